What follows belongs to an exercise in optimizing a design on an open flow for small area, a short achievable clock period and few clock cycles; a production flow would make more cautious choices. The RTL was checked by simulation tests, not by an equivalence proof against the original design. Order is by start time. A run may have started before the one above it ended, and the first run may already hold edits. Some runs may be left out. An edit can pass the tests and still lose a function that they never use. Power is estimated from default activity; no workload was simulated.

===== flow/config.mk =====
export PLATFORM = sky130hd
export DESIGN_NAME = cpu
export DESIGN_NICKNAME = cpu
export VERILOG_FILES = /design/flow/design.v
export SDC_FILE = /design/flow/constraint.sdc
export NUM_CORES = 4
export LEC_CHECK = 0
export CAP_MARGIN = 20
export CORE_MARGIN = 2
export CORE_UTILIZATION = 40
export SLEW_MARGIN = 20

===== flow/constraint.sdc =====
create_clock -name core_clock -period 5.5 [get_ports {clk}]
set_input_delay 1.1000 -clock core_clock [delete_from_list [all_inputs] [get_ports {clk}]]
set_output_delay 1.1000 -clock core_clock [all_outputs]
set_load 0.01 [all_outputs]

===== flow/design.v =====
package cpu_pkg;
    localparam int data_w    = 8;
    localparam int instr_w   = 16;
    localparam int reg_count = 16;
    localparam int op_lsb  = 12;
    localparam int rd_lsb  = 8;
    localparam int rs1_lsb = 4;
    localparam int rs2_lsb = 0;
    typedef logic [3:0]        reg_addr_t;
    typedef logic [data_w-1:0] data_t;
    typedef enum logic [3:0] {
        op_nop  = 4'd0,
        op_add  = 4'd1,
        op_sub  = 4'd2,
        op_and  = 4'd3,
        op_or   = 4'd4,
        op_xor  = 4'd5,
        op_shl  = 4'd6,
        op_shr  = 4'd7,
        op_ldi  = 4'd8,
        op_mul  = 4'd9,
        op_in   = 4'd10,
        op_out  = 4'd11,
        op_halt = 4'd15
    } opcode_t;
    typedef enum logic {
        unit_alu,
        unit_mul
    } unit_t;
endpackage
module instr_decoder (
    input  logic               clk,
    input  logic               rst,
    input  logic [cpu_pkg::instr_w-1:0] instr,
    input  logic               instr_valid,
    input  logic               issue_take,
    output logic               stall,
    output logic               dec_valid,
    output cpu_pkg::opcode_t            dec_op,
    output cpu_pkg::unit_t              dec_unit,
    output cpu_pkg::reg_addr_t          dec_rd,
    output cpu_pkg::reg_addr_t          dec_rs1,
    output cpu_pkg::reg_addr_t          dec_rs2,
    output cpu_pkg::data_t              dec_imm,
    output logic               dec_write
);
    logic [3:0] op_code;
    cpu_pkg::opcode_t    next_op;
    logic       load;
    logic       release_entry;
    assign op_code = instr[cpu_pkg::op_lsb +: 4];
    always_comb begin
        if ((op_code == 4'd12) || (op_code == 4'd13) || (op_code == 4'd14)) begin
            next_op = cpu_pkg::op_nop;
        end else begin
            next_op = cpu_pkg::opcode_t'(op_code);
        end
    end
    assign release_entry = issue_take && (dec_op != cpu_pkg::op_halt);
    assign stall = dec_valid && !release_entry;
    assign load  = instr_valid && !stall;
    always_ff @(posedge clk) begin
        if (rst) begin
            dec_valid <= 1'b0;
        end else if (load) begin
            dec_valid <= 1'b1;
        end else if (release_entry) begin
            dec_valid <= 1'b0;
        end
    end
    always_ff @(posedge clk) begin
        if (load) begin
            dec_op    <= next_op;
            dec_unit  <= (next_op == cpu_pkg::op_mul) ? cpu_pkg::unit_mul : cpu_pkg::unit_alu;
            dec_rd    <= instr[cpu_pkg::rd_lsb +: 4];
            dec_rs1   <= instr[cpu_pkg::rs1_lsb +: 4];
            dec_rs2   <= instr[cpu_pkg::rs2_lsb +: 4];
            dec_imm   <= instr[7:0];
            dec_write <= !((next_op == cpu_pkg::op_nop) || (next_op == cpu_pkg::op_out) ||
                           (next_op == cpu_pkg::op_halt));
        end
    end
endmodule
module issue_control #(
    parameter int rob_depth = 8
) (
    input  logic                         clk,
    input  logic                         rst,
    input  logic                         dec_valid,
    input  cpu_pkg::opcode_t                      dec_op,
    input  cpu_pkg::unit_t                        dec_unit,
    input  cpu_pkg::reg_addr_t                    dec_rd,
    input  cpu_pkg::reg_addr_t                    dec_rs1,
    input  cpu_pkg::reg_addr_t                    dec_rs2,
    input  cpu_pkg::data_t                        dec_imm,
    input  logic                         dec_write,
    input  logic                         rob_full,
    input  logic [$clog2(rob_depth)-1:0] alloc_tag,
    input  logic                         retire_valid,
    input  logic [$clog2(rob_depth)-1:0] retire_tag,
    input  cpu_pkg::data_t                        rs1_value,
    input  cpu_pkg::data_t                        rs2_value,
    input  logic [15:0]                  sw,
    output logic                         issue_take,
    output logic                         alloc,
    output cpu_pkg::reg_addr_t                    rs1_addr,
    output cpu_pkg::reg_addr_t                    rs2_addr,
    output logic                         alu_start,
    output logic                         mul_start,
    output cpu_pkg::opcode_t                      start_op,
    output cpu_pkg::data_t                        start_a,
    output cpu_pkg::data_t                        start_b,
    output logic [$clog2(rob_depth)-1:0] start_tag,
    output cpu_pkg::reg_addr_t                    start_rd,
    output logic                         start_write
);
    localparam int tag_w = $clog2(rob_depth);
    logic [cpu_pkg::reg_count-1:0] pending;
    logic [tag_w-1:0]     last_tag [cpu_pkg::reg_count];
    logic                 halted;
    logic                 uses_rs1;
    logic                 uses_rs2;
    logic                 src_busy;
    assign uses_rs1 = (dec_op == cpu_pkg::op_add) || (dec_op == cpu_pkg::op_sub) ||
                      (dec_op == cpu_pkg::op_and) || (dec_op == cpu_pkg::op_or)  ||
                      (dec_op == cpu_pkg::op_xor) || (dec_op == cpu_pkg::op_shl) ||
                      (dec_op == cpu_pkg::op_shr) || (dec_op == cpu_pkg::op_mul) ||
                      (dec_op == cpu_pkg::op_out);
    assign uses_rs2 = (dec_op == cpu_pkg::op_add) || (dec_op == cpu_pkg::op_sub) ||
                      (dec_op == cpu_pkg::op_and) || (dec_op == cpu_pkg::op_or)  ||
                      (dec_op == cpu_pkg::op_xor) || (dec_op == cpu_pkg::op_shl) ||
                      (dec_op == cpu_pkg::op_shr) || (dec_op == cpu_pkg::op_mul);
    assign src_busy = (uses_rs1 && pending[dec_rs1]) || (uses_rs2 && pending[dec_rs2]);
    assign issue_take = dec_valid && !rob_full && !src_busy && !halted;
    assign alloc      = issue_take;
    assign alu_start  = issue_take && (dec_unit == cpu_pkg::unit_alu);
    assign mul_start  = issue_take && (dec_unit == cpu_pkg::unit_mul);
    assign rs1_addr    = dec_rs1;
    assign rs2_addr    = dec_rs2;
    assign start_op    = dec_op;
    assign start_a     = (dec_op == cpu_pkg::op_in) ? sw[cpu_pkg::data_w-1:0] : rs1_value;
    assign start_b     = rs2_value;
    assign start_tag   = alloc_tag;
    assign start_rd    = dec_rd;
    assign start_write = dec_write;
    always_ff @(posedge clk) begin
        if (rst) begin
            pending <= '0;
            halted  <= 1'b0;
        end else begin
            for (int r = 0; r < cpu_pkg::reg_count; r++) begin
                if (retire_valid && pending[r] && (last_tag[r] == retire_tag)) begin
                    pending[r] <= 1'b0;
                end
            end
            if (issue_take && dec_write) begin
                pending[dec_rd] <= 1'b1;
            end
            if (issue_take && (dec_op == cpu_pkg::op_halt)) begin
                halted <= 1'b1;
            end
        end
    end
    always_ff @(posedge clk) begin
        if (issue_take && dec_write) begin
            last_tag[dec_rd] <= alloc_tag;
        end
    end
endmodule
module alu_unit #(
    parameter int rob_depth = 8
) (
    input  logic                         clk,
    input  logic                         rst,
    input  logic                         alu_start,
    input  cpu_pkg::opcode_t                      start_op,
    input  cpu_pkg::data_t                        start_a,
    input  cpu_pkg::data_t                        start_b,
    input  cpu_pkg::data_t                        start_imm,
    input  logic [$clog2(rob_depth)-1:0] start_tag,
    input  cpu_pkg::reg_addr_t                    start_rd,
    input  logic                         start_write,
    output logic                         alu_done,
    output logic [$clog2(rob_depth)-1:0] alu_tag,
    output cpu_pkg::reg_addr_t                    alu_rd,
    output cpu_pkg::data_t                        alu_value,
    output logic                         alu_write
);
    cpu_pkg::data_t result;
    always_comb begin
        case (start_op)
            cpu_pkg::op_add:  result = start_a + start_b;
            cpu_pkg::op_sub:  result = start_a - start_b;
            cpu_pkg::op_and:  result = start_a & start_b;
            cpu_pkg::op_or:   result = start_a | start_b;
            cpu_pkg::op_xor:  result = start_a ^ start_b;
            cpu_pkg::op_shl:  result = start_a << start_b[2:0];
            cpu_pkg::op_shr:  result = start_a >> start_b[2:0];
            cpu_pkg::op_ldi:  result = start_imm;
            default: result = start_a;
        endcase
    end
    always_ff @(posedge clk) begin
        if (rst) begin
            alu_done <= 1'b0;
        end else begin
            alu_done <= alu_start;
        end
    end
    always_ff @(posedge clk) begin
        if (alu_start) begin
            alu_tag   <= start_tag;
            alu_rd    <= start_rd;
            alu_value <= result;
            alu_write <= start_write;
        end
    end
endmodule
module mult_unit #(
    parameter int rob_depth = 8
) (
    input  logic                         clk,
    input  logic                         rst,
    input  logic                         mul_start,
    input  cpu_pkg::data_t                        start_a,
    input  cpu_pkg::data_t                        start_b,
    input  logic [$clog2(rob_depth)-1:0] start_tag,
    input  cpu_pkg::reg_addr_t                    start_rd,
    input  logic                         start_write,
    output logic                         mul_done,
    output logic [$clog2(rob_depth)-1:0] mul_tag,
    output cpu_pkg::reg_addr_t                    mul_rd,
    output cpu_pkg::data_t                        mul_value,
    output logic                         mul_write
);
    localparam int tag_w = $clog2(rob_depth);
    logic             s1_valid, s2_valid;
    cpu_pkg::data_t            s1_a, s1_b;
    logic [tag_w-1:0] s1_tag, s2_tag;
    cpu_pkg::reg_addr_t        s1_rd, s2_rd;
    logic             s1_write, s2_write;
    cpu_pkg::data_t            lo_full, hi_full;
    cpu_pkg::data_t            pp_lo;
    logic [3:0]       pp_hi;
    assign lo_full = s1_a * {4'b0000, s1_b[3:0]};
    assign hi_full = s1_a * {4'b0000, s1_b[7:4]};
    always_ff @(posedge clk) begin
        if (rst) begin
            s1_valid <= 1'b0;
            s2_valid <= 1'b0;
            mul_done <= 1'b0;
        end else begin
            s1_valid <= mul_start;
            s2_valid <= s1_valid;
            mul_done <= s2_valid;
        end
    end
    always_ff @(posedge clk) begin
        s1_a      <= start_a;
        s1_b      <= start_b;
        s1_tag    <= start_tag;
        s1_rd     <= start_rd;
        s1_write  <= start_write;
        pp_lo     <= lo_full;
        pp_hi     <= hi_full[3:0];
        s2_tag    <= s1_tag;
        s2_rd     <= s1_rd;
        s2_write  <= s1_write;
        mul_value <= pp_lo + {pp_hi, 4'b0000};
        mul_tag   <= s2_tag;
        mul_rd    <= s2_rd;
        mul_write <= s2_write;
    end
endmodule
module reorder_buffer #(
    parameter int rob_depth = 8
) (
    input  logic                         clk,
    input  logic                         rst,
    input  logic                         alloc,
    input  logic                         alloc_is_out,
    input  logic                         alu_done,
    input  logic [$clog2(rob_depth)-1:0] alu_tag,
    input  cpu_pkg::reg_addr_t                    alu_rd,
    input  cpu_pkg::data_t                        alu_value,
    input  logic                         alu_write,
    input  logic                         mul_done,
    input  logic [$clog2(rob_depth)-1:0] mul_tag,
    input  cpu_pkg::reg_addr_t                    mul_rd,
    input  cpu_pkg::data_t                        mul_value,
    input  logic                         mul_write,
    output logic                         rob_full,
    output logic [$clog2(rob_depth)-1:0] alloc_tag,
    output logic                         retire_valid,
    output logic [$clog2(rob_depth)-1:0] retire_tag,
    output cpu_pkg::reg_addr_t                    retire_rd,
    output cpu_pkg::data_t                        retire_value,
    output logic                         retire_write,
    output cpu_pkg::data_t                        led
);
    localparam int tag_w = $clog2(rob_depth);
    logic [tag_w-1:0]     head;
    logic [tag_w-1:0]     tail;
    logic [tag_w:0]       count;
    logic [rob_depth-1:0] busy;
    logic [rob_depth-1:0] done;
    logic [rob_depth-1:0] write_q;
    logic [rob_depth-1:0] is_out_q;
    cpu_pkg::reg_addr_t            rd_q [rob_depth];
    cpu_pkg::data_t                value_q [rob_depth];
    assign rob_full  = (count == (tag_w + 1)'(rob_depth));
    assign alloc_tag = tail;
    assign retire_valid = busy[head] && done[head];
    assign retire_tag   = head;
    assign retire_rd    = rd_q[head];
    assign retire_value = value_q[head];
    assign retire_write = write_q[head];
    always_ff @(posedge clk) begin
        if (rst) begin
            head  <= '0;
            tail  <= '0;
            count <= '0;
            busy  <= '0;
            done  <= '0;
            led   <= '0;
        end else begin
            if (retire_valid) begin
                busy[head] <= 1'b0;
                done[head] <= 1'b0;
                head       <= head + 1'b1;
                if (is_out_q[head]) begin
                    led <= value_q[head];
                end
            end
            if (alloc) begin
                busy[tail] <= 1'b1;
                done[tail] <= 1'b0;
                tail       <= tail + 1'b1;
            end
            if (alu_done) begin
                done[alu_tag] <= 1'b1;
            end
            if (mul_done) begin
                done[mul_tag] <= 1'b1;
            end
            case ({alloc, retire_valid})
                2'b10:   count <= count + 1'b1;
                2'b01:   count <= count - 1'b1;
                default: count <= count;
            endcase
        end
    end
    always_ff @(posedge clk) begin
        if (alloc) begin
            is_out_q[tail] <= alloc_is_out;
        end
        if (alu_done) begin
            rd_q[alu_tag]    <= alu_rd;
            value_q[alu_tag] <= alu_value;
            write_q[alu_tag] <= alu_write;
        end
        if (mul_done) begin
            rd_q[mul_tag]    <= mul_rd;
            value_q[mul_tag] <= mul_value;
            write_q[mul_tag] <= mul_write;
        end
    end
endmodule
module reg_file (
    input  logic      clk,
    input  logic      rst,
    input  cpu_pkg::reg_addr_t rs1_addr,
    input  cpu_pkg::reg_addr_t rs2_addr,
    input  logic      retire_valid,
    input  logic      retire_write,
    input  cpu_pkg::reg_addr_t retire_rd,
    input  cpu_pkg::data_t     retire_value,
    output cpu_pkg::data_t     rs1_value,
    output cpu_pkg::data_t     rs2_value
);
    cpu_pkg::data_t regs [cpu_pkg::reg_count];
    always_ff @(posedge clk) begin
        if (rst) begin
            for (int i = 0; i < cpu_pkg::reg_count; i++) begin
                regs[i] <= '0;
            end
        end else if (retire_valid && retire_write) begin
            regs[retire_rd] <= retire_value;
        end
    end
    assign rs1_value = regs[rs1_addr];
    assign rs2_value = regs[rs2_addr];
endmodule
module cpu #(
    parameter int rob_depth = 8
) (
    input  logic               clk,
    input  logic               rst,
    input  logic [cpu_pkg::instr_w-1:0] instr,
    input  logic               instr_valid,
    input  logic [15:0]        sw,
    output logic               stall,
    output cpu_pkg::data_t              led,
    output logic               retire_valid,
    output cpu_pkg::reg_addr_t          retire_rd,
    output cpu_pkg::data_t              retire_value,
    output logic               retire_write
);
    localparam int tag_w = $clog2(rob_depth);
    logic             dec_valid, dec_write;
    cpu_pkg::opcode_t          dec_op;
    cpu_pkg::unit_t            dec_unit;
    cpu_pkg::reg_addr_t        dec_rd, dec_rs1, dec_rs2;
    cpu_pkg::data_t            dec_imm;
    logic             issue_take, alloc, rob_full;
    logic [tag_w-1:0] alloc_tag, retire_tag;
    cpu_pkg::reg_addr_t        rs1_addr, rs2_addr;
    cpu_pkg::data_t            rs1_value, rs2_value;
    logic             alu_start, mul_start, start_write;
    cpu_pkg::opcode_t          start_op;
    cpu_pkg::data_t            start_a, start_b;
    logic [tag_w-1:0] start_tag;
    cpu_pkg::reg_addr_t        start_rd;
    logic             alu_done, alu_write, mul_done, mul_write;
    logic [tag_w-1:0] alu_tag, mul_tag;
    cpu_pkg::reg_addr_t        alu_rd, mul_rd;
    cpu_pkg::data_t            alu_value, mul_value;
    instr_decoder decoder_inst (.*);
    issue_control #(.rob_depth(rob_depth)) issue_inst (.*);
    alu_unit #(.rob_depth(rob_depth)) alu_inst (
        .start_imm(dec_imm),
        .*
    );
    mult_unit #(.rob_depth(rob_depth)) mul_inst (.*);
    reorder_buffer #(.rob_depth(rob_depth)) rob_inst (
        .alloc_is_out(dec_op == cpu_pkg::op_out),
        .*
    );
    reg_file regs_inst (.*);
endmodule

===== flow/run.sh =====
#!/bin/bash
# synth_recipe.tcl (not shown) runs the flow's synth.tcl, then flattens the netlist and writes it again
# the make line also repeats each setting of config.mk as NAME=value (left out here)
make -C /OpenROAD-flow-scripts/flow DESIGN_CONFIG=/design/flow/config.mk WORK_HOME=/design/flow/orfs CLKGATE_MAP_FILE= SYNTH_SCRIPT=/design/flow/synth_recipe.tcl finish

==> results_dict.tcl, run 1 <==
set metrics [dict create \
    status "complete, no violations" \
    htree_levels 2 \
    post_cts_resized 0 \
    synthArstFlopShare 0 \
    portBuffers 49 \
    cts_inserted_buffers 50 \
    crit_required_ns 4.40 \
    power_density_mw_per_mm2 336 \
    clk_latency_ns 0.60 \
    vias 14900 \
    coreArea_mm2 0.0563 \
    ys_top_cells_by_area "edfxtp_1 (41%), dfxtp_1 (12%), mux4_2 (8.6%)" \
    vias_per_cell 5.60 \
    drc 0 \
    ys.flop_type "edfxtp_1" \
    hp-start "mul_inst.s1_tag[0]$_DFF_P_" \
    rows 87 \
    total_power_mw 8.66 \
    cts-root-buf "clkbuf_16" \
    synthSimpleGateAreaFrac 0.109 \
    clk_pin_slew_worst_paths_ns 0.06 \
    critPathArrivalTime_ns 3.85 \
    gp_congestion 0.908 \
    fin_hold_ws_ns 0.324 \
    synth_edf_count 314 \
    fill_cells 5156 \
    fp.dieH_um 243 \
    rsz0062_at_grt "false" \
    synth_area_mm2 0.0228 \
    synth-seq-area-share 0.533 \
    ioPinCount 58 \
    grt_overflow_total 0 \
    slowest_stage "nor3_2" \
    dieArea_mm2 0.0588 \
    syn-num-nets 1923 \
    area_delta_synth_final_pct 13.3 \
    hold_buffers 0 \
    wirelength_um 63000 \
    avgSynthCellArea_um2 12.5 \
    ys.warnings.count 6 \
    drt-initial-drc-count 1281 \
    final_nets 1978 \
    cts_tree "done" \
    slowest_delay_ns 0.59 \
    fin_crit_sh 0.900 \
    slew_headroom 0.277 \
    grt_pass1_vias 15100 \
    gr-usage-all-layers 0.214 \
    synth_xor_area_frac 0.0372 \
    cts.sink_count 449 \
    yosys.area_share.adder 0.0443 \
    fin_ws_ns 0.551 \
    antenna_found_initial 0 \
    holdPathStages 0 \
    finClkSkew_ns 0.0262 \
    dr.pass1.iters 5 \
    ir_drop_mv 0.213 \
    tightest_slew_ns 1.08 \
    whs_endpoint "mul_inst.s2_tag[0]$_DFF_P_" \
    ys_seq_elements 449 \
    dp_slack_ns 1.03 \
    r2r_slack_ns 0.97 \
    critPathLaunchType "register" \
    cp_common_cell "mux4_2" \
    die_width_um 243 \
    hold_viol_final 0 \
    cap_violations 0 \
    setup_violations 0 \
    gr-usage-met1 0.291 \
    grt_pass1_wl_um 95200 \
    setup_tns_ns 0 \
    fmax_mhz 202 \
    muxShareOfSynthArea 0.176 \
    slew_viol_final 0 \
    synth_top_cell_by_area "edfxtp_1" \
    drive_above_1_share 0.197 \
    reg2reg_depth 16 \
    n_antenna_cell 0 \
    p_leak_nw 9.40 \
    synth_compound_area_frac 0.0696 \
    postCtsSetupBuffers 0 \
    cts_buffer_depth 3 \
    ant_nets 0 \
    worstPathMaxFanout 10 \
    cp_cell_sequence "mux4_2, mux4_2, a21oi_1, a211oi_1, nor3_2, a21boi_1, clkdlybuf4s50_1" \
    crit_type "register to primary output" \
    synth_cell_type_count 76 \
    use_met3 0.0332 \
    gr-usage-met2 0.352 \
    grt_max_degree 80 \
    syn-instance-count 1814 \
    dp_hpwl_um 43900 \
    wl_per_cell_um 23.6 \
    endpoint_kind "primary output" \
    busiest_layer "met2" \
    initial_utilization 0.404 \
    fin_crit_ns 4.95 \
    synthDominantCellAreaShare 0.414 \
    synth_comb_area_leader "multiplexers" \
    r2r_end "alu_inst.alu_value[7]$_DFFE_PP_" \
    hold_class "register to register" \
]
metrics by stage:
stage                     std cells   util  area, um2
after floorplan                1814      -      22800
after global placement         2573  0.430      24200
after detailed placement       2573  0.430      24200
after CTS                      2666  0.458      25800
after global routing           2666  0.458      25800
final                          2666  0.458      25800
worst max path at each step:
stage / endpoint / cells after the start / from
floorplan: alu_inst.alu_value[7]$_DFFE_PP_ / 18 / register
global placement: alu_inst.alu_value[7]$_DFFE_PP_ / 16 / register
detailed placement: alu_inst.alu_value[7]$_DFFE_PP_ / 16 / register
CTS: stall / 7 / decoder_inst.dec_imm[4]$_DFFE_PP_
global route: stall / 7 / decoder_inst.dec_imm[0]$_DFFE_PP_
finish: stall / 7 / decoder_inst.dec_imm[4]$_DFFE_PP_
per-layer routing:
layer,wire [um],part of all wire
met3,3340,0.053
met4,1770,0.028
met2,30300,0.48
met1,27600,0.44
met5,0,0
worst max-delay path, delay by kind of cell (launching register included):
kind / cells / cell delay (ns)
flops: 1 / 0.57
compound gates: 3 / 0.54
simple gates: 1 / 0.59
buf+inv: 1 / 0.54
mux: 2 / 1.02
sequential cells by signal, indices dropped and copies added, names as in the netlist, 16 cells and up, named ones only:
signal	cells
regs_inst.regs	128
rob_inst.value_q	64
issue_inst.last_tag	48
rob_inst.rd_q	32
issue_inst.pending	16
cell families after synthesis:
| family | Yosys count |
|---|---|
| DFF | 449 |
| buffers and inverters | 158 |
| muxes | 263 |
| AOI/OAI and AO/OA | 225 |
| adders and majority gates | 74 |
| and+or+nand+nor | 550 |
| xor gates and xnor gates | 95 |
cells in the mapped netlist (16+ instances only):
cell type	count
xor2_1	61
mux2i_1	48
and2_1	25
inv_1	52
nor3_1	22
edfxtp_1	314
nand2b_1	33
o41ai_1	18
mux4_2	87
clkbuf_1	63
o22ai_1	16
dfxtp_1	135
a21oi_1	50
a31oi_1	16
nor2_1	225
o21ai_0	30
nor2b_1	17
nand2_1	143
nand3_1	33
xnor2_1	33
ha_1	63
mux2_2	119
power by group:
group          switching, mW  internal [mW]  leakage (nW)
clock                   1.35           1.87         0.765
combinational          0.777          0.623          4.49
sequential             0.217           3.82          4.14
total                   2.35           6.31          9.40
cells in the final DEF (no fill, tap or decap), types with 9 or more instances in the layout:
cell type / instances
a21oi_1: 50
nor2b_1: 17
nand3_1: 33
xnor2_1: 33
clkbuf_1: 22
edfxtp_1: 314
ha_1: 63
a22oi_1: 15
o21ai_0: 26
buf_4: 54
nand2b_1: 33
mux2_2: 119
mux2i_1: 40
dfxtp_1: 132
xor2_1: 61
nor3_1: 19
a31oi_1: 16
o22ai_1: 16
clkdlybuf4s50_1: 48
fa_1: 11
a211oi_1: 13
nand2_1: 143
mux4_1: 9
mux4_2: 87
clkbuf_16: 53
inv_1: 52
nor2_1: 225
clkinv_2: 9
and2_1: 25
o41ai_1: 18
layout make-up:
cell class / count / area, um2 / share of cell area
multi-input cells: 1207 / 10000 / 0.389
flip-flops and latches: 449 / 12100 / 0.471
inverters: 58 / 220 / 0.00854
repair buffers: 103 / 891 / 0.0346
clock buffers: 79 / 1460 / 0.0568
clock inverters: 14 / 98.8 / 0.00383
well taps: 756 / 946 / 0.0367
Testbench counts, summed over its fixed seeds: cycles 8,652.
==> run 2: changes to the inputs <==
==> flow/design.v (replaced) <==
package cpu_pkg;
    localparam int data_w    = 8;
    localparam int instr_w   = 16;
    localparam int reg_count = 16;
    localparam int op_lsb  = 12;
    localparam int rd_lsb  = 8;
    localparam int rs1_lsb = 4;
    localparam int rs2_lsb = 0;
    typedef logic [3:0]        reg_addr_t;
    typedef logic [data_w-1:0] data_t;
    typedef enum logic [3:0] {
        op_nop  = 4'd0,
        op_add  = 4'd1,
        op_sub  = 4'd2,
        op_and  = 4'd3,
        op_or   = 4'd4,
        op_xor  = 4'd5,
        op_shl  = 4'd6,
        op_shr  = 4'd7,
        op_ldi  = 4'd8,
        op_mul  = 4'd9,
        op_in   = 4'd10,
        op_out  = 4'd11,
        op_halt = 4'd15
    } opcode_t;
    typedef enum logic {
        unit_alu,
        unit_mul
    } unit_t;
endpackage
module cpu #(
    parameter int rob_depth = 8
) (
    input  logic                        clk,
    input  logic                        rst,
    input  logic [cpu_pkg::instr_w-1:0] instr,
    input  logic                        instr_valid,
    input  logic [15:0]                 sw,
    output logic                        stall,
    output cpu_pkg::data_t              led,
    output logic                        retire_valid,
    output cpu_pkg::reg_addr_t          retire_rd,
    output cpu_pkg::data_t              retire_value,
    output logic                        retire_write
);
    logic [3:0] op;
    logic [3:0] rd, rs1, rs2;
    logic       accept;
    logic       halted;
    logic       writes;
    assign op     = instr[15:12];
    assign rd     = instr[11:8];
    assign rs1    = instr[7:4];
    assign rs2    = instr[3:0];
    assign stall  = halted;
    assign accept = instr_valid && !halted && !rst;
    assign writes = (op != 4'd0) && (op <= 4'd10);
    cpu_pkg::data_t regs [cpu_pkg::reg_count];
    logic           ex_valid, ex_write, ex_out, ex_fa, ex_fb;
    logic [3:0]     ex_op, ex_rd;
    cpu_pkg::data_t ex_a, ex_b;
    cpu_pkg::data_t a, b, result;
    logic           r_valid, r_write, r_out;
    logic [3:0]     r_rd;
    cpu_pkg::data_t r_value;
    always_ff @(posedge clk) begin
        if (rst) begin
            halted   <= 1'b0;
            ex_valid <= 1'b0;
        end else begin
            ex_valid <= accept;
            if (accept && (op == 4'd15)) halted <= 1'b1;
        end
    end
    always_ff @(posedge clk) begin
        ex_op    <= op;
        ex_rd    <= rd;
        ex_write <= writes;
        ex_out   <= (op == 4'd11);
        ex_a     <= (op == 4'd10) ? sw[7:0] : regs[rs1];
        ex_b     <= (op == 4'd8) ? instr[7:0] : regs[rs2];
        ex_fa    <= ex_valid && ex_write && (ex_rd == rs1) && (op != 4'd10);
        ex_fb    <= ex_valid && ex_write && (ex_rd == rs2) && (op != 4'd8);
    end
    assign a = ex_fa ? r_value : ex_a;
    assign b = ex_fb ? r_value : ex_b;
    always_comb begin
        case (ex_op)
            4'd1:    result = a + b;
            4'd2:    result = a - b;
            4'd3:    result = a & b;
            4'd4:    result = a | b;
            4'd5:    result = a ^ b;
            4'd6:    result = a << b[2:0];
            4'd7:    result = a >> b[2:0];
            4'd8:    result = b;
            4'd9:    result = a * b;
            default: result = a;
        endcase
    end
    always_ff @(posedge clk) begin
        for (int i = 0; i < cpu_pkg::reg_count; i++) begin
            if (rst || (ex_valid && ex_write && (ex_rd == 4'(i)))) begin
                regs[i] <= rst ? 8'd0 : result;
            end
        end
    end
    always_ff @(posedge clk) begin
        if (rst) begin
            r_valid <= 1'b0;
            led     <= 8'd0;
        end else begin
            r_valid <= ex_valid;
            if (r_valid && r_out) led <= r_value;
        end
    end
    always_ff @(posedge clk) begin
        r_value <= result;
        r_rd    <= ex_rd;
        r_write <= ex_write;
        r_out   <= ex_out;
    end
    assign retire_valid = r_valid;
    assign retire_rd    = r_rd;
    assign retire_value = r_value;
    assign retire_write = r_write;
endmodule
==> results_dict.tcl, run 2 <==
set metrics [dict create \
    r2r-start "ex_fb$_DFF_P_" \
    dp_slack_ns 0.0455 \
    rsz0062_at_grt "false" \
    dp_cells 1492 \
    crit_type "register to register" \
    critPathLaunchType "register" \
    synth_comb_area_leader "compound AO/OA/AOI/OAI gates" \
    ioPinCount 58 \
    synth_edf_count 128 \
    drt-initial-drc-count 1280 \
    final_common_cell "edfxtp_1" \
    crit_path_start "ex_fb$_DFF_P_" \
    ant_nets 0 \
    power_density_mw_per_mm2 352 \
    antenna_found_initial 0 \
    setup_tns_ns 0 \
    gp_congestion 0.945 \
    htree_levels 4 \
    dr.pass1.iters 8 \
    cts_inserted_buffers 17 \
    n_antenna_cell 0 \
    avgSynthCellArea_um2 9.85 \
    mostFrequentLayoutCells "edfxtp_1 (128), nand2_1 (106), nor2_1 (90)" \
    area_delta_synth_final_pct 16.1 \
    syn-instance-count 1115 \
    fin_crit_sh 0.933 \
    crit_required_ns 5.67 \
    critPathArrivalTime_ns 5.30 \
    gr-usage-all-layers 0.265 \
    cts_buffer_depth 2 \
    cap_violations 0 \
    vias 9539 \
    grt_pass1_wl_um 56800 \
    synthSimpleGateAreaFrac 0.140 \
    wl_per_cell_um 24.9 \
    layoutNonFillerInstCount 1525 \
    die_width_um 170 \
    fill_cells 2542 \
    fin_crit_ns 5.13 \
    cts_tree "done" \
    slew_viol_final 0 \
    setup_violations 0 \
    synth_xor_area_frac 0.0292 \
    drc 0 \
    reg2reg_depth 18 \
    slowest_delay_ns 0.58 \
    grt_overflow_total 0 \
    rows 60 \
    fin_ws_ns 0.370 \
    largest_reg_flops 128 \
    hold_class "register to register" \
    muxShareOfSynthArea 0.0744 \
    grt_pass1_vias 9241 \
    ys.flop_type "edfxtp_1" \
    synth_top_cell_by_area "edfxtp_1" \
    synth_area_mm2 0.0110 \
    status "complete, no violations" \
    finClkSkew_ns 0.0243 \
    synthArstFlopShare 0 \
    dieArea_mm2 0.0288 \
    largest_register "regs" \
    slowest_stage "dfxtp_1" \
    critPathCapture "regs[15][4]$_DFFE_PP_" \
    worstPathMaxFanout 16 \
    tightest_slew_ns 1.02 \
    final_nets 1260 \
    hold_viol_final 0 \
    dp_hpwl_um 26900 \
    yosys-top-cells-count "edfxtp_1 (128), nand2_1 (106), nor2_1 (90), o21ai_0 (71), inv_1 (61)" \
    ys_seq_elements 181 \
    drive_above_1_share 0.117 \
    ys_top_cells_by_area "edfxtp_1 (35%), dfxtp_1 (9.7%), ha_1 (4.7%)" \
    cts.sink_count 181 \
    ys.warnings.count 2 \
    endpoint_kind "register" \
    slew_headroom 0.318 \
    wirelength_um 38000 \
    fmax_mhz 195 \
    vias_per_cell 6.26 \
    coreArea_mm2 0.0270 \
    synth-seq-area-share 0.446 \
    synth_most_common_cell "edfxtp_1" \
    grt_max_degree 35 \
    clk_latency_ns 0.45 \
    cp_common_cell "ha_1" \
    syn-num-nets 1204 \
    fp.dieH_um 170 \
    clk_pin_slew_worst_paths_ns 0.07 \
    cp_cell_sequence "buf_4, mux2i_4, inv_2, ha_1, ha_1, ha_1, inv_1, fa_1, inv_1, ha_1, inv_1, fa_1, nand2b_1, o32a_1, o221ai_1, nor2_1, a32oi_1, and2_1" \
    yosys.area_share.adder 0.0704 \
    r2r_end "regs[15][4]$_DFFE_PP_" \
    synth_compound_area_frac 0.190 \
    ir_drop_mv 0.174 \
    synthDominantCellAreaShare 0.350 \
    cts-root-buf "clkbuf_16" \
    p_leak_nw 4.83 \
    hold_buffers 0 \
    synth_cell_type_count 70 \
    portBuffers 49 \
    r2r_slack_ns 0.37 \
    initial_utilization 0.408 \
]
-- run 2: cell types whose count changed in the layout (fill, tap and decap cells not counted), moves of 37 or more --
cell      previous run  this run
dfxtp_1            132        53
nor2_1             225        90
mux4_2              87         2
o21ai_0             26        70
nand2_1            143       106
xor2_1              61        11
mux2_2             119        16
edfxtp_1           314       128
-- run 2: what timing repair did --
action | in CTS | in global routing
pin swaps | 0 | 1
resized for setup | 1 | 0
endpoints found under the setup margin | 16 | 16
setup buffers | 0 | 1
-- run 2: cell families (layout without fill, tap and decap cells) --
| kind of cell | Yosys count | count (layout) |
|---|---|---|
| flip-flops | 181 | 181 |
| multiplexers | 66 | 66 |
| XOR/XNOR | 35 | 35 |
| AO/OA/AOI/OAI | 308 | 308 |
| AND/OR/NAND/NOR | 335 | 335 |
| adder cells (fa/ha/maj) | 54 | 54 |
| buffers and inverters | 136 | 205 |
-- run 2: per-layer routing --
metal  up-vias  share of wire  routed length (um)  GRT usage
li1       4259              -                   -          -
met1      4572           0.40               15100      0.350
met2       606           0.47               17800      0.435
met3       102          0.092                3490     0.0359
met4         0          0.043                1620      0.118
met5         -              0                   0          0
-- run 2: worst min-delay path by stage --
stage	startpoint	to	slack [ns]	cells after the start
2_1_floorplan	ex_out$_DFF_P_	r_out$_DFF_P_	0.31	0
3_3_place_gp	ex_write$_DFF_P_	r_write$_DFF_P_	0.40	0
3_5_place_dp	ex_write$_DFF_P_	r_write$_DFF_P_	0.40	0
4_1_cts	ex_write$_DFF_P_	r_write$_DFF_P_	0.42	0
5_1_grt	ex_out$_DFF_P_	r_out$_DFF_P_	0.41	0
6_report	ex_out$_DFF_P_	r_out$_DFF_P_	0.40	0
-- run 2: power by group --
| part | switching [mW] | internal, mW |
|---|---|---|
| sequential | 0.113 | 1.65 |
| combinational | 0.837 | 0.582 |
| clock | 0.643 | 0.671 |
-- run 2: stage by stage --
stage	hold slack [ns]	area [um2]	power, mW	util
floorplan	0.310	11000	2.66	-
global placement	0.401	12100	3.16	0.448
detailed placement	0.398	12100	3.17	0.448
CTS	0.418	12700	4.48	0.473
global route	0.410	12800	4.70	0.473
finish	0.404	12800	4.49	0.473
-- run 2: layout make-up --
| type | instances | area, um2 | area share |
|---|---|---|---|
| well taps | 341 | 427 | 0.0335 |
| repair buffers | 109 | 928 | 0.0728 |
| inverters | 64 | 243 | 0.0190 |
| clock buffers | 17 | 425 | 0.0334 |
| flip-flops and latches | 181 | 4900 | 0.385 |
| clock inverters | 15 | 215 | 0.0169 |
| multi-input cells | 798 | 5610 | 0.440 |
-- run 2: critical path, delay by kind of cell (launching register included) --
kind | cells | cell delay, ns
and+or+nand+nor | 3 | 0.78
buffers and inverters | 5 | 0.59
muxes | 1 | 0.37
adders and majority gates | 6 | 1.77
DFF | 1 | 0.58
AOI/OAI and AO/OA | 3 | 0.76
Testbench counts for the RTL of run 2, summed over its fixed seeds: cycles 4,305.
==> run 3: changes to the inputs <==
==> flow/design.v (replaced) <==
package cpu_pkg;
    localparam int data_w    = 8;
    localparam int instr_w   = 16;
    localparam int reg_count = 16;
    localparam int op_lsb  = 12;
    localparam int rd_lsb  = 8;
    localparam int rs1_lsb = 4;
    localparam int rs2_lsb = 0;
    typedef logic [3:0]        reg_addr_t;
    typedef logic [data_w-1:0] data_t;
    typedef enum logic [3:0] {
        op_nop  = 4'd0,
        op_add  = 4'd1,
        op_sub  = 4'd2,
        op_and  = 4'd3,
        op_or   = 4'd4,
        op_xor  = 4'd5,
        op_shl  = 4'd6,
        op_shr  = 4'd7,
        op_ldi  = 4'd8,
        op_mul  = 4'd9,
        op_in   = 4'd10,
        op_out  = 4'd11,
        op_halt = 4'd15
    } opcode_t;
    typedef enum logic {
        unit_alu,
        unit_mul
    } unit_t;
endpackage
module mult_unit (
    input  logic [7:0] a,
    input  logic [7:0] b,
    output logic [7:0] s,
    output logic [7:0] c
);
    logic hs1, hc2, fs3, fc4, hs5, hc6, hs7, hc8, fs9, fc10, hs11, hc12, fs13, fc14, fs15, fc16, fs17, fc18, fs19, fc20, hs21, hc22, fs23, fc24, fs25, fc26, fs27, fc28, fs29, fc30, hs31, hc32, fs33, fc34, fs35, fc36, fs37, fc38, fs39, fc40, fs41, fc42;
    assign hs1 = (a[0] & b[6]) ^ (a[1] & b[5]);
    assign hc2 = (a[0] & b[6]) & (a[1] & b[5]);
    assign fs3 = (a[0] & b[7]) ^ (a[1] & b[6]) ^ (a[2] & b[5]);
    assign fc4 = ((a[0] & b[7]) & (a[1] & b[6])) | ((a[0] & b[7]) & (a[2] & b[5])) | ((a[1] & b[6]) & (a[2] & b[5]));
    assign hs5 = (a[3] & b[4]) ^ (a[4] & b[3]);
    assign hc6 = (a[3] & b[4]) & (a[4] & b[3]);
    assign hs7 = (a[0] & b[4]) ^ (a[1] & b[3]);
    assign hc8 = (a[0] & b[4]) & (a[1] & b[3]);
    assign fs9 = (a[0] & b[5]) ^ (a[1] & b[4]) ^ (a[2] & b[3]);
    assign fc10 = ((a[0] & b[5]) & (a[1] & b[4])) | ((a[0] & b[5]) & (a[2] & b[3])) | ((a[1] & b[4]) & (a[2] & b[3]));
    assign hs11 = (a[3] & b[2]) ^ (a[4] & b[1]);
    assign hc12 = (a[3] & b[2]) & (a[4] & b[1]);
    assign fs13 = hs1 ^ (a[2] & b[4]) ^ (a[3] & b[3]);
    assign fc14 = (hs1 & (a[2] & b[4])) | (hs1 & (a[3] & b[3])) | ((a[2] & b[4]) & (a[3] & b[3]));
    assign fs15 = (a[4] & b[2]) ^ (a[5] & b[1]) ^ (a[6] & b[0]);
    assign fc16 = ((a[4] & b[2]) & (a[5] & b[1])) | ((a[4] & b[2]) & (a[6] & b[0])) | ((a[5] & b[1]) & (a[6] & b[0]));
    assign fs17 = hc2 ^ fs3 ^ hs5;
    assign fc18 = (hc2 & fs3) | (hc2 & hs5) | (fs3 & hs5);
    assign fs19 = (a[5] & b[2]) ^ (a[6] & b[1]) ^ (a[7] & b[0]);
    assign fc20 = ((a[5] & b[2]) & (a[6] & b[1])) | ((a[5] & b[2]) & (a[7] & b[0])) | ((a[6] & b[1]) & (a[7] & b[0]));
    assign hs21 = (a[0] & b[3]) ^ (a[1] & b[2]);
    assign hc22 = (a[0] & b[3]) & (a[1] & b[2]);
    assign fs23 = hs7 ^ (a[2] & b[2]) ^ (a[3] & b[1]);
    assign fc24 = (hs7 & (a[2] & b[2])) | (hs7 & (a[3] & b[1])) | ((a[2] & b[2]) & (a[3] & b[1]));
    assign fs25 = hc8 ^ fs9 ^ hs11;
    assign fc26 = (hc8 & fs9) | (hc8 & hs11) | (fs9 & hs11);
    assign fs27 = fc10 ^ hc12 ^ fs13;
    assign fc28 = (fc10 & hc12) | (fc10 & fs13) | (hc12 & fs13);
    assign fs29 = fc14 ^ fc16 ^ fs17;
    assign fc30 = (fc14 & fc16) | (fc14 & fs17) | (fc16 & fs17);
    assign hs31 = (a[0] & b[2]) ^ (a[1] & b[1]);
    assign hc32 = (a[0] & b[2]) & (a[1] & b[1]);
    assign fs33 = hs21 ^ (a[2] & b[1]) ^ (a[3] & b[0]);
    assign fc34 = (hs21 & (a[2] & b[1])) | (hs21 & (a[3] & b[0])) | ((a[2] & b[1]) & (a[3] & b[0]));
    assign fs35 = hc22 ^ fs23 ^ (a[4] & b[0]);
    assign fc36 = (hc22 & fs23) | (hc22 & (a[4] & b[0])) | (fs23 & (a[4] & b[0]));
    assign fs37 = fc24 ^ fs25 ^ (a[5] & b[0]);
    assign fc38 = (fc24 & fs25) | (fc24 & (a[5] & b[0])) | (fs25 & (a[5] & b[0]));
    assign fs39 = fc26 ^ fs27 ^ fs15;
    assign fc40 = (fc26 & fs27) | (fc26 & fs15) | (fs27 & fs15);
    assign fs41 = fc28 ^ fs29 ^ fs19;
    assign fc42 = (fc28 & fs29) | (fc28 & fs19) | (fs29 & fs19);
    assign s[0] = a[0] & b[0];
    assign c[0] = 1'b0;
    assign s[1] = a[0] & b[1];
    assign c[1] = a[1] & b[0];
    assign s[2] = hs31;
    assign c[2] = a[2] & b[0];
    assign s[3] = hc32;
    assign c[3] = fs33;
    assign s[4] = fc34;
    assign c[4] = fs35;
    assign s[5] = fc36;
    assign c[5] = fs37;
    assign s[6] = fc38;
    assign c[6] = fs39;
    assign s[7] = fc40;
    assign c[7] = fs41;
endmodule
module cpu #(
    parameter int rob_depth = 8
) (
    input  logic                        clk,
    input  logic                        rst,
    input  logic [cpu_pkg::instr_w-1:0] instr,
    input  logic                        instr_valid,
    input  logic [15:0]                 sw,
    output logic                        stall,
    output cpu_pkg::data_t              led,
    output logic                        retire_valid,
    output cpu_pkg::reg_addr_t          retire_rd,
    output cpu_pkg::data_t              retire_value,
    output logic                        retire_write
);
    logic [3:0] op;
    logic [3:0] rd, rs1, rs2;
    logic       accept;
    logic       halted;
    logic       writes, uses1, uses2;
    logic       dep1, dep2;
    assign op     = instr[15:12];
    assign rd     = instr[11:8];
    assign rs1    = instr[7:4];
    assign rs2    = instr[3:0];
    assign writes = (op != 4'd0) && (op <= 4'd10);
    assign uses2  = ((op != 4'd0) && (op <= 4'd7)) || (op == 4'd9);
    assign uses1  = uses2 || (op == 4'd11);
    cpu_pkg::data_t regs [cpu_pkg::reg_count];
    logic           x1_valid, x1_write, x1_out, x1_mul, x1_wait;
    logic           x1_fa2, x1_fb2, x1_far, x1_fbr;
    logic [3:0]     x1_op, x1_rd;
    cpu_pkg::data_t x1_a, x1_b;
    cpu_pkg::data_t a, b, alu, mul_s, mul_c;
    logic           x2_valid, x2_write, x2_out;
    logic [3:0]     x2_rd;
    cpu_pkg::data_t x2_s, x2_c, result;
    logic           r_valid, r_write, r_out;
    logic [3:0]     r_rd;
    cpu_pkg::data_t r_value;
    assign stall  = halted || x1_wait;
    assign accept = instr_valid && !stall && !rst;
    assign dep1 = x1_valid && x1_write && (x1_rd == rs1);
    assign dep2 = x1_valid && x1_write && (x1_rd == rs2);
    always_ff @(posedge clk) begin
        if (rst) begin
            halted   <= 1'b0;
            x1_valid <= 1'b0;
            x1_wait  <= 1'b0;
            x2_valid <= 1'b0;
            r_valid  <= 1'b0;
            led      <= 8'd0;
        end else begin
            if (accept && (op == 4'd15)) halted <= 1'b1;
            if (!x1_wait) x1_valid <= accept;
            x1_wait  <= accept && x1_mul && ((uses1 && dep1) || (uses2 && dep2));
            x2_valid <= x1_valid && !x1_wait;
            r_valid  <= x2_valid;
            if (r_valid && r_out) led <= r_value;
        end
    end
    always_ff @(posedge clk) begin
        if (x1_wait) begin
            if (x1_far) x1_a <= r_value;
            if (x1_fbr) x1_b <= r_value;
            x1_far <= x1_fa2;
            x1_fbr <= x1_fb2;
            x1_fa2 <= 1'b0;
            x1_fb2 <= 1'b0;
        end else begin
            x1_op    <= op;
            x1_rd    <= rd;
            x1_write <= writes;
            x1_out   <= (op == 4'd11);
            x1_mul   <= (op == 4'd9);
            x1_a     <= (op == 4'd10) ? sw[7:0] : regs[rs1];
            x1_b     <= (op == 4'd8) ? instr[7:0] : regs[rs2];
            x1_fa2   <= dep1 && (op != 4'd10);
            x1_fb2   <= dep2 && (op != 4'd8);
            x1_far   <= !dep1 && x2_valid && x2_write && (x2_rd == rs1) && (op != 4'd10);
            x1_fbr   <= !dep2 && x2_valid && x2_write && (x2_rd == rs2) && (op != 4'd8);
        end
    end
    assign a = x1_fa2 ? x2_s : (x1_far ? r_value : x1_a);
    assign b = x1_fb2 ? x2_s : (x1_fbr ? r_value : x1_b);
    always_comb begin
        case (x1_op)
            4'd1:    alu = a + b;
            4'd2:    alu = a - b;
            4'd3:    alu = a & b;
            4'd4:    alu = a | b;
            4'd5:    alu = a ^ b;
            4'd6:    alu = a << b[2:0];
            4'd7:    alu = a >> b[2:0];
            4'd8:    alu = b;
            default: alu = a;
        endcase
    end
    mult_unit mul_inst (.a(a), .b(b), .s(mul_s), .c(mul_c));
    always_ff @(posedge clk) begin
        x2_s     <= x1_mul ? mul_s : alu;
        x2_c     <= x1_mul ? mul_c : 8'd0;
        x2_rd    <= x1_rd;
        x2_write <= x1_write;
        x2_out   <= x1_out;
    end
    assign result = x2_s + x2_c;
    always_ff @(posedge clk) begin
        for (int i = 0; i < cpu_pkg::reg_count; i++) begin
            if (rst || (x2_valid && x2_write && (x2_rd == 4'(i)))) begin
                regs[i] <= rst ? 8'd0 : result;
            end
        end
    end
    always_ff @(posedge clk) begin
        r_value <= result;
        r_rd    <= x2_rd;
        r_write <= x2_write;
        r_out   <= x2_out;
    end
    assign retire_valid = r_valid;
    assign retire_rd    = r_rd;
    assign retire_value = r_value;
    assign retire_write = r_write;
endmodule
--- a/flow/config.mk
+++ b/flow/config.mk
@@ -10,2 +10,3 @@
 export CORE_UTILIZATION = 40
+export SETUP_SLACK_MARGIN = 2.0
 export SLEW_MARGIN = 20
==> results_dict.tcl, run 3 <==
set metrics [dict create \
    yosys-top-cells-count "edfxtp_1 (139), nand2_1 (104), nor2_1 (95), dfxtp_1 (68), a21oi_1 (62)" \
    grt_overflow_total 0 \
    slowest_delay_ns 0.87 \
    hold_class "register to register" \
    syn-instance-count 1168 \
    rows 63 \
    fin_crit_sh 0.628 \
    crit_required_ns 5.97 \
    cp_cell_sequence "clkdlybuf4s50_1, buf_4, nor2b_1, a221oi_1, a31oi_1, o21ai_0, o211ai_1, o211ai_1, a21oi_1" \
    synthDominantCellAreaShare 0.350 \
    setup_violations 0 \
    synth_most_common_cell "edfxtp_1" \
    wl_per_cell_um 24.5 \
    ir_drop_mv 0.219 \
    slew_headroom 0.179 \
    portBuffers 49 \
    clk_latency_ns 0.54 \
    rsz0062_at_grt "true" \
    drt-initial-drc-count 1187 \
    finClkSkew_ns 0.0316 \
    largest_reg_flops 128 \
    fmax_mhz 290 \
    status "complete, no violations" \
    cts.sink_count 207 \
    initial_utilization 0.404 \
    cp_common_cell "o211ai_1" \
    placed_area_mm2 0.0129 \
    dp_cells 1567 \
    ant_nets 0 \
    fill_cells 2777 \
    drive_above_1_share 0.141 \
    fin_crit_ns 3.45 \
    seqCellArea_mm2 0.00555 \
    synth-seq-area-share 0.465 \
    vias_per_cell 6.04 \
    dr.pass1.iters 6 \
    critPathArrivalTime_ns 3.93 \
    synthArstFlopShare 0 \
    cts_tree "done" \
    mostFrequentLayoutCells "edfxtp_1 (139), nand2_1 (104), nor2_1 (93)" \
    wirelength_um 40000 \
    final_nets 1306 \
    ys_seq_elements 207 \
    critPathLaunchType "input port" \
    tightest_slew_ns 1.22 \
    utilization 0.474 \
    vias 9855 \
    synth_area_mm2 0.0119 \
    area_delta_synth_final_pct 17.3 \
    antenna_found_initial 0 \
    worstPathMaxFanout 18 \
    slowest_stage "clkdlybuf4s50_1" \
    path_buf_inv 2 \
    gr-usage-all-layers 0.254 \
    grt_pass1_vias 9520 \
    endpoint_kind "register" \
    r2r_slack_ns 2.08 \
    hold_viol_final 0 \
    ioPinCount 58 \
    clk_pin_slew_worst_paths_ns 0.06 \
    slew_viol_final 0 \
    largest_register "regs" \
    crit_type "input port to register" \
    cap_violations 0 \
    avgSynthCellArea_um2 10.2 \
    final_common_cell "edfxtp_1" \
    cts-root-buf "clkbuf_16" \
    ys_top_cells_by_area "edfxtp_1 (35%), dfxtp_1 (11%), ha_1 (3.8%)" \
    layout.cell_area.non_filler_mm2 0.0140 \
    synth_cell_type_count 70 \
    layoutNonFillerInstCount 1631 \
    ys.warnings.count 2 \
    dp_hpwl_um 28300 \
    synth_top_cell_by_area "edfxtp_1" \
    htree_levels 1 \
    grt_pass1_wl_um 59700 \
    p_leak_nw 5.18 \
    n_antenna_cell 0 \
    coreArea_mm2 0.0295 \
    ys.flop_type "edfxtp_1" \
    cts_inserted_buffers 24 \
    grt_max_degree 36 \
    syn-num-nets 1251 \
    cts_buffer_depth 3 \
    fp.dieH_um 177 \
    power_density_mw_per_mm2 358 \
    die_width_um 177 \
    setup_tns_ns 0 \
    dieArea_mm2 0.0312 \
    drc 0 \
    total_power_mw 5.00 \
    synth_edf_count 139 \
    multiInputGateArea_mm2 0.00606 \
    cp_top_family "buffers and inverters" \
    gp_congestion 0.976 \
]
run 3: cell families after synthesis:
kind of cell	after synthesis	synth area share
and+or+nand+nor	363	0.144
AOI/OAI and AO/OA	297	0.170
DFF	207	0.465
buffers and inverters	119	0.0403
muxes	89	0.0894
adders and majority gates	48	0.0580
xor gates and xnor gates	45	0.0342
run 3: layout make-up:
type | count | share of cell area
multi-input combinational | 842 | 0.434
sequential | 207 | 0.397
timing repair buffer | 105 | 0.0645
clock buffer | 26 | 0.0442
tap | 390 | 0.0349
clock inverter | 18 | 0.0137
inverter | 43 | 0.0120
run 3: per-stage QoR:
stage               hold WS, ns  setup slack [ns]
CTS                       0.346              1.92
global placement          0.329              1.36
finish                    0.343              2.05
global route              0.358              1.93
detailed placement        0.334              1.34
floorplan                 0.310              2.02
run 3: final timing paths:
| path | from | end | cells after the start |
|---|---|---|---|
| max | instr[5] | x1_a[7]$_DFF_P_ | 9 |
| max reg2reg | x1_fbr$_DFF_P_ | x2_c[7]$_SDFF_PN0_ | 15 |
| min | x1_out$_DFFE_PN_ | x2_out$_DFF_P_ | 0 |
| min reg2reg | x1_out$_DFFE_PN_ | x2_out$_DFF_P_ | 0 |
run 3: worst reg2reg max path, cell delays in order (launching register included):
cell and delay, ns:
dfxtp_4 0.43, mux2_4 0.33, mux2i_1 0.13, buf_4 0.16, nor2_2 0.05, ha_4 0.25
inv_2 0.03, fa_1 0.48, inv_2 0.04, fa_2 0.39, xor2_2 0.17, xnor2_2 0.18
xnor2_1 0.16, xnor3_1 0.25, xnor2_1 0.13, and2_1 0.14
run 3: per-layer routing:
layer  GRT usage  share of wire  vias up  routed length, um
li1            -              -     4462                  -
met5           0              0        -                  0
met3      0.0336          0.065      111               2600
met1       0.331           0.41     4783              16400
met2       0.429           0.48      499              19300
met4       0.102          0.044        0               1770
run 3: what timing repair did:
action                                  in CTS  in global routing
hold buffers                                 0                  0
resized for setup                           10                 29
endpoints found under the setup margin      10                  6
pin swaps                                    3                  8
setup buffers                                7                 13
run 3: power breakdown:
group / leakage, nW / internal [mW] / switching (mW)
clock network: 0.401 / 0.959 / 0.658
logic: 2.78 / 0.548 / 0.779
registers: 1.99 / 1.90 / 0.153
total: 5.18 / 3.41 / 1.59
Testbench counts for the RTL of run 3, summed over its fixed seeds: cycles 4,649.
==> run 4: changes to the inputs <==
--- a/flow/design.v
+++ b/flow/design.v
@@ -112,20 +112,18 @@
     logic [3:0] op;
-    logic [3:0] rd, rs1, rs2;
-    logic       accept;
-    logic       halted;
-    logic       writes, uses1, uses2;
-    logic       dep1, dep2;
-    assign op     = instr[15:12];
-    assign rd     = instr[11:8];
-    assign rs1    = instr[7:4];
-    assign rs2    = instr[3:0];
-    assign writes = (op != 4'd0) && (op <= 4'd10);
-    assign uses2  = ((op != 4'd0) && (op <= 4'd7)) || (op == 4'd9);
-    assign uses1  = uses2 || (op == 4'd11);
+    logic       accept, halted;
+    logic       uses1, uses2;
+    assign op    = instr[15:12];
+    assign uses2 = ((op != 4'd0) && (op <= 4'd7)) || (op == 4'd9);
+    assign uses1 = uses2 || (op == 4'd11);
     cpu_pkg::data_t regs [cpu_pkg::reg_count];
-    logic           x1_valid, x1_write, x1_out, x1_mul, x1_wait;
-    logic           x1_fa2, x1_fb2, x1_far, x1_fbr;
-    logic [3:0]     x1_op, x1_rd;
+    logic           d_valid, d_wait, d_write, d_mul;
+    logic [3:0]     d_op, d_rd, d_rs1, d_rs2;
+    logic           d_go;
+    logic           f1_x1, f1_x2, f2_x1, f2_x2;
+    logic           x1_valid, x1_write, x1_out, x1_mul;
+    logic [3:0]     x1_rd;
+    logic           x1_add, x1_sub, x1_and, x1_or, x1_xor, x1_shl, x1_shr, x1_ldi, x1_pass;
+    cpu_pkg::data_t sum, dif;
     cpu_pkg::data_t x1_a, x1_b;
-    cpu_pkg::data_t a, b, alu, mul_s, mul_c;
+    cpu_pkg::data_t alu, mul_s, mul_c;
     logic           x2_valid, x2_write, x2_out;
@@ -136,6 +134,5 @@
     cpu_pkg::data_t r_value;
-    assign stall  = halted || x1_wait;
+    assign stall  = halted || d_wait;
     assign accept = instr_valid && !stall && !rst;
-    assign dep1 = x1_valid && x1_write && (x1_rd == rs1);
-    assign dep2 = x1_valid && x1_write && (x1_rd == rs2);
+    assign d_go   = d_valid && !d_wait;
     always_ff @(posedge clk) begin
@@ -143,4 +140,5 @@
             halted   <= 1'b0;
+            d_valid  <= 1'b0;
+            d_wait   <= 1'b0;
             x1_valid <= 1'b0;
-            x1_wait  <= 1'b0;
             x2_valid <= 1'b0;
@@ -150,5 +148,7 @@
             if (accept && (op == 4'd15)) halted <= 1'b1;
-            if (!x1_wait) x1_valid <= accept;
-            x1_wait  <= accept && x1_mul && ((uses1 && dep1) || (uses2 && dep2));
-            x2_valid <= x1_valid && !x1_wait;
+            if (!d_wait) d_valid <= accept;
+            d_wait   <= accept && d_valid && d_mul &&
+                        ((uses1 && (d_rd == instr[7:4])) || (uses2 && (d_rd == instr[3:0])));
+            x1_valid <= d_go;
+            x2_valid <= x1_valid;
             r_valid  <= x2_valid;
@@ -158,39 +158,50 @@
     always_ff @(posedge clk) begin
-        if (x1_wait) begin
-            if (x1_far) x1_a <= r_value;
-            if (x1_fbr) x1_b <= r_value;
-            x1_far <= x1_fa2;
-            x1_fbr <= x1_fb2;
-            x1_fa2 <= 1'b0;
-            x1_fb2 <= 1'b0;
-        end else begin
-            x1_op    <= op;
-            x1_rd    <= rd;
-            x1_write <= writes;
-            x1_out   <= (op == 4'd11);
-            x1_mul   <= (op == 4'd9);
-            x1_a     <= (op == 4'd10) ? sw[7:0] : regs[rs1];
-            x1_b     <= (op == 4'd8) ? instr[7:0] : regs[rs2];
-            x1_fa2   <= dep1 && (op != 4'd10);
-            x1_fb2   <= dep2 && (op != 4'd8);
-            x1_far   <= !dep1 && x2_valid && x2_write && (x2_rd == rs1) && (op != 4'd10);
-            x1_fbr   <= !dep2 && x2_valid && x2_write && (x2_rd == rs2) && (op != 4'd8);
+        if (!d_wait) begin
+            d_op    <= op;
+            d_rd    <= instr[11:8];
+            d_rs1   <= instr[7:4];
+            d_rs2   <= instr[3:0];
+            d_write <= (op != 4'd0) && (op <= 4'd10);
+            d_mul   <= (op == 4'd9);
         end
     end
-    assign a = x1_fa2 ? x2_s : (x1_far ? r_value : x1_a);
-    assign b = x1_fb2 ? x2_s : (x1_fbr ? r_value : x1_b);
-    always_comb begin
-        case (x1_op)
-            4'd1:    alu = a + b;
-            4'd2:    alu = a - b;
-            4'd3:    alu = a & b;
-            4'd4:    alu = a | b;
-            4'd5:    alu = a ^ b;
-            4'd6:    alu = a << b[2:0];
-            4'd7:    alu = a >> b[2:0];
-            4'd8:    alu = b;
-            default: alu = a;
-        endcase
-    end
-    mult_unit mul_inst (.a(a), .b(b), .s(mul_s), .c(mul_c));
+    assign f1_x1 = x1_valid && x1_write && (x1_rd == d_rs1);
+    assign f2_x1 = x1_valid && x1_write && (x1_rd == d_rs2);
+    assign f1_x2 = x2_valid && x2_write && (x2_rd == d_rs1);
+    assign f2_x2 = x2_valid && x2_write && (x2_rd == d_rs2);
+    always_ff @(posedge clk) begin
+        x1_add   <= (d_op == 4'd1);
+        x1_sub   <= (d_op == 4'd2);
+        x1_and   <= (d_op == 4'd3);
+        x1_or    <= (d_op == 4'd4);
+        x1_xor   <= (d_op == 4'd5);
+        x1_shl   <= (d_op == 4'd6);
+        x1_shr   <= (d_op == 4'd7);
+        x1_ldi   <= (d_op == 4'd8);
+        x1_pass  <= (d_op == 4'd0) || (d_op >= 4'd10);
+        x1_rd    <= d_rd;
+        x1_write <= d_write;
+        x1_out   <= (d_op == 4'd11);
+        x1_mul   <= d_mul;
+        if (d_op == 4'd10)  x1_a <= sw[7:0];
+        else if (f1_x1)     x1_a <= alu;
+        else if (f1_x2)     x1_a <= result;
+        else                x1_a <= regs[d_rs1];
+        if (d_op == 4'd8)   x1_b <= {d_rs1, d_rs2};
+        else if (f2_x1)     x1_b <= alu;
+        else if (f2_x2)     x1_b <= result;
+        else                x1_b <= regs[d_rs2];
+    end
+    assign sum = x1_a + x1_b;
+    assign dif = x1_a - x1_b;
+    assign alu = ({8{x1_add}}  & sum) |
+                 ({8{x1_sub}}  & dif) |
+                 ({8{x1_and}}  & (x1_a & x1_b)) |
+                 ({8{x1_or}}   & (x1_a | x1_b)) |
+                 ({8{x1_xor}}  & (x1_a ^ x1_b)) |
+                 ({8{x1_shl}}  & (x1_a << x1_b[2:0])) |
+                 ({8{x1_shr}}  & (x1_a >> x1_b[2:0])) |
+                 ({8{x1_ldi}}  & x1_b) |
+                 ({8{x1_pass}} & x1_a);
+    mult_unit mul_inst (.a(x1_a), .b(x1_b), .s(mul_s), .c(mul_c));
     always_ff @(posedge clk) begin
--- a/flow/config.mk
+++ b/flow/config.mk
@@ -10,3 +10,3 @@
 export CORE_UTILIZATION = 40
-export SETUP_SLACK_MARGIN = 2.0
+export SETUP_SLACK_MARGIN = 3.0
 export SLEW_MARGIN = 20
==> results_dict.tcl, run 4 <==
set metrics [dict create \
    syn-instance-count 1183 \
    avgSynthCellArea_um2 10.7 \
    seqCellArea_mm2 0.00605 \
    die_width_um 182 \
    cts_buffer_depth 3 \
    ys.warnings.count 2 \
    yosys-top-cells-count "edfxtp_1 (146), nand2_1 (88), dfxtp_1 (81), nor2_1 (73), a21oi_1 (51)" \
    clkPwrFrac 0.291 \
    status "complete, no violations" \
    n_antenna_cell 0 \
    ys.flop_type "edfxtp_1" \
    dp_cells 1586 \
    drive_above_1_share 0.196 \
    initial_utilization 0.405 \
    final_common_cell "edfxtp_1" \
    area_delta_synth_final_pct 19.7 \
    synth-seq-area-share 0.473 \
    setup_tns_ns 0 \
    holdPathStages 0 \
    dieArea_mm2 0.0332 \
    fp.dieH_um 182 \
    multiInputGateArea_mm2 0.00652 \
    endpoint_kind "register" \
    cts-root-buf "clkbuf_16" \
    synth_top_cell_by_area "edfxtp_1" \
    ys_top_cells_by_area "edfxtp_1 (35%), dfxtp_1 (13%), ha_1 (3.4%)" \
    worstPathMaxFanout 3 \
    grt_pass1_vias 10200 \
    critPathArrivalTime_ns 3.07 \
    reg2reg_depth 11 \
    rsz0062_at_grt "true" \
    clk_latency_ns 0.55 \
    seq_power_share 0.412 \
    dr.pass1.iters 6 \
    fmax_mhz 372 \
    cap_violations 0 \
    setup_violations 0 \
    vias 10500 \
    layoutNonFillerInstCount 1677 \
    gp_congestion 0.964 \
    gr-usage-all-layers 0.261 \
    p_leak_nw 5.66 \
    combPwrFrac 0.297 \
    wirelength_um 44100 \
    antenna_found_initial 0 \
    ys_seq_elements 227 \
    final_nets 1341 \
    slew_headroom 0.241 \
    finClkSkew_ns 0.0349 \
    synthDominantCellAreaShare 0.345 \
    syn-num-nets 1266 \
    critPathLaunchType "register" \
    cts_inserted_buffers 24 \
    p_sw_frac 0.328 \
    fin_crit_sh 0.489 \
    hold_buffers 0 \
    drc 0 \
    fin_crit_ns 2.69 \
    synth_cell_type_count 92 \
    grt_pass1_wl_um 65100 \
    crit_type "register to register" \
    hold_viol_final 0 \
    slew_viol_final 0 \
    drt-initial-drc-count 1098 \
    ioPinCount 58 \
    crit_required_ns 5.88 \
    placed_area_mm2 0.0136 \
    tightest_slew_ns 1.13 \
    mostFrequentLayoutCells "edfxtp_1 (146), nand2_1 (85), dfxtp_1 (69)" \
    layout.cell_area.non_filler_mm2 0.0152 \
    fin_ws_ns 2.81 \
    wl_per_cell_um 26.3 \
    synth_edf_count 146 \
    largest_reg_flops 128 \
    utilization 0.484 \
    total_power_mw 5.59 \
    p_sw_mw 1.83 \
    ir_drop_mv 0.298 \
    fill_cells 2891 \
    portBuffers 49 \
    grt_max_degree 46 \
    dp_hpwl_um 29300 \
    synthArstFlopShare 0 \
    cts_tree "done" \
    cts.sink_count 227 \
    clk_pin_slew_worst_paths_ns 0.07 \
    rows 65 \
    hold_class "register to register" \
    fin_hold_ws_ns 0.330 \
    power_density_mw_per_mm2 368 \
    synth_most_common_cell "edfxtp_1" \
    synth_area_mm2 0.0127 \
    grt_overflow_total 0 \
    ant_nets 0 \
    htree_levels 1 \
    internal_power_mw 3.76 \
    dp_slack_ns 2.14 \
    vias_per_cell 6.23 \
    largest_register "regs" \
    coreArea_mm2 0.0314 \
]
==> run 4: metal layers <==
| metal | track usage | vias to the layer above | wire (um) |
|---|---|---|---|
| met5 | 0 | - | 0 |
| met2 | 0.418 | 543 | 20200 |
| met3 | 0.0451 | 134 | 3510 |
| met4 | 0.138 | 0 | 2620 |
| met1 | 0.338 | 5136 | 17800 |
| li1 | - | 4642 | - |
==> run 4: power by group through the flow <==
stage	Sequential [mW]	Combinational, mW	Clock [mW]
final	2.31	1.66	1.63
after global routing	2.33	1.78	1.71
after CTS	2.30	1.53	1.64
after detailed placement	2.36	1.37	0
after global placement	2.36	1.36	0
after floorplan	2.27	0.930	0
==> run 4: worst max-delay path: stages, from the launching register on <==
cell and delay (ns):
dfxtp_4 0.40, inv_6 0.05, buf_4 0.13, buf_6 0.12, buf_6 0.13, fa_2 0.44
nor2_4 0.13, o221ai_4 0.12, mux2_4 0.31, a2111o_1 0.44, nor2_4 0.20, a221oi_2 0.07
==> run 4: layout make-up <==
cell class	instances	area share
clock buffer	29	0.0428
clock inverter	14	0.00905
inverter	51	0.0142
multi-input combinational	830	0.429
sequential	227	0.398
tap	402	0.0331
timing repair buffer	122	0.0737
timing repair inverter	2	0.000823
==> run 4: cells by family after synthesis <==
kind of cell	synth area share
adder cells (fa/ha/maj)	0.0550
multiplexers	0.0630
XOR/XNOR	0.0302
buffers and inverters	0.0481
AO/OA/AOI/OAI	0.169
AND/OR/NAND/NOR	0.162
flip-flops	0.473
==> run 4: repair_timing <==
action                     in CTS  in global routing
gates resized for setup        86                 48
pin swaps                       6                 22
setup buffers                  35                 10
setup endpoints to repair     176                 43
gates cloned                    2                  1
==> run 4: final timing paths <==
check / from / to / slack (ns)
max: x1_a[1]$_DFF_P_ / x1_b[6]$_DFF_P_ / 2.81
min reg2reg: x2_out$_DFF_P_ / r_out$_DFF_P_ / 0.33
max reg2reg: x1_a[1]$_DFF_P_ / x1_b[6]$_DFF_P_ / 2.81
min: x2_out$_DFF_P_ / r_out$_DFF_P_ / 0.33
Testbench counts for the RTL of run 4, summed over its fixed seeds: cycles 4,663.
==> run 5: changes to the inputs <==
--- a/flow/design.v
+++ b/flow/design.v
@@ -33,30 +33,68 @@
     input  logic [7:0] b,
-    output logic [7:0] s,
-    output logic [7:0] c
+    output logic [7:0] r0,
+    output logic [7:0] r1,
+    output logic [7:0] r2
 );
-    logic hs1, hc2, fs3, fc4, hs5, hc6, hs7, hc8, fs9, fc10, hs11, hc12, fs13, fc14, fs15, fc16, fs17, fc18, fs19, fc20, hs21, hc22, fs23, fc24, fs25, fc26, fs27, fc28, fs29, fc30, hs31, hc32, fs33, fc34, fs35, fc36, fs37, fc38, fs39, fc40, fs41, fc42;
-    assign hs1 = (a[0] & b[6]) ^ (a[1] & b[5]);
-    assign hc2 = (a[0] & b[6]) & (a[1] & b[5]);
-    assign fs3 = (a[0] & b[7]) ^ (a[1] & b[6]) ^ (a[2] & b[5]);
-    assign fc4 = ((a[0] & b[7]) & (a[1] & b[6])) | ((a[0] & b[7]) & (a[2] & b[5])) | ((a[1] & b[6]) & (a[2] & b[5]));
-    assign hs5 = (a[3] & b[4]) ^ (a[4] & b[3]);
-    assign hc6 = (a[3] & b[4]) & (a[4] & b[3]);
-    assign hs7 = (a[0] & b[4]) ^ (a[1] & b[3]);
-    assign hc8 = (a[0] & b[4]) & (a[1] & b[3]);
-    assign fs9 = (a[0] & b[5]) ^ (a[1] & b[4]) ^ (a[2] & b[3]);
-    assign fc10 = ((a[0] & b[5]) & (a[1] & b[4])) | ((a[0] & b[5]) & (a[2] & b[3])) | ((a[1] & b[4]) & (a[2] & b[3]));
-    assign hs11 = (a[3] & b[2]) ^ (a[4] & b[1]);
-    assign hc12 = (a[3] & b[2]) & (a[4] & b[1]);
-    assign fs13 = hs1 ^ (a[2] & b[4]) ^ (a[3] & b[3]);
-    assign fc14 = (hs1 & (a[2] & b[4])) | (hs1 & (a[3] & b[3])) | ((a[2] & b[4]) & (a[3] & b[3]));
-    assign fs15 = (a[4] & b[2]) ^ (a[5] & b[1]) ^ (a[6] & b[0]);
-    assign fc16 = ((a[4] & b[2]) & (a[5] & b[1])) | ((a[4] & b[2]) & (a[6] & b[0])) | ((a[5] & b[1]) & (a[6] & b[0]));
+    logic pp0_0, pp0_1, pp1_0, pp0_2, pp1_1, pp2_0, pp0_3, pp1_2, pp2_1, pp3_0, pp0_4, pp1_3, pp2_2, pp3_1, pp4_0, pp0_5, pp1_4, pp2_3, pp3_2, pp4_1, pp5_0, pp0_6, pp1_5, pp2_4, pp3_3, pp4_2, pp5_1, pp6_0, pp0_7, pp1_6, pp2_5, pp3_4, pp4_3, pp5_2, pp6_1, pp7_0;
+    logic hs1, hc2, fs3, fc4, hs5, hc6, hs7, hc8, fs9, fc10, hs11, hc12, fs13, fc14, fs15, fc16, fs17, fc18, fs19, fc20, hs21, hc22, fs23, fc24, fs25, fc26, fs27, fc28, fs29, fc30;
+    assign pp0_0 = a[0] & b[0];
+    assign pp0_1 = a[0] & b[1];
+    assign pp1_0 = a[1] & b[0];
+    assign pp0_2 = a[0] & b[2];
+    assign pp1_1 = a[1] & b[1];
+    assign pp2_0 = a[2] & b[0];
+    assign pp0_3 = a[0] & b[3];
+    assign pp1_2 = a[1] & b[2];
+    assign pp2_1 = a[2] & b[1];
+    assign pp3_0 = a[3] & b[0];
+    assign pp0_4 = a[0] & b[4];
+    assign pp1_3 = a[1] & b[3];
+    assign pp2_2 = a[2] & b[2];
+    assign pp3_1 = a[3] & b[1];
+    assign pp4_0 = a[4] & b[0];
+    assign pp0_5 = a[0] & b[5];
+    assign pp1_4 = a[1] & b[4];
+    assign pp2_3 = a[2] & b[3];
+    assign pp3_2 = a[3] & b[2];
+    assign pp4_1 = a[4] & b[1];
+    assign pp5_0 = a[5] & b[0];
+    assign pp0_6 = a[0] & b[6];
+    assign pp1_5 = a[1] & b[5];
+    assign pp2_4 = a[2] & b[4];
+    assign pp3_3 = a[3] & b[3];
+    assign pp4_2 = a[4] & b[2];
+    assign pp5_1 = a[5] & b[1];
+    assign pp6_0 = a[6] & b[0];
+    assign pp0_7 = a[0] & b[7];
+    assign pp1_6 = a[1] & b[6];
+    assign pp2_5 = a[2] & b[5];
+    assign pp3_4 = a[3] & b[4];
+    assign pp4_3 = a[4] & b[3];
+    assign pp5_2 = a[5] & b[2];
+    assign pp6_1 = a[6] & b[1];
+    assign pp7_0 = a[7] & b[0];
+    assign hs1 = pp0_6 ^ pp1_5;
+    assign hc2 = pp0_6 & pp1_5;
+    assign fs3 = pp0_7 ^ pp1_6 ^ pp2_5;
+    assign fc4 = (pp0_7 & pp1_6) | (pp0_7 & pp2_5) | (pp1_6 & pp2_5);
+    assign hs5 = pp3_4 ^ pp4_3;
+    assign hc6 = pp3_4 & pp4_3;
+    assign hs7 = pp0_4 ^ pp1_3;
+    assign hc8 = pp0_4 & pp1_3;
+    assign fs9 = pp0_5 ^ pp1_4 ^ pp2_3;
+    assign fc10 = (pp0_5 & pp1_4) | (pp0_5 & pp2_3) | (pp1_4 & pp2_3);
+    assign hs11 = pp3_2 ^ pp4_1;
+    assign hc12 = pp3_2 & pp4_1;
+    assign fs13 = hs1 ^ pp2_4 ^ pp3_3;
+    assign fc14 = (hs1 & pp2_4) | (hs1 & pp3_3) | (pp2_4 & pp3_3);
+    assign fs15 = pp4_2 ^ pp5_1 ^ pp6_0;
+    assign fc16 = (pp4_2 & pp5_1) | (pp4_2 & pp6_0) | (pp5_1 & pp6_0);
     assign fs17 = hc2 ^ fs3 ^ hs5;
     assign fc18 = (hc2 & fs3) | (hc2 & hs5) | (fs3 & hs5);
-    assign fs19 = (a[5] & b[2]) ^ (a[6] & b[1]) ^ (a[7] & b[0]);
-    assign fc20 = ((a[5] & b[2]) & (a[6] & b[1])) | ((a[5] & b[2]) & (a[7] & b[0])) | ((a[6] & b[1]) & (a[7] & b[0]));
-    assign hs21 = (a[0] & b[3]) ^ (a[1] & b[2]);
-    assign hc22 = (a[0] & b[3]) & (a[1] & b[2]);
-    assign fs23 = hs7 ^ (a[2] & b[2]) ^ (a[3] & b[1]);
-    assign fc24 = (hs7 & (a[2] & b[2])) | (hs7 & (a[3] & b[1])) | ((a[2] & b[2]) & (a[3] & b[1]));
+    assign fs19 = pp5_2 ^ pp6_1 ^ pp7_0;
+    assign fc20 = (pp5_2 & pp6_1) | (pp5_2 & pp7_0) | (pp6_1 & pp7_0);
+    assign hs21 = pp0_3 ^ pp1_2;
+    assign hc22 = pp0_3 & pp1_2;
+    assign fs23 = hs7 ^ pp2_2 ^ pp3_1;
+    assign fc24 = (hs7 & pp2_2) | (hs7 & pp3_1) | (pp2_2 & pp3_1);
     assign fs25 = hc8 ^ fs9 ^ hs11;
@@ -67,30 +105,26 @@
     assign fc30 = (fc14 & fc16) | (fc14 & fs17) | (fc16 & fs17);
-    assign hs31 = (a[0] & b[2]) ^ (a[1] & b[1]);
-    assign hc32 = (a[0] & b[2]) & (a[1] & b[1]);
-    assign fs33 = hs21 ^ (a[2] & b[1]) ^ (a[3] & b[0]);
-    assign fc34 = (hs21 & (a[2] & b[1])) | (hs21 & (a[3] & b[0])) | ((a[2] & b[1]) & (a[3] & b[0]));
-    assign fs35 = hc22 ^ fs23 ^ (a[4] & b[0]);
-    assign fc36 = (hc22 & fs23) | (hc22 & (a[4] & b[0])) | (fs23 & (a[4] & b[0]));
-    assign fs37 = fc24 ^ fs25 ^ (a[5] & b[0]);
-    assign fc38 = (fc24 & fs25) | (fc24 & (a[5] & b[0])) | (fs25 & (a[5] & b[0]));
-    assign fs39 = fc26 ^ fs27 ^ fs15;
-    assign fc40 = (fc26 & fs27) | (fc26 & fs15) | (fs27 & fs15);
-    assign fs41 = fc28 ^ fs29 ^ fs19;
-    assign fc42 = (fc28 & fs29) | (fc28 & fs19) | (fs29 & fs19);
-    assign s[0] = a[0] & b[0];
-    assign c[0] = 1'b0;
-    assign s[1] = a[0] & b[1];
-    assign c[1] = a[1] & b[0];
-    assign s[2] = hs31;
-    assign c[2] = a[2] & b[0];
-    assign s[3] = hc32;
-    assign c[3] = fs33;
-    assign s[4] = fc34;
-    assign c[4] = fs35;
-    assign s[5] = fc36;
-    assign c[5] = fs37;
-    assign s[6] = fc38;
-    assign c[6] = fs39;
-    assign s[7] = fc40;
-    assign c[7] = fs41;
+    assign r0[0] = pp0_0;
+    assign r1[0] = 1'b0;
+    assign r2[0] = 1'b0;
+    assign r0[1] = pp0_1;
+    assign r1[1] = pp1_0;
+    assign r2[1] = 1'b0;
+    assign r0[2] = pp0_2;
+    assign r1[2] = pp1_1;
+    assign r2[2] = pp2_0;
+    assign r0[3] = hs21;
+    assign r1[3] = pp2_1;
+    assign r2[3] = pp3_0;
+    assign r0[4] = hc22;
+    assign r1[4] = fs23;
+    assign r2[4] = pp4_0;
+    assign r0[5] = fc24;
+    assign r1[5] = fs25;
+    assign r2[5] = pp5_0;
+    assign r0[6] = fc26;
+    assign r1[6] = fs27;
+    assign r2[6] = fs15;
+    assign r0[7] = fc28;
+    assign r1[7] = fs29;
+    assign r2[7] = fs19;
 endmodule
@@ -127,6 +161,6 @@
     cpu_pkg::data_t x1_a, x1_b;
-    cpu_pkg::data_t alu, mul_s, mul_c;
+    cpu_pkg::data_t alu, mul_r0, mul_r1, mul_r2;
     logic           x2_valid, x2_write, x2_out;
     logic [3:0]     x2_rd;
-    cpu_pkg::data_t x2_s, x2_c, result;
+    cpu_pkg::data_t x2_s, x2_c, x2_e, csa_s, csa_c, result;
     logic           r_valid, r_write, r_out;
@@ -205,6 +239,7 @@
                  ({8{x1_pass}} & x1_a);
-    mult_unit mul_inst (.a(x1_a), .b(x1_b), .s(mul_s), .c(mul_c));
-    always_ff @(posedge clk) begin
-        x2_s     <= x1_mul ? mul_s : alu;
-        x2_c     <= x1_mul ? mul_c : 8'd0;
+    mult_unit mul_inst (.a(x1_a), .b(x1_b), .r0(mul_r0), .r1(mul_r1), .r2(mul_r2));
+    always_ff @(posedge clk) begin
+        x2_s     <= x1_mul ? mul_r0 : alu;
+        x2_c     <= x1_mul ? mul_r1 : 8'd0;
+        x2_e     <= x1_mul ? mul_r2 : 8'd0;
         x2_rd    <= x1_rd;
@@ -213,3 +248,5 @@
     end
-    assign result = x2_s + x2_c;
+    assign csa_s  = x2_s ^ x2_c ^ x2_e;
+    assign csa_c  = {(x2_s[6:0] & x2_c[6:0]) | (x2_s[6:0] & x2_e[6:0]) | (x2_c[6:0] & x2_e[6:0]), 1'b0};
+    assign result = csa_s + csa_c;
     always_ff @(posedge clk) begin
==> results_dict.tcl, run 5 <==
set metrics [dict create \
    status "complete, no violations" \
    dp_slack_ns 1.65 \
    hold_class "register to register" \
    synth-seq-area-share 0.485 \
    initial_utilization 0.403 \
    dieArea_mm2 0.0330 \
    dp_cells 1561 \
    gr-usage-all-layers 0.250 \
    die_width_um 182 \
    clk_pin_slew_worst_paths_ns 0.06 \
    ys.warnings.count 2 \
    area_delta_synth_final_pct 20.2 \
    largest_register "regs" \
    synth_most_common_cell "edfxtp_1" \
    rsz0062_at_grt "true" \
    vias 10400 \
    hold_viol_final 0 \
    ys_top_cells_by_area "edfxtp_1 (35%), dfxtp_1 (14%), ha_1 (3.5%)" \
    coreArea_mm2 0.0313 \
    grt_overflow_total 0 \
    syn-instance-count 1165 \
    multiInputGateArea_mm2 0.00627 \
    layout.cell_area.non_filler_mm2 0.0152 \
    cts_buffer_depth 3 \
    largest_reg_flops 128 \
    wirelength_um 42100 \
    total_power_mw 5.48 \
    cap_violations 0 \
    grt_pass1_wl_um 62600 \
    fp.dieH_um 182 \
    tightest_slew_ns 1.12 \
    slew_headroom 0.252 \
    power_density_mw_per_mm2 361 \
    wl_per_cell_um 25.3 \
    yosys-top-cells-count "edfxtp_1 (146), nor2_1 (92), dfxtp_1 (87), nand2_1 (76), a21oi_1 (47)" \
    worstPathMaxFanout 4 \
    htree_levels 1 \
    finClkSkew_ns 0.0346 \
    syn-num-nets 1249 \
    antenna_found_initial 0 \
    cts-root-buf "clkbuf_16" \
    synthDominantCellAreaShare 0.347 \
    drt-initial-drc-count 1337 \
    final_nets 1327 \
    slew_viol_final 0 \
    avgSynthCellArea_um2 10.8 \
    drive_above_1_share 0.190 \
    crit_required_ns 5.90 \
    p_leak_nw 5.78 \
    critPathArrivalTime_ns 2.95 \
    grt_max_degree 57 \
    synth_top_cell_by_area "edfxtp_1" \
    utilization 0.485 \
    fin_ws_ns 2.94 \
    setup_tns_ns 0 \
    fin_crit_ns 2.56 \
    dr.pass1.iters 6 \
    mostFrequentLayoutCells "edfxtp_1 (146), nor2_1 (87), nand2_1 (74)" \
    seqCellArea_mm2 0.00618 \
    synth_area_mm2 0.0126 \
    setup_violations 0 \
    ant_nets 0 \
    placed_area_mm2 0.0134 \
    rows 65 \
    fin_hold_ws_ns 0.326 \
    synth_edf_count 146 \
    endpoint_kind "register" \
    crit_type "register to register" \
    synthArstFlopShare 0 \
    hold_buffers 0 \
    ys.flop_type "edfxtp_1" \
    clk_latency_ns 0.54 \
    ioPinCount 58 \
    fin_crit_sh 0.465 \
    n_antenna_cell 0 \
    drc 0 \
    ys_seq_elements 233 \
    grt_pass1_vias 9951 \
    cts.sink_count 233 \
    cts_tree "done" \
    critPathLaunchType "register" \
    fmax_mhz 391 \
    ir_drop_mv 0.296 \
    final_common_cell "edfxtp_1" \
    gp_congestion 0.953 \
    synth_cell_type_count 80 \
    dp_hpwl_um 28100 \
    cts_inserted_buffers 25 \
    vias_per_cell 6.22 \
    layoutNonFillerInstCount 1664 \
    portBuffers 49 \
    fill_cells 2866 \
]
==> run 5: layout make-up <==
cell class | instances | share of cell area
multi-input cells | 805 | 0.413
flip-flops and latches | 233 | 0.407
repair buffers | 128 | 0.0783
clock buffers | 33 | 0.0452
well taps | 402 | 0.0331
inverters | 49 | 0.0143
clock inverters | 13 | 0.00833
repair inverters | 1 | 0.000495
==> run 5: what timing repair did <==
item,in CTS,in global routing
gates cloned,4,0
gates resized for setup,111,37
pin swaps,18,17
setup buffers,43,9
endpoints found under the setup margin,284,109
==> run 5: worst max-delay path, cell delays in order, from the launching register on <==
cell,delay (ns)
dfxtp_4,0.36
buf_12,0.12
clkinv_8,0.05
ha_4,0.27
nor3_1,0.05
a211o_1,0.27
o211ai_1,0.40
xor2_1,0.12
a221o_1,0.41
o311a_1,0.39
==> run 5: where the power goes <==
part           leakage (nW)  total, mW  internal [mW]  switching (mW)
clock                 0.391       1.67          0.971           0.697
combinational          3.16       1.51          0.647           0.863
sequential             2.23       2.31           2.14           0.169
total                  5.78       5.48           3.76            1.73
==> run 5: final timing paths <==
path | slack, ns | to | from | cells after the start
min | 0.33 | x2_out$_DFF_P_ | x1_out$_DFF_P_ | 0
min reg2reg | 0.33 | x2_out$_DFF_P_ | x1_out$_DFF_P_ | 0
max | 2.94 | x1_b[7]$_DFF_P_ | x1_b[1]$_DFF_P_ | 9
max reg2reg | 2.94 | x1_b[7]$_DFF_P_ | x1_b[1]$_DFF_P_ | 9
==> run 5: metal layers <==
layer / track usage / vias up / routed length [um]
li1: - / 4542 / -
met1: 0.327 / 5039 / 16800
met2: 0.399 / 626 / 19400
met3: 0.0544 / 145 / 3730
met4: 0.112 / 0 / 2160
met5: 0 / - / 0
==> run 5: kinds of logic (layout without fill, tap and decap cells) <==
group / Yosys count / count (layout) / share of synthesized area
AND/OR/NAND/NOR: 358 / 359 / 0.144
AO/OA/AOI/OAI: 286 / 286 / 0.169
flip-flops: 233 / 233 / 0.485
buffers and inverters: 128 / 224 / 0.0477
multiplexers: 65 / 65 / 0.0649
adder cells (fa/ha/maj): 49 / 49 / 0.0569
XOR/XNOR: 46 / 46 / 0.0319
Testbench counts for the RTL of run 5, summed over its fixed seeds: cycles 4,663.
==> run 6: changes to the inputs <==
--- a/flow/config.mk
+++ b/flow/config.mk
@@ -7,2 +7,3 @@
 export LEC_CHECK = 0
+export ABC_AREA = 1
 export CAP_MARGIN = 20
==> results_dict.tcl, run 6 <==
set metrics [dict create \
    seq_power_share 0.431 \
    cts-root-buf "clkbuf_16" \
    internal_power_mw 3.64 \
    wl_per_cell_um 20.5 \
    endpoint_kind "register" \
    worstPathMaxFanout 18 \
    ys.warnings.count 2 \
    busiest_layer "met2" \
    clkPwrFrac 0.360 \
    slowest_stage "o21ai_1" \
    grt_max_degree 24 \
    gr-usage-all-layers 0.264 \
    mostFrequentLayoutCells "nand2_1 (565), nor2_1 (183), inv_1 (146), edfxtp_1 (146), nand3_1 (83)" \
    tightest_slew_ns 1.03 \
    avgSynthCellArea_um2 7.92 \
    rsz0062_at_grt "true" \
    synth_edf_count 146 \
    dieArea_mm2 0.0321 \
    slew_viol_final 0 \
    total_power_mw 5.33 \
    fmax_mhz 375 \
    htree_levels 1 \
    cts.sink_count 233 \
    setup_tns_ns 0 \
    cap_violations 0 \
    cp_cell_sequence "clkdlybuf4s50_1, buf_4, inv_1, buf_4, o21ai_1" \
    initial_utilization 0.404 \
    drc 0 \
    crit_required_ns 5.67 \
    finClkSkew_ns 0.0242 \
    largest_register "regs" \
    setup_violations 0 \
    critPathLaunchType "input port" \
    synth_cell_type_count 36 \
    power_density_mw_per_mm2 365 \
    layoutNonFillerInstCount 2059 \
    synth_most_common_cell "nand2_1" \
    gr-usage-met1 0.393 \
    wirelength_um 42200 \
    area_delta_synth_final_pct 19.0 \
    cts_buffer_depth 3 \
    synthArstFlopShare 0 \
    cp_common_cell "buf_4" \
    hold_buffers 0 \
    synth_area_mm2 0.0123 \
    yosys-top-cells-count "nand2_1 (567), nor2_1 (194), inv_1 (150), edfxtp_1 (146), dfxtp_1 (87)" \
    grt_pass1_vias 10200 \
    ys.flop_type "edfxtp_1" \
    ys_top_cells_by_area "edfxtp_1 (36%), nand2_1 (17%), dfxtp_1 (14%)" \
    drive_above_1_share 0.0992 \
    coreArea_mm2 0.0303 \
    clk_latency_ns 0.56 \
    dp_cells 1992 \
    fin_crit_sh 0.485 \
    synthDominantCellAreaShare 0.358 \
    clk_pin_slew_worst_paths_ns 0.06 \
    crit_type "input port to register" \
    vias 10900 \
    ant_nets 0 \
    status "complete, no violations" \
    dp_slack_ns 2.36 \
    drt-initial-drc-count 1199 \
    placed_area_mm2 0.0133 \
    p_sw_mw 1.69 \
    combPwrFrac 0.209 \
    final_nets 1726 \
    layout.cell_area.non_filler_mm2 0.0146 \
    ioPinCount 58 \
    p_leak_nw 6.65 \
    synth_top_cell_by_area "edfxtp_1" \
    portBuffers 49 \
    largest_reg_flops 128 \
    final_common_cell "nand2_1" \
    p_sw_frac 0.317 \
    synth-seq-area-share 0.500 \
    hold_viol_final 0 \
    syn-instance-count 1549 \
    dp_hpwl_um 31400 \
    ir_drop_mv 0.232 \
    vias_per_cell 5.29 \
    fp.dieH_um 179 \
    gr-usage-met2 0.396 \
    hold_class "register to register" \
    ys_seq_elements 233 \
    fin_crit_ns 2.67 \
    grt_pass1_wl_um 62100 \
    die_width_um 179 \
    critPathArrivalTime_ns 2.84 \
    use_met3 0.0458 \
    slowest_delay_ns 0.52 \
    rows 64 \
    grt_overflow_total 0 \
    dr.pass1.iters 5 \
    gp_congestion 0.948 \
    fin_ws_ns 2.83 \
    slew_headroom 0.310 \
    syn-num-nets 1633 \
    cts_tree "done" \
    antenna_found_initial 0 \
    cts_inserted_buffers 27 \
    n_antenna_cell 0 \
]
[run 6: cell count changes in the layout (fill, tap and decap cells not counted), sizes merged, moves of 17 or more]
cell / before / now
inv: 46 / 164
mux2i: 38 / 0
nand2: 76 / 570
nor2: 92 / 212
buf: 76 / 37
a221oi: 30 / 0
and3: 17 / 0
xnor2: 33 / 14
nand3: 42 / 84
o21ai: 39 / 76
nand4: 10 / 29
a211oi: 18 / 0
a22oi: 32 / 0
nor2b: 42 / 0
[run 6: final timing paths]
| check | startpoint | to | slack (ns) | depth (start not counted) |
|---|---|---|---|---|
| setup / recovery | rst | regs[12][4]$_DFFE_PP_ | 2.83 | 5 |
| hold / removal | x2_out$_DFF_P_ | r_out$_DFF_P_ | 0.32 | 0 |
| setup reg to reg | x2_e[2]$_SDFF_PN0_ | regs[7][6]$_DFFE_PP_ | 2.99 | 9 |
| hold reg to reg | x2_out$_DFF_P_ | r_out$_DFF_P_ | 0.32 | 0 |
[run 6: kinds of logic after synthesis]
family                     after synthesis  share of synthesized area
AOI/OAI and AO/OA                      140                     0.0625
DFF                                    233                      0.500
and+or+nand+nor                        915                      0.302
xor gates and xnor gates                27                     0.0193
adders and majority gates               49                     0.0586
buffers and inverters                  185                     0.0579
[run 6: worst max-delay path: cells and delay by family]
family | cells | cell delay (ns)
buf+inv | 4 | 1.21
compound gates | 1 | 0.52
[run 6: power by group through the flow]
stage               clock network [mW]  registers, mW  logic, mW
floorplan                            0           2.26      0.645
global route                      2.00           2.32       1.23
finish                            1.92           2.30       1.11
detailed placement                   0           2.33       1.02
global placement                     0           2.32       1.01
CTS                               1.94           2.29       1.05
[run 6: what timing repair did]
item,CTS,global route
pin swaps,4,13
gates resized for setup,42,37
cloned,1,1
setup buffers,12,3
setup endpoints to repair,143,107
[run 6: through the flow]
step                hold slack, ns  utilization
finish                       0.324        0.481
detailed placement           0.312        0.439
floorplan                    0.310            -
CTS                          0.322        0.475
global route                 0.336        0.481
global placement             0.311        0.439
[run 6: layer usage]
layer	vias to the layer above	wire, um
met1	5167	19600
li1	5202	-
met2	463	18000
met5	-	0
met3	70	3660
met4	0	1020
[run 6: area by class of cell]
class / count / area, um2
timing repair inverter: 1 / 5.00
sequential: 233 / 6140
tap: 396 / 495
clock inverter: 16 / 186
multi-input combinational: 1131 / 5560
clock buffer: 34 / 776
inverter: 161 / 614
timing repair buffer: 87 / 806
fill: 2955 / 15800
==> run 7: changes to the inputs <==
--- a/flow/design.v
+++ b/flow/design.v
@@ -161,2 +161,4 @@
     cpu_pkg::data_t x1_a, x1_b;
+    cpu_pkg::data_t x1_ma, x1_mb;    
+    cpu_pkg::data_t next_a, next_b;
     cpu_pkg::data_t alu, mul_r0, mul_r1, mul_r2;
@@ -205,2 +207,12 @@
     assign f2_x2 = x2_valid && x2_write && (x2_rd == d_rs2);
+    always_comb begin
+        if (d_op == 4'd10)  next_a = sw[7:0];
+        else if (f1_x1)     next_a = alu;
+        else if (f1_x2)     next_a = result;
+        else                next_a = regs[d_rs1];
+        if (d_op == 4'd8)   next_b = {d_rs1, d_rs2};
+        else if (f2_x1)     next_b = alu;
+        else if (f2_x2)     next_b = result;
+        else                next_b = regs[d_rs2];
+    end
     always_ff @(posedge clk) begin
@@ -219,10 +231,6 @@
         x1_mul   <= d_mul;
-        if (d_op == 4'd10)  x1_a <= sw[7:0];
-        else if (f1_x1)     x1_a <= alu;
-        else if (f1_x2)     x1_a <= result;
-        else                x1_a <= regs[d_rs1];
-        if (d_op == 4'd8)   x1_b <= {d_rs1, d_rs2};
-        else if (f2_x1)     x1_b <= alu;
-        else if (f2_x2)     x1_b <= result;
-        else                x1_b <= regs[d_rs2];
+        x1_a     <= next_a;
+        x1_b     <= next_b;
+        x1_ma    <= next_a;
+        x1_mb    <= next_b;
     end
@@ -239,3 +247,3 @@
                  ({8{x1_pass}} & x1_a);
-    mult_unit mul_inst (.a(x1_a), .b(x1_b), .r0(mul_r0), .r1(mul_r1), .r2(mul_r2));
+    mult_unit mul_inst (.a(x1_ma), .b(x1_mb), .r0(mul_r0), .r1(mul_r1), .r2(mul_r2));
     always_ff @(posedge clk) begin
==> results_dict.tcl, run 7 <==
set metrics [dict create \
    hold_viol_final 0 \
    combPwrFrac 0.205 \
    cts.sink_count 233 \
    final_nets 1736 \
    cp.depth 10 \
    fmax_mhz 407 \
    vias 11000 \
    cp_cell_sequence "fa_1, ha_4, fa_2, nand3_1, nand2_1, or2_4, nand2_4, buf_4, nor2_4, clkbuf_16" \
    drive_above_1_share 0.0922 \
    clk_latency_ns 0.55 \
    final_common_cell "nand2_1" \
    setup_tns_ns 0 \
    grt_overflow_total 0 \
    status "complete, no violations" \
    ys_top_cells_by_area "edfxtp_1 (35%), nand2_1 (18%), dfxtp_1 (14%)" \
    rows 64 \
    cts_tree "done" \
    fin_crit_ns 2.46 \
    mostFrequentLayoutCells "nand2_1 (605), nor2_1 (182), edfxtp_1 (146)" \
    finClkSkew_ns 0.0200 \
    r2r_end "regs[6][6]$_DFFE_PP_" \
    antenna_found_initial 0 \
    top_layer_used "met4" \
    portBuffers 49 \
    die_width_um 180 \
    ys.warnings.count 2 \
    wl_per_cell_um 20.3 \
    yosys-top-cells-count "nand2_1 (609), nor2_1 (195), edfxtp_1 (146), nand3_1 (132), inv_1 (116)" \
    grt_max_degree 24 \
    initial_utilization 0.406 \
    worstPathMaxFanout 8 \
    hold_class "register to register" \
    dp_hpwl_um 30800 \
    gr-usage-all-layers 0.251 \
    grt_pass1_wl_um 62300 \
    reg2reg_depth 10 \
    p_sw_frac 0.310 \
    synth-seq-area-share 0.495 \
    wl_met3_um 2680 \
    fin_crit_sh 0.447 \
    seq_power_share 0.443 \
    synth_top_cell_by_area "edfxtp_1" \
    syn-num-nets 1661 \
    largest_reg_flops 128 \
    largest_register "regs" \
    avgSynthCellArea_um2 7.85 \
    clk_pin_slew_worst_paths_ns 0.06 \
    gp_congestion 0.957 \
    vias_per_cell 5.31 \
    hold_buffers 0 \
    wl_met2_um 19400 \
    drt-met1-wl_um 18300 \
    ioPinCount 58 \
    ys.flop_type "edfxtp_1" \
    fin_hold_ws_ns 0.325 \
    r2r_slack_ns 3.04 \
    synth_edf_count 146 \
    area_delta_synth_final_pct 17.5 \
    ys_seq_elements 233 \
    crit_required_ns 5.79 \
    power_density_mw_per_mm2 359 \
    tightest_slew_ns 1.07 \
    setup_violations 0 \
    n_antenna_cell 0 \
    cts_inserted_buffers 25 \
    slew_headroom 0.282 \
    grt_pass1_vias 10400 \
    endpoint_kind "register" \
    syn-instance-count 1577 \
    crit_type "register to register" \
    synth_most_common_cell "nand2_1" \
    internal_power_mw 3.61 \
    dieArea_mm2 0.0324 \
    cts-root-buf "clkbuf_16" \
    path_buf_inv 2 \
    critPathCapture "regs[6][6]$_DFFE_PP_" \
    total_power_mw 5.23 \
    ir_drop_mv 0.290 \
    wirelength_um 41900 \
    cts_buffer_depth 3 \
    critPathLaunchType "register" \
    synth_cell_type_count 37 \
    htree_levels 1 \
    cap_violations 0 \
    ant_nets 0 \
    dr.pass1.iters 5 \
    synthArstFlopShare 0 \
    r2r-start "x2_s[2]$_DFF_P_" \
    synth_area_mm2 0.0124 \
    synthDominantCellAreaShare 0.354 \
    p_sw_mw 1.62 \
    crit_path_start "x2_s[2]$_DFF_P_" \
    slowest_delay_ns 0.53 \
    fp.dieH_um 180 \
    rsz0062_at_grt "true" \
    drc 0 \
    critPathArrivalTime_ns 2.75 \
    cp_top_family "adder cells" \
    drt-initial-drc-count 1289 \
    coreArea_mm2 0.0305 \
    slew_viol_final 0 \
    slowest_stage "fa_1" \
    clkPwrFrac 0.352 \
    p_leak_nw 6.71 \
]
## run 7: cell types whose count changed after synthesis, sizes merged, moves of 3 or more
cell    delta
buf        +7
clkbuf     +4
o22ai      -8
nand4      -9
or2        +4
a21oi      +3
inv       -34
nor2       -3
nand3     +48
o21ai     -20
nand2     +41
## run 7: worst min path at each step
stage                     cells after the start              to      startpoint
after floorplan                               0   r_out$_DFF_P_  x2_out$_DFF_P_
after global placement                        0  x2_out$_DFF_P_  x1_out$_DFF_P_
after detailed placement                      0  x2_out$_DFF_P_  x1_out$_DFF_P_
after CTS                                     0  x2_out$_DFF_P_  x1_out$_DFF_P_
after global routing                          0  x2_out$_DFF_P_  x1_out$_DFF_P_
final                                         0  x2_out$_DFF_P_  x1_out$_DFF_P_
## run 7: cell type report
type | instances | area [um2]
fillers | 2980 | 16000
flip-flops and latches | 233 | 6150
multi-input cells | 1181 | 5750
repair buffers | 80 | 747
clock buffers | 30 | 686
inverters | 128 | 495
well taps | 396 | 495
clock inverters | 16 | 211
repair inverters | 3 | 17.5
## run 7: cell families after synthesis
logic type               Yosys count  synth area share
adder cells (fa/ha/maj)           49            0.0580
AND/OR/NAND/NOR                  990             0.325
AO/OA/AOI/OAI                    116            0.0513
flip-flops                       233             0.495
buffers and inverters            163            0.0525
XOR/XNOR                          26            0.0184
## run 7: per-layer routing
layer,up-vias,global-route usage
met1,5126,0.342
met3,101,0.0361
met2,491,0.413
met4,0,0.0790
met5,-,0
li1,5257,-
## run 7: power by group through the flow
stage | clock network (mW) | logic (mW) | registers, mW
after global placement | 0 | 0.973 | 2.35
after CTS | 1.87 | 1.00 | 2.31
after global routing | 1.94 | 1.19 | 2.34
after floorplan | 0 | 0.660 | 2.26
final | 1.84 | 1.07 | 2.32
after detailed placement | 0 | 0.981 | 2.35
## run 7: worst reg2reg max path: cells and delay by family, from the launching register on
kind	cells	cell delay, ns
AND/OR/NAND/NOR	5	0.51
buffers and inverters	2	0.31
adder cells (fa/ha/maj)	3	1.09
flip-flops	1	0.32
## run 7: repair_timing
action | CTS | global route
gates resized for setup | 52 | 33
cloned | 3 | 1
setup endpoints to repair | 253 | 177
setup buffers | 7 | 10
pin swaps | 6 | 8
## run 7: per-stage QoR
stage | cell area [um2] | setup WS [ns] | utilization | cells
after floorplan | 12400 | 3.07 | - | 1577
after global placement | 13300 | 1.93 | 0.436 | 2000
after detailed placement | 13300 | 1.87 | 0.437 | 2000
after CTS | 14300 | 2.76 | 0.470 | 2056
after global routing | 14600 | 2.95 | 0.477 | 2067
final | 14600 | 3.04 | 0.477 | 2067
Testbench counts for the RTL of run 7, summed over its fixed seeds: cycles 4,663.
==> run 8: changes to the inputs <==
--- a/flow/design.v
+++ b/flow/design.v
@@ -155,3 +155,3 @@
     logic           d_go;
-    logic           f1_x1, f1_x2, f2_x1, f2_x2;
+    logic           f1_x1, f1_x2, f2_x1, f2_x2, f1_r, f2_r;
     logic           x1_valid, x1_write, x1_out, x1_mul;
@@ -162,3 +162,4 @@
     cpu_pkg::data_t x1_ma, x1_mb;    
-    cpu_pkg::data_t next_a, next_b;
+    cpu_pkg::data_t next_a, next_b, other_a, other_b;
+    logic           fwd_a, fwd_b;
     cpu_pkg::data_t alu, mul_r0, mul_r1, mul_r2;
@@ -207,12 +208,30 @@
     assign f2_x2 = x2_valid && x2_write && (x2_rd == d_rs2);
+    assign f1_r  = r_valid && r_write && (r_rd == d_rs1);
+    assign f2_r  = r_valid && r_write && (r_rd == d_rs2);
     always_comb begin
-        if (d_op == 4'd10)  next_a = sw[7:0];
-        else if (f1_x1)     next_a = alu;
-        else if (f1_x2)     next_a = result;
-        else                next_a = regs[d_rs1];
-        if (d_op == 4'd8)   next_b = {d_rs1, d_rs2};
-        else if (f2_x1)     next_b = alu;
-        else if (f2_x2)     next_b = result;
-        else                next_b = regs[d_rs2];
-    end
+        if (d_op == 4'd10)  other_a = sw[7:0];
+        else if (f1_x2)     other_a = result;
+        else if (f1_r)      other_a = r_value;
+        else                other_a = regs[d_rs1];
+        if (d_op == 4'd8)   other_b = {d_rs1, d_rs2};
+        else if (f2_x2)     other_b = result;
+        else if (f2_r)      other_b = r_value;
+        else                other_b = regs[d_rs2];
+    end
+    assign fwd_a = f1_x1 && (d_op != 4'd10);
+    assign fwd_b = f2_x1 && (d_op != 4'd8);
+    function automatic cpu_pkg::data_t pick(input logic f, input cpu_pkg::data_t other);
+        pick = ({8{f && x1_add}}  & sum) |
+               ({8{f && x1_sub}}  & dif) |
+               ({8{f && x1_and}}  & (x1_a & x1_b)) |
+               ({8{f && x1_or}}   & (x1_a | x1_b)) |
+               ({8{f && x1_xor}}  & (x1_a ^ x1_b)) |
+               ({8{f && x1_shl}}  & (x1_a << x1_b[2:0])) |
+               ({8{f && x1_shr}}  & (x1_a >> x1_b[2:0])) |
+               ({8{f && x1_ldi}}  & x1_b) |
+               ({8{f && x1_pass}} & x1_a) |
+               ({8{!f}}           & other);
+    endfunction
+    assign next_a = pick(fwd_a, other_a);
+    assign next_b = pick(fwd_b, other_b);
     always_ff @(posedge clk) begin
@@ -261,4 +280,4 @@
         for (int i = 0; i < cpu_pkg::reg_count; i++) begin
-            if (rst || (x2_valid && x2_write && (x2_rd == 4'(i)))) begin
-                regs[i] <= rst ? 8'd0 : result;
+            if (rst || (r_valid && r_write && (r_rd == 4'(i)))) begin
+                regs[i] <= rst ? 8'd0 : r_value;
             end
--- a/flow/config.mk
+++ b/flow/config.mk
@@ -7,3 +7,2 @@
 export LEC_CHECK = 0
-export ABC_AREA = 1
 export CAP_MARGIN = 20
==> results_dict.tcl, run 8 <==
set metrics [dict create \
    setup_tns_ns 0 \
    hold_class "register to register" \
    grt_overflow_total 0 \
    cts.sink_count 233 \
    yosys-top-cells-count "edfxtp_1 (146), dfxtp_1 (87), nand2_1 (81), nor2_1 (69), a21oi_1 (52)" \
    endpoint_kind "register" \
    synth-seq-area-share 0.468 \
    fin_crit_sh 0.459 \
    slowest_stage "nor2_2" \
    vias_per_cell 6.16 \
    fp.dieH_um 185 \
    syn-instance-count 1228 \
    fmax_mhz 396 \
    ir_drop_mv 0.258 \
    dieArea_mm2 0.0342 \
    final_nets 1395 \
    cts_inserted_buffers 27 \
    final_common_cell "edfxtp_1" \
    dp_hpwl_um 30600 \
    htree_levels 1 \
    drive_above_1_share 0.208 \
    cts_buffer_depth 3 \
    clk_latency_ns 0.55 \
    synth_top_cell_by_area "edfxtp_1" \
    synthArstFlopShare 0 \
    cap_violations 0 \
    holdPathStages 0 \
    worstPathMaxFanout 44 \
    setup_violations 0 \
    avgSynthCellArea_um2 10.6 \
    fin_hold_ws_ns 0.323 \
    fin_crit_ns 2.52 \
    mostFrequentLayoutCells "edfxtp_1 (146), nand2_1 (77), buf_4 (77)" \
    portBuffers 49 \
    gr-usage-all-layers 0.262 \
    initial_utilization 0.404 \
    path_buf_inv 1 \
    synth_cell_type_count 100 \
    n_antenna_cell 0 \
    hp-start "x2_out$_DFF_P_" \
    grt_max_degree 52 \
    cts_tree "done" \
    cp_top_family "simple AND/OR/NAND/NOR gates" \
    critPathArrivalTime_ns 2.94 \
    drt-initial-drc-count 1386 \
    hold_buffers 0 \
    synth_area_mm2 0.0131 \
    ys.warnings.count 2 \
    synth_most_common_cell "edfxtp_1" \
    grt_pass1_wl_um 66900 \
    wirelength_um 45900 \
    antenna_found_initial 0 \
    ys_top_cells_by_area "edfxtp_1 (34%), dfxtp_1 (13%), ha_1 (3.5%)" \
    vias 10900 \
    synthDominantCellAreaShare 0.335 \
    power_density_mw_per_mm2 369 \
    rsz0062_at_grt "true" \
    cts-root-buf "clkbuf_16" \
    ioPinCount 58 \
    rows 66 \
    syn-num-nets 1313 \
    ant_nets 0 \
    dr.pass1.iters 6 \
    largest_reg_flops 128 \
    reg2reg_depth 6 \
    finClkSkew_ns 0.0103 \
    crit_required_ns 5.91 \
    cp_cell_sequence "buf_6, nor2_2, nand3_1, or2_2, a31oi_2, o21ai_1" \
    critPathLaunchType "register" \
    status "complete, no violations" \
    hold_viol_final 0 \
    r2r_slack_ns 2.98 \
    slowest_delay_ns 0.51 \
    grt_pass1_vias 10300 \
    r2r_end "x1_ma[5]$_DFF_P_" \
    gp_congestion 0.921 \
    r2r-start "d_rs1[2]$_DFFE_PN_" \
    ys_seq_elements 233 \
    crit_type "register to register" \
    slew_headroom 0.241 \
    slew_viol_final 0 \
    ys.flop_type "edfxtp_1" \
    wl_per_cell_um 25.9 \
    drc 0 \
    largest_register "regs" \
    whs_endpoint "r_out$_DFF_P_" \
    die_width_um 185 \
    coreArea_mm2 0.0324 \
    tightest_slew_ns 1.13 \
    area_delta_synth_final_pct 21.3 \
    p_leak_nw 5.93 \
    clk_pin_slew_worst_paths_ns 0.06 \
    synth_edf_count 146 \
]
==> run 8: cell types whose count changed after synthesis, sizes merged, moves of 18 or more <==
cell	before	now
a221oi	0	23
a22oi	0	22
and2	1	20
and3	0	23
buf	19	54
inv	124	49
mux2i	0	34
nand2	611	81
nand2b	0	21
nand3	132	41
nor2	209	71
nor2b	0	39
o21ai	56	38
==> run 8: final cells by class <==
class	instances	area, um2
Clock buffer	33	782
Clock inverter	17	189
Fill cell	2994	16500
Inverter	50	211
Multi-Input combinational cell	859	6650
Sequential cell	233	6210
Tap cell	442	553
Timing Repair Buffer	139	1260
==> run 8: through the flow <==
stage | instances | setup slack, ns | power (mW) | util | instance area [um2]
final | 1773 | 2.98 | 5.85 | 0.490 | 15900
after global routing | 1773 | 2.91 | 6.04 | 0.490 | 15900
after CTS | 1735 | 2.88 | 5.64 | 0.473 | 15300
after detailed placement | 1660 | 2.04 | 3.65 | 0.430 | 13900
after global placement | 1660 | 2.07 | 3.65 | 0.430 | 13900
after floorplan | 1228 | 3.05 | 3.15 | - | 13100
==> run 8: kinds of logic (layout without fill, tap and decap cells) <==
family          Yosys count  after routing  share of synthesized area
simple gates            390            390                      0.163
flops                   233            233                      0.468
xor+xnor                 52             52                     0.0348
buf+inv                 136            239                     0.0510
fa+ha+maj                50             50                     0.0553
mux                      52             52                     0.0467
compound gates          315            315                      0.181
==> run 8: how the worst max path moves through the flow <==
stage                                   from  slack (ns)  depth (start not counted)                    to
final                     d_rs1[2]$_DFFE_PN_        2.98                          6      x1_ma[5]$_DFF_P_
after global routing         x2_s[2]$_DFF_P_        2.91                          9      x1_mb[6]$_DFF_P_
after CTS                    x2_s[2]$_DFF_P_        2.88                          9      x1_mb[6]$_DFF_P_
after detailed placement                 rst        2.04                          4  regs[2][1]$_DFFE_PP_
after global placement                   rst        2.07                          4  regs[2][1]$_DFFE_PP_
after floorplan             x1_mb[2]$_DFF_P_        3.05                         10      x1_mb[7]$_DFF_P_
==> run 8: timing repair <==
item / in CTS / in global routing
setup buffers: 25 / 36
hold endpoints to repair: 0 / 0
setup endpoints to repair: 304 / 19
pin swaps: 6 / 12
cloned: 0 / 2
gates resized for setup: 106 / 60
==> run 8: layer usage <==
metal  track usage  up-vias  part of all wire
li1              -     4818                 -
met1         0.368     5306              0.42
met2         0.405      674              0.45
met3        0.0464      124             0.092
met4        0.0937        0             0.035
met5             0        -                 0
==> run 8: worst reg2reg max path, cell delays in order (launching register included) <==
cell and delay [ns]:
edfxtp_1 0.38, buf_6 0.24, nor2_2 0.54, nand3_1 0.44, or2_2 0.42, a31oi_2 0.26
o21ai_1 0.12
==> run 8: where the power goes <==
part	switching [mW]	leakage [nW]	internal [mW]
Clock	0.758	0.471	1.16
Combinational	0.869	3.23	0.661
Sequential	0.240	2.23	2.16
Testbench counts for the RTL of run 8, summed over its fixed seeds: cycles 4,663.
==> run 9: changes to the inputs <==
--- a/flow/design.v
+++ b/flow/design.v
@@ -155,3 +155,3 @@
     logic           d_go;
-    logic           f1_x1, f1_x2, f2_x1, f2_x2, f1_r, f2_r;
+    logic           f1_x1, f1_x2, f2_x1, f2_x2;
     logic           x1_valid, x1_write, x1_out, x1_mul;
@@ -208,4 +208,2 @@
     assign f2_x2 = x2_valid && x2_write && (x2_rd == d_rs2);
-    assign f1_r  = r_valid && r_write && (r_rd == d_rs1);
-    assign f2_r  = r_valid && r_write && (r_rd == d_rs2);
     always_comb begin
@@ -213,3 +211,2 @@
         else if (f1_x2)     other_a = result;
-        else if (f1_r)      other_a = r_value;
         else                other_a = regs[d_rs1];
@@ -217,3 +214,2 @@
         else if (f2_x2)     other_b = result;
-        else if (f2_r)      other_b = r_value;
         else                other_b = regs[d_rs2];
@@ -280,4 +276,4 @@
         for (int i = 0; i < cpu_pkg::reg_count; i++) begin
-            if (rst || (r_valid && r_write && (r_rd == 4'(i)))) begin
-                regs[i] <= rst ? 8'd0 : r_value;
+            if (rst || (x2_valid && x2_write && (x2_rd == 4'(i)))) begin
+                regs[i] <= rst ? 8'd0 : result;
             end
--- a/flow/config.mk
+++ b/flow/config.mk
@@ -7,2 +7,3 @@
 export LEC_CHECK = 0
+export ABC_AREA = 1
 export CAP_MARGIN = 20
==> results_dict.tcl, run 9 <==
set metrics [dict create \
    worstPathMaxFanout 1 \
    syn-num-nets 1689 \
    crit_type "register to primary output" \
    clk_pin_slew_worst_paths_ns 0.06 \
    yosys-top-cells-count "nand2_1 (605), nor2_1 (183), inv_1 (156), edfxtp_1 (146), nand3_1 (101)" \
    wl_per_cell_um 19.3 \
    setup_tns_ns 0 \
    ioPinCount 58 \
    avgSynthCellArea_um2 7.81 \
    ir_drop_mv 0.221 \
    cts.sink_count 233 \
    slew_viol_final 0 \
    largest_reg_flops 128 \
    status "complete, no violations" \
    hold_class "register to register" \
    ys_top_cells_by_area "edfxtp_1 (35%), nand2_1 (18%), dfxtp_1 (14%)" \
    gr-usage-all-layers 0.243 \
    cp_cell_sequence "clkdlybuf4s50_1" \
    ys.flop_type "edfxtp_1" \
    fp.dieH_um 181 \
    synth_edf_count 146 \
    power_density_mw_per_mm2 354 \
    wirelength_um 40400 \
    cts_tree "done" \
    ant_nets 0 \
    synth_area_mm2 0.0125 \
    dp_hpwl_um 30600 \
    critPathArrivalTime_ns 1.35 \
    r2r_slack_ns 3.10 \
    p_leak_nw 6.81 \
    rsz0062_at_grt "true" \
    synth-seq-area-share 0.489 \
    finClkSkew_ns 0.0399 \
    grt_overflow_total 0 \
    grt_pass1_vias 10400 \
    synth_most_common_cell "nand2_1" \
    n_antenna_cell 0 \
    synthArstFlopShare 0 \
    syn-instance-count 1604 \
    gp_congestion 0.992 \
    total_power_mw 5.13 \
    drc 0 \
    cap_violations 0 \
    synth_cell_type_count 38 \
    utilization 0.471 \
    fin_crit_sh 0.445 \
    synthDominantCellAreaShare 0.350 \
    cts-root-buf "clkbuf_16" \
    fin_crit_ns 2.45 \
    antenna_found_initial 0 \
    grt_max_degree 25 \
    synth_xor_area_frac 0.0210 \
    coreArea_mm2 0.0307 \
    clk_latency_ns 0.56 \
    critPathLaunchType "register" \
    largest_register "regs" \
    muxShareOfSynthArea 0 \
    hold_viol_final 0 \
    slew_headroom 0.503 \
    synth_compound_area_frac 0.0661 \
    tightest_slew_ns 0.743 \
    dr.pass1.iters 5 \
    synthSimpleGateAreaFrac 0.305 \
    dieArea_mm2 0.0327 \
    drive_above_1_share 0.0738 \
    synth_comb_area_leader "simple AND/OR/NAND/NOR gates" \
    cts_buffer_depth 3 \
    slowest_stage "clkdlybuf4s50_1" \
    drt-initial-drc-count 1170 \
    yosys.area_share.adder 0.0577 \
    final_common_cell "nand2_1" \
    die_width_um 181 \
    initial_utilization 0.407 \
    crit_required_ns 4.40 \
    vias 10900 \
    cts_inserted_buffers 26 \
    endpoint_kind "primary output" \
    setup_violations 0 \
    rows 64 \
    area_delta_synth_final_pct 15.7 \
    fmax_mhz 408 \
    mostFrequentLayoutCells "nand2_1 (603), nor2_1 (178), inv_1 (152)" \
    grt_pass1_wl_um 60900 \
    ys.warnings.count 2 \
    ys_seq_elements 233 \
    slowest_delay_ns 0.52 \
    htree_levels 1 \
    synth_top_cell_by_area "edfxtp_1" \
    vias_per_cell 5.23 \
    portBuffers 49 \
    path_buf_inv 1 \
    final_nets 1761 \
    cp_top_family "buffers and inverters" \
]
==> run 9: repair_timing <==
item | CTS | global route
hold buffers | 0 | 0
setup buffers | 3 | 2
endpoints found under the setup margin | 225 | 69
pin swaps | 2 | 5
gates cloned | 2 | 0
gates resized for setup | 47 | 18
==> run 9: cells by family (layout without fill, tap and decap cells) <==
| logic type | after synthesis | after routing |
|---|---|---|
| DFF | 233 | 233 |
| adders and majority gates | 50 | 50 |
| xor gates and xnor gates | 30 | 30 |
| and+or+nand+nor | 947 | 947 |
| AOI/OAI and AO/OA | 150 | 150 |
| buffers and inverters | 194 | 284 |
==> run 9: through the flow <==
stage | instance area, um2 | hold slack (ns) | worst slack, ns | std cells
3_3_place_gp | 13500 | 0.312 | 1.80 | 2037
2_1_floorplan | 12500 | 0.310 | 3.08 | 1604
3_5_place_dp | 13500 | 0.319 | 1.73 | 2037
5_1_grt | 14500 | 0.345 | 2.97 | 2090
4_1_cts | 14400 | 0.333 | 3.00 | 2088
6_report | 14500 | 0.328 | 3.05 | 2090
==> run 9: path summary, 6_finish.rpt <==
kind	from	endpoint	depth (start not counted)
setup reg to reg	x2_s[2]$_DFF_P_	regs[3][3]$_DFFE_PP_	5
setup / recovery	r_write$_DFF_P_	retire_write	1
hold / removal	x1_out$_DFF_P_	x2_out$_DFF_P_	0
hold reg to reg	x1_out$_DFF_P_	x2_out$_DFF_P_	0
==> run 9: power breakdown <==
| group | switching (mW) | leakage (nW) | internal, mW |
|---|---|---|---|
| Sequential | 0.204 | 2.23 | 2.13 |
| Combinational | 0.729 | 4.17 | 0.360 |
| Clock | 0.718 | 0.417 | 0.992 |
| Total | 1.65 | 6.81 | 3.48 |
==> run 9: per-layer routing <==
| layer | GRT usage | wire (um) | vias to the layer above |
|---|---|---|---|
| li1 | - | - | 5307 |
| met1 | 0.332 | 17500 | 5053 |
| met2 | 0.392 | 18300 | 482 |
| met3 | 0.0373 | 2900 | 93 |
| met4 | 0.0920 | 1620 | 0 |
| met5 | 0 | 0 | - |
==> run 9: final cells by class <==
cell class	instances	area [um2]
Tap cell	396	495
Multi-Input combinational cell	1177	5720
Clock buffer	30	686
Timing Repair inverter	2	12.5
Inverter	165	632
Sequential cell	233	6140
Timing Repair Buffer	71	657
Clock inverter	16	154
Fill cell	3069	16300
Testbench counts for the RTL of run 9, summed over its fixed seeds: cycles 4,663.
==> run 10: changes to the inputs <==
--- a/flow/design.v
+++ b/flow/design.v
@@ -155,3 +155,3 @@
     logic           d_go;
-    logic           f1_x1, f1_x2, f2_x1, f2_x2;
+    logic           f1_x1, f1_x2, f2_x1, f2_x2, f1_r, f2_r;
     logic           x1_valid, x1_write, x1_out, x1_mul;
@@ -208,2 +208,4 @@
     assign f2_x2 = x2_valid && x2_write && (x2_rd == d_rs2);
+    assign f1_r  = r_valid && r_write && (r_rd == d_rs1);
+    assign f2_r  = r_valid && r_write && (r_rd == d_rs2);
     always_comb begin
@@ -211,2 +213,3 @@
         else if (f1_x2)     other_a = result;
+        else if (f1_r)      other_a = r_value;
         else                other_a = regs[d_rs1];
@@ -214,2 +217,3 @@
         else if (f2_x2)     other_b = result;
+        else if (f2_r)      other_b = r_value;
         else                other_b = regs[d_rs2];
@@ -276,4 +280,4 @@
         for (int i = 0; i < cpu_pkg::reg_count; i++) begin
-            if (rst || (x2_valid && x2_write && (x2_rd == 4'(i)))) begin
-                regs[i] <= rst ? 8'd0 : result;
+            if (rst || (r_valid && r_write && (r_rd == 4'(i)))) begin
+                regs[i] <= rst ? 8'd0 : r_value;
             end
==> results_dict.tcl, run 10 <==
set metrics [dict create \
    setup_violations 0 \
    cap_violations 0 \
    crit_type "register to primary output" \
    ys_top_cells_by_area "edfxtp_1 (35%), nand2_1 (18%), dfxtp_1 (14%)" \
    crit_required_ns 4.40 \
    synth_edf_count 146 \
    setup_tns_ns 0 \
    antenna_found_initial 0 \
    p_leak_nw 6.73 \
    finClkSkew_ns 0.0252 \
    total_power_mw 5.24 \
    grt_max_degree 22 \
    ir_drop_mv 0.241 \
    critPathLaunchType "register" \
    power_density_mw_per_mm2 358 \
    status "complete, no violations" \
    ioPinCount 58 \
    avgSynthCellArea_um2 7.91 \
    slowest_stage "dfxtp_4" \
    die_width_um 181 \
    cts_buffer_depth 3 \
    initial_utilization 0.407 \
    slew_viol_final 0 \
    syn-num-nets 1670 \
    synth_cell_type_count 42 \
    rows 64 \
    worstPathMaxFanout 8 \
    synth_top_cell_by_area "edfxtp_1" \
    hold_viol_final 0 \
    n_antenna_cell 0 \
    multiInputGateArea_mm2 0.00583 \
    synth-seq-area-share 0.489 \
    cts_inserted_buffers 27 \
    final_common_cell "nand2_1" \
    portBuffers 49 \
    htree_levels 1 \
    fmax_mhz 422 \
    cp_top_family "flip-flops" \
    area_delta_synth_final_pct 16.7 \
    fin_crit_sh 0.431 \
    cts.sink_count 233 \
    coreArea_mm2 0.0307 \
    syn-instance-count 1585 \
    utilization 0.475 \
    fp.dieH_um 181 \
    seqCellArea_mm2 0.00616 \
    ys.flop_type "edfxtp_1" \
    vias_per_cell 5.36 \
    final_nets 1741 \
    fin_crit_ns 2.37 \
    ys_seq_elements 233 \
    dieArea_mm2 0.0328 \
    largest_register "regs" \
    synth_area_mm2 0.0125 \
    vias 11100 \
    mostFrequentLayoutCells "nand2_1 (591), nor2_1 (160), edfxtp_1 (146)" \
    synthArstFlopShare 0 \
    gr-usage-all-layers 0.241 \
    wl_per_cell_um 19.1 \
    largest_reg_flops 128 \
    gp_congestion 0.955 \
    path_buf_inv 1 \
    cp_cell_sequence "dlygate4sd2_1" \
    yosys-top-cells-count "nand2_1 (595), nor2_1 (170), edfxtp_1 (146), inv_1 (138), dfxtp_1 (87)" \
    cts_tree "done" \
    ant_nets 0 \
    grt_pass1_vias 10300 \
    rsz0062_at_grt "false" \
    grt_pass1_wl_um 60600 \
    drt-initial-drc-count 1220 \
    endpoint_kind "primary output" \
    hold_class "register to register" \
    critPathArrivalTime_ns 1.27 \
    drc 0 \
    clk_pin_slew_worst_paths_ns 0.07 \
    dp_hpwl_um 29600 \
    dr.pass1.iters 6 \
    synthDominantCellAreaShare 0.350 \
    fin_ws_ns 3.13 \
    tightest_slew_ns 1.01 \
    slew_headroom 0.326 \
    drive_above_1_share 0.0978 \
    slowest_delay_ns 0.43 \
    dp_slack_ns 1.59 \
    fill_cells 3018 \
    ys.warnings.count 2 \
    grt_overflow_total 0 \
    clk_latency_ns 0.56 \
    cts-root-buf "clkbuf_16" \
    synth_most_common_cell "nand2_1" \
    wirelength_um 39700 \
]
-- run 10: metrics by stage --
stage	instance area (um2)	instances	hold slack, ns
after global placement	13400	2008	0.314
after detailed placement	13400	2008	0.315
final	14600	2073	0.327
after CTS	14500	2069	0.330
after global routing	14600	2073	0.338
after floorplan	12500	1585	0.310
-- run 10: final cells by class --
cell class | count | share of cell area
Clock buffer | 31 | 0.0508
Tap cell | 396 | 0.0339
Multi-Input combinational cell | 1174 | 0.398
Timing Repair inverter | 3 | 0.00120
Sequential cell | 233 | 0.421
Inverter | 147 | 0.0385
Clock inverter | 19 | 0.0128
Timing Repair Buffer | 70 | 0.0429
-- run 10: power by group --
part	switching [mW]	internal, mW
registers	0.206	2.13
clock network	0.766	1.08
logic	0.710	0.348
total	1.68	3.56
-- run 10: path summary, 6_finish.rpt --
path	start	end	slack (ns)	cells after the start
setup / recovery	r_rd[1]$_DFF_P_	retire_rd[1]	3.13	1
hold / removal	x1_out$_DFF_P_	x2_out$_DFF_P_	0.33	0
setup reg to reg	x2_s[2]$_DFF_P_	x1_ma[6]$_DFF_P_	3.13	10
hold reg to reg	x1_out$_DFF_P_	x2_out$_DFF_P_	0.33	0
-- run 10: what timing repair did --
item	4_1_cts	5_1_grt
setup buffers	8	4
hold buffers	0	0
setup endpoints to repair	204	89
resized for setup	63	33
pin swaps	0	1
cloned	3	0
-- run 10: cell families after synthesis --
group           Yosys count  synth area share
compound gates          217            0.0949
xor+xnor                 31            0.0217
fa+ha+maj                50            0.0577
buf+inv                 178            0.0561
flops                   233             0.489
simple gates            876             0.281
-- run 10: layer usage --
layer  GRT usage  part of all wire  wire [um]
met4      0.0634             0.027       1090
met5           0                 0          0
met2       0.377              0.44      17500
met3      0.0355             0.080       3170
met1       0.349              0.45      17900
-- run 10: worst reg2reg max path: cells and delay by family (launching register included) --
family                   cells  cell delay (ns)
AO/OA/AOI/OAI                1             0.17
AND/OR/NAND/NOR              5             0.40
adder cells (fa/ha/maj)      3             1.18
flip-flops                   1             0.32
XOR/XNOR                     1             0.21
Testbench counts for the RTL of run 10, summed over its fixed seeds: cycles 4,663.
==> run 11: changes to the inputs <==
--- a/flow/design.v
+++ b/flow/design.v
@@ -155,3 +155,3 @@
     logic           d_go;
-    logic           f1_x1, f1_x2, f2_x1, f2_x2, f1_r, f2_r;
+    logic           f1_x1, f1_x2, f2_x1, f2_x2;
     logic           x1_valid, x1_write, x1_out, x1_mul;
@@ -208,4 +208,2 @@
     assign f2_x2 = x2_valid && x2_write && (x2_rd == d_rs2);
-    assign f1_r  = r_valid && r_write && (r_rd == d_rs1);
-    assign f2_r  = r_valid && r_write && (r_rd == d_rs2);
     always_comb begin
@@ -213,3 +211,2 @@
         else if (f1_x2)     other_a = result;
-        else if (f1_r)      other_a = r_value;
         else                other_a = regs[d_rs1];
@@ -217,3 +214,2 @@
         else if (f2_x2)     other_b = result;
-        else if (f2_r)      other_b = r_value;
         else                other_b = regs[d_rs2];
@@ -280,4 +276,4 @@
         for (int i = 0; i < cpu_pkg::reg_count; i++) begin
-            if (rst || (r_valid && r_write && (r_rd == 4'(i)))) begin
-                regs[i] <= rst ? 8'd0 : r_value;
+            if (rst || (x2_valid && x2_write && (x2_rd == 4'(i)))) begin
+                regs[i] <= rst ? 8'd0 : result;
             end
--- a/flow/config.mk
+++ b/flow/config.mk
@@ -10,4 +10,5 @@
 export CORE_MARGIN = 2
-export CORE_UTILIZATION = 40
-export SETUP_SLACK_MARGIN = 3.0
+export CORE_UTILIZATION = 60
+export PLACE_DENSITY = 0.75
+export SETUP_SLACK_MARGIN = 3.6
 export SLEW_MARGIN = 20
==> results_dict.tcl, run 11 <==
set metrics [dict create \
    antenna_found_initial 0 \
    cts_inserted_buffers 24 \
    grt_pass1_wl_um 65600 \
    synth_cell_type_count 38 \
    synth_xor_area_frac 0.0210 \
    crit_path_start "x2_e[2]$_SDFF_PN0_" \
    synth_most_common_cell "nand2_1" \
    whs_endpoint "r_out$_DFF_P_" \
    dp_hpwl_um 30000 \
    cts.sink_count 233 \
    hold_viol_final 0 \
    clk_latency_ns 0.56 \
    hold_class "register to register" \
    r2r_slack_ns 3.11 \
    rows 52 \
    ioPinCount 58 \
    r2r-start "x2_e[2]$_SDFF_PN0_" \
    top_layer_used "met4" \
    synthDominantCellAreaShare 0.350 \
    wl_per_cell_um 22.8 \
    synthArstFlopShare 0 \
    reg2reg_depth 12 \
    worstPathMaxFanout 3 \
    ant_nets 0 \
    synth-seq-area-share 0.489 \
    gp_congestion 1.05 \
    ys.flop_type "edfxtp_1" \
    cts_tree "done" \
    die_width_um 148 \
    cap_violations 0 \
    synth_comb_area_leader "simple AND/OR/NAND/NOR gates" \
    r2r_end "x1_mb[6]$_DFF_P_" \
    ys.warnings.count 2 \
    slew_headroom 0.511 \
    setup_violations 0 \
    fin_crit_sh 0.435 \
    ys_seq_elements 233 \
    drc 0 \
    dr.pass1.iters 7 \
    fp.dieH_um 148 \
    crit_required_ns 5.96 \
    ir_drop_mv 0.421 \
    synth_area_mm2 0.0125 \
    hold_buffers 0 \
    power_density_mw_per_mm2 346 \
    utilization 0.804 \
    final_nets 1841 \
    endpoint_kind "register" \
    cts_buffer_depth 3 \
    drive_above_1_share 0.235 \
    largest_register "regs" \
    hp-start "x2_out$_DFF_P_" \
    n_antenna_cell 0 \
    status "complete, no violations" \
    p_leak_nw 7.43 \
    holdPathStages 0 \
    fin_crit_ns 2.39 \
    finClkSkew_ns 0.0335 \
    grt_pass1_vias 11400 \
    setup_tns_ns 0 \
    grt_max_degree 17 \
    wl_met2_um 20200 \
    cts-root-buf "clkbuf_16" \
    yosys.area_share.adder 0.0577 \
    synth_top_cell_by_area "edfxtp_1" \
    initial_utilization 0.615 \
    total_power_mw 5.66 \
    clk_pin_slew_worst_paths_ns 0.08 \
    vias 12700 \
    htree_levels 1 \
    largest_reg_flops 128 \
    synth_edf_count 146 \
    dieArea_mm2 0.0220 \
    fin_hold_ws_ns 0.335 \
    tightest_slew_ns 0.732 \
    fmax_mhz 418 \
    vias_per_cell 6.20 \
    wl_met3_um 7080 \
    synthSimpleGateAreaFrac 0.305 \
    gr-usage-all-layers 0.397 \
    area_delta_synth_final_pct 30.8 \
    rsz0062_at_grt "true" \
    syn-num-nets 1689 \
    slew_viol_final 0 \
    drt-initial-drc-count 1823 \
    muxShareOfSynthArea 0 \
    portBuffers 49 \
    drt-met1-wl_um 17000 \
    ys_top_cells_by_area "edfxtp_1 (35%), nand2_1 (18%), dfxtp_1 (14%)" \
    synth_compound_area_frac 0.0661 \
    avgSynthCellArea_um2 7.81 \
    yosys-top-cells-count "nand2_1 (605), nor2_1 (183), inv_1 (156), edfxtp_1 (146), nand3_1 (101)" \
    grt_overflow_total 0 \
    wirelength_um 46600 \
    critPathArrivalTime_ns 2.85 \
    mostFrequentLayoutCells "nand2_1 (565), edfxtp_1 (146), nor2_1 (142)" \
    critPathLaunchType "register" \
    syn-instance-count 1604 \
    final_common_cell "nand2_1" \
    coreArea_mm2 0.0204 \
    crit_type "register to register" \
]
## run 11: cell types whose count changed in the layout (fill, tap and decap cells not counted), moves of 21 or more
cell | previous run | this run
nand3_1 | 59 | 84
dlygate4sd2_1 | 22 | 0
buf_4 | 19 | 75
nand2_1 | 591 | 565
dfxtp_1 | 67 | 46
nor2_4 | 3 | 44
a21oi_1 | 67 | 28
buf_6 | 1 | 35
## run 11: power breakdown
part	leakage (nW)	switching, mW	total, mW	internal, mW
clock	0.416	0.728	1.74	1.01
sequential	2.24	0.201	2.34	2.14
combinational	4.78	0.964	1.59	0.623
total	7.43	1.89	5.66	3.77
## run 11: kinds of logic (layout without fill, tap and decap cells)
| group | count (synthesis) | after routing |
|---|---|---|
| DFF | 233 | 233 |
| xor gates and xnor gates | 30 | 30 |
| AOI/OAI and AO/OA | 150 | 150 |
| adders and majority gates | 50 | 50 |
| buffers and inverters | 194 | 363 |
| and+or+nand+nor | 947 | 948 |
## run 11: critical path, cell delays in order (launching register included)
cell     delay [ns]
dfxtp_2        0.32
fa_1           0.49
ha_2           0.21
fa_2           0.38
nand3_2        0.08
nand2_2        0.06
or2_4          0.26
nand2_8        0.10
inv_4          0.07
a21oi_2        0.14
o21ai_1        0.10
nand2_1        0.07
nand2_1        0.04
## run 11: timing repair
item / in CTS / in global routing
cloned: 2 / 1
endpoints found under the setup margin: 280 / 265
pin swaps: 21 / 63
gates resized for setup: 286 / 147
setup buffers: 58 / 43
## run 11: worst max path at each step
stage                                  endpoint  slack [ns]  depth (start not counted)
after floorplan                x1_mb[6]$_DFF_P_        3.36                         12
after global placement    regs[12][3]$_DFFE_PP_        2.31                          5
after detailed placement  regs[12][1]$_DFFE_PP_        2.28                          5
after CTS                      x1_ma[6]$_DFF_P_        3.19                         12
after global routing           x1_mb[6]$_DFF_P_        3.07                         12
final                          x1_mb[6]$_DFF_P_        3.11                         12
## run 11: final cells by class
type / instances / area [um2]
tap: 270 / 338
inverter: 165 / 686
fill: 1265 / 3990
clock inverter: 11 / 103
timing repair inverter: 1 / 5.00
clock buffer: 33 / 749
timing repair buffer: 153 / 1520
sequential: 233 / 6210
multi-input combinational: 1178 / 6760
## run 11: metrics by stage
step                area [um2]  instances  setup slack [ns]
floorplan                12800       1604              3.36
global placement         13500       1896              2.31
detailed placement       13500       1896              2.28
CTS                      15500       2000              3.19
global route             16400       2044              3.07
finish                   16400       2044              3.11
## run 11: per-layer routing
metal / GRT usage / vias up
met3: 0.111 / 212
met2: 0.602 / 1113
met4: 0.140 / 0
met1: 0.552 / 5853
met5: 0 / -
li1: - / 5485
Testbench counts for the RTL of run 11, summed over its fixed seeds: cycles 4,663.
==> run 12: changes to the inputs <==
--- a/flow/design.v
+++ b/flow/design.v
@@ -155,3 +155,3 @@
     logic           d_go;
-    logic           f1_x1, f1_x2, f2_x1, f2_x2;
+    logic           f1_x1, f1_x2, f2_x1, f2_x2, f1_r, f2_r;
     logic           x1_valid, x1_write, x1_out, x1_mul;
@@ -208,2 +208,4 @@
     assign f2_x2 = x2_valid && x2_write && (x2_rd == d_rs2);
+    assign f1_r  = r_valid && r_write && (r_rd == d_rs1);
+    assign f2_r  = r_valid && r_write && (r_rd == d_rs2);
     always_comb begin
@@ -211,2 +213,3 @@
         else if (f1_x2)     other_a = result;
+        else if (f1_r)      other_a = r_value;
         else                other_a = regs[d_rs1];
@@ -214,2 +217,3 @@
         else if (f2_x2)     other_b = result;
+        else if (f2_r)      other_b = r_value;
         else                other_b = regs[d_rs2];
@@ -276,4 +280,4 @@
         for (int i = 0; i < cpu_pkg::reg_count; i++) begin
-            if (rst || (x2_valid && x2_write && (x2_rd == 4'(i)))) begin
-                regs[i] <= rst ? 8'd0 : result;
+            if (rst || (r_valid && r_write && (r_rd == 4'(i)))) begin
+                regs[i] <= rst ? 8'd0 : r_value;
             end
--- a/flow/config.mk
+++ b/flow/config.mk
@@ -10,4 +10,3 @@
 export CORE_MARGIN = 2
-export CORE_UTILIZATION = 60
-export PLACE_DENSITY = 0.75
+export CORE_UTILIZATION = 40
 export SETUP_SLACK_MARGIN = 3.6
==> results_dict.tcl, run 12 <==
set metrics [dict create \
    total_power_mw 5.48 \
    dp_hpwl_um 29600 \
    htree_levels 1 \
    crit_type "register to primary output" \
    portBuffers 49 \
    hold_viol_final 0 \
    synthArstFlopShare 0 \
    ys_seq_elements 233 \
    avgSynthCellArea_um2 7.91 \
    ir_drop_mv 0.293 \
    cts_tree "done" \
    finClkSkew_ns 0.0328 \
    ys.warnings.count 2 \
    grt_max_degree 18 \
    clk_pin_slew_worst_paths_ns 0.06 \
    final_common_cell "nand2_1" \
    n_antenna_cell 0 \
    initial_utilization 0.407 \
    mostFrequentLayoutCells "nand2_1 (538), edfxtp_1 (146), nor2_1 (131)" \
    seq_power_share 0.424 \
    ys_top_cells_by_area "edfxtp_1 (35%), nand2_1 (18%), dfxtp_1 (14%)" \
    ant_nets 0 \
    synth_edf_count 146 \
    path_buf_inv 2 \
    worstPathMaxFanout 2 \
    placed_area_mm2 0.0135 \
    synth_top_cell_by_area "edfxtp_1" \
    dr.pass1.iters 6 \
    synth-seq-area-share 0.489 \
    clkPwrFrac 0.296 \
    critPathArrivalTime_ns 1.17 \
    critPathLaunchType "register" \
    fp.dieH_um 181 \
    die_width_um 181 \
    rsz0062_at_grt "true" \
    cts.sink_count 233 \
    slowest_delay_ns 0.35 \
    slowest_stage "dfxtp_4" \
    cts_buffer_depth 3 \
    drc 0 \
    dieArea_mm2 0.0328 \
    vias 11700 \
    layoutNonFillerInstCount 2168 \
    fin_crit_sh 0.413 \
    p_sw_mw 1.82 \
    utilization 0.546 \
    largest_reg_flops 128 \
    syn-num-nets 1670 \
    syn-instance-count 1585 \
    ioPinCount 58 \
    area_delta_synth_final_pct 34.0 \
    antenna_found_initial 0 \
    grt_pass1_wl_um 64400 \
    largest_register "regs" \
    synthDominantCellAreaShare 0.350 \
    hold_class "register to register" \
    gr-usage-all-layers 0.257 \
    final_nets 1837 \
    slew_viol_final 0 \
    p_sw_frac 0.332 \
    cp_top_family "flip-flops" \
    synth_cell_type_count 42 \
    wl_per_cell_um 20.0 \
    p_leak_nw 7.42 \
    power_density_mw_per_mm2 327 \
    grt_overflow_total 0 \
    coreArea_mm2 0.0307 \
    cts-root-buf "clkbuf_16" \
    clk_latency_ns 0.56 \
    ys.flop_type "edfxtp_1" \
    status "complete, no violations" \
    internal_power_mw 3.66 \
    cts_inserted_buffers 26 \
    tightest_slew_ns 0.750 \
    fmax_mhz 440 \
    setup_violations 0 \
    setup_tns_ns 0 \
    layout.cell_area.non_filler_mm2 0.0168 \
    rows 64 \
    yosys-top-cells-count "nand2_1 (595), nor2_1 (170), edfxtp_1 (146), inv_1 (138), dfxtp_1 (87)" \
    vias_per_cell 5.40 \
    gp_congestion 0.966 \
    synth_most_common_cell "nand2_1" \
    endpoint_kind "primary output" \
    drive_above_1_share 0.270 \
    fin_crit_ns 2.27 \
    dp_cells 2006 \
    cp_cell_sequence "clkinvlp_4, nand2_2, buf_6" \
    grt_pass1_vias 11200 \
    wirelength_um 43400 \
    fill_cells 2791 \
    cap_violations 0 \
    synth_area_mm2 0.0125 \
    hold_buffers 0 \
    crit_required_ns 4.40 \
    slew_headroom 0.499 \
    combPwrFrac 0.279 \
    drt-initial-drc-count 1194 \
]
run 12: changes by cell type in the layout (fill, tap and decap cells not counted), sizes merged, moves of 7 or more:
cell	delta
a21oi	+28
clkbuf	+8
o21ai	+26
nand4	-17
nand2	-12
buf	+13
inv	-15
nand3	-36
o22ai	+9
nor2	-7
run 12: power by group through the flow:
stage	clock network, mW	registers (mW)	logic, mW
floorplan	0	2.28	0.699
global placement	0	2.38	1.02
detailed placement	0	2.38	1.03
CTS	1.64	2.32	1.34
global route	1.71	2.35	1.65
finish	1.62	2.33	1.53
run 12: cell families after synthesis:
family	after synthesis	share of synthesized area
AOI/OAI and AO/OA	217	0.0949
xor gates and xnor gates	31	0.0217
adders and majority gates	50	0.0577
buffers and inverters	178	0.0561
DFF	233	0.489
and+or+nand+nor	876	0.281
run 12: final timing paths:
check / start / slack, ns / endpoint / cells past startpoint
min: x2_out$_DFF_P_ / 0.33 / r_out$_DFF_P_ / 0
min reg2reg: x2_out$_DFF_P_ / 0.33 / r_out$_DFF_P_ / 0
max reg2reg: x2_s[2]$_DFF_P_ / 3.32 / x1_ma[6]$_DFF_P_ / 10
max: d_wait$_SDFF_PP0_ / 3.23 / stall / 3
run 12: through the flow:
step / hold slack [ns] / worst slack, ns
after global placement: 0.311 / 2.05
after floorplan: 0.310 / 3.47
after global routing: 0.339 / 3.20
after CTS: 0.329 / 3.22
after detailed placement: 0.316 / 1.98
final: 0.328 / 3.23
run 12: area by class of cell:
type | count | area [um2] | area share
multi-input cells | 1175 | 7010 | 0.418
flip-flops and latches | 233 | 6250 | 0.372
repair buffers | 166 | 1610 | 0.0958
clock buffers | 41 | 727 | 0.0433
inverters | 147 | 613 | 0.0365
well taps | 396 | 495 | 0.0295
clock inverters | 7 | 61.3 | 0.00365
repair inverters | 3 | 20.0 | 0.00119
run 12: what timing repair did:
action / 4_1_cts / 5_1_grt
gates cloned: 3 / 1
gates resized for setup: 380 / 155
setup endpoints to repair: 268 / 125
pin swaps: 38 / 92
setup buffers: 76 / 34
run 12: worst reg2reg max path, stage by stage (launching register included):
cell and delay [ns]:
dfxtp_2 0.32, fa_1 0.51, ha_4 0.19, fa_2 0.35, nand3_2 0.09, nand2_2 0.08, xor2_4 0.19, a21oi_2 0.15
nand2_1 0.10, nand2_1 0.07, nand2_1 0.04
run 12: metal layers:
layer	part of all wire	GRT usage	vias up	wire length [um]
met5	0	0	-	0
met4	0.047	0.106	0	2030
met3	0.083	0.0441	133	3580
met2	0.45	0.414	572	19600
met1	0.42	0.343	5499	18200
li1	-	-	5512	-
Testbench counts for the RTL of run 12, summed over its fixed seeds: cycles 4,663.
==> run 13: changes to the inputs <==
--- a/flow/config.mk
+++ b/flow/config.mk
@@ -11,3 +11,4 @@
 export CORE_UTILIZATION = 40
-export SETUP_SLACK_MARGIN = 3.6
+export SETUP_SLACK_MARGIN = 3.2
 export SLEW_MARGIN = 20
+export TNS_END_PERCENT = 10
==> results_dict.tcl, run 13 <==
set metrics [dict create \
    gr-usage-all-layers 0.241 \
    r2r-start "d_rs2[1]$_DFFE_PN_" \
    wirelength_um 40000 \
    cts_tree "done" \
    syn-num-nets 1670 \
    largest_reg_flops 128 \
    fp.dieH_um 181 \
    fill_cells 2999 \
    dieArea_mm2 0.0328 \
    synth_cell_type_count 42 \
    slew_viol_final 0 \
    fmax_mhz 389 \
    synth_top_cell_by_area "edfxtp_1" \
    htree_levels 1 \
    synth_edf_count 146 \
    ys.flop_type "edfxtp_1" \
    hold_buffers 0 \
    rows 64 \
    cts_inserted_buffers 27 \
    tightest_slew_ns 1.01 \
    largest_register "regs" \
    power_density_mw_per_mm2 357 \
    grt_overflow_total 0 \
    clk_latency_ns 0.56 \
    wl_per_cell_um 19.2 \
    synth-seq-area-share 0.489 \
    status "complete, no violations" \
    finClkSkew_ns 0.0236 \
    synth_area_mm2 0.0125 \
    cts.sink_count 233 \
    ys_seq_elements 233 \
    crit_required_ns 4.40 \
    grt_pass1_wl_um 60600 \
    synthDominantCellAreaShare 0.350 \
    cts_buffer_depth 3 \
    ir_drop_mv 0.235 \
    area_delta_synth_final_pct 19.2 \
    cts-root-buf "clkbuf_16" \
    ant_nets 0 \
    vias_per_cell 5.36 \
    critPathArrivalTime_ns 1.47 \
    antenna_found_initial 0 \
    drc 0 \
    drt-initial-drc-count 1372 \
    cap_violations 0 \
    coreArea_mm2 0.0307 \
    worstPathMaxFanout 2 \
    avgSynthCellArea_um2 7.91 \
    yosys-top-cells-count "nand2_1 (595), nor2_1 (170), edfxtp_1 (146), inv_1 (138), dfxtp_1 (87)" \
    final_nets 1750 \
    slew_headroom 0.325 \
    syn-instance-count 1585 \
    crit_type "register to primary output" \
    slowest_stage "clkdlybuf4s50_1" \
    drive_above_1_share 0.113 \
    utilization 0.486 \
    portBuffers 49 \
    hold_class "register to register" \
    final_common_cell "nand2_1" \
    crit_path_start "led[6]$_SDFFE_PP0P_" \
    fin_crit_sh 0.467 \
    ioPinCount 58 \
    die_width_um 181 \
    hold_viol_final 0 \
    rsz0062_at_grt "true" \
    gp_congestion 0.955 \
    initial_utilization 0.407 \
    fin_crit_ns 2.57 \
    setup_tns_ns 0 \
    path_buf_inv 1 \
    cp_cell_sequence "clkdlybuf4s50_1" \
    grt_pass1_vias 10300 \
    seqCellArea_mm2 0.00617 \
    setup_violations 0 \
    clk_pin_slew_worst_paths_ns 0.06 \
    synthArstFlopShare 0 \
    endpoint_kind "primary output" \
    n_antenna_cell 0 \
    slowest_delay_ns 0.55 \
    total_power_mw 5.33 \
    r2r_slack_ns 3.08 \
    multiInputGateArea_mm2 0.00601 \
    vias 11200 \
    synth_most_common_cell "nand2_1" \
    hp-start "x1_out$_DFF_P_" \
    cp_top_family "buffers and inverters" \
    mostFrequentLayoutCells "nand2_1 (589), nor2_1 (160), edfxtp_1 (146)" \
    critPathLaunchType "register" \
    dp_hpwl_um 29600 \
    ys_top_cells_by_area "edfxtp_1 (35%), nand2_1 (18%), dfxtp_1 (14%)" \
    grt_max_degree 22 \
    ys.warnings.count 2 \
    p_leak_nw 6.75 \
    dr.pass1.iters 6 \
]
run 13: cell counts after synthesis:
Identical to the previous run, type by type.
run 13: cell families (layout without fill, tap and decap cells):
kind of cell	Yosys count	in the layout	share of synthesized area
flip-flops	233	233	0.489
AO/OA/AOI/OAI	217	217	0.0949
AND/OR/NAND/NOR	876	876	0.281
buffers and inverters	178	279	0.0561
adder cells (fa/ha/maj)	50	50	0.0577
XOR/XNOR	31	31	0.0217
run 13: where the power goes:
group	leakage [nW]	switching, mW	internal (mW)
clock	0.453	0.774	1.08
sequential	2.23	0.203	2.13
combinational	4.07	0.740	0.399
total	6.75	1.72	3.61
run 13: through the flow:
| stage | instance area [um2] | hold WS, ns | instances | setup WS, ns |
|---|---|---|---|---|
| after floorplan | 12500 | 0.310 | 1585 | 3.35 |
| after global placement | 13400 | 0.314 | 2008 | 1.66 |
| after detailed placement | 13400 | 0.315 | 2008 | 1.59 |
| after CTS | 14500 | 0.330 | 2066 | 2.92 |
| after global routing | 14900 | 0.338 | 2082 | 2.91 |
| final | 14900 | 0.328 | 2082 | 2.93 |
run 13: final timing paths:
kind,to,cells past startpoint
min,x2_out$_DFF_P_,0
max reg2reg,x1_mb[4]$_DFF_P_,12
max,led[6],1
min reg2reg,x2_out$_DFF_P_,0
run 13: layout make-up:
type                       instances  share of cell area
clock buffer                      31              0.0498
clock inverter                    19              0.0125
inverter                         147              0.0380
multi-input combinational       1174               0.402
sequential                       233               0.413
tap                              396              0.0332
timing repair buffer              79              0.0496
timing repair inverter             3             0.00117
run 13: layer usage:
metal	wire length, um	track usage	vias to the layer above
li1	-	-	5326
met1	17800	0.350	5257
met2	17600	0.377	506
met3	3440	0.0335	71
met4	1120	0.0634	0
met5	0	0	-
run 13: repair_timing:
| item | 4_1_cts | 5_1_grt |
|---|---|---|
| pin swaps | 0 | 8 |
| cloned | 3 | 0 |
| setup endpoints to repair | 233 | 60 |
| setup buffers | 5 | 15 |
| gates resized for setup | 47 | 80 |
==> run 14: changes to the inputs <==
--- a/flow/config.mk
+++ b/flow/config.mk
@@ -11,3 +11,3 @@
 export CORE_UTILIZATION = 40
-export SETUP_SLACK_MARGIN = 3.2
+export SETUP_SLACK_MARGIN = 3.0
 export SLEW_MARGIN = 20
==> results_dict.tcl, run 14 <==
set metrics [dict create \
    synth_xor_area_frac 0.0217 \
    hold_buffers 0 \
    vias_per_cell 5.32 \
    dp_hpwl_um 29600 \
    synthArstFlopShare 0 \
    p_leak_nw 6.69 \
    clk_latency_ns 0.56 \
    cp_cell_sequence "clkdlybuf4s50_1" \
    fp.dieH_um 181 \
    synth_most_common_cell "nand2_1" \
    seq_power_share 0.444 \
    coreArea_mm2 0.0307 \
    dr.pass1.iters 6 \
    cts-root-buf "clkbuf_16" \
    synth_compound_area_frac 0.0949 \
    fin_ws_ns 2.82 \
    n_antenna_cell 0 \
    dieArea_mm2 0.0328 \
    tightest_slew_ns 1.00 \
    ys.warnings.count 2 \
    synth_top_cell_by_area "edfxtp_1" \
    power_density_mw_per_mm2 361 \
    syn-num-nets 1670 \
    slew_headroom 0.327 \
    combPwrFrac 0.205 \
    slew_viol_final 0 \
    cts.sink_count 233 \
    drive_above_1_share 0.0853 \
    hold_viol_final 0 \
    wl_per_cell_um 19.1 \
    cts_buffer_depth 3 \
    worstPathMaxFanout 8 \
    yosys.area_share.adder 0.0577 \
    crit_required_ns 4.40 \
    synth_area_mm2 0.0125 \
    path_buf_inv 1 \
    initial_utilization 0.407 \
    rsz0062_at_grt "true" \
    cap_violations 0 \
    final_nets 1741 \
    dp_slack_ns 1.59 \
    vias 11000 \
    cts_inserted_buffers 27 \
    yosys-top-cells-count "nand2_1 (595), nor2_1 (170), edfxtp_1 (146), inv_1 (138), dfxtp_1 (87)" \
    drc 0 \
    endpoint_kind "primary output" \
    ant_nets 0 \
    synth_edf_count 146 \
    final_common_cell "nand2_1" \
    hold_class "register to register" \
    syn-instance-count 1585 \
    utilization 0.475 \
    status "complete, no violations" \
    largest_reg_flops 128 \
    synth-seq-area-share 0.489 \
    p_sw_frac 0.320 \
    synthDominantCellAreaShare 0.350 \
    fmax_mhz 373 \
    critPathArrivalTime_ns 1.58 \
    grt_max_degree 24 \
    gr-usage-all-layers 0.240 \
    cts_tree "done" \
    r2r_slack_ns 3.01 \
    fin_crit_sh 0.488 \
    layoutNonFillerInstCount 2073 \
    synth_cell_type_count 42 \
    drt-initial-drc-count 1282 \
    largest_register "regs" \
    grt_pass1_wl_um 60400 \
    area_delta_synth_final_pct 16.5 \
    grt_pass1_vias 10300 \
    gp_congestion 0.955 \
    ioPinCount 58 \
    fin_crit_ns 2.68 \
    clk_pin_slew_worst_paths_ns 0.07 \
    synthSimpleGateAreaFrac 0.281 \
    crit_type "register to primary output" \
    setup_tns_ns 0 \
    ir_drop_mv 0.240 \
    avgSynthCellArea_um2 7.91 \
    antenna_found_initial 0 \
    cp_top_family "buffers and inverters" \
    clkPwrFrac 0.351 \
    internal_power_mw 3.58 \
    finClkSkew_ns 0.0251 \
    setup_violations 0 \
    portBuffers 49 \
    slowest_stage "clkdlybuf4s50_1" \
    dp_cells 2008 \
    htree_levels 1 \
    grt_overflow_total 0 \
    wirelength_um 39700 \
    slowest_delay_ns 0.59 \
    rows 64 \
    synth_comb_area_leader "simple AND/OR/NAND/NOR gates" \
    ys_seq_elements 233 \
    ys.flop_type "edfxtp_1" \
    critPathLaunchType "register" \
    ys_top_cells_by_area "edfxtp_1 (35%), nand2_1 (18%), dfxtp_1 (14%)" \
    p_sw_mw 1.69 \
    mostFrequentLayoutCells "nand2_1 (595), nor2_1 (167), edfxtp_1 (146)" \
    muxShareOfSynthArea 0 \
    die_width_um 181 \
]
-- run 14: cells by family after synthesis --
group,count (synthesis)
adder cells (fa/ha/maj),50
buffers and inverters,178
AND/OR/NAND/NOR,876
XOR/XNOR,31
flip-flops,233
AO/OA/AOI/OAI,217
-- run 14: routing by layer --
layer	track usage	up-vias	routed length, um
li1	-	5297	-
met1	0.350	5187	18000
met2	0.376	464	17500
met3	0.0349	77	3100
met4	0.0605	0	1110
met5	0	-	0
-- run 14: area by class of cell --
cell class	count	area (um2)
fillers	3028	16100
flip-flops and latches	233	6150
multi-input cells	1174	5790
clock buffers	31	743
repair buffers	70	661
inverters	147	563
well taps	396	495
clock inverters	19	186
repair inverters	3	17.5
-- run 14: metrics by stage --
stage | area, um2 | total power, mW | hold slack, ns
floorplan | 12500 | 2.95 | 0.310
global placement | 13400 | 3.37 | 0.314
detailed placement | 13400 | 3.38 | 0.315
CTS | 14400 | 5.23 | 0.330
global route | 14600 | 5.52 | 0.338
finish | 14600 | 5.27 | 0.328
-- run 14: path summary, 6_finish.rpt --
kind	from	endpoint	depth (start not counted)
worst max-delay path	r_rd[0]$_DFF_P_	retire_rd[0]	1
worst min register to register	x1_out$_DFF_P_	x2_out$_DFF_P_	0
worst max register to register	d_rs2[2]$_DFFE_PN_	x1_mb[4]$_DFF_P_	12
worst min-delay path	x1_out$_DFF_P_	x2_out$_DFF_P_	0
-- run 14: timing repair --
action | in CTS | in global routing
pin swaps | 0 | 1
resized for setup | 19 | 30
gates cloned | 2 | 1
setup endpoints to repair | 204 | 138
setup buffers | 4 | 7
-- run 14: power by group through the flow --
stage | combinational [mW] | clock, mW | sequential (mW)
6_report | 1.08 | 1.85 | 2.34
5_1_grt | 1.21 | 1.95 | 2.36
4_1_cts | 1.02 | 1.87 | 2.33
3_5_place_dp | 1.01 | 0 | 2.36
3_3_place_gp | 1.01 | 0 | 2.36
2_1_floorplan | 0.671 | 0 | 2.28
==> run 15: changes to the inputs <==
--- a/flow/config.mk
+++ b/flow/config.mk
@@ -11,4 +11,3 @@
 export CORE_UTILIZATION = 40
-export SETUP_SLACK_MARGIN = 3.0
+export SETUP_SLACK_MARGIN = 3.2
 export SLEW_MARGIN = 20
-export TNS_END_PERCENT = 10
==> results_dict.tcl, run 15 <==
set metrics [dict create \
    status "complete, no violations" \
    fp.dieH_um 181 \
    fin_crit_sh 0.413 \
    portBuffers 49 \
    layoutNonFillerInstCount 2095 \
    slew_headroom 0.358 \
    ir_drop_mv 0.235 \
    wirelength_um 40200 \
    synth_top_cell_by_area "edfxtp_1" \
    setup_violations 0 \
    clk_pin_slew_worst_paths_ns 0.06 \
    critPathArrivalTime_ns 1.17 \
    hp-start "x1_out$_DFF_P_" \
    final_nets 1763 \
    clk_latency_ns 0.56 \
    cts_buffer_depth 3 \
    crit_path_start "d_wait$_SDFF_PP0_" \
    dr.pass1.iters 6 \
    grt_pass1_wl_um 61000 \
    cts_tree "done" \
    fmax_mhz 440 \
    r2r-start "d_rs2[3]$_DFFE_PN_" \
    dp_cells 2008 \
    ys_seq_elements 233 \
    n_antenna_cell 0 \
    mostFrequentLayoutCells "nand2_1 (578), nor2_1 (156), edfxtp_1 (146)" \
    layout.cell_area.non_filler_mm2 0.0151 \
    coreArea_mm2 0.0307 \
    slew_viol_final 0 \
    yosys-top-cells-count "nand2_1 (595), nor2_1 (170), edfxtp_1 (146), inv_1 (138), dfxtp_1 (87)" \
    largest_register "regs" \
    synth_cell_type_count 42 \
    rows 64 \
    fin_crit_ns 2.27 \
    wl_per_cell_um 19.2 \
    drive_above_1_share 0.141 \
    synth_area_mm2 0.0125 \
    htree_levels 1 \
    area_delta_synth_final_pct 20.7 \
    crit_required_ns 4.40 \
    vias 11200 \
    power_density_mw_per_mm2 354 \
    final_common_cell "nand2_1" \
    drc 0 \
    syn-instance-count 1585 \
    critPathLaunchType "register" \
    synth_edf_count 146 \
    cts-root-buf "clkbuf_16" \
    gp_congestion 0.955 \
    grt_max_degree 22 \
    endpoint_kind "primary output" \
    rsz0062_at_grt "true" \
    cap_violations 0 \
    utilization 0.492 \
    ys.flop_type "edfxtp_1" \
    p_leak_nw 6.84 \
    hold_viol_final 0 \
    dp_hpwl_um 29600 \
    antenna_found_initial 0 \
    drt-initial-drc-count 1194 \
    grt_overflow_total 0 \
    ioPinCount 58 \
    dieArea_mm2 0.0328 \
    synthDominantCellAreaShare 0.350 \
    setup_tns_ns 0 \
    cts_inserted_buffers 27 \
    avgSynthCellArea_um2 7.91 \
    tightest_slew_ns 0.962 \
    hold_class "register to register" \
    grt_pass1_vias 10400 \
    synthArstFlopShare 0 \
    synth_most_common_cell "nand2_1" \
    syn-num-nets 1670 \
    ys.warnings.count 2 \
    synth-seq-area-share 0.489 \
    die_width_um 181 \
    ant_nets 0 \
    finClkSkew_ns 0.0226 \
    largest_reg_flops 128 \
    vias_per_cell 5.33 \
    initial_utilization 0.407 \
    placed_area_mm2 0.0134 \
    crit_type "register to primary output" \
    ys_top_cells_by_area "edfxtp_1 (35%), nand2_1 (18%), dfxtp_1 (14%)" \
    cts.sink_count 233 \
    worstPathMaxFanout 2 \
    gr-usage-all-layers 0.242 \
]
run 15: path summary, 6_finish.rpt:
check / to / slack (ns) / cells after the start
max: stall / 3.23 / 3
min: x2_out$_DFF_P_ / 0.33 / 0
max reg2reg: x1_mb[1]$_DFF_P_ / 3.25 / 13
min reg2reg: x2_out$_DFF_P_ / 0.33 / 0
run 15: kinds of logic (layout without fill, tap and decap cells):
group | after synthesis | after routing | synth area share
and+or+nand+nor | 876 | 876 | 0.281
buffers and inverters | 178 | 292 | 0.0561
xor gates and xnor gates | 31 | 31 | 0.0217
DFF | 233 | 233 | 0.489
AOI/OAI and AO/OA | 217 | 217 | 0.0949
adders and majority gates | 50 | 50 | 0.0577
run 15: final cells by class:
| type | instances | area, um2 |
|---|---|---|
| sequential | 233 | 6190 |
| clock buffer | 31 | 743 |
| timing repair inverter | 3 | 17.5 |
| fill | 2991 | 15600 |
| clock inverter | 19 | 186 |
| inverter | 147 | 572 |
| multi-input combinational | 1174 | 6070 |
| tap | 396 | 495 |
| timing repair buffer | 92 | 838 |
run 15: per-layer routing:
layer,vias up,track usage,wire length (um)
met3,65,0.0337,3270
met1,5273,0.352,18100
met2,479,0.380,17900
li1,5351,-,-
met5,-,0,0
met4,0,0.0641,991
run 15: critical path, stage by stage, from the launching register on:
cell        delay [ns]
dfxtp_4           0.35
clkinvlp_4        0.10
nand2_2           0.07
buf_6             0.09
run 15: repair_timing:
item                       in CTS  in global routing
hold buffers                    0                  0
cloned                          3                  0
pin swaps                       1                 11
setup buffers                  14                 19
gates resized for setup       114                 87
hold endpoints to repair        0                  0
setup endpoints to repair     233                 35
run 15: where the power goes:
group	internal [mW]	total [mW]	switching, mW	leakage, nW
Sequential	2.14	2.34	0.198	2.23
Combinational	0.412	1.17	0.758	4.15
Clock	1.08	1.85	0.771	0.453
run 15: through the flow:
step / total power [mW] / setup WS, ns / hold WS, ns
floorplan: 2.95 / 3.35 / 0.310
global placement: 3.37 / 1.66 / 0.314
detailed placement: 3.38 / 1.59 / 0.315
CTS: 5.26 / 3.15 / 0.330
global route: 5.61 / 3.13 / 0.338
finish: 5.36 / 3.23 / 0.327
==> run 16: changes to the inputs <==
--- a/flow/config.mk
+++ b/flow/config.mk
@@ -11,2 +11,3 @@
 export CORE_UTILIZATION = 40
+export CTS_CLUSTER_SIZE = 28
 export SETUP_SLACK_MARGIN = 3.2
==> results_dict.tcl, run 16 <==
set metrics [dict create \
    finClkSkew_ns 0.0226 \
    hold_buffers 0 \
    ys_top_cells_by_area "edfxtp_1 (35%), nand2_1 (18%), dfxtp_1 (14%)" \
    setup_violations 0 \
    vias_per_cell 5.33 \
    critPathArrivalTime_ns 1.17 \
    cts-root-buf "clkbuf_16" \
    gp_congestion 0.955 \
    n_antenna_cell 0 \
    slew_headroom 0.358 \
    rsz0062_at_grt "true" \
    synth_cell_type_count 42 \
    dr.pass1.iters 6 \
    grt_max_degree 22 \
    hp-start "x1_out$_DFF_P_" \
    drc 0 \
    crit_required_ns 4.40 \
    ys.warnings.count 2 \
    ys.flop_type "edfxtp_1" \
    htree_levels 1 \
    syn-instance-count 1585 \
    crit_path_start "d_wait$_SDFF_PP0_" \
    synth_area_mm2 0.0125 \
    crit_type "register to primary output" \
    ioPinCount 58 \
    cap_violations 0 \
    ir_drop_mv 0.235 \
    critPathLaunchType "register" \
    synth_edf_count 146 \
    drt-initial-drc-count 1194 \
    worstPathMaxFanout 2 \
    utilization 0.492 \
    cts_buffer_depth 3 \
    synth_most_common_cell "nand2_1" \
    synth_top_cell_by_area "edfxtp_1" \
    status "complete, no violations" \
    total_power_mw 5.36 \
    clk_pin_slew_worst_paths_ns 0.06 \
    seqCellArea_mm2 0.00619 \
    area_delta_synth_final_pct 20.7 \
    slew_viol_final 0 \
    dieArea_mm2 0.0328 \
    largest_register "regs" \
    clk_latency_ns 0.56 \
    fill_cells 2991 \
    r2r-start "d_rs2[3]$_DFFE_PN_" \
    dp_hpwl_um 29600 \
    drive_above_1_share 0.141 \
    endpoint_kind "primary output" \
    hold_viol_final 0 \
    fin_crit_sh 0.413 \
    fmax_mhz 440 \
    synth-seq-area-share 0.489 \
    grt_overflow_total 0 \
    grt_pass1_vias 10400 \
    final_nets 1763 \
    portBuffers 49 \
    p_leak_nw 6.84 \
    yosys-top-cells-count "nand2_1 (595), nor2_1 (170), edfxtp_1 (146), inv_1 (138), dfxtp_1 (87)" \
    hold_class "register to register" \
    largest_reg_flops 128 \
    fp.dieH_um 181 \
    antenna_found_initial 0 \
    mostFrequentLayoutCells "nand2_1 (578), nor2_1 (156), edfxtp_1 (146)" \
    ys_seq_elements 233 \
    vias 11200 \
    cts_inserted_buffers 27 \
    final_common_cell "nand2_1" \
    setup_tns_ns 0 \
    syn-num-nets 1670 \
    avgSynthCellArea_um2 7.91 \
    power_density_mw_per_mm2 354 \
    fin_crit_ns 2.27 \
    wl_per_cell_um 19.2 \
    multiInputGateArea_mm2 0.00607 \
    cts.sink_count 233 \
    cts_tree "done" \
    fin_hold_ws_ns 0.327 \
    synthDominantCellAreaShare 0.350 \
    grt_pass1_wl_um 61000 \
    rows 64 \
    initial_utilization 0.407 \
    tightest_slew_ns 0.962 \
    coreArea_mm2 0.0307 \
    wirelength_um 40200 \
    die_width_um 181 \
    ant_nets 0 \
    synthArstFlopShare 0 \
    gr-usage-all-layers 0.242 \
]
[run 16: cell counts after synthesis]
No cell type changed its count.
[run 16: metrics by stage]
step | std cells | instance area, um2 | setup WS (ns)
final | 2095 | 15100 | 3.23
after global routing | 2095 | 15100 | 3.13
after CTS | 2075 | 14600 | 3.15
after detailed placement | 2008 | 13400 | 1.59
after global placement | 2008 | 13400 | 1.66
after floorplan | 1585 | 12500 | 3.35
[run 16: final cells by class]
| type | instances | share of cell area |
|---|---|---|
| clock buffer | 31 | 0.0492 |
| multi-input combinational | 1174 | 0.402 |
| tap | 396 | 0.0328 |
| inverter | 147 | 0.0378 |
| timing repair buffer | 92 | 0.0554 |
| sequential | 233 | 0.410 |
| clock inverter | 19 | 0.0123 |
| timing repair inverter | 3 | 0.00116 |
[run 16: power breakdown]
| part | switching, mW | internal (mW) | total [mW] |
|---|---|---|---|
| combinational | 0.758 | 0.412 | 1.17 |
| clock | 0.771 | 1.08 | 1.85 |
| sequential | 0.198 | 2.14 | 2.34 |
[run 16: worst max-delay path, stage by stage (launching register included)]
cell and delay, ns:
dfxtp_4 0.35, clkinvlp_4 0.10, nand2_2 0.07, buf_6 0.09
[run 16: worst paths after layout]
| kind | slack [ns] | to | cells after the start |
|---|---|---|---|
| worst max-delay path | 3.23 | stall | 3 |
| worst min-delay path | 0.33 | x2_out$_DFF_P_ | 0 |
| worst max register to register | 3.25 | x1_mb[1]$_DFF_P_ | 13 |
| worst min register to register | 0.33 | x2_out$_DFF_P_ | 0 |
[run 16: layer usage]
layer | wire (um) | vias to the layer above | track usage | part of all wire
met5 | 0 | - | 0 | 0
met4 | 991 | 0 | 0.0641 | 0.025
met3 | 3270 | 65 | 0.0337 | 0.081
met2 | 17900 | 479 | 0.380 | 0.45
met1 | 18100 | 5273 | 0.352 | 0.45
li1 | - | 5351 | - | -
[run 16: kinds of logic (layout without fill, tap and decap cells)]
kind of cell	Yosys count	after routing	share of synthesized area
flops	233	233	0.489
simple gates	876	876	0.281
fa+ha+maj	50	50	0.0577
compound gates	217	217	0.0949
buf+inv	178	292	0.0561
xor+xnor	31	31	0.0217
[run 16: what timing repair did]
item,4_1_cts,5_1_grt
setup buffers,14,19
resized for setup,114,87
pin swaps,1,11
gates cloned,3,0
endpoints found under the setup margin,233,35
==> run 17: changes to the inputs <==
--- a/flow/config.mk
+++ b/flow/config.mk
@@ -11,4 +11,3 @@
 export CORE_UTILIZATION = 40
-export CTS_CLUSTER_SIZE = 28
-export SETUP_SLACK_MARGIN = 3.2
+export SETUP_SLACK_MARGIN = 3.4
 export SLEW_MARGIN = 20
==> results_dict.tcl, run 17 <==
set metrics [dict create \
    dp_hpwl_um 29900 \
    dr.pass1.iters 6 \
    syn-instance-count 1585 \
    setup_violations 0 \
    slew_viol_final 0 \
    ys_top_cells_by_area "edfxtp_1 (35%), nand2_1 (18%), dfxtp_1 (14%)" \
    r2r-start "x2_c[2]$_SDFF_PN0_" \
    final_common_cell "nand2_1" \
    vias_per_cell 5.34 \
    fin_crit_ns 2.27 \
    coreArea_mm2 0.0307 \
    die_width_um 181 \
    synthDominantCellAreaShare 0.350 \
    fin_crit_sh 0.414 \
    initial_utilization 0.407 \
    p_leak_nw 7.18 \
    crit_path_start "d_wait$_SDFF_PP0_" \
    path_buf_inv 2 \
    synth_area_mm2 0.0125 \
    synth-seq-area-share 0.489 \
    ys_seq_elements 233 \
    fill_cells 2918 \
    synth_cell_type_count 42 \
    wirelength_um 41900 \
    rsz0062_at_grt "true" \
    status "complete, no violations" \
    htree_levels 1 \
    finClkSkew_ns 0.0401 \
    largest_reg_flops 128 \
    cp_top_family "flip-flops" \
    setup_tns_ns 0 \
    gr-usage-all-layers 0.251 \
    wl_per_cell_um 19.6 \
    slowest_delay_ns 0.35 \
    ir_drop_mv 0.255 \
    grt_overflow_total 0 \
    antenna_found_initial 0 \
    worstPathMaxFanout 2 \
    drive_above_1_share 0.212 \
    cts_tree "done" \
    cts_buffer_depth 3 \
    grt_pass1_wl_um 62900 \
    synth_edf_count 146 \
    yosys-top-cells-count "nand2_1 (595), nor2_1 (170), edfxtp_1 (146), inv_1 (138), dfxtp_1 (87)" \
    cap_violations 0 \
    cts-root-buf "clkbuf_16" \
    vias 11400 \
    drc 0 \
    slew_headroom 0.505 \
    utilization 0.521 \
    slowest_stage "dfxtp_4" \
    synth_top_cell_by_area "edfxtp_1" \
    crit_type "register to primary output" \
    tightest_slew_ns 0.742 \
    syn-num-nets 1670 \
    ys.flop_type "edfxtp_1" \
    avgSynthCellArea_um2 7.91 \
    drt-initial-drc-count 1207 \
    ys.warnings.count 2 \
    ant_nets 0 \
    hold_viol_final 0 \
    dieArea_mm2 0.0328 \
    cts.sink_count 233 \
    cts_inserted_buffers 28 \
    critPathLaunchType "register" \
    fmax_mhz 440 \
    synthArstFlopShare 0 \
    critPathArrivalTime_ns 1.17 \
    rows 64 \
    area_delta_synth_final_pct 28.0 \
    ioPinCount 58 \
    hold_class "register to register" \
    gp_congestion 0.981 \
    clk_pin_slew_worst_paths_ns 0.06 \
    grt_pass1_vias 11100 \
    fp.dieH_um 181 \
    clk_latency_ns 0.57 \
    crit_required_ns 4.40 \
    final_nets 1805 \
    cp_cell_sequence "clkinvlp_4, nand2_2, buf_6" \
    synth_most_common_cell "nand2_1" \
    mostFrequentLayoutCells "nand2_1 (563), nor2_1 (151), edfxtp_1 (146)" \
    hp-start "x2_out$_DFF_P_" \
    n_antenna_cell 0 \
    portBuffers 49 \
    grt_max_degree 22 \
    power_density_mw_per_mm2 348 \
    largest_register "regs" \
    endpoint_kind "primary output" \
]
-- run 17: cell counts after synthesis --
Identical to the previous run, type by type.
-- run 17: through the flow --
stage | worst slack, ns | hold WS [ns] | instance area, um2 | std cells | total power [mW]
after floorplan | 3.35 | 0.310 | 12500 | 1585 | 2.95
after global placement | 1.58 | 0.314 | 13400 | 2008 | 3.38
after detailed placement | 1.52 | 0.316 | 13400 | 2008 | 3.39
after CTS | 3.19 | 0.330 | 15200 | 2114 | 5.42
after global routing | 3.18 | 0.330 | 16000 | 2138 | 5.82
final | 3.23 | 0.327 | 16000 | 2138 | 5.58
-- run 17: kinds of logic (layout without fill, tap and decap cells) --
logic type / after synthesis / after routing / synth area share
and+or+nand+nor: 876 / 876 / 0.281
DFF: 233 / 233 / 0.489
AOI/OAI and AO/OA: 217 / 217 / 0.0949
buffers and inverters: 178 / 335 / 0.0561
adders and majority gates: 50 / 50 / 0.0577
xor gates and xnor gates: 31 / 31 / 0.0217
-- run 17: per-layer routing --
layer / wire length (um) / share of wire / GRT usage / up-vias
li1: - / - / - / 5429
met1: 18200 / 0.44 / 0.344 / 5404
met2: 18400 / 0.44 / 0.391 / 489
met3: 3680 / 0.088 / 0.0558 / 102
met4: 1590 / 0.038 / 0.0911 / 0
met5: 0 / 0 / 0 / -
-- run 17: worst paths after layout --
| check | slack (ns) | to | cells past startpoint |
|---|---|---|---|
| min | 0.33 | r_out$_DFF_P_ | 0 |
| max reg2reg | 3.26 | x1_mb[6]$_DFF_P_ | 10 |
| min reg2reg | 0.33 | r_out$_DFF_P_ | 0 |
| max | 3.23 | stall | 3 |
-- run 17: cell type report --
class	instances	area, um2	share of cell area
multi-input cells	1174	6500	0.405
flip-flops and latches	233	6240	0.389
repair buffers	133	1240	0.0775
clock buffers	38	788	0.0492
inverters	147	583	0.0364
well taps	396	495	0.0309
clock inverters	14	170	0.0106
repair inverters	3	17.5	0.00109
-- run 17: what timing repair did --
| item | in CTS | in global routing |
|---|---|---|
| cloned | 3 | 0 |
| setup endpoints to repair | 260 | 107 |
| setup buffers | 51 | 24 |
| hold buffers | 0 | 0 |
| gates resized for setup | 252 | 141 |
| pin swaps | 8 | 42 |
-- run 17: where the power goes --
part	total [mW]	internal (mW)	leakage [nW]	switching, mW
logic	1.36	0.508	4.47	0.852
registers	2.33	2.14	2.24	0.183
clock network	1.89	1.15	0.470	0.746
total	5.58	3.80	7.18	1.78
==> run 18: changes to the inputs <==
--- a/flow/design.v
+++ b/flow/design.v
@@ -174,2 +174,4 @@
     assign d_go   = d_valid && !d_wait;
+    assign d_write = (d_op != 4'd0) && (d_op <= 4'd10);
+    assign d_mul   = (d_op == 4'd9);
     always_ff @(posedge clk) begin
@@ -200,4 +202,2 @@
             d_rs2   <= instr[3:0];
-            d_write <= (op != 4'd0) && (op <= 4'd10);
-            d_mul   <= (op == 4'd9);
         end
--- a/flow/config.mk
+++ b/flow/config.mk
@@ -11,3 +11,3 @@
 export CORE_UTILIZATION = 40
-export SETUP_SLACK_MARGIN = 3.4
+export SETUP_SLACK_MARGIN = 3.2
 export SLEW_MARGIN = 20
==> results_dict.tcl, run 18 <==
set metrics [dict create \
    slowest_stage "dfxtp_4" \
    rsz0062_at_grt "true" \
    dieArea_mm2 0.0325 \
    n_antenna_cell 0 \
    grt_pass1_wl_um 62000 \
    slew_headroom 0.299 \
    gp_congestion 0.966 \
    cts-root-buf "clkbuf_16" \
    setup_violations 0 \
    synthDominantCellAreaShare 0.348 \
    cts.sink_count 231 \
    cts_tree "done" \
    placed_area_mm2 0.0133 \
    p_leak_nw 6.77 \
    synth-seq-area-share 0.489 \
    ys.flop_type "edfxtp_1" \
    dr.pass1.iters 6 \
    crit_type "register to primary output" \
    final_nets 1759 \
    fin_crit_sh 0.413 \
    worstPathMaxFanout 4 \
    crit_required_ns 4.40 \
    ioPinCount 58 \
    fmax_mhz 440 \
    ir_drop_mv 0.238 \
    mostFrequentLayoutCells "nand2_1 (547), nor2_1 (154), edfxtp_1 (144)" \
    clk_latency_ns 0.56 \
    power_density_mw_per_mm2 354 \
    synth_top_cell_by_area "edfxtp_1" \
    gr-usage-all-layers 0.248 \
    setup_tns_ns 0 \
    grt_pass1_vias 10700 \
    htree_levels 1 \
    status "complete, no violations" \
    antenna_found_initial 1 \
    slowest_delay_ns 0.39 \
    ys_top_cells_by_area "edfxtp_1 (35%), nand2_1 (17%), dfxtp_1 (14%)" \
    ys.warnings.count 2 \
    portBuffers 49 \
    fp.dieH_um 180 \
    layout.cell_area.non_filler_mm2 0.0151 \
    yosys-top-cells-count "nand2_1 (570), nor2_1 (182), inv_1 (151), edfxtp_1 (144), o21ai_0 (108)" \
    grt_overflow_total 0 \
    synth_cell_type_count 40 \
    cp_cell_sequence "clkdlybuf4s15_1" \
    dp_hpwl_um 30400 \
    vias_per_cell 5.32 \
    syn-num-nets 1659 \
    coreArea_mm2 0.0306 \
    wl_per_cell_um 19.7 \
    grt_max_degree 23 \
    path_buf_inv 1 \
    drive_above_1_share 0.150 \
    area_delta_synth_final_pct 21.6 \
    total_power_mw 5.35 \
    hold_class "register to register" \
    rows 64 \
    tightest_slew_ns 1.04 \
    cts_inserted_buffers 27 \
    final_common_cell "nand2_1" \
    endpoint_kind "primary output" \
    synth_most_common_cell "nand2_1" \
    finClkSkew_ns 0.0191 \
    ant_nets 0 \
    cts_buffer_depth 3 \
    drt-initial-drc-count 1119 \
    drc 0 \
    syn-instance-count 1574 \
    slew_viol_final 0 \
    critPathLaunchType "register" \
    die_width_um 180 \
    avgSynthCellArea_um2 7.88 \
    hold_buffers 0 \
    synth_area_mm2 0.0124 \
    clk_pin_slew_worst_paths_ns 0.06 \
    ys_seq_elements 231 \
    initial_utilization 0.406 \
    hold_viol_final 0 \
    largest_reg_flops 128 \
    wirelength_um 41100 \
    synthArstFlopShare 0 \
    synth_edf_count 144 \
    cp_top_family "flip-flops" \
    largest_register "regs" \
    critPathArrivalTime_ns 1.17 \
    fin_crit_ns 2.27 \
    cap_violations 0 \
    vias 11100 \
]
-- run 18: changes by cell type after synthesis, sizes merged, moves of 3 or more --
cell,change
inv,+10
nand4,+4
o221ai,-3
nand2,-27
o22ai,+4
xor2,-3
o21ai,+18
a21oi,-5
nor2,-4
nor3,-3
xnor2,+4
-- run 18: kinds of logic after synthesis --
logic type,share of synthesized area
buffers and inverters,0.0588
multiplexers,0.00161
AND/OR/NAND/NOR,0.269
flip-flops,0.489
AO/OA/AOI/OAI,0.101
adder cells (fa/ha/maj),0.0583
XOR/XNOR,0.0226
-- run 18: per-layer routing --
metal  global-route usage  vias to the layer above  wire length, um
li1                     -                     5332                -
met1                0.337                     5253            17800
met2                0.413                      464            19300
met3               0.0394                       78             2880
met4               0.0639                        2             1140
met5                    0                        -               18
-- run 18: final timing paths --
path / start / end / slack, ns / depth (start not counted)
worst max-delay path: r_value[5]$_DFF_P_ / retire_value[5] / 3.23 / 1
worst min-delay path: x1_out$_DFF_P_ / x2_out$_DFF_P_ / 0.33 / 0
worst max register to register: x2_c[2]$_SDFF_PN0_ / x1_mb[6]$_DFF_P_ / 3.25 / 10
worst min register to register: x1_out$_DFF_P_ / x2_out$_DFF_P_ / 0.33 / 0
-- run 18: final cells by class --
class | count | area (um2)
tap | 396 | 495
inverter | 158 | 614
timing repair buffer | 97 | 871
timing repair inverter | 1 | 7.51
sequential | 231 | 6130
clock inverter | 11 | 133
fill | 2946 | 15500
clock buffer | 39 | 816
multi-input combinational | 1158 | 6030
-- run 18: timing repair --
item	4_1_cts	5_1_grt
resized for setup	152	80
cloned	1	0
setup endpoints to repair	249	33
endpoints found under the hold margin	0	0
pin swaps	10	16
setup buffers	17	22
-- run 18: where the power goes --
part / switching (mW) / total [mW] / internal, mW
Sequential: 0.196 / 2.32 / 2.12
Combinational: 0.769 / 1.16 / 0.391
Clock: 0.739 / 1.87 / 1.13
Total: 1.70 / 5.35 / 3.65
-- run 18: through the flow --
| stage | std cells | hold slack, ns | setup slack (ns) | util |
|---|---|---|---|---|
| 4_1_cts | 2069 | 0.337 | 3.18 | 0.480 |
| 3_3_place_gp | 2000 | 0.314 | 1.68 | 0.436 |
| 3_5_place_dp | 2001 | 0.316 | 1.64 | 0.436 |
| 6_report | 2091 | 0.334 | 3.23 | 0.493 |
| 5_1_grt | 2091 | 0.346 | 3.15 | 0.493 |
| 2_1_floorplan | 1574 | 0.310 | 3.34 | - |
Testbench counts for the RTL of run 18, summed over its fixed seeds: cycles 4,663.
==> run 19: changes to the inputs <==
--- a/flow/config.mk
+++ b/flow/config.mk
@@ -11,3 +11,3 @@
 export CORE_UTILIZATION = 40
-export SETUP_SLACK_MARGIN = 3.2
+export SETUP_SLACK_MARGIN = 3.1
 export SLEW_MARGIN = 20
==> results_dict.tcl, run 19 <==
set metrics [dict create \
    status "complete, no violations" \
    cts_buffer_depth 3 \
    synth_most_common_cell "nand2_1" \
    drt-initial-drc-count 985 \
    initial_utilization 0.406 \
    die_width_um 180 \
    dp_hpwl_um 30400 \
    clkPwrFrac 0.353 \
    endpoint_kind "primary output" \
    ys.warnings.count 2 \
    r2r_slack_ns 3.19 \
    drive_above_1_share 0.113 \
    vias 11000 \
    ioPinCount 58 \
    syn-num-nets 1659 \
    synth_cell_type_count 40 \
    cp_cell_sequence "dlygate4sd2_1" \
    synth_edf_count 144 \
    internal_power_mw 3.62 \
    slew_viol_final 0 \
    dieArea_mm2 0.0325 \
    portBuffers 49 \
    combPwrFrac 0.211 \
    synthDominantCellAreaShare 0.348 \
    antenna_found_initial 1 \
    rows 64 \
    final_nets 1744 \
    synthArstFlopShare 0 \
    slowest_stage "dfxtp_2" \
    grt_max_degree 23 \
    worstPathMaxFanout 4 \
    cts_tree "done" \
    synth-seq-area-share 0.489 \
    crit_type "register to primary output" \
    synth_top_cell_by_area "edfxtp_1" \
    wirelength_um 40300 \
    htree_levels 1 \
    gr-usage-all-layers 0.245 \
    hold_class "register to register" \
    ir_drop_mv 0.236 \
    cts-root-buf "clkbuf_16" \
    utilization 0.484 \
    n_antenna_cell 0 \
    rsz0062_at_grt "true" \
    p_leak_nw 6.73 \
    clk_pin_slew_worst_paths_ns 0.06 \
    grt_pass1_wl_um 61300 \
    hold_viol_final 0 \
    drc 0 \
    dp_cells 2001 \
    p_sw_mw 1.69 \
    crit_required_ns 4.40 \
    finClkSkew_ns 0.0194 \
    hold_buffers 0 \
    ys.flop_type "edfxtp_1" \
    path_buf_inv 1 \
    slowest_delay_ns 0.40 \
    setup_tns_ns 0 \
    cp_top_family "flip-flops" \
    cts.sink_count 231 \
    seq_power_share 0.435 \
    final_common_cell "nand2_1" \
    ys_top_cells_by_area "edfxtp_1 (35%), nand2_1 (17%), dfxtp_1 (14%)" \
    fp.dieH_um 180 \
    layoutNonFillerInstCount 2076 \
    setup_violations 0 \
    fin_hold_ws_ns 0.333 \
    p_sw_frac 0.318 \
    area_delta_synth_final_pct 19.3 \
    cap_violations 0 \
    syn-instance-count 1574 \
    coreArea_mm2 0.0306 \
    power_density_mw_per_mm2 358 \
    fin_crit_sh 0.425 \
    grt_pass1_vias 10600 \
    synth_area_mm2 0.0124 \
    largest_reg_flops 128 \
    cts_inserted_buffers 27 \
    critPathLaunchType "register" \
    dr.pass1.iters 5 \
    critPathArrivalTime_ns 1.24 \
    yosys-top-cells-count "nand2_1 (570), nor2_1 (182), inv_1 (151), edfxtp_1 (144), o21ai_0 (108)" \
    grt_overflow_total 0 \
    gp_congestion 0.966 \
    vias_per_cell 5.30 \
    slew_headroom 0.294 \
    avgSynthCellArea_um2 7.88 \
    wl_per_cell_um 19.4 \
    largest_register "regs" \
    clk_latency_ns 0.56 \
    ys_seq_elements 231 \
    fin_crit_ns 2.34 \
    ant_nets 0 \
    fmax_mhz 428 \
    mostFrequentLayoutCells "nand2_1 (559), nor2_1 (154), inv_1 (148)" \
    tightest_slew_ns 1.05 \
]
## run 19: worst paths after layout
| kind | from | to | cells past startpoint |
|---|---|---|---|
| worst max-delay path | r_value[4]$_DFF_P_ | retire_value[4] | 1 |
| worst min-delay path | x1_out$_DFF_P_ | x2_out$_DFF_P_ | 0 |
| worst max register to register | d_rs2[3]$_DFFE_PN_ | x1_mb[3]$_DFF_P_ | 13 |
| worst min register to register | x1_out$_DFF_P_ | x2_out$_DFF_P_ | 0 |
## run 19: power groups by stage
stage	registers [mW]	logic [mW]	clock network [mW]
after global routing	2.33	1.24	1.98
after CTS	2.31	1.05	1.91
final	2.31	1.12	1.87
after floorplan	2.26	0.670	0
after global placement	2.34	1.04	0
after detailed placement	2.34	1.04	0
## run 19: per-stage QoR
step                worst slack [ns]  power [mW]  cell area, um2
floorplan                       3.34        2.93           12400
global placement                1.68        3.38           13300
detailed placement              1.64        3.39           13300
CTS                             3.10        5.27           14400
global route                    3.08        5.55           14800
finish                          3.16        5.30           14800
## run 19: cells by family after synthesis
family / share of synthesized area
mux: 0.00161
buf+inv: 0.0588
fa+ha+maj: 0.0583
flops: 0.489
simple gates: 0.269
xor+xnor: 0.0226
compound gates: 0.101
## run 19: routing by layer
layer  global-route usage  part of all wire  vias up
li1                     -                 -     5294
met1                0.335              0.44     5245
met2                0.407              0.46      381
met3               0.0408             0.069       80
met4               0.0597             0.029        2
met5                    0           0.00045        -
## run 19: cell type report
class	instances	area, um2
clock buffers	39	816
repair inverters	1	7.51
multi-input cells	1158	5910
fillers	2983	15800
flip-flops and latches	231	6110
repair buffers	82	724
well taps	396	495
clock inverters	11	133
inverters	158	609
## run 19: repair_timing
action | CTS | global route
resized for setup | 88 | 59
setup buffers | 4 | 20
pin swaps | 0 | 13
setup endpoints to repair | 248 | 21
gates cloned | 1 | 0
==> run 20: changes to the inputs <==
--- a/flow/config.mk
+++ b/flow/config.mk
@@ -11,3 +11,4 @@
 export CORE_UTILIZATION = 40
-export SETUP_SLACK_MARGIN = 3.1
+export CTS_BUF_LIST = sky130_fd_sc_hd__clkbuf_8
+export SETUP_SLACK_MARGIN = 3.2
 export SLEW_MARGIN = 20
==> results_dict.tcl, run 20 <==
set metrics [dict create \
    status "complete, no violations" \
    r2r-start "x2_c[2]$_SDFF_PN0_" \
    dp_cells 2001 \
    critPathArrivalTime_ns 2.46 \
    p_leak_nw 6.75 \
    largest_reg_flops 128 \
    wl_per_cell_um 19.6 \
    tightest_slew_ns 1.05 \
    slew_viol_final 0 \
    cts-root-buf "clkbuf_8" \
    wirelength_um 41400 \
    cts_inserted_buffers 42 \
    synth_most_common_cell "nand2_1" \
    fin_crit_sh 0.419 \
    crit_required_ns 5.65 \
    ys_seq_elements 231 \
    dp_hpwl_um 30400 \
    synthDominantCellAreaShare 0.348 \
    hold_viol_final 0 \
    synth_top_cell_by_area "edfxtp_1" \
    setup_violations 0 \
    ioPinCount 58 \
    synth-seq-area-share 0.489 \
    multiInputGateArea_mm2 0.00603 \
    r2r_slack_ns 3.21 \
    cts_buffer_depth 3 \
    ant_nets 0 \
    cap_violations 0 \
    grt_pass1_vias 10900 \
    clk_latency_ns 0.58 \
    synth_area_mm2 0.0124 \
    grt_pass1_wl_um 62300 \
    mostFrequentLayoutCells "nand2_1 (544), nor2_1 (154), inv_1 (153)" \
    r2r_end "x1_mb[6]$_DFF_P_" \
    reg2reg_depth 10 \
    synth_edf_count 144 \
    combPwrFrac 0.237 \
    final_common_cell "nand2_1" \
    fp.dieH_um 180 \
    fin_crit_ns 2.31 \
    antenna_found_initial 1 \
    rows 64 \
    clk_pin_slew_worst_paths_ns 0.06 \
    syn-num-nets 1659 \
    n_antenna_cell 0 \
    fill_cells 2975 \
    drive_above_1_share 0.161 \
    ys_top_cells_by_area "edfxtp_1 (35%), nand2_1 (17%), dfxtp_1 (14%)" \
    synth_cell_type_count 40 \
    synthArstFlopShare 0 \
    crit_path_start "rst" \
    coreArea_mm2 0.0306 \
    critPathCapture "regs[8][2]$_DFFE_PP_" \
    internal_power_mw 3.33 \
    ir_drop_mv 0.198 \
    htree_levels 2 \
    gr-usage-all-layers 0.250 \
    clkPwrFrac 0.304 \
    cts_tree "done" \
    gp_congestion 0.966 \
    cts.sink_count 231 \
    hold_buffers 0 \
    final_nets 1776 \
    seq_power_share 0.459 \
    holdPathStages 0 \
    finClkSkew_ns 0.0578 \
    power_density_mw_per_mm2 337 \
    critPathLaunchType "input port" \
    fmax_mhz 434 \
    slowest_delay_ns 0.52 \
    dieArea_mm2 0.0325 \
    grt_max_degree 23 \
    fin_hold_ws_ns 0.338 \
    layoutNonFillerInstCount 2118 \
    largest_register "regs" \
    die_width_um 180 \
    crit_type "input port to register" \
    hold_class "register to register" \
    ys.warnings.count 2 \
    initial_utilization 0.406 \
    drc 0 \
    rsz0062_at_grt "true" \
    slew_headroom 0.298 \
    area_delta_synth_final_pct 20.8 \
    setup_tns_ns 0 \
    grt_overflow_total 0 \
    placed_area_mm2 0.0133 \
    slowest_stage "clkdlybuf4s15_2" \
    total_power_mw 5.05 \
    yosys-top-cells-count "nand2_1 (570), nor2_1 (182), inv_1 (151), edfxtp_1 (144), o21ai_0 (108)" \
    layout.cell_area.non_filler_mm2 0.0150 \
    ys.flop_type "edfxtp_1" \
    worstPathMaxFanout 15 \
    syn-instance-count 1574 \
    endpoint_kind "register" \
    vias_per_cell 5.28 \
    avgSynthCellArea_um2 7.88 \
    vias 11200 \
    p_sw_mw 1.72 \
    drt-initial-drc-count 1085 \
    seqCellArea_mm2 0.00615 \
    p_sw_frac 0.341 \
    portBuffers 49 \
    dr.pass1.iters 5 \
    cp_cell_sequence "clkdlybuf4s15_2, clkinvlp_4, buf_4, o21ai_1" \
]
-- run 20: cell count changes in the layout (fill, tap and decap cells not counted), moves of 7 or more --
cell             change
nand2_1             -15
clkbuf_16           -28
dlygate4sd2_1       -22
clkdlybuf4s15_2     +14
nand2_2             +14
clkinv_2             +7
clkbuf_8            +42
buf_4               +15
dfxtp_1             -12
clkinv_1             +7
dfxtp_4             +11
-- run 20: power by group through the flow --
stage | combinational, mW | clock [mW] | sequential [mW]
finish | 1.20 | 1.54 | 2.32
CTS | 1.09 | 1.57 | 2.31
floorplan | 0.670 | 0 | 2.26
detailed placement | 1.04 | 0 | 2.34
global route | 1.32 | 1.65 | 2.34
global placement | 1.04 | 0 | 2.34
-- run 20: routing by layer --
metal | share of wire | track usage | up-vias | wire, um
met5 | 0.00043 | 0 | - | 18
met4 | 0.029 | 0.0845 | 2 | 1200
met3 | 0.072 | 0.0428 | 88 | 3000
met2 | 0.46 | 0.407 | 432 | 19300
met1 | 0.43 | 0.337 | 5277 | 18000
li1 | - | - | 5374 | -
-- run 20: worst min-delay path by stage --
stage	from	end	slack, ns
after detailed placement	x2_out$_DFF_P_	r_out$_DFF_P_	0.32
after floorplan	x2_out$_DFF_P_	r_out$_DFF_P_	0.31
final	x1_out$_DFF_P_	x2_out$_DFF_P_	0.34
after CTS	x1_out$_DFF_P_	x2_out$_DFF_P_	0.34
after global routing	x1_out$_DFF_P_	x2_out$_DFF_P_	0.35
after global placement	x1_out$_DFF_P_	x2_out$_DFF_P_	0.31
-- run 20: area by class of cell --
class / count / area share
Tap cell: 396 / 0.0330
Inverter: 158 / 0.0413
Timing Repair Buffer: 99 / 0.0599
Multi-Input combinational cell: 1158 / 0.402
Sequential cell: 231 / 0.410
Clock inverter: 28 / 0.00935
Timing Repair inverter: 1 / 0.000501
Clock buffer: 47 / 0.0431
-- run 20: critical path, delay by kind of cell --
kind | cells | cell delay [ns]
compound gates | 1 | 0.45
buf+inv | 3 | 0.89
-- run 20: timing repair --
item | in CTS | in global routing
endpoints found under the setup margin | 249 | 60
resized for setup | 152 | 101
gates cloned | 1 | 1
setup buffers | 14 | 26
pin swaps | 7 | 23
-- run 20: through the flow --
stage	utilization	setup slack [ns]
final	0.490	3.19
after CTS	0.473	3.18
after global routing	0.490	3.13
after detailed placement	0.436	1.64
after global placement	0.436	1.68
after floorplan	-	3.34
-- run 20: cells by family after synthesis --
kind of cell	count (synthesis)	synth area share
AOI/OAI and AO/OA	231	0.101
adders and majority gates	50	0.0583
buffers and inverters	185	0.0588
and+or+nand+nor	843	0.269
DFF	231	0.489
muxes	2	0.00161
xor gates and xnor gates	32	0.0226
==> run 21: changes to the inputs <==
--- a/flow/design.v
+++ b/flow/design.v
@@ -146,3 +146,3 @@
     logic [3:0] op;
-    logic       accept, halted;
+    logic       accept, halted, wait_next;
     logic       uses1, uses2;
@@ -171,5 +171,7 @@
     cpu_pkg::data_t r_value;
-    assign stall  = halted || d_wait;
+    assign halted = stall && !d_wait;
     assign accept = instr_valid && !stall && !rst;
     assign d_go   = d_valid && !d_wait;
+    assign wait_next = accept && d_valid && d_mul &&
+                       ((uses1 && (d_rd == instr[7:4])) || (uses2 && (d_rd == instr[3:0])));
     assign d_write = (d_op != 4'd0) && (d_op <= 4'd10);
@@ -178,3 +180,3 @@
         if (rst) begin
-            halted   <= 1'b0;
+            stall    <= 1'b0;
             d_valid  <= 1'b0;
@@ -186,6 +188,5 @@
         end else begin
-            if (accept && (op == 4'd15)) halted <= 1'b1;
+            stall    <= halted || (accept && (op == 4'd15)) || wait_next;
             if (!d_wait) d_valid <= accept;
-            d_wait   <= accept && d_valid && d_mul &&
-                        ((uses1 && (d_rd == instr[7:4])) || (uses2 && (d_rd == instr[3:0])));
+            d_wait   <= wait_next;
             x1_valid <= d_go;
--- a/flow/config.mk
+++ b/flow/config.mk
@@ -11,3 +11,2 @@
 export CORE_UTILIZATION = 40
-export CTS_BUF_LIST = sky130_fd_sc_hd__clkbuf_8
 export SETUP_SLACK_MARGIN = 3.2
==> results_dict.tcl, run 21 <==
set metrics [dict create \
    status "complete, no violations" \
    layout.cell_area.non_filler_mm2 0.0152 \
    internal_power_mw 3.66 \
    fin_hold_ws_ns 0.329 \
    critPathLaunchType "register" \
    hold_viol_final 0 \
    fmax_mhz 437 \
    synth_area_mm2 0.0125 \
    cp_cell_sequence "fa_2, ha_1, nand2_1, inv_1, nand3_1, nand3_2, or2_4, nand3_1, nand3_2, nand2_1, nand2_1" \
    yosys-top-cells-count "nand2_1 (588), nor2_1 (176), inv_1 (155), edfxtp_1 (144), o21ai_0 (104)" \
    slowest_delay_ns 0.63 \
    cp.depth 11 \
    ir_drop_mv 0.311 \
    n_antenna_cell 0 \
    hold_buffers 0 \
    cts-root-buf "clkbuf_16" \
    ys_top_cells_by_area "edfxtp_1 (35%), nand2_1 (18%), dfxtp_1 (14%)" \
    avgSynthCellArea_um2 7.81 \
    final_nets 1781 \
    cp_top_family "simple AND/OR/NAND/NOR gates" \
    largest_register "regs" \
    p_sw_frac 0.322 \
    coreArea_mm2 0.0307 \
    htree_levels 1 \
    die_width_um 181 \
    synthArstFlopShare 0 \
    synth_edf_count 144 \
    ant_nets 0 \
    ys_seq_elements 231 \
    path_buf_inv 1 \
    setup_tns_ns 0 \
    rows 64 \
    crit_type "register to register" \
    synth_top_cell_by_area "edfxtp_1" \
    final_common_cell "nand2_1" \
    synth_cell_type_count 37 \
    syn-num-nets 1680 \
    clk_pin_slew_worst_paths_ns 0.06 \
    vias_per_cell 5.44 \
    drive_above_1_share 0.142 \
    grt_pass1_vias 10800 \
    wirelength_um 41300 \
    p_leak_nw 6.86 \
    cts_tree "done" \
    grt_overflow_total 0 \
    power_density_mw_per_mm2 355 \
    area_delta_synth_final_pct 21.8 \
    vias 11500 \
    synthDominantCellAreaShare 0.347 \
    dieArea_mm2 0.0326 \
    initial_utilization 0.406 \
    reg2reg_depth 11 \
    gr-usage-all-layers 0.248 \
    holdPathStages 0 \
    p_sw_mw 1.73 \
    slew_viol_final 0 \
    fin_crit_ns 2.29 \
    placed_area_mm2 0.0134 \
    synth_most_common_cell "nand2_1" \
    slew_headroom 0.371 \
    endpoint_kind "register" \
    seq_power_share 0.430 \
    synth-seq-area-share 0.487 \
    portBuffers 49 \
    ys.warnings.count 2 \
    rsz0062_at_grt "true" \
    critPathArrivalTime_ns 2.74 \
    cap_violations 0 \
    wl_per_cell_um 19.6 \
    ys.flop_type "edfxtp_1" \
    setup_violations 0 \
    drt-initial-drc-count 1210 \
    drc 0 \
    fp.dieH_um 181 \
    antenna_found_initial 2 \
    worstPathMaxFanout 3 \
    grt_max_degree 21 \
    syn-instance-count 1595 \
    tightest_slew_ns 0.943 \
    grt_pass1_wl_um 62300 \
    ioPinCount 58 \
    combPwrFrac 0.224 \
    largest_reg_flops 128 \
    clkPwrFrac 0.346 \
    finClkSkew_ns 0.0173 \
    fin_crit_sh 0.416 \
    crit_required_ns 5.95 \
    cp_common_cell "nand2_1" \
    cts.sink_count 231 \
    clk_latency_ns 0.57 \
    cts_buffer_depth 3 \
    slowest_stage "fa_2" \
    mostFrequentLayoutCells "nand2_1 (574), nor2_1 (152), inv_1 (151)" \
    gp_congestion 1.07 \
    dr.pass1.iters 8 \
    cts_inserted_buffers 26 \
    dp_hpwl_um 29700 \
    hold_class "register to register" \
]
run 21: area by class of cell:
type                            count  area [um2]
Sequential cell                   231        6140
Multi-Input combinational cell   1175        6080
Timing Repair Buffer               98         901
Clock inverter                     20         268
Fill cell                        2976       15500
Tap cell                          396         495
Clock buffer                       28         658
Timing Repair inverter              2        12.5
Inverter                          162         622
run 21: cells by family (layout without fill, tap and decap cells):
logic type | Yosys count | in the layout | share of synthesized area
AOI/OAI and AO/OA | 227 | 227 | 0.0989
adders and majority gates | 50 | 50 | 0.0580
DFF | 231 | 231 | 0.487
xor gates and xnor gates | 30 | 30 | 0.0211
buffers and inverters | 189 | 310 | 0.0590
and+or+nand+nor | 868 | 868 | 0.276
run 21: path summary, 6_finish.rpt:
| check | from | end | slack (ns) |
|---|---|---|---|
| min reg2reg | x2_out$_DFF_P_ | r_out$_DFF_P_ | 0.33 |
| max | x2_s[3]$_DFF_P_ | x1_ma[7]$_DFF_P_ | 3.21 |
| min | x2_out$_DFF_P_ | r_out$_DFF_P_ | 0.33 |
| max reg2reg | x2_s[3]$_DFF_P_ | x1_ma[7]$_DFF_P_ | 3.21 |
run 21: power groups by stage:
stage               Clock, mW  Combinational [mW]  Sequential (mW)
floorplan                   0               0.663             2.26
global placement            0                1.02             2.35
detailed placement          0                1.03             2.35
CTS                      1.90                1.08             2.32
global route             1.96                1.32             2.34
finish                   1.87                1.21             2.32
run 21: per-layer routing:
| layer | vias up | track usage | wire (um) |
|---|---|---|---|
| li1 | 5389 | - | - |
| met1 | 5353 | 0.340 | 17400 |
| met2 | 600 | 0.394 | 18600 |
| met3 | 142 | 0.0414 | 3340 |
| met4 | 0 | 0.0929 | 1900 |
| met5 | - | 0 | 0 |
run 21: worst register-to-register path, delay by kind of cell (launching register included):
kind | cells | cell delay (ns)
buffers and inverters | 1 | 0.07
and+or+nand+nor | 8 | 0.92
adders and majority gates | 2 | 0.88
DFF | 1 | 0.33
run 21: repair_timing:
action	CTS	global route
gates cloned	2	1
gates resized for setup	143	80
setup buffers	17	19
pin swaps	4	8
setup endpoints to repair	191	29
run 21: stage by stage:
step / cells / total power, mW / utilization / worst slack [ns]
2_1_floorplan: 1595 / 2.93 / - / 3.35
3_3_place_gp: 2025 / 3.36 / 0.437 / 1.98
3_5_place_dp: 2025 / 3.38 / 0.438 / 1.92
4_1_cts: 2092 / 5.31 / 0.481 / 3.20
5_1_grt: 2112 / 5.63 / 0.495 / 3.06
6_report: 2112 / 5.39 / 0.495 / 3.21
Testbench counts for the RTL of run 21, summed over its fixed seeds: cycles 4,663.
==> run 22: changes to the inputs <==
--- a/flow/design.v
+++ b/flow/design.v
@@ -146,3 +146,3 @@
     logic [3:0] op;
-    logic       accept, halted, wait_next;
+    logic       accept, halted;
     logic       uses1, uses2;
@@ -171,7 +171,5 @@
     cpu_pkg::data_t r_value;
-    assign halted = stall && !d_wait;
+    assign stall  = halted || d_wait;
     assign accept = instr_valid && !stall && !rst;
     assign d_go   = d_valid && !d_wait;
-    assign wait_next = accept && d_valid && d_mul &&
-                       ((uses1 && (d_rd == instr[7:4])) || (uses2 && (d_rd == instr[3:0])));
     assign d_write = (d_op != 4'd0) && (d_op <= 4'd10);
@@ -180,3 +178,3 @@
         if (rst) begin
-            stall    <= 1'b0;
+            halted   <= 1'b0;
             d_valid  <= 1'b0;
@@ -188,5 +186,6 @@
         end else begin
-            stall    <= halted || (accept && (op == 4'd15)) || wait_next;
+            if (accept && (op == 4'd15)) halted <= 1'b1;
             if (!d_wait) d_valid <= accept;
-            d_wait   <= wait_next;
+            d_wait   <= accept && d_valid && d_mul &&
+                        ((uses1 && (d_rd == instr[7:4])) || (uses2 && (d_rd == instr[3:0])));
             x1_valid <= d_go;
--- a/flow/config.mk
+++ b/flow/config.mk
@@ -10,3 +10,3 @@
 export CORE_MARGIN = 2
-export CORE_UTILIZATION = 40
+export CORE_UTILIZATION = 50
 export SETUP_SLACK_MARGIN = 3.2
==> results_dict.tcl, run 22 <==
set metrics [dict create \
    cts-root-buf "clkbuf_16" \
    slowest_delay_ns 0.40 \
    critPathLaunchType "register" \
    fmax_mhz 439 \
    layoutNonFillerInstCount 2013 \
    cts_tree "done" \
    worstPathMaxFanout 4 \
    drc 0 \
    holdPathStages 0 \
    slew_headroom 0.537 \
    portBuffers 49 \
    ir_drop_mv 0.271 \
    hp-start "x1_out$_DFF_P_" \
    avgSynthCellArea_um2 7.88 \
    ys.flop_type "edfxtp_1" \
    coreArea_mm2 0.0243 \
    synth_edf_count 144 \
    slew_viol_final 0 \
    syn-num-nets 1659 \
    dp_slack_ns 2.00 \
    fin_crit_sh 0.414 \
    critPathArrivalTime_ns 1.18 \
    synth-seq-area-share 0.489 \
    grt_max_degree 22 \
    cts.sink_count 231 \
    whs_endpoint "x2_out$_DFF_P_" \
    r2r-start "x2_e[2]$_SDFF_PN0_" \
    p_leak_nw 6.72 \
    grt_pass1_wl_um 61600 \
    cts_inserted_buffers 25 \
    internal_power_mw 3.46 \
    wirelength_um 41400 \
    crit_required_ns 4.40 \
    initial_utilization 0.510 \
    synth_most_common_cell "nand2_1" \
    cts_buffer_depth 3 \
    clkPwrFrac 0.318 \
    wl_per_cell_um 20.6 \
    synth_area_mm2 0.0124 \
    setup_violations 0 \
    drt-initial-drc-count 1159 \
    r2r_end "x1_mb[6]$_DFF_P_" \
    rows 57 \
    finClkSkew_ns 0.0212 \
    setup_tns_ns 0 \
    synth_top_cell_by_area "edfxtp_1" \
    slowest_stage "dfxtp_2" \
    fill_cells 2222 \
    synthArstFlopShare 0 \
    clk_latency_ns 0.54 \
    dp_hpwl_um 30500 \
    dieArea_mm2 0.0261 \
    synthDominantCellAreaShare 0.348 \
    gr-usage-all-layers 0.314 \
    synth_cell_type_count 40 \
    ioPinCount 58 \
    combPwrFrac 0.226 \
    crit_type "register to primary output" \
    antenna_found_initial 0 \
    area_delta_synth_final_pct 19.7 \
    n_antenna_cell 0 \
    clk_pin_slew_worst_paths_ns 0.06 \
    path_buf_inv 1 \
    yosys-top-cells-count "nand2_1 (570), nor2_1 (182), inv_1 (151), edfxtp_1 (144), o21ai_0 (108)" \
    syn-instance-count 1574 \
    hold_class "register to register" \
    seq_power_share 0.455 \
    dr.pass1.iters 7 \
    ys.warnings.count 2 \
    rsz0062_at_grt "true" \
    vias_per_cell 5.63 \
    fin_ws_ns 3.22 \
    cap_violations 0 \
    final_common_cell "nand2_1" \
    reg2reg_depth 10 \
    ys_top_cells_by_area "edfxtp_1 (35%), nand2_1 (17%), dfxtp_1 (14%)" \
    die_width_um 162 \
    mostFrequentLayoutCells "nand2_1 (555), nor2_1 (151), inv_1 (144), edfxtp_1 (144), o21ai_0 (89)" \
    fp.dieH_um 162 \
    tightest_slew_ns 0.694 \
    vias 11300 \
    hold_viol_final 0 \
    power_density_mw_per_mm2 344 \
    largest_register "regs" \
    gp_congestion 0.981 \
    p_sw_frac 0.322 \
    ys_seq_elements 231 \
    drive_above_1_share 0.129 \
    dp_cells 1930 \
    final_nets 1755 \
    fin_crit_ns 2.28 \
    p_sw_mw 1.64 \
    endpoint_kind "primary output" \
    status "complete, no violations" \
    grt_pass1_vias 10700 \
    htree_levels 1 \
    r2r_slack_ns 3.26 \
    cp_cell_sequence "clkdlybuf4s15_1" \
    ant_nets 0 \
    grt_overflow_total 0 \
    largest_reg_flops 128 \
    cp_top_family "flip-flops" \
]
[run 22: cell types whose count changed after synthesis, sizes merged, moves of 3 or more]
cell / change
a21oi: +4
buf: +3
clkbuf: -3
inv: -6
nand2: -20
nand3b: -3
nand4: +3
nor3: -5
nor4: +3
o22ai: +4
xnor2: +3
[run 22: cell type report]
type,instances,area (um2),area share
Clock buffer,34,711,0.0478
Clock inverter,12,83.8,0.00564
Inverter,158,616,0.0414
Multi-Input combinational cell,1158,6040,0.407
Sequential cell,231,6130,0.412
Tap cell,324,405,0.0273
Timing Repair Buffer,95,865,0.0582
Timing Repair inverter,1,7.51,0.000505
[run 22: worst max path at each step]
stage,depth (start not counted),from,to
finish,1,r_value[2]$_DFF_P_,retire_value[2]
global route,10,x1_ma[0]$_DFF_P_,x2_c[6]$_SDFF_PN0_
CTS,4,rst,regs[15][4]$_DFFE_PP_
detailed placement,13,x1_mb[1]$_DFF_P_,x2_s[6]$_DFF_P_
global placement,13,x1_mb[1]$_DFF_P_,x2_s[6]$_DFF_P_
floorplan,14,x1_mb[1]$_DFF_P_,x1_ma[6]$_DFF_P_
[run 22: layer usage]
metal  vias to the layer above  global-route usage  routed length, um
met5                         -                   0                  0
met2                       519               0.488              18700
met4                         0               0.102               1300
met3                       101              0.0552               3370
met1                      5383               0.448              18000
li1                       5324                   -                  -
[run 22: power groups by stage]
stage	clock [mW]	sequential, mW	combinational, mW
after floorplan	0	2.26	0.670
after global placement	0	2.35	1.02
after detailed placement	0	2.35	1.02
after CTS	1.64	2.32	1.05
after global routing	1.70	2.34	1.28
final	1.62	2.32	1.16
[run 22: kinds of logic (layout without fill, tap and decap cells)]
family | after synthesis | count (layout) | share of synthesized area
AND/OR/NAND/NOR | 843 | 843 | 0.269
AO/OA/AOI/OAI | 231 | 231 | 0.101
flip-flops | 231 | 231 | 0.489
buffers and inverters | 185 | 300 | 0.0588
adder cells (fa/ha/maj) | 50 | 50 | 0.0583
XOR/XNOR | 32 | 32 | 0.0226
multiplexers | 2 | 2 | 0.00161
[run 22: repair_timing]
item,CTS,global route
endpoints found under the hold margin,0,0
setup buffers,6,30
setup endpoints to repair,256,142
gates resized for setup,133,76
pin swaps,0,11
hold buffers,0,0
gates cloned,1,0
[run 22: stage by stage]
stage	power (mW)	utilization	area, um2	hold WS [ns]
2_1_floorplan	2.93	-	12400	0.310
3_3_place_gp	3.37	0.545	13300	0.312
3_5_place_dp	3.37	0.545	13300	0.317
4_1_cts	5.01	0.590	14300	0.331
5_1_grt	5.32	0.611	14900	0.334
6_report	5.10	0.611	14900	0.328
Testbench counts for the RTL of run 22, summed over its fixed seeds: cycles 4,663.
==> run 23: changes to the inputs <==
--- a/flow/config.mk
+++ b/flow/config.mk
@@ -10,3 +10,3 @@
 export CORE_MARGIN = 2
-export CORE_UTILIZATION = 50
+export CORE_UTILIZATION = 33
 export SETUP_SLACK_MARGIN = 3.2
==> results_dict.tcl, run 23 <==
set metrics [dict create \
    cts_tree "done" \
    finClkSkew_ns 0.0161 \
    hold_viol_final 0 \
    n_antenna_cell 0 \
    wirelength_um 41000 \
    syn-num-nets 1659 \
    critPathLaunchType "register" \
    ys_top_cells_by_area "edfxtp_1 (35%), nand2_1 (17%), dfxtp_1 (14%)" \
    crit_type "register to primary output" \
    total_power_mw 5.22 \
    ys.flop_type "edfxtp_1" \
    area_delta_synth_final_pct 21.8 \
    fin_ws_ns 3.22 \
    utilization 0.405 \
    synth-seq-area-share 0.489 \
    ir_drop_mv 0.248 \
    synth_compound_area_frac 0.101 \
    rows 71 \
    coreArea_mm2 0.0373 \
    synthSimpleGateAreaFrac 0.269 \
    ioPinCount 58 \
    setup_tns_ns 0 \
    slowest_stage "dfxtp_2" \
    initial_utilization 0.333 \
    dieArea_mm2 0.0392 \
    fin_crit_sh 0.415 \
    dp_hpwl_um 30400 \
    slowest_delay_ns 0.39 \
    mostFrequentLayoutCells "nand2_1 (554), nor2_1 (152), inv_1 (144), edfxtp_1 (144), o21ai_0 (94)" \
    wl_met3_um 3250 \
    synth_xor_area_frac 0.0226 \
    clk_pin_slew_worst_paths_ns 0.06 \
    slew_viol_final 0 \
    tightest_slew_ns 1.04 \
    htree_levels 1 \
    synth_cell_type_count 40 \
    muxShareOfSynthArea 0.00161 \
    dr.pass1.iters 6 \
    cp_top_family "flip-flops" \
    ant_nets 0 \
    syn-instance-count 1574 \
    synthArstFlopShare 0 \
    synth_edf_count 144 \
    drt-initial-drc-count 1124 \
    grt_overflow_total 0 \
    wl_met2_um 17900 \
    ys.warnings.count 2 \
    setup_violations 0 \
    rsz0062_at_grt "true" \
    status "complete, no violations" \
    fin_crit_ns 2.28 \
    drive_above_1_share 0.134 \
    vias_per_cell 5.11 \
    cts.sink_count 231 \
    synthDominantCellAreaShare 0.348 \
    fp.dieH_um 198 \
    slew_headroom 0.308 \
    drc 0 \
    wl_per_cell_um 18.9 \
    ys_seq_elements 231 \
    antenna_found_initial 0 \
    power_density_mw_per_mm2 345 \
    cap_violations 0 \
    hold_class "register to register" \
    portBuffers 49 \
    layoutNonFillerInstCount 2168 \
    drt-met1-wl_um 18600 \
    final_nets 1759 \
    synth_area_mm2 0.0124 \
    cts-root-buf "clkbuf_16" \
    largest_register "regs" \
    yosys.area_share.adder 0.0583 \
    hold_buffers 0 \
    yosys-top-cells-count "nand2_1 (570), nor2_1 (182), inv_1 (151), edfxtp_1 (144), o21ai_0 (108)" \
    fill_cells 3733 \
    synth_most_common_cell "nand2_1" \
    placed_area_mm2 0.0134 \
    clk_latency_ns 0.54 \
    vias 11100 \
    synth_top_cell_by_area "edfxtp_1" \
    gr-usage-all-layers 0.211 \
    layout.cell_area.non_filler_mm2 0.0151 \
    final_common_cell "nand2_1" \
    avgSynthCellArea_um2 7.88 \
    fmax_mhz 438 \
    cp_cell_sequence "clkdlybuf4s15_1" \
    fin_hold_ws_ns 0.330 \
    grt_pass1_vias 10700 \
    worstPathMaxFanout 4 \
    grt_max_degree 22 \
    endpoint_kind "primary output" \
    cts_buffer_depth 3 \
    crit_required_ns 4.40 \
    grt_pass1_wl_um 62700 \
    critPathArrivalTime_ns 1.18 \
    die_width_um 198 \
    p_leak_nw 6.73 \
    dp_slack_ns 1.72 \
    cts_inserted_buffers 26 \
    synth_comb_area_leader "simple AND/OR/NAND/NOR gates" \
    largest_reg_flops 128 \
    gp_congestion 0.956 \
    path_buf_inv 1 \
    top_layer_used "met4" \
    dp_cells 2081 \
]
==> run 23: per-layer routing <==
metal / global-route usage / vias to the layer above
li1: - / 5315
met1: 0.305 / 5201
met2: 0.327 / 479
met3: 0.0308 / 85
met4: 0.0607 / 0
met5: 0 / -
==> run 23: final cells by class <==
| class | instances | area (um2) | share of cell area |
|---|---|---|---|
| Tap cell | 474 | 593 | 0.0392 |
| Timing Repair Buffer | 98 | 860 | 0.0569 |
| Clock inverter | 7 | 41.3 | 0.00273 |
| Inverter | 158 | 618 | 0.0409 |
| Timing Repair inverter | 1 | 7.51 | 0.000497 |
| Sequential cell | 231 | 6130 | 0.406 |
| Clock buffer | 41 | 852 | 0.0564 |
| Multi-Input combinational cell | 1158 | 6010 | 0.398 |
==> run 23: path summary, 6_finish.rpt <==
check	endpoint	slack, ns	depth (start not counted)	startpoint
max reg2reg	x1_mb[6]$_DFF_P_	3.23	10	x2_e[2]$_SDFF_PN0_
min	x2_out$_DFF_P_	0.33	0	x1_out$_DFF_P_
max	retire_value[2]	3.22	1	r_value[2]$_DFF_P_
min reg2reg	x2_out$_DFF_P_	0.33	0	x1_out$_DFF_P_
==> run 23: what timing repair did <==
item / CTS / global route
endpoints found under the setup margin: 217 / 37
pin swaps: 2 / 10
setup buffers: 11 / 27
resized for setup: 117 / 91
gates cloned: 1 / 0
==> run 23: kinds of logic (layout without fill, tap and decap cells) <==
kind of cell             Yosys count  count (layout)
XOR/XNOR                          32              32
buffers and inverters            185             305
AND/OR/NAND/NOR                  843             843
flip-flops                       231             231
multiplexers                       2               2
adder cells (fa/ha/maj)           50              50
AO/OA/AOI/OAI                    231             231
==> run 23: power by group <==
part	internal, mW	total, mW	switching, mW	leakage, nW
logic	0.396	1.13	0.737	4.08
clock network	1.06	1.76	0.701	0.443
registers	2.12	2.32	0.206	2.21
total	3.58	5.22	1.64	6.73
==> run 24: changes to the inputs <==
--- a/flow/config.mk
+++ b/flow/config.mk
@@ -8,6 +8,6 @@
 export ABC_AREA = 1
-export CAP_MARGIN = 20
+export CAP_MARGIN = 0
 export CORE_MARGIN = 2
-export CORE_UTILIZATION = 33
+export CORE_UTILIZATION = 40
 export SETUP_SLACK_MARGIN = 3.2
-export SLEW_MARGIN = 20
+export SLEW_MARGIN = 0
==> results_dict.tcl, run 24 <==
set metrics [dict create \
    status "complete, no violations" \
    clk_latency_ns 0.57 \
    ys.flop_type "edfxtp_1" \
    synthArstFlopShare 0 \
    gr-usage-all-layers 0.252 \
    vias_per_cell 5.39 \
    cts-root-buf "clkbuf_16" \
    largest_register "regs" \
    path_buf_inv 0 \
    layoutNonFillerInstCount 2093 \
    tightest_slew_ns 1.03 \
    slowest_stage "fa_1" \
    htree_levels 1 \
    area_delta_synth_final_pct 22.1 \
    cap_violations 0 \
    hold_viol_final 0 \
    slowest_delay_ns 0.53 \
    ioPinCount 58 \
    rsz0062_at_grt "true" \
    vias 11300 \
    crit_type "register to register" \
    syn-num-nets 1659 \
    clk_pin_slew_worst_paths_ns 0.06 \
    n_antenna_cell 0 \
    drc 0 \
    ys.warnings.count 2 \
    cp_common_cell "nand2_1" \
    cts_buffer_depth 3 \
    fmax_mhz 433 \
    cp_top_family "adder cells" \
    setup_tns_ns 0 \
    cts_inserted_buffers 27 \
    cp_cell_sequence "fa_1, ha_4, fa_2, nand3_2, nand2_4, xor2_4, a21oi_1, nand2_1, nand2_2, nand2_1" \
    drive_above_1_share 0.155 \
    dp_cells 2000 \
    die_width_um 180 \
    fp.dieH_um 180 \
    power_density_mw_per_mm2 355 \
    synth_edf_count 144 \
    mostFrequentLayoutCells "nand2_1 (547), nor2_1 (149), edfxtp_1 (144)" \
    antenna_found_initial 0 \
    yosys-top-cells-count "nand2_1 (570), nor2_1 (182), inv_1 (151), edfxtp_1 (144), o21ai_0 (108)" \
    worstPathMaxFanout 3 \
    cts_tree "done" \
    fill_cells 2933 \
    dp_hpwl_um 30500 \
    final_common_cell "nand2_1" \
    grt_pass1_wl_um 63100 \
    critPathArrivalTime_ns 2.75 \
    gp_congestion 0.966 \
    setup_violations 0 \
    syn-instance-count 1574 \
    synth_area_mm2 0.0124 \
    coreArea_mm2 0.0306 \
    dr.pass1.iters 5 \
    slew_headroom 0.308 \
    utilization 0.496 \
    rows 64 \
    initial_utilization 0.406 \
    wirelength_um 41800 \
    fin_hold_ws_ns 0.328 \
    ys_top_cells_by_area "edfxtp_1 (35%), nand2_1 (17%), dfxtp_1 (14%)" \
    crit_required_ns 5.94 \
    synth-seq-area-share 0.489 \
    cts.sink_count 231 \
    final_nets 1761 \
    grt_overflow_total 0 \
    endpoint_kind "register" \
    ir_drop_mv 0.278 \
    synth_top_cell_by_area "edfxtp_1" \
    ant_nets 0 \
    finClkSkew_ns 0.0262 \
    p_leak_nw 6.79 \
    portBuffers 49 \
    slew_viol_final 0 \
    largest_reg_flops 128 \
    critPathLaunchType "register" \
    dieArea_mm2 0.0325 \
    avgSynthCellArea_um2 7.88 \
    synth_most_common_cell "nand2_1" \
    wl_per_cell_um 20.0 \
    fin_crit_ns 2.31 \
    fin_crit_sh 0.420 \
    total_power_mw 5.37 \
    hold_class "register to register" \
    ys_seq_elements 231 \
    drt-initial-drc-count 1097 \
    synth_cell_type_count 40 \
    synthDominantCellAreaShare 0.348 \
    grt_max_degree 23 \
    grt_pass1_vias 10700 \
]
run 24: cell counts after synthesis:
Identical to the previous run, type by type.
run 24: final timing paths:
kind	from	endpoint	slack [ns]	depth (start not counted)
worst max-delay path	x2_s[2]$_DFF_P_	x1_mb[6]$_DFF_P_	3.19	10
worst min-delay path	x1_out$_DFF_P_	x2_out$_DFF_P_	0.33	0
worst max register to register	x2_s[2]$_DFF_P_	x1_mb[6]$_DFF_P_	3.19	10
worst min register to register	x1_out$_DFF_P_	x2_out$_DFF_P_	0.33	0
run 24: what timing repair did:
action                     in CTS  in global routing
hold buffers                    0                  0
pin swaps                       8                 25
resized for setup             157                108
setup buffers                  10                 32
hold endpoints to repair        0                  0
setup endpoints to repair     248                 62
cloned                          1                  0
run 24: per-stage QoR:
step                area, um2  setup slack, ns
floorplan               12400             3.34
detailed placement      13300             1.63
finish                  15200             3.19
global placement        13300             1.68
CTS                     14600             3.20
global route            15200             3.15
run 24: cell families (layout without fill, tap and decap cells):
| family | count (synthesis) | after routing | synth area share |
|---|---|---|---|
| simple gates | 843 | 843 | 0.269 |
| compound gates | 231 | 231 | 0.101 |
| flops | 231 | 231 | 0.489 |
| buf+inv | 185 | 308 | 0.0588 |
| fa+ha+maj | 50 | 50 | 0.0583 |
| xor+xnor | 32 | 32 | 0.0226 |
| mux | 2 | 2 | 0.00161 |
run 24: per-layer routing:
metal	track usage	share of wire	routed length (um)	vias to the layer above
met2	0.410	0.46	19300	487
met5	0	0	0	-
met3	0.0344	0.068	2860	92
met4	0.0787	0.034	1430	0
li1	-	-	-	5332
met1	0.349	0.44	18200	5369
run 24: cell type report:
class                      count  area [um2]  share of cell area
sequential                   231        6140               0.405
inverter                     158         618              0.0408
clock buffer                  38         771              0.0508
clock inverter                12         156              0.0103
timing repair buffer          99         885              0.0584
tap                          396         495              0.0327
timing repair inverter         1        7.51            0.000495
multi-input combinational   1158        6090               0.402
run 24: power breakdown:
group	leakage, nW	switching [mW]	internal (mW)	total [mW]
combinational	4.11	0.792	0.406	1.20
sequential	2.21	0.192	2.12	2.31
clock	0.461	0.739	1.12	1.86
==> run 25: changes to the inputs <==
--- a/flow/config.mk
+++ b/flow/config.mk
@@ -10,3 +10,3 @@
 export CORE_MARGIN = 2
-export CORE_UTILIZATION = 40
+export CORE_UTILIZATION = 50
 export SETUP_SLACK_MARGIN = 3.2
==> results_dict.tcl, run 25 <==
set metrics [dict create \
    cts-root-buf "clkbuf_16" \
    r2r_slack_ns 3.25 \
    grt_overflow_total 0 \
    critPathArrivalTime_ns 1.18 \
    slew_viol_final 0 \
    grt_max_degree 22 \
    endpoint_kind "primary output" \
    cts_buffer_depth 3 \
    setup_tns_ns 0 \
    yosys-top-cells-count "nand2_1 (570), nor2_1 (182), inv_1 (151), edfxtp_1 (144), o21ai_0 (108)" \
    gr-usage-all-layers 0.315 \
    combPwrFrac 0.228 \
    drt-initial-drc-count 1205 \
    final_common_cell "nand2_1" \
    seq_power_share 0.451 \
    rows 57 \
    synth_area_mm2 0.0124 \
    r2r_end "x1_mb[4]$_DFF_P_" \
    cp_cell_sequence "clkdlybuf4s15_2" \
    vias_per_cell 5.59 \
    fin_crit_sh 0.414 \
    setup_violations 0 \
    largest_reg_flops 128 \
    hold_buffers 0 \
    dieArea_mm2 0.0261 \
    synth-seq-area-share 0.489 \
    clk_pin_slew_worst_paths_ns 0.06 \
    holdPathStages 0 \
    synth_edf_count 144 \
    p_sw_mw 1.65 \
    wl_per_cell_um 20.5 \
    ys_seq_elements 231 \
    synth_cell_type_count 40 \
    p_leak_nw 6.73 \
    tightest_slew_ns 0.740 \
    cts_tree "done" \
    ant_nets 0 \
    clkPwrFrac 0.322 \
    antenna_found_initial 0 \
    r2r-start "d_rs2[0]$_DFFE_PN_" \
    portBuffers 49 \
    slowest_delay_ns 0.41 \
    final_nets 1760 \
    rsz0062_at_grt "true" \
    hp-start "x1_out$_DFF_P_" \
    ir_drop_mv 0.369 \
    cts_inserted_buffers 25 \
    critPathLaunchType "register" \
    avgSynthCellArea_um2 7.88 \
    ys_top_cells_by_area "edfxtp_1 (35%), nand2_1 (17%), dfxtp_1 (14%)" \
    finClkSkew_ns 0.0172 \
    ys.warnings.count 2 \
    clk_latency_ns 0.53 \
    cts.sink_count 231 \
    synth_top_cell_by_area "edfxtp_1" \
    hold_class "register to register" \
    htree_levels 1 \
    ys.flop_type "edfxtp_1" \
    internal_power_mw 3.49 \
    placed_area_mm2 0.0133 \
    ioPinCount 58 \
    crit_type "register to primary output" \
    initial_utilization 0.510 \
    n_antenna_cell 0 \
    largest_register "regs" \
    fmax_mhz 439 \
    p_sw_frac 0.321 \
    crit_required_ns 4.40 \
    grt_pass1_vias 10700 \
    cp_top_family "flip-flops" \
    status "complete, no violations" \
    slew_headroom 0.506 \
    path_buf_inv 1 \
    whs_endpoint "x2_out$_DFF_P_" \
    total_power_mw 5.13 \
    synth_most_common_cell "nand2_1" \
    layout.cell_area.non_filler_mm2 0.0149 \
    slowest_stage "dfxtp_4" \
    layoutNonFillerInstCount 2018 \
    utilization 0.613 \
    power_density_mw_per_mm2 345 \
    syn-instance-count 1574 \
    gp_congestion 0.981 \
    dp_cells 1930 \
    worstPathMaxFanout 6 \
    die_width_um 162 \
    synthArstFlopShare 0 \
    dr.pass1.iters 6 \
    area_delta_synth_final_pct 20.1 \
    synthDominantCellAreaShare 0.348 \
    mostFrequentLayoutCells "nand2_1 (551), nor2_1 (148), inv_1 (145)" \
    dp_hpwl_um 30500 \
    cap_violations 0 \
    drive_above_1_share 0.133 \
    fin_crit_ns 2.28 \
    drc 0 \
    coreArea_mm2 0.0243 \
    hold_viol_final 0 \
    dp_slack_ns 2.00 \
    syn-num-nets 1659 \
    grt_pass1_wl_um 62000 \
    fp.dieH_um 162 \
    fin_hold_ws_ns 0.333 \
    reg2reg_depth 13 \
    vias 11300 \
    wirelength_um 41300 \
    fin_ws_ns 3.22 \
]
==> run 25: cell counts after synthesis <==
Identical to the previous run, type by type.
==> run 25: kinds of logic after synthesis <==
group / count (synthesis) / synth area share
multiplexers: 2 / 0.00161
AO/OA/AOI/OAI: 231 / 0.101
flip-flops: 231 / 0.489
AND/OR/NAND/NOR: 843 / 0.269
buffers and inverters: 185 / 0.0588
XOR/XNOR: 32 / 0.0226
adder cells (fa/ha/maj): 50 / 0.0583
==> run 25: worst max path at each step <==
stage | startpoint | end | slack, ns | cells past startpoint
floorplan | x1_mb[1]$_DFF_P_ | x1_ma[6]$_DFF_P_ | 3.34 | 14
finish | r_rd[2]$_DFF_P_ | retire_rd[2] | 3.22 | 1
global route | d_rs2[0]$_DFFE_PN_ | x1_mb[2]$_DFF_P_ | 3.18 | 13
CTS | rst | regs[15][4]$_DFFE_PP_ | 3.16 | 4
global placement | x1_mb[1]$_DFF_P_ | x2_s[6]$_DFF_P_ | 2.02 | 13
detailed placement | x1_mb[1]$_DFF_P_ | x2_s[6]$_DFF_P_ | 2.00 | 13
==> run 25: power groups by stage <==
| stage | Sequential (mW) | Clock [mW] | Combinational [mW] |
|---|---|---|---|
| 6_report | 2.31 | 1.65 | 1.17 |
| 5_1_grt | 2.34 | 1.73 | 1.29 |
| 4_1_cts | 2.32 | 1.67 | 1.06 |
| 3_5_place_dp | 2.35 | 0 | 1.02 |
| 3_3_place_gp | 2.35 | 0 | 1.02 |
| 2_1_floorplan | 2.26 | 0 | 0.670 |
==> run 25: layout make-up <==
class,instances,area (um2)
flip-flops and latches,231,6120
well taps,324,405
repair inverters,1,7.51
inverters,158,618
repair buffers,100,912
clock inverters,16,134
fillers,2237,9420
multi-input cells,1158,6030
clock buffers,30,676
==> run 25: per-layer routing <==
metal / vias up / wire, um / global-route usage
li1: 5331 / - / -
met1: 5305 / 17700 / 0.463
met2: 531 / 18500 / 0.490
met3: 107 / 3710 / 0.0393
met4: 0 / 1360 / 0.0946
met5: - / 0 / 0
==> run 25: timing repair <==
item,CTS,global route
endpoints found under the setup margin,256,174
pin swaps,0,12
cloned,1,0
gates resized for setup,136,75
setup buffers,6,35

-- port drivers added, routing unchanged --
The results above use ideal ports. As a check the final layouts listed here were re-extracted and re-timed, cells and wires unchanged.
Step 1 sets driving cells, clkbuf_16 on the clock port and buf_2 on the other inputs (assumed; they add their load-dependent delay and slew).
Step 2 adds t to the input delays and takes it off the output delays; t is the mean of the earliest and latest rising clock arrival at the registers after step 1. Input paths then give back, and output paths get back, about the clock's delay inside the block.
a / b / c = no drivers / after step 1 / after step 2; a / b = the first two.
run	t (ns)	setup WS [ns]	worst setup path at the end	worst register clock-pin slew, ns
run 1	0.647	0.551 / 0.493 / 0.970	register to register	0.06 / 0.06
run 2	0.490	0.370 / 0.370 / 0.370	register to register	0.09 / 0.09
run 3	0.574	2.046 / 2.074 / 1.500	input to register	0.06 / 0.06
run 4	0.581	2.813 / 2.813 / 2.483	input to register	0.07 / 0.07
run 5	0.576	2.944 / 2.944 / 2.499	input to register	0.07 / 0.07
run 6	0.603	2.831 / 2.856 / 2.253	input to register	0.07 / 0.07
run 7	0.589	3.041 / 3.041 / 2.797	input to register	0.07 / 0.07
run 8	0.591	2.975 / 2.975 / 2.628	input to register	0.07 / 0.07
run 9	0.584	3.051 / 3.001 / 2.650	input to register	0.07 / 0.07
run 10	0.601	3.131 / 3.081 / 2.817	input to register	0.07 / 0.07
run 11	0.589	3.108 / 3.108 / 3.063	input to register	0.08 / 0.08
run 12	0.594	3.229 / 3.178 / 3.077	input to register	0.07 / 0.07
run 13	0.606	2.930 / 2.875 / 2.665	input to register	0.07 / 0.07
run 14	0.599	2.816 / 2.766 / 2.289	input to register	0.07 / 0.07
run 15	0.601	3.227 / 3.177 / 2.662	input to register	0.07 / 0.07
run 16	0.601	3.227 / 3.177 / 2.662	input to register	0.07 / 0.07
run 17	0.605	3.225 / 3.173 / 2.860	input to register	0.07 / 0.07
run 18	0.601	3.228 / 3.176 / 2.685	input to register	0.06 / 0.06
run 19	0.597	3.164 / 3.113 / 2.697	input to register	0.06 / 0.06
run 20	0.597	3.194 / 3.176 / 2.620	input to register	0.07 / 0.07
run 21	0.605	3.211 / 3.175 / 2.659	input to register	0.07 / 0.07
run 22	0.575	3.225 / 3.175 / 2.698	input to register	0.06 / 0.06
run 23	0.581	3.216 / 3.166 / 2.767	input to register	0.07 / 0.07
run 24	0.606	3.189 / 3.171 / 2.701	input to register	0.06 / 0.06
run 25	0.568	3.220 / 3.172 / 2.716	input to register	0.06 / 0.06
After both steps setup and hold are still met in every run listed. The setup slack of run 6, which loses most, moves by +0.025 ns with the drivers and by -0.578 ns with both steps.
